Source: an optimization exercise on an open RTL-to-GDS flow (aim: small area, a short achievable clock period and few clock cycles). Production flows keep margins and buffers that such runs may drop. RTL that was checked went through simulation tests only; none was proved equivalent to the original. Runs are listed by start time; runs that overlapped did not see each other's results, and the first one shown may already differ from the original design. Some runs may be left out. An edit can pass the tests and still lose a function that they never use. Function not checked in runs 1 to 7, 9 to 11, 14 to 17 and 20: the RTL went through the layout flow alone. The clock cells of runs 23 to 28 come from the design's own scripts or RTL, not from TritonCTS. No driver is modelled on the clock port, so clock power and skew are understated where the tree is cut down; a real chip needs a root buffer or a tree. No activity file was given, so power comes from the tool's default toggle rates.

<file path="flow/constraint.sdc">
create_clock -name core_clock -period 14.0 [get_ports {clk}]
set_input_delay 2.8000 -clock core_clock [delete_from_list [all_inputs] [get_ports {clk}]]
set_output_delay 2.8000 -clock core_clock [all_outputs]
set_load 0.01 [all_outputs]
</file>
<file path="flow/config.mk">
export PLATFORM = sky130hd
export DESIGN_NAME = ooo_core
export DESIGN_NICKNAME = ooo_core
export VERILOG_FILES = /design/flow/design.v
export SDC_FILE = /design/flow/constraint.sdc
export NUM_CORES = 4
export LEC_CHECK = 0
export CAP_MARGIN = 20
export CORE_MARGIN = 2
export CORE_UTILIZATION = 40
export PLACE_DENSITY = 0.6
export SLEW_MARGIN = 20
</file>
<file path="flow/run.sh">
#!/bin/bash
# synth_recipe.tcl (not shown) runs the flow's synth.tcl, then flattens the netlist and writes it again
# the make line also repeats each setting of config.mk as NAME=value (left out here)
make -C /OpenROAD-flow-scripts/flow DESIGN_CONFIG=/design/flow/config.mk WORK_HOME=/design/flow/orfs CLKGATE_MAP_FILE= SYNTH_SCRIPT=/design/flow/synth_recipe.tcl finish
</file>
<file path="flow/design.v">
`timescale 1ns/100ps
module exec_unit
(
	input  logic [16-1:0] a,
	input  logic [16-1:0] b,
	input  logic [16-1:0] imm,
	input  logic                   sub,
	input  logic                   bimm,
	input  logic                   za,
	input  logic                   arith,
	input  logic                   gsel,
	input  logic                   psel,
	output logic [16-1:0] result
);
	localparam int DW = 16;
	logic [DW-1:0] opa;
	logic [DW-1:0] opb;
	logic [DW-1:0] sum;
	assign opa = za ? '0 : a;
	assign opb = bimm ? imm : (b ^ {DW{sub}});
	assign sum = opa + opb + DW'(sub);
	assign result = ({DW{arith}} & sum)
	              | ({DW{gsel}}  & (a & b))
	              | ({DW{psel}}  & (a ^ b));
endmodule
`timescale 1ns/100ps
module ooo_core
(
	input  logic                   clk,
	input  logic                   rst_n,
	input  logic                   issue,
	input  logic [3:0]             op,
	input  logic [$clog2(8)-1:0]  rs1,
	input  logic [$clog2(8)-1:0]  rs2,
	input  logic [$clog2(8)-1:0]  rd,
	input  logic [16-1:0] imm,
	output logic                   dispatch_stall,
	output logic                   commit_valid,
	output logic [$clog2(8)-1:0]  commit_rd,
	output logic [16-1:0] commit_data
);
	localparam int NR = 8;
	localparam int DW = 16;
	logic                   ex_valid;
	logic [$clog2(8)-1:0]  ex_rd;
	logic [NR-1:0]          ex_sel1;    
	logic [NR-1:0]          ex_sel2;    
	logic [DW-1:0]          ex_imm;
	logic                   ex_sub;     
	logic                   ex_bimm;    
	logic                   ex_za;      
	logic                   ex_arith;   
	logic                   ex_gsel;    
	logic                   ex_psel;    
	logic [DW-1:0]          regs [NR];
	logic [NR-1:0]          written;
	logic [DW-1:0]          src_a;
	logic [DW-1:0]          src_b;
	logic [DW-1:0]          ex_result;
	assign dispatch_stall = 1'b0;
	always_ff @(posedge clk)
	begin
		ex_valid <= rst_n & issue;
		ex_rd    <= rd;
		ex_imm   <= imm;
		for (int k = 0; k < NR; k++)
		begin
			ex_sel1[k] <= (rs1 == $clog2(8)'(k));
			ex_sel2[k] <= (rs2 == $clog2(8)'(k));
		end
		ex_sub   <= (op == 4'd1);
		ex_bimm  <= (op == 4'd5) | (op == 4'd6);
		ex_za    <= (op == 4'd6);
		ex_arith <= (op == 4'd0) | (op == 4'd1) | (op == 4'd5) | (op == 4'd6);
		ex_gsel  <= (op == 4'd2) | (op == 4'd3);
		ex_psel  <= (op == 4'd4) | (op == 4'd3);
	end
	always_comb
	begin
		src_a = '0;
		src_b = '0;
		for (int k = 0; k < NR; k++)
		begin
			src_a = src_a | ({DW{ex_sel1[k]}} & (written[k] ? regs[k] : DW'(k)));
			src_b = src_b | ({DW{ex_sel2[k]}} & (written[k] ? regs[k] : DW'(k)));
		end
	end
	exec_unit u_exec
	(
		.a      (src_a),
		.b      (src_b),
		.imm    (ex_imm),
		.sub    (ex_sub),
		.bimm   (ex_bimm),
		.za     (ex_za),
		.arith  (ex_arith),
		.gsel   (ex_gsel),
		.psel   (ex_psel),
		.result (ex_result)
	);
	always_ff @(posedge clk)
	begin
		for (int k = 0; k < NR; k++)
		begin
			if (!rst_n)
				written[k] <= 1'b0;
			else if (ex_valid && ex_rd == $clog2(8)'(k))
				written[k] <= 1'b1;
		end
	end
	always_ff @(posedge clk)
	begin
		for (int k = 0; k < NR; k++)
		begin
			if (ex_valid && ex_rd == $clog2(8)'(k))
				regs[k] <= ex_result;
		end
	end
	always_ff @(posedge clk)
	begin
		commit_valid <= rst_n & ex_valid;
		commit_rd    <= ex_rd;
		commit_data  <= ex_result;
	end
endmodule
</file>
==> results of run 1 <==
-- registers in the layout, indices dropped and copies added (netlist names), 3 cells and up --
register     cells
written          8
ex_sel1          8
commit_rd        3
ex_imm          16
ex_rd            3
commit_data     16
regs           128
ex_sel2          8
-- metrics by stage --
step / hold slack, ns / util (%) / instance area (um2) / instances
2_1_floorplan: 0.343 / - / 8660 / 702
3_3_place_gp: 0.356 / 44.6 / 9430 / 997
3_5_place_dp: 0.363 / 44.6 / 9430 / 997
4_1_cts: 0.378 / 47.7 / 10100 / 1029
5_1_grt: 0.386 / 47.7 / 10100 / 1029
6_report: 0.374 / 47.7 / 10100 / 1029
-- cell type report --
cell class / instances / area (um2)
Clock buffer: 18 / 450
Multi-Input combinational cell: 450 / 3210
Fill cell: 1833 / 11100
Tap cell: 275 / 344
Sequential cell: 198 / 5250
Clock inverter: 14 / 204
Inverter: 13 / 48.8
Timing Repair Buffer: 61 / 586
-- final timing paths --
kind | cells after the start | endpoint | startpoint
max | 13 | regs[3][14]$_DFFE_PP_ | written[6]$_SDFFE_PN0P_
min reg2reg | 0 | commit_rd[0]$_DFF_P_ | ex_rd[0]$_DFF_P_
max reg2reg | 13 | regs[3][14]$_DFFE_PP_ | written[6]$_SDFFE_PN0P_
min | 0 | commit_rd[0]$_DFF_P_ | ex_rd[0]$_DFF_P_
-- kinds of logic after synthesis --
group | synth area share (%)
DFF | 60.6
AOI/OAI and AO/OA | 17.8
and+or+nand+nor | 11.4
other | 0.0433
adders and majority gates | 4.80
buffers and inverters | 2.56
muxes | 0.246
xor gates and xnor gates | 2.63
-- cell usage after synthesis, drive strengths merged, types with 17 or more instances --
cell / count
edfxtp: 128
a22oi: 116
dfxtp: 70
ha: 30
clkbuf: 29
nand2: 28
nand4: 26
o21ai: 26
nor2: 25
xnor2: 23
nand2b: 22
and2: 18
nand3: 18
nor2b: 17
-- critical path, cell delays in order, from the launching register on --
cell and delay, ns:
dfxtp_1 0.43, and2_1 0.76, a221oi_1 0.25, nand3_1 0.19, nand2b_1 0.09, fa_1 0.45, fa_1 0.48, nor2b_1 0.17
o21ai_2 0.07, a21boi_1 0.34, o31ai_1 0.15, o211ai_1 0.25, mux2_1 0.35, o211ai_1 0.34
-- layer usage --
layer,part of all wire [%],track usage [%]
met5,0,0
met4,1.8,7.43
met1,44,31.3
met2,45,33.6
met3,9.0,5.00
-- where the power goes --
group	internal, mW	switching (mW)	total [mW]	leakage, nW
Clock	0.286	0.241	0.527	0.313
Combinational	0.0358	0.0464	0.0822	1.47
Sequential	0.637	0.0108	0.648	1.79
Total	0.959	0.298	1.26	3.57
==> impl_results.md, run 1 <==
* Ant diodes at 0
* Max Buffers Root-to-Sink at 2
* Detail Route Antenna Nets at 0
* Resized Gates After CTS at 0
* Synth Net Count at 766
* # setup viols final at 0
* Final period utilization at 33.2%
* Most used DFF post-synth: edfxtp_1
* Top post-synthesis cells by area: edfxtp_1, dfxtp_1, a22oi_1
* Post-synth ARST share at 0%
* Seq/Total Area, Yosys at 60.6%
* Leakage at 3.57 nW
* Yosys top cell by area: edfxtp_1
* Setup WS pre-CTS at 9.49 ns
* Least-Margin Pin Slew at 1.02 ns
* Initial antenna violation count at 0
* Setup TNS at 0 ns
* Min Tclk post-route at 4.64 ns
* Die X-Extent at 151 um
* Mapped cell area at 0.00866 mm2
* Buffer count from post-CTS setup fixing at 0
* Die height at 151 um
* Skew-Pair Late Insertion Delay at 0.44 ns
* Clk slew on worst S/H paths at 0.08 ns
* Dpl hpwl at 16.0 mm
* Total power at 1.26 mW
* Endpoint type of the worst setup path: flop
* Initial Utilization at 40.9%
* Vias in the first global route at 6489
* TritonRoute pass-1 iters at 5
* Via count at 6396
* Post-CTS Hold Buffers at 0
* Area growth from synthesis to layout at 16.5%
* RSZ-0062 raised after global routing: false
* CP Max Fanout at 14
* Vias/cell at 6.22
* Setup Skew at 0.0126 ns
* Commonest cells after routing, fill and taps aside: edfxtp_1, a22oi_1, dfxtp_1
* Routed WL at 24.7 mm
* Setup crit start kind: flop
* Ports at 53
* Fin. max-slew vios at 0
* Register bit count reported by yosys at 198
* Unique masters post-synth at 53
* Largest net degree at the start of global routing at 35
* Syn_area_per_cell at 12.3 um2
* Clock Tree Root: clkbuf_16
* Clock H-tree levels at 4
* Yosys warns at 2
* Total track usage at 22.1%
* Hold Crit Class: flop to flop
* Max-Cap Viols at 0
* Critical path arrival at 4.79 ns
* Net count, final at 805
* DR WL/cell at 24.0 um
* Placer Congestion at 0.994
* Worst VDD drop at 0.0000711 V
* CP required at 14.14 ns
* Final hold vios at 0
* CTS Buf Count at 17
* FF-to-FF setup slack at 9.36 ns
* Die ar. at 0.0228 mm2
* Global route total overflow at 0
* Initial DRC count at 897
* Core ar. at 0.0212 mm2
* Layout cell share with drive strength beyond 1 at 6.50%
* Post-synth EDFFs at 128
* Fin worst setup slack at 9.36 ns
* Slew HR at 31.6%
* Highest Clock Rate at 0.215 GHz
* CP Class: flop to flop
* Global-route wire length before repair at 37.4 mm
* Status: complete, no violations
* I/O Buffers at 51
* DRC Markers at 0
* Cells after Synth at 702
* FP Rows at 53
* Yosys top cell area share at 44.4%
* CTS tree: built
* Clock Sinks at 198
* Commonest non-fill, non-tap cell in the layout: edfxtp_1
* PD cells at 125 mW/mm2
==> run 2: changes to the inputs <==
==> flow/flow/run.sh (new file) <==
#!/bin/bash
# The standard layout, with the resizer asked to repair setup timing to a
# margin beyond the clock period, so that it sizes the critical paths.
set -euo pipefail
bash standard.sh SETUP_SLACK_MARGIN=10.5 finish > orfs_make.log 2>&1
==> flow/standard.sh (new file) <==
#!/bin/bash
# synth_recipe.tcl (not shown) runs the flow's synth.tcl, then flattens the netlist and writes it again
# the make line also repeats each setting of config.mk as NAME=value (left out here)
make -C /OpenROAD-flow-scripts/flow DESIGN_CONFIG=/design/flow/config.mk WORK_HOME=/design/flow/orfs CLKGATE_MAP_FILE= SYNTH_SCRIPT=/design/flow/synth_recipe.tcl "${@:-finish}"
removed: flow/run.sh
==> impl_results.md, run 2 <==
* Global route total overflow at 0
* Post-synthesis compound-gate area fraction at 17.8%
* Reg2Reg Depth at 23
* CP Class: flop to flop
* Register bit count reported by yosys at 198
* # setup viols final at 0
* Setup crit start kind: flop
* Clock H-tree levels at 4
* Fin. max-slew vios at 0
* Commonest non-fill, non-tap cell in the layout: edfxtp_1
* Reg area at 0.00526 mm2
* DR WL/cell at 24.1 um
* Skew-Pair Late Insertion Delay at 0.44 ns
* TritonRoute pass-1 iters at 6
* Core ar. at 0.0212 mm2
* Endpoint type of the worst setup path: flop
* Most flops, register: regs
* Status: complete, no violations
* Vias in the first global route at 6501
* Layout cell share with drive strength beyond 1 at 23.6%
* Simple-gate area share of the yosys netlist at 11.4%
* Initial Utilization at 40.9%
* Unique masters post-synth at 53
* Gr busiest metal: met2
* Initial DRC count at 801
* Largest family of logic cells by synthesized area: compound AO/OA/AOI/OAI gates
* Area growth from synthesis to layout at 23.9%
* Ports at 53
* Post-CTS Hold Buffers at 0
* CP Max Fanout at 9
* CTS tree: built
* Yosys top cell area share at 44.4%
* Dpl hpwl at 16.2 mm
* Routed WL at 26.0 mm
* Hold Crit Class: flop to flop
* Yosys top cell by area: edfxtp_1
* Placer Congestion at 0.976
* Setup Skew at 0.0117 ns
* Routing usage on met1 at 29.7%
* Final Util at 50.7%
* Ant diodes at 0
* Vias/cell at 6.16
* Yosys warns at 2
* Fillers at 1753
* Leakage at 3.94 nW
* XOR/XNOR share of the synthesized area at 2.63%
* Post-synth EDFFs at 128
* Slew HR at 38.7%
* Net count, final at 855
* Synth Net Count at 766
* Biggest regs: regs (128), commit_data (16), ex_imm (16)
* DRC Markers at 0
* Syn_area_per_cell at 12.3 um2
* Most used DFF post-synth: edfxtp_1
* Setup WS pre-CTS at 9.65 ns
* Setup TNS at 0 ns
* Clock Sinks at 198
* Cells after Synth at 702
* Seq/Total Area, Yosys at 60.6%
* Post-synthesis mux area share at 0.246%
* GR Layer Usage met3 at 7.53%
* Initial antenna violation count at 0
* Post-synth ARST share at 0%
* PD cells at 114 mW/mm2
* FP Rows at 53
* CP required at 14.18 ns
* Commonest cells after routing, fill and taps aside: edfxtp_1, a22oi_1, dfxtp_1
* Area occupied by multi-input gates at 0.00352 mm2
* Clock Tree Root: clkbuf_16
* RSZ-0062 raised after global routing: true
* CTS Buf Count at 17
* Max Buffers Root-to-Sink at 2
* Die ar. at 0.0228 mm2
* Die X-Extent at 151 um
* Detail Route Antenna Nets at 0
* Highest Clock Rate at 0.256 GHz
* Min Tclk post-route at 3.90 ns
* Final period utilization at 27.9%
* Final hold vios at 0
* Via count at 6646
* Least-Margin Pin Slew at 0.919 ns
* Global-route wire length before repair at 37.7 mm
* FF-to-FF setup slack at 10.10 ns
* Max-Cap Viols at 0
* Worst VDD drop at 0.0000749 V
* Fin worst setup slack at 10.10 ns
* Hold Path Stages at 0
* Met2 usage at 35.1%
* Die height at 151 um
* Largest net degree at the start of global routing at 35
* Critical path arrival at 4.08 ns
* Mapped cell area at 0.00866 mm2
* I/O Buffers at 51
* Post-synthesis adder-cell area fraction at 4.80%
* Top post-synthesis cells by area: edfxtp_1, dfxtp_1, a22oi_1
* Top cells by count, synth: edfxtp_1, a22oi_1, dfxtp_1, ha_1, nand2_1
* Clk slew on worst S/H paths at 0.07 ns
* Largest register FFs at 128
* Most frequent cell after synthesis: edfxtp_1
* Total track usage at 22.6%
-- run 2: cell types whose count changed in the layout (fill, tap and decap cells not counted), moves of 5 or more --
cell,change
buf_2,+13
clkdlybuf4s50_1,-23
buf_6,+12
and2_2,+11
dfxtp_1,-12
and2_1,-16
buf_4,+38
o21ai_4,+7
dfxtp_2,+12
o21ai_1,-6
and2_4,+5
-- run 2: area by class of cell --
| cell class | count | area share [%] |
|---|---|---|
| Sequential cell | 198 | 49.0 |
| Inverter | 13 | 0.455 |
| Timing Repair Buffer | 109 | 9.17 |
| Clock inverter | 12 | 1.07 |
| Multi-Input combinational cell | 451 | 32.8 |
| Tap cell | 275 | 3.21 |
| Clock buffer | 20 | 4.27 |
| Timing Repair inverter | 1 | 0.0699 |
-- run 2: final timing paths --
| path | startpoint | to |
|---|---|---|
| max reg2reg | regs[3][0]$_DFFE_PP_ | regs[1][0]$_DFFE_PP_ |
| max | regs[3][0]$_DFFE_PP_ | regs[1][0]$_DFFE_PP_ |
| min | ex_rd[0]$_DFF_P_ | commit_rd[0]$_DFF_P_ |
| min reg2reg | ex_rd[0]$_DFF_P_ | commit_rd[0]$_DFF_P_ |
-- run 2: where the power goes --
part	internal, mW	switching, mW	total [mW]	leakage, nW
combinational	0.0484	0.0562	0.105	1.87
sequential	0.638	0.0111	0.649	1.80
clock	0.245	0.229	0.475	0.278
total	0.931	0.297	1.23	3.94
-- run 2: cells by family (layout without fill, tap and decap cells) --
logic type / after synthesis / count (layout)
compound gates: 209 / 210
flops: 198 / 198
simple gates: 180 / 180
buf+inv: 54 / 155
fa+ha+maj: 32 / 32
xor+xnor: 26 / 26
mux: 2 / 2
other cells: 1 / 1
-- run 2: through the flow --
| stage | total power, mW | hold WS [ns] | std cells | cell area, um2 |
|---|---|---|---|---|
| 2_1_floorplan | 0.703 | 0.343 | 702 | 8670 |
| 3_3_place_gp | 0.740 | 0.358 | 996 | 9430 |
| 3_5_place_dp | 0.742 | 0.353 | 996 | 9430 |
| 4_1_cts | 1.22 | 0.368 | 1061 | 10400 |
| 5_1_grt | 1.27 | 0.375 | 1079 | 10700 |
| 6_report | 1.23 | 0.364 | 1079 | 10700 |
-- run 2: what timing repair did --
| action | 4_1_cts | 5_1_grt |
|---|---|---|
| endpoints found under the setup margin | 145 | 155 |
| setup buffers | 30 | 15 |
| resized for setup | 147 | 38 |
| cloned | 3 | 3 |
| pin swaps | 12 | 22 |
-- run 2: worst max-delay path, cell delays in order, from the launching register on --
cell and delay (ns):
edfxtp_1 0.36, nand2b_4 0.16, a22o_1 0.25, a221oi_2 0.20, nand3_2 0.14, buf_4 0.17
buf_4 0.12, buf_4 0.12, buf_4 0.12, buf_4 0.12, buf_4 0.12, buf_4 0.12
buf_4 0.12, buf_4 0.12, buf_4 0.12, buf_4 0.12, buf_4 0.13, buf_4 0.12
buf_4 0.12, buf_4 0.12, ha_1 0.26, nand2_1 0.07, o211ai_1 0.11, buf_4 0.23
-- run 2: metal layers --
layer / up-vias / wire [um]
li1: 2900 / -
met1: 3217 / 10600
met2: 453 / 11800
met3: 76 / 3020
met4: 0 / 609
met5: - / 0
==> run 3: changes to the inputs <==
==> flow/flow/run.sh (replaced) <==
#!/bin/bash
# The standard layout, with the resizer asked to repair setup timing to a
# margin beyond the clock period, so that it sizes the critical paths.
set -euo pipefail
bash standard.sh SETUP_SLACK_MARGIN=10.0 finish > orfs_make.log 2>&1
==> impl_results.md, run 3 <==
* Clock power share at 41.8%
* Fin. max-slew vios at 0
* Total track usage at 22.2%
* Internal at 0.960 mW
* Die ar. at 0.0228 mm2
* FP Rows at 53
* CP Class: flop to flop
* Endpoint type of the worst setup path: flop
* Via count at 6463
* Top cells by count, synth: edfxtp_1, a22oi_1, dfxtp_1, ha_1, nand2_1
* Placer Congestion at 0.994
* Core ar. at 0.0212 mm2
* Yosys warns at 2
* Unique masters post-synth at 53
* Highest Clock Rate at 0.255 GHz
* Die X-Extent at 151 um
* Vias/cell at 6.21
* Clock Tree Root: clkbuf_16
* RSZ-0062 raised after global routing: false
* Largest net degree at the start of global routing at 35
* Dpl cell area at 0.00943 mm2
* R2r endpoint: regs[2][10]$_DFFE_PP_
* CP required at 14.16 ns
* Vias in the first global route at 6551
* Combinational cell fraction of total power at 6.8%
* Post-synth EDFFs at 128
* Min Tclk post-route at 3.92 ns
* Total power at 1.26 mW
* Sw Share at 23.9%
* Final instance area at 0.0103 mm2
* Setup TNS at 0 ns
* Max Buffers Root-to-Sink at 2
* Most frequent cell after synthesis: edfxtp_1
* Final period utilization at 28.0%
* Initial DRC count at 847
* Status: complete, no violations
* Dpl hpwl at 16.0 mm
* Worst VDD drop at 0.0000710 V
* Hold Path Stages at 0
* DRC Markers at 0
* Layout cell share with drive strength beyond 1 at 12.2%
* # setup viols final at 0
* Top post-synthesis cells by area: edfxtp_1, dfxtp_1, a22oi_1
* Post-CTS Hold Buffers at 0
* Global route total overflow at 0
* Clock Sinks at 198
* Detail Route Antenna Nets at 0
* Final hold vios at 0
* I/O Buffers at 51
* PD cells at 123 mW/mm2
* Syn_area_per_cell at 12.3 um2
* Cells after Synth at 702
* Clock H-tree levels at 4
* Net count, final at 816
* Initial Utilization at 40.9%
* Commonest cells after routing, fill and taps aside: edfxtp_1, a22oi_1, dfxtp_1
* Ant diodes at 0
* Hold Crit Class: flop to flop
* DR WL/cell at 24.3 um
* Synth Net Count at 766
* Slew HR at 31.8%
* Fillers at 1816
* Reg2Reg Launch Point: written[0]$_SDFFE_PN0P_
* Fin worst setup slack at 10.08 ns
* Setup crit start kind: flop
* Setup WS pre-CTS at 9.49 ns
* Most used DFF post-synth: edfxtp_1
* Skew-Pair Late Insertion Delay at 0.44 ns
* Largest register FFs at 128
* Reg2Reg Depth at 17
* Ports at 53
* Seq/Total Area, Yosys at 60.6%
* Yosys top cell by area: edfxtp_1
* Clk slew on worst S/H paths at 0.08 ns
* Die height at 151 um
* Initial antenna violation count at 0
* CP Max Fanout at 15
* Max-Cap Viols at 0
* Most flops, register: regs
* Mapped cell area at 0.00866 mm2
* CTS tree: built
* Reg power frac at 51.4%
* Least-Margin Pin Slew at 1.02 ns
* Biggest regs: regs (128), commit_data (16), ex_imm (16)
* Critical path arrival at 4.07 ns
* Commonest non-fill, non-tap cell in the layout: edfxtp_1
* Leakage at 3.74 nW
* Min-Delay Startpoint: ex_rd[0]$_DFF_P_
* Post-synth ARST share at 0%
* FF-to-FF setup slack at 10.08 ns
* Hold Path Sink: commit_rd[0]$_DFF_P_
* Setup Skew at 0.0130 ns
* Yosys top cell area share at 44.4%
* CTS Buf Count at 17
* TritonRoute pass-1 iters at 5
* Routed WL at 25.3 mm
* Global-route wire length before repair at 37.5 mm
* Area growth from synthesis to layout at 18.7%
* Psw at 0.301 mW
* Register bit count reported by yosys at 198
run 3: cell counts after synthesis:
Identical to the previous run, type by type.
run 3: worst max path at each step:
stage | start | slack (ns) | cells past startpoint | to
floorplan | regs[3][0]$_DFFE_PP_ | 10.32 | 16 | regs[0][14]$_DFFE_PP_
global placement | written[2]$_SDFFE_PN0P_ | 9.59 | 15 | regs[1][14]$_DFFE_PP_
detailed placement | written[2]$_SDFFE_PN0P_ | 9.49 | 15 | regs[7][8]$_DFFE_PP_
CTS | regs[3][0]$_DFFE_PP_ | 10.01 | 17 | regs[4][14]$_DFFE_PP_
global route | regs[3][0]$_DFFE_PP_ | 9.93 | 18 | regs[2][10]$_DFFE_PP_
finish | written[0]$_SDFFE_PN0P_ | 10.08 | 17 | regs[2][10]$_DFFE_PP_
run 3: final cells by class:
class	count	area, um2	share of cell area (%)
flip-flops and latches	198	5250	51.1
multi-input cells	452	3340	32.5
repair buffers	70	641	6.23
clock buffers	18	450	4.38
well taps	275	344	3.35
clock inverters	14	204	1.98
inverters	13	48.8	0.475
run 3: metal layers:
metal  global-route usage [%]  vias up  part of all wire [%]
li1                         -     2824                     -
met1                     31.0     3188                    43
met2                     33.9      393                    46
met3                     5.57       58                   9.8
met4                     7.66        0                   1.8
met5                        0        -                     0
run 3: critical path, cell delays in order, from the launching register on:
cell and delay [ns]:
dfxtp_1 0.33, and2_2 0.33, a221oi_2 0.26, nand3_1 0.15, xnor2_1 0.15, nor2_1 0.13
a21oi_1 0.07, fa_2 0.41, fa_2 0.38, nor2b_2 0.13, o21ai_2 0.07, a21boi_2 0.24
buf_4 0.16, o31a_1 0.16, o211ai_1 0.13, mux2i_2 0.25, buf_4 0.18, nand3_4 0.09
run 3: cell families after synthesis:
| family | synth area share [%] |
|---|---|
| other cells | 0.0433 |
| xor+xnor | 2.63 |
| mux | 0.246 |
| fa+ha+maj | 4.80 |
| flops | 60.6 |
| simple gates | 11.4 |
| compound gates | 17.8 |
| buf+inv | 2.56 |
run 3: metrics by stage:
| step | instances | hold WS (ns) | util, % |
|---|---|---|---|
| after global placement | 997 | 0.356 | 44.6 |
| after CTS | 1030 | 0.378 | 47.8 |
| final | 1040 | 0.374 | 48.6 |
| after floorplan | 702 | 0.343 | - |
| after global routing | 1040 | 0.386 | 48.6 |
| after detailed placement | 997 | 0.363 | 44.6 |
run 3: power groups by stage:
stage	combinational, mW	sequential (mW)	clock [mW]
global placement	0.0798	0.661	0
global route	0.0944	0.649	0.557
floorplan	0.0448	0.658	0
detailed placement	0.0810	0.661	0
CTS	0.0806	0.648	0.534
finish	0.0861	0.648	0.527
run 3: timing repair:
item | CTS | global route
endpoints found under the setup margin | 98 | 88
cloned | 0 | 3
pin swaps | 2 | 10
setup buffers | 1 | 7
gates resized for setup | 40 | 24
==> run 4: changes to the inputs <==
==> flow/design.v (replaced) <==
`timescale 1ns/100ps
module exec_unit
(
	input  logic [16-1:0] a,
	input  logic [16-1:0] b,
	input  logic [16-1:0] imm,
	input  logic                   sub,
	input  logic                   bimm,
	input  logic                   arith,
	input  logic                   gsel,
	input  logic                   psel,
	output logic [16-1:0] result
);
	localparam int DW = 16;
	logic [DW-1:0] opb;
	logic [DW-1:0] sum;
	logic [DW:0]   sum_c;
	assign opb = bimm ? imm : (b ^ {DW{sub}});
	assign sum_c = {a, 1'b1} + {opb, sub};
	assign sum   = sum_c[DW:1];
	assign result = ({DW{arith}} & sum)
	              | ({DW{gsel}}  & (a & b))
	              | ({DW{psel}}  & (a ^ b));
endmodule
`timescale 1ns/100ps
module ooo_core
(
	input  logic                   clk,
	input  logic                   rst_n,
	input  logic                   issue,
	input  logic [3:0]             op,
	input  logic [$clog2(8)-1:0]  rs1,
	input  logic [$clog2(8)-1:0]  rs2,
	input  logic [$clog2(8)-1:0]  rd,
	input  logic [16-1:0] imm,
	output logic                   dispatch_stall,
	output logic                   commit_valid,
	output logic [$clog2(8)-1:0]  commit_rd,
	output logic [16-1:0] commit_data
);
	localparam int NR = 8;
	localparam int RW = $clog2(8);
	localparam int DW = 16;
	logic [DW-1:0]          regs [NR];
	logic [NR-1:0]          written;
	logic                   ex_valid;
	logic [RW-1:0]          ex_rd;
	logic [NR-1:0]          ex_sel1;    
	logic [RW-1:0]          ex_rst1;    
	logic [DW-1:0]          ex_b;       
	logic                   ex_sub;     
	logic                   ex_bimm;    
	logic                   ex_arith;   
	logic                   ex_gsel;    
	logic                   ex_psel;    
	logic [NR-1:0]          we;         
	logic [NR-1:0]          wr_next;    
	logic                   use_rs1;
	logic                   use_imm;
	logic [NR-1:0]          hit1;
	logic [NR-1:0]          hit2;
	logic [RW-1:0]          rst1;
	logic [RW-1:0]          rst2;
	logic [DW-1:0]          src_a;
	logic [DW-1:0]          src_b;
	logic [DW-1:0]          ex_result;
	assign dispatch_stall = 1'b0;
	always_comb
	begin
		for (int k = 0; k < NR; k++)
			we[k] = ex_valid & (ex_rd == RW'(k));
		wr_next = written | we;
		use_rs1 = (op == 4'd0) | (op == 4'd1) | (op == 4'd2)
		        | (op == 4'd3) | (op == 4'd4) | (op == 4'd5);
		use_imm = (op == 4'd5) | (op == 4'd6);
		rst1 = '0;
		rst2 = '0;
		for (int k = 0; k < NR; k++)
		begin
			hit1[k] = (rs1 == RW'(k)) & use_rs1;
			hit2[k] = (rs2 == RW'(k));
			if (hit1[k] & ~wr_next[k])
				rst1 = rst1 | RW'(k);
			if (hit2[k] & ~wr_next[k])
				rst2 = rst2 | RW'(k);
		end
	end
	always_ff @(posedge clk)
	begin
		ex_valid <= rst_n & issue;
		ex_rd    <= rd;
		ex_sel1  <= hit1 & wr_next;
		ex_rst1  <= rst1;
		ex_b     <= use_imm ? imm : {{(DW-NR-RW){1'b0}}, rst2, hit2 & wr_next};
		ex_sub   <= (op == 4'd1);
		ex_bimm  <= use_imm;
		ex_arith <= (op == 4'd0) | (op == 4'd1) | (op == 4'd5) | (op == 4'd6);
		ex_gsel  <= (op == 4'd2) | (op == 4'd3);
		ex_psel  <= (op == 4'd4) | (op == 4'd3);
	end
	always_comb
	begin
		src_a = DW'(ex_rst1);
		src_b = DW'(ex_b[NR +: RW]);
		for (int k = 0; k < NR; k++)
		begin
			src_a = src_a | ({DW{ex_sel1[k]}} & regs[k]);
			src_b = src_b | ({DW{ex_b[k]}} & regs[k]);
		end
	end
	exec_unit u_exec
	(
		.a      (src_a),
		.b      (src_b),
		.imm    (ex_b),
		.sub    (ex_sub),
		.bimm   (ex_bimm),
		.arith  (ex_arith),
		.gsel   (ex_gsel),
		.psel   (ex_psel),
		.result (ex_result)
	);
	always_ff @(posedge clk)
	begin
		if (!rst_n)
			written <= '0;
		else
			written <= wr_next;
	end
	always_ff @(posedge clk)
	begin
		for (int k = 0; k < NR; k++)
		begin
			if (we[k])
				regs[k] <= ex_result;
		end
	end
	always_ff @(posedge clk)
	begin
		commit_valid <= rst_n & ex_valid;
		commit_rd    <= ex_rd;
		commit_data  <= ex_result;
	end
endmodule
==> flow/flow/run.sh (replaced) <==
#!/bin/bash
# The standard layout (standard.sh runs the standard flow's own ORFS make), with the
# resizer asked to repair setup timing to a margin beyond the clock period,
# so that it sizes the critical paths, and the ports buffered with a small
# buffer that the resizer upsizes where timing needs it.
set -euo pipefail
bash standard.sh SETUP_SLACK_MARGIN=10.2 'BUFFER_PORTS_ARGS=-buffer_cell sky130_fd_sc_hd__buf_1' finish > orfs_make.log 2>&1
==> impl_results.md, run 4 <==
* Status: complete, no violations
* CP Class: input pin to flop
* Mapped cell area at 0.00869 mm2
* Slowest stage delay, CP at 0.50 ns
* Die height at 151 um
* Dpl hpwl at 15.0 mm
* Initial DRC count at 1165
* Global route total overflow at 0
* DRC Markers at 0
* Post-CTS Hold Buffers at 0
* Global-route wire length before repair at 37.8 mm
* Area growth from synthesis to layout at 14.0%
* Core ar. at 0.0212 mm2
* Post-synthesis mux area share at 0.748%
* Yosys warns at 2
* Clock Sinks at 192
* Most flops, register: regs
* Met2 usage at 33.7%
* Layout cell share with drive strength beyond 1 at 11.4%
* RSZ-0062 raised after global routing: true
* Top post-synthesis cells by area: edfxtp_1, dfxtp_1, a22oi_1
* Min Tclk post-route at 3.78 ns
* Post-synthesis compound-gate area fraction at 19.0%
* Slew HR at 27.4%
* Highest Clock Rate at 0.265 GHz
* Clock Tree Root: clkbuf_16
* Setup WS pre-CTS at 9.82 ns
* Post-synthesis adder-cell area fraction at 4.69%
* Clock H-tree levels at 4
* CTS tree: built
* CP Cell Sequence: buf_1 -> xnor2_1 -> nor3_4 -> buf_4 -> o41ai_1
* Max-Cap Viols at 0
* # setup viols final at 0
* Detail Route Antenna Nets at 0
* Setup crit start kind: input pin
* Seq/Total Area, Yosys at 58.9%
* Clk slew on worst S/H paths at 0.08 ns
* Commonest non-fill, non-tap cell in the layout: edfxtp_1
* Final period utilization at 27.0%
* Hold Path Stages at 0
* Routed WL at 25.3 mm
* Fin. max-slew vios at 0
* Setup TNS at 0 ns
* Endpoint type of the worst setup path: flop
* TritonRoute pass-1 iters at 9
* Top cells by count, synth: edfxtp_1, a22oi_1, dfxtp_1, clkbuf_1, nand2_1
* Worst VDD drop at 0.0000723 V
* GR Layer Usage met3 at 5.84%
* Critical path's slowest cell: o41ai_1
* Setup Skew at 0.0106 ns
* Post-synth ARST share at 0%
* PD cells at 126 mW/mm2
* Cells after Synth at 726
* Vias/cell at 6.34
* Initial Utilization at 41.1%
* Total track usage at 22.5%
* Yosys top cell area share at 44.2%
* Net count, final at 829
* XOR/XNOR share of the synthesized area at 2.72%
* Hold Crit Class: flop to flop
* Skew-Pair Late Insertion Delay at 0.44 ns
* FP Rows at 53
* I/O Buffers at 51
* Vias in the first global route at 6644
* Leakage at 3.40 nW
* Initial antenna violation count at 0
* Ports at 53
* Syn_area_per_cell at 12.0 um2
* Simple-gate area share of the yosys netlist at 10.9%
* Placer Congestion at 0.857
* Largest register FFs at 128
* Critical path arrival at 4.07 ns
* Register bit count reported by yosys at 192
* Commonest cells after routing, fill and taps aside: edfxtp_1, a22oi_1, dfxtp_1
* Die ar. at 0.0229 mm2
* Most used DFF post-synth: edfxtp_1
* Most frequent cell after synthesis: edfxtp_1
* Final hold vios at 0
* CTS Buf Count at 17
* Via count at 6673
* Max Buffers Root-to-Sink at 2
* CP required at 14.29 ns
* Largest family of logic cells by synthesized area: compound AO/OA/AOI/OAI gates
* Fin worst setup slack at 10.22 ns
* Reg2Reg Depth at 9
* DR WL/cell at 24.0 um
* Die X-Extent at 151 um
* Ant diodes at 0
* Largest net degree at the start of global routing at 35
* Post-synth EDFFs at 128
* Routing usage on met1 at 29.7%
* Gr busiest metal: met2
* Synth Net Count at 790
* Yosys top cell by area: edfxtp_1
* CP Max Fanout at 28
* Unique masters post-synth at 61
* Least-Margin Pin Slew at 1.09 ns
* Biggest regs: regs (128), commit_data (16), ex_b (16)
## run 4: cell count changes in the layout (fill, tap and decap cells not counted), sizes merged, moves of 11 or more
cell / previous run / this run
clkdlybuf4s50: 31 / 0
dlygate4sd2: 20 / 0
nand2: 28 / 39
buf: 19 / 68
a21oi: 13 / 24
nand2b: 22 / 8
## run 4: layout make-up
class                      count  area, um2
inverter                      15       56.3
tap                          275        344
clock inverter                15        165
clock buffer                  17        425
multi-input combinational    471       3440
timing repair buffer          68        335
fill                        1827      11200
sequential                   192       5140
## run 4: where the power goes
| group | internal, mW | switching (mW) | leakage [nW] |
|---|---|---|---|
| clock | 0.240 | 0.241 | 0.280 |
| sequential | 0.628 | 0.0164 | 1.71 |
| combinational | 0.0453 | 0.0769 | 1.41 |
| total | 0.913 | 0.334 | 3.40 |
## run 4: what timing repair did
item	CTS	global route
setup buffers	0	4
gates resized for setup	12	19
gates cloned	1	1
pin swaps	0	14
endpoints found under the setup margin	88	91
endpoints found under the hold margin	0	0
## run 4: worst paths after layout
check / start / end / slack (ns)
worst min-delay path: ex_rd[1]$_DFF_P_ / commit_rd[1]$_DFF_P_ / 0.39
worst min register to register: ex_rd[1]$_DFF_P_ / commit_rd[1]$_DFF_P_ / 0.39
worst max-delay path: op[1] / ex_b[4]$_DFF_P_ / 10.22
worst max register to register: ex_sel1[2]$_DFF_P_ / regs[5][11]$_DFFE_PP_ / 10.34
## run 4: logic make-up after synthesis
kind of cell	Yosys count
AO/OA/AOI/OAI	228
XOR/XNOR	27
adder cells (fa/ha/maj)	32
buffers and inverters	65
flip-flops	192
multiplexers	5
other	1
AND/OR/NAND/NOR	176
## run 4: worst max-delay path: cells and delay by family
kind / cells / cell delay, ns
simple gates: 1 / 0.05
buf+inv: 2 / 0.50
xor+xnor: 1 / 0.21
compound gates: 1 / 0.50
## run 4: layer usage
metal	up-vias	routed length, um
li1	2945	-
met1	3177	10500
met2	451	11100
met3	100	2510
met4	0	1190
met5	-	0
## run 4: stage by stage
stage / power (mW) / util, % / cell area (um2) / hold slack [ns] / instances
final: 1.25 / 46.8 / 9910 / 0.394 / 1053
after global routing: 1.29 / 46.8 / 9910 / 0.409 / 1053
after CTS: 1.25 / 46.3 / 9790 / 0.395 / 1048
after detailed placement: 0.771 / 43.3 / 9160 / 0.383 / 1015
after global placement: 0.768 / 43.3 / 9160 / 0.376 / 1015
after floorplan: 0.733 / - / 8690 / 0.364 / 726
==> run 5: changes to the inputs <==
==> flow/flow/run.sh (replaced) <==
#!/bin/bash
# The standard layout (standard.sh runs the standard flow's own ORFS make), with the
# resizer asked to repair setup timing to a margin beyond the clock period,
# so that it sizes the critical paths, and the ports buffered with a small
# buffer that the resizer upsizes where timing needs it.
set -euo pipefail
bash standard.sh SETUP_SLACK_MARGIN=10.2  finish > orfs_make.log 2>&1
==> impl_results.md, run 5 <==
* Status: complete, no violations
* Yosys top cell area share at 44.2%
* Skew-Pair Late Insertion Delay at 0.44 ns
* CP Max Fanout at 1
* Register bit count reported by yosys at 192
* Min Tclk post-route at 3.77 ns
* Least-Margin Pin Slew at 1.08 ns
* Final instance area at 0.0103 mm2
* Setup crit start kind: flop
* Setup Skew at 0.0121 ns
* Detail Route Antenna Nets at 0
* Leakage at 3.61 nW
* Post-synth ARST share at 0%
* Die height at 151 um
* Yosys warns at 2
* Area growth from synthesis to layout at 17.9%
* DR WL/cell at 24.7 um
* PD cells at 123 mW/mm2
* RSZ-0062 raised after global routing: false
* Max-Cap Viols at 0
* Final Util at 48.5%
* Die X-Extent at 151 um
* Initial Utilization at 41.1%
* Combinational cell fraction of total power at 10.7%
* Most frequent cell after synthesis: edfxtp_1
* Top cells by count, synth: edfxtp_1, a22oi_1, dfxtp_1, clkbuf_1, nand2_1
* CP Class: flop to output port
* Global route total overflow at 0
* Synth Net Count at 790
* CP Cell Sequence: clkdlybuf4s15_1
* DRC Markers at 0
* Largest register FFs at 128
* Hold Crit Class: flop to flop
* CTS Buf Count at 17
* Via count at 6799
* Routed WL at 26.0 mm
* Net count, final at 830
* Top post-synthesis cells by area: edfxtp_1, dfxtp_1, a22oi_1
* Slew HR at 27.8%
* Fin. max-slew vios at 0
* Post-synth EDFFs at 128
* Post-CTS Hold Buffers at 0
* Initial DRC count at 807
* Yosys top cell by area: edfxtp_1
* Worst path top cell family by delay: flip-flops
* FP Rows at 53
* Most flops, register: regs
* Cells after Synth at 726
* Die ar. at 0.0229 mm2
* Clock Sinks at 192
* I/O Buffers at 51
* Endpoint type of the worst setup path: output port
* Critical path arrival at 0.97 ns
* Reg power frac at 51.2%
* Dpl cell area at 0.00946 mm2
* Total track usage at 23.5%
* Sw Share at 25.0%
* Biggest regs: regs (128), commit_data (16), ex_b (16)
* Max Buffers Root-to-Sink at 2
* Initial antenna violation count at 0
* Worst VDD drop at 0.0000785 V
* Vias/cell at 6.45
* Slowest stage delay, CP at 0.31 ns
* Core ar. at 0.0212 mm2
* Syn_area_per_cell at 12.0 um2
* Final period utilization at 26.9%
* Vias in the first global route at 6734
* Highest Clock Rate at 0.266 GHz
* Critical path's slowest cell: dfxtp_1
* Internal at 0.945 mW
* Largest net degree at the start of global routing at 35
* Placer Congestion at 0.856
* Dpl hpwl at 15.2 mm
* CP Buf/Inv Count at 1
* Unique masters post-synth at 61
* Ports at 53
* CTS tree: built
* TritonRoute pass-1 iters at 6
* # setup viols final at 0
* Layout cell share with drive strength beyond 1 at 14.8%
* Mapped cell area at 0.00869 mm2
* Clock H-tree levels at 4
* Clock Tree Root: clkbuf_16
* Clk slew on worst S/H paths at 0.07 ns
* Seq/Total Area, Yosys at 58.9%
* Psw at 0.316 mW
* Global-route wire length before repair at 39.1 mm
* Clock power share at 38.1%
* Commonest cells after routing, fill and taps aside: edfxtp_1, a22oi_1, dfxtp_1
* Setup TNS at 0 ns
* CP required at 11.20 ns
* Most used DFF post-synth: edfxtp_1
* Final hold vios at 0
* Ant diodes at 0
* Total power at 1.26 mW
* Commonest non-fill, non-tap cell in the layout: edfxtp_1
* Fillers at 1841
run 5: kinds of logic after synthesis:
family	after synthesis	synth area share, %
buf+inv	65	2.94
compound gates	228	19.0
simple gates	176	10.9
flops	192	58.9
mux	5	0.748
fa+ha+maj	32	4.69
xor+xnor	27	2.72
other cells	1	0.0431
run 5: metrics by stage:
stage          std cells  hold WS, ns  worst slack [ns]
3_3_place_gp        1012        0.375              9.20
6_report            1054        0.392             10.23
4_1_cts             1052        0.395             10.20
5_1_grt             1054        0.415             10.18
2_1_floorplan        726        0.364             10.20
3_5_place_dp        1012        0.385              9.09
run 5: final timing paths:
| check | startpoint | end | slack [ns] | cells after the start |
|---|---|---|---|---|
| worst min-delay path | ex_rd[1]$_DFF_P_ | commit_rd[1]$_DFF_P_ | 0.39 | 0 |
| worst max-delay path | commit_data[15]$_DFF_P_ | commit_data[15] | 10.23 | 1 |
| worst max register to register | ex_b[2]$_DFF_P_ | regs[0][12]$_DFFE_PP_ | 10.33 | 14 |
| worst min register to register | ex_rd[1]$_DFF_P_ | commit_rd[1]$_DFF_P_ | 0.39 | 0 |
run 5: cell type report:
cell class	count	area (um2)	area share [%]
clock buffers	18	450	4.39
clock inverters	14	145	1.42
inverters	15	56.3	0.549
multi-input cells	472	3520	34.4
flip-flops and latches	192	5150	50.2
well taps	275	344	3.36
repair buffers	68	586	5.71
run 5: layer usage:
metal	track usage [%]	up-vias	part of all wire (%)
met5	0	-	0
met1	30.5	3377	40
met4	12.9	0	4.2
met3	5.30	87	9.5
li1	-	2952	-
met2	36.5	383	46
run 5: power by group through the flow:
stage | logic (mW) | registers (mW) | clock network, mW
after floorplan | 0.0840 | 0.649 | 0
after global placement | 0.124 | 0.657 | 0
after detailed placement | 0.128 | 0.658 | 0
after CTS | 0.133 | 0.645 | 0.489
after global routing | 0.149 | 0.647 | 0.511
final | 0.135 | 0.646 | 0.481
run 5: timing repair:
item / 4_1_cts / 5_1_grt
gates resized for setup: 79 / 36
setup buffers: 6 / 1
gates cloned: 2 / 1
pin swaps: 3 / 9
endpoints found under the setup margin: 147 / 108
==> run 6: changes to the inputs <==
--- a/flow/flow/run.sh
+++ b/flow/flow/run.sh
@@ -4,4 +4,4 @@
 # so that it sizes the critical paths, and the ports buffered with a small
 # buffer that the resizer upsizes where timing needs it.
 set -euo pipefail
-bash standard.sh SETUP_SLACK_MARGIN=10.2  finish > orfs_make.log 2>&1
+bash standard.sh SETUP_SLACK_MARGIN=10.2 'BUFFER_PORTS_ARGS=-buffer_cell sky130_fd_sc_hd__buf_1' 'CTS_ARGS=-sink_clustering_enable -repair_clock_nets -dont_use_dummy_load -sink_clustering_size 40 -sink_clustering_max_diameter 100' finish > orfs_make.log 2>&1
==> impl_results.md, run 6 <==
* Status: complete, no violations
* Placed Cells at 1015
* Die height at 151 um
* Endpoint type of the worst setup path: flop
* Max Buffers Root-to-Sink at 2
* Mapped cell area at 0.00869 mm2
* Fin. max-slew vios at 0
* RSZ-0062 raised after global routing: false
* Setup Skew at 0.0263 ns
* Layout cell share with drive strength beyond 1 at 10.2%
* CP Class: flop to flop
* Largest net degree at the start of global routing at 35
* Critical path's slowest cell: dfxtp_1
* Vias/cell at 6.45
* Top cells by count, synth: edfxtp_1, a22oi_1, dfxtp_1, clkbuf_1, nand2_1
* Most used DFF post-synth: edfxtp_1
* Hold Crit Class: flop to flop
* CTS Buf Count at 17
* Min Tclk post-route at 3.73 ns
* Clock H-tree levels at 4
* Reg2Reg Depth at 10
* CP required at 14.17 ns
* Reg area at 0.00514 mm2
* Total track usage at 22.1%
* Register bit count reported by yosys at 192
* Ports at 53
* Biggest regs: regs (128), commit_data (16), ex_b (16)
* Area occupied by multi-input gates at 0.00347 mm2
* Worst setup startpoint: ex_sel1[3]$_DFF_P_
* Final hold vios at 0
* Commonest non-fill, non-tap cell in the layout: edfxtp_1
* CP Max Fanout at 16
* Routed WL at 25.2 mm
* Leakage at 3.37 nW
* Detail Route Antenna Nets at 0
* Unique masters post-synth at 61
* Core ar. at 0.0212 mm2
* Setup crit start kind: flop
* I/O Buffers at 51
* Most frequent cell after synthesis: edfxtp_1
* Die X-Extent at 151 um
* Crit path to: regs[1][10]$_DFFE_PP_
* DRC Markers at 0
* FF-to-FF setup slack at 10.27 ns
* Clock Tree Root: clkbuf_16
* Initial Utilization at 41.1%
* Max-Cap Viols at 0
* CTS tree: built
* Seq/Total Area, Yosys at 58.9%
* Slew HR at 29.7%
* Yosys warns at 2
* Most flops, register: regs
* Final period utilization at 26.7%
* Yosys top cell area share at 44.2%
* # setup viols final at 0
* Global route total overflow at 0
* Syn_area_per_cell at 12.0 um2
* Initial antenna violation count at 0
* Worst VDD drop at 0.0000706 V
* DR WL/cell at 24.2 um
* Post-synth ARST share at 0%
* Fillers at 1830
* Hold slack at 0.394 ns
* Die ar. at 0.0229 mm2
* CP Cell Sequence: a22oi_1 -> nand4_1 -> ha_1 -> and2_1 -> or3_1 -> or4b_4 -> a21oi_4 -> xor2_1 -> o21ai_2 -> buf_2
* Commonest cells after routing, fill and taps aside: edfxtp_1, a22oi_1, dfxtp_1
* Reg2Reg Launch Point: ex_sel1[3]$_DFF_P_
* Post-synth EDFFs at 128
* FP Rows at 53
* Least-Margin Pin Slew at 1.05 ns
* Via count at 6722
* Vias in the first global route at 6651
* Dpl hpwl at 15.0 mm
* Top post-synthesis cells by area: edfxtp_1, dfxtp_1, a22oi_1
* Highest Clock Rate at 0.268 GHz
* Setup TNS at 0 ns
* Global-route wire length before repair at 37.4 mm
* Largest register FFs at 128
* Slowest stage delay, CP at 1.01 ns
* Critical path arrival at 3.91 ns
* Area growth from synthesis to layout at 12.7%
* PD cells at 118 mW/mm2
* Ant diodes at 0
* TritonRoute pass-1 iters at 8
* Clock Sinks at 192
* Skew-Pair Late Insertion Delay at 0.44 ns
* Clk slew on worst S/H paths at 0.08 ns
* Net count, final at 833
* Yosys top cell by area: edfxtp_1
* Initial DRC count at 1152
* R2r endpoint: regs[1][10]$_DFFE_PP_
* Cells after Synth at 726
* Placer Congestion at 0.857
* Synth Net Count at 790
* Layout Cells excl Fill at 1042
run 6: area by class of cell:
cell class,count,area share (%)
tap,275,3.51
timing repair buffer,71,3.66
multi-input combinational,472,35.4
sequential,192,52.5
clock buffer,17,4.34
inverter,15,0.574
run 6: kinds of logic after synthesis:
group / count (synthesis) / synth area share (%)
AO/OA/AOI/OAI: 228 / 19.0
flip-flops: 192 / 58.9
AND/OR/NAND/NOR: 176 / 10.9
buffers and inverters: 65 / 2.94
adder cells (fa/ha/maj): 32 / 4.69
XOR/XNOR: 27 / 2.72
multiplexers: 5 / 0.748
other: 1 / 0.0431
run 6: what timing repair did:
action	CTS	global route
pin swaps	0	13
hold buffers	0	0
endpoints found under the setup margin	88	93
gates cloned	0	4
gates resized for setup	11	27
setup buffers	0	6
run 6: worst min path at each step:
| stage | start | endpoint | slack (ns) | depth (start not counted) |
|---|---|---|---|---|
| after floorplan | ex_rd[1]$_DFF_P_ | commit_rd[1]$_DFF_P_ | 0.36 | 0 |
| after global placement | ex_rd[1]$_DFF_P_ | commit_rd[1]$_DFF_P_ | 0.38 | 0 |
| after CTS | ex_rd[1]$_DFF_P_ | commit_rd[1]$_DFF_P_ | 0.39 | 0 |
| after detailed placement | ex_rd[1]$_DFF_P_ | commit_rd[1]$_DFF_P_ | 0.38 | 0 |
| after global routing | ex_rd[1]$_DFF_P_ | commit_rd[1]$_DFF_P_ | 0.41 | 0 |
| final | ex_rd[1]$_DFF_P_ | commit_rd[1]$_DFF_P_ | 0.39 | 0 |
run 6: stage by stage:
| step | utilization [%] | total power [mW] | setup WS [ns] | instance area [um2] |
|---|---|---|---|---|
| after floorplan | - | 0.733 | 10.20 | 8690 |
| after global placement | 43.3 | 0.768 | 9.91 | 9160 |
| after detailed placement | 43.3 | 0.771 | 9.82 | 9160 |
| after CTS | 45.4 | 1.16 | 10.25 | 9610 |
| after global routing | 46.3 | 1.21 | 10.16 | 9800 |
| final | 46.3 | 1.16 | 10.27 | 9800 |
run 6: power breakdown:
part	leakage [nW]	internal [mW]	switching [mW]	total [mW]
logic	1.45	0.0466	0.0783	0.125
clock network	0.209	0.211	0.180	0.391
registers	1.71	0.628	0.0164	0.645
run 6: worst max-delay path: cells and delay by family (launching register included):
kind / cells / cell delay [ns]
buffers and inverters: 1 / 0.17
AO/OA/AOI/OAI: 3 / 0.53
AND/OR/NAND/NOR: 4 / 1.26
XOR/XNOR: 1 / 0.21
flip-flops: 1 / 1.01
adder cells (fa/ha/maj): 1 / 0.28
run 6: routing by layer:
layer	up-vias	global-route usage (%)	wire, um
li1	2936	-	-
met2	482	33.5	11200
met3	108	5.66	2760
met4	0	10.6	1140
met1	3196	29.7	10100
met5	-	0	0
==> run 7: changes to the inputs <==
==> flow/flow/run.sh (replaced) <==
#!/bin/bash
# The standard layout (standard.sh runs the standard flow's own ORFS make), with the
# resizer asked to repair setup timing to a margin beyond the clock period,
# so that it sizes the critical paths, and the ports buffered with a small
# buffer that the resizer upsizes where timing needs it.
set -euo pipefail
bash standard.sh SETUP_SLACK_MARGIN=10.5 'BUFFER_PORTS_ARGS=-buffer_cell sky130_fd_sc_hd__buf_1' finish > orfs_make.log 2>&1
==> impl_results.md, run 7 <==
* Status: complete, no violations
* Clock Tree Root: clkbuf_16
* Least-Margin Pin Slew at 1.09 ns
* CP Max Fanout at 1
* Hold slack at 0.387 ns
* Final period utilization at 26.2%
* TritonRoute pass-1 iters at 6
* Syn_area_per_cell at 12.0 um2
* Ports at 53
* Most used DFF post-synth: edfxtp_1
* CP Buf/Inv Count at 1
* Clk slew on worst S/H paths at 0.07 ns
* Vias in the first global route at 6918
* Via count at 6829
* Psw at 0.317 mW
* CTS tree: built
* Sw Share at 24.8%
* Worst path top cell family by delay: flip-flops
* Global route total overflow at 0
* Area growth from synthesis to layout at 19.5%
* I/O Buffers at 51
* CP required at 11.20 ns
* Yosys top cell by area: edfxtp_1
* Cells after Synth at 726
* Yosys top cell area share at 44.2%
* Register bit count reported by yosys at 192
* Top post-synthesis cells by area: edfxtp_1, dfxtp_1, a22oi_1
* Initial Utilization at 41.1%
* Max-Cap Viols at 0
* CP Class: flop to output port
* DRC Markers at 0
* Critical path arrival at 0.87 ns
* Core ar. at 0.0212 mm2
* Fin. max-slew vios at 0
* Commonest cells after routing, fill and taps aside: edfxtp_1, a22oi_1, dfxtp_1
* RSZ-0062 raised after global routing: true
* Reg area at 0.00516 mm2
* Min Tclk post-route at 3.67 ns
* Setup TNS at 0 ns
* Most flops, register: regs
* Net count, final at 845
* Post-synth EDFFs at 128
* FP Rows at 53
* Die X-Extent at 151 um
* Vias/cell at 6.39
* Worst VDD drop at 0.0000776 V
* Detail Route Antenna Nets at 0
* Reg power frac at 50.6%
* Total track usage at 23.8%
* Clock H-tree levels at 4
* Biggest regs: regs (128), commit_data (16), ex_b (16)
* Max Buffers Root-to-Sink at 2
* Placed Cells at 1012
* Internal at 0.959 mW
* Initial DRC count at 984
* # setup viols final at 0
* Die height at 151 um
* Largest net degree at the start of global routing at 35
* Hold Crit Class: flop to flop
* CTS Buf Count at 17
* Clock power share at 38.1%
* Endpoint type of the worst setup path: output port
* Area occupied by multi-input gates at 0.00361 mm2
* Setup crit start kind: flop
* Synth Net Count at 790
* Highest Clock Rate at 0.272 GHz
* Largest register FFs at 128
* Most frequent cell after synthesis: edfxtp_1
* Yosys warns at 2
* Critical path's slowest cell: dfxtp_1
* Placer Congestion at 0.852
* Leakage at 3.71 nW
* Unique masters post-synth at 61
* Post-synth ARST share at 0%
* Seq/Total Area, Yosys at 58.9%
* Top cells by count, synth: edfxtp_1, a22oi_1, dfxtp_1, clkbuf_1, nand2_1
* Setup Skew at 0.0141 ns
* Dpl hpwl at 15.1 mm
* Die ar. at 0.0229 mm2
* Routed WL at 26.3 mm
* CP Cell Sequence: buf_2
* Clock Sinks at 192
* Layout Cells excl Fill at 1069
* Slowest stage delay, CP at 0.31 ns
* DR WL/cell at 24.6 um
* PD cells at 123 mW/mm2
* Commonest non-fill, non-tap cell in the layout: edfxtp_1
* Initial antenna violation count at 0
* Post-CTS Hold Buffers at 0
* Skew-Pair Late Insertion Delay at 0.44 ns
* Fillers at 1838
* Final hold vios at 0
* Combinational cell fraction of total power at 11.3%
* Mapped cell area at 0.00869 mm2
* Slew HR at 27.2%
* Ant diodes at 0
* Layout cell share with drive strength beyond 1 at 20.0%
* Global-route wire length before repair at 39.8 mm
-- run 7: cell types whose count changed in the layout (fill, tap and decap cells not counted), moves of 8 or more --
cell,before,now
buf_1,51,25
buf_2,1,13
buf_4,16,24
dfxtp_2,4,20
dfxtp_1,56,40
buf_6,2,14
-- run 7: cell type report --
class	count	share of cell area, %
Timing Repair Buffer	82	5.79
Timing Repair inverter	1	0.0723
Sequential cell	192	49.7
Tap cell	275	3.31
Clock buffer	24	5.16
Inverter	15	0.614
Multi-Input combinational cell	472	34.8
Clock inverter	8	0.566
-- run 7: kinds of logic (layout without fill, tap and decap cells) --
logic type      count (synthesis)  after routing  share of synthesized area (%)
other cells                     1              1                         0.0431
xor+xnor                       27             27                           2.72
fa+ha+maj                      32             32                           4.69
mux                             5              5                          0.748
flops                         192            192                           58.9
buf+inv                        65            130                           2.94
compound gates                228            230                           19.0
simple gates                  176            177                           10.9
-- run 7: final timing paths --
check | startpoint | depth (start not counted) | end | slack, ns
max | commit_data[2]$_DFF_P_ | 1 | commit_data[2] | 10.33
min | ex_rd[1]$_DFF_P_ | 0 | commit_rd[1]$_DFF_P_ | 0.39
max reg2reg | ex_b[3]$_DFF_P_ | 11 | regs[1][12]$_DFFE_PP_ | 10.44
min reg2reg | ex_rd[1]$_DFF_P_ | 0 | commit_rd[1]$_DFF_P_ | 0.39
-- run 7: power by group through the flow --
stage / clock network (mW) / logic (mW) / registers, mW
2_1_floorplan: 0 / 0.0871 / 0.649
3_3_place_gp: 0 / 0.112 / 0.657
3_5_place_dp: 0 / 0.115 / 0.657
4_1_cts: 0.491 / 0.136 / 0.644
5_1_grt: 0.515 / 0.158 / 0.647
6_report: 0.486 / 0.144 / 0.646
-- run 7: metal layers --
metal | up-vias | routed length [um] | global-route usage [%]
met5 | - | 0 | 0
met4 | 0 | 915 | 11.4
met3 | 72 | 2360 | 4.58
met2 | 430 | 12200 | 37.9
met1 | 3349 | 10700 | 31.1
li1 | 2978 | - | -
-- run 7: repair_timing --
action	4_1_cts	5_1_grt
setup buffers	17	4
cloned	3	1
pin swaps	24	14
setup endpoints to repair	157	149
gates resized for setup	89	25
-- run 7: per-stage QoR --
| step | area, um2 | worst slack [ns] | total power [mW] | utilization (%) |
|---|---|---|---|---|
| 3_5_place_dp | 9170 | 9.45 | 0.773 | 43.3 |
| 4_1_cts | 10200 | 10.31 | 1.27 | 48.4 |
| 2_1_floorplan | 8800 | 10.31 | 0.736 | - |
| 6_report | 10400 | 10.33 | 1.28 | 49.1 |
| 5_1_grt | 10400 | 10.23 | 1.32 | 49.1 |
| 3_3_place_gp | 9170 | 9.62 | 0.769 | 43.3 |
==> run 8: changes to the inputs <==
--- a/flow/design.v
+++ b/flow/design.v
@@ -46,7 +46,7 @@
 	logic                   ex_valid;
 	logic [RW-1:0]          ex_rd;
 	logic [NR-1:0]          ex_sel1;    
-	logic [RW-1:0]          ex_rst1;    
+	logic [RW-1:0]          ex_rs1;     
 	logic [DW-1:0]          ex_b;       
 	logic                   ex_sub;     
 	logic                   ex_bimm;    
@@ -59,8 +59,6 @@
 	logic                   use_imm;
 	logic [NR-1:0]          hit1;
 	logic [NR-1:0]          hit2;
-	logic [RW-1:0]          rst1;
-	logic [RW-1:0]          rst2;
 	logic [DW-1:0]          src_a;
 	logic [DW-1:0]          src_b;
 	logic [DW-1:0]          ex_result;
@@ -70,19 +68,12 @@
 		for (int k = 0; k < NR; k++)
 			we[k] = ex_valid & (ex_rd == RW'(k));
 		wr_next = written | we;
-		use_rs1 = (op == 4'd0) | (op == 4'd1) | (op == 4'd2)
-		        | (op == 4'd3) | (op == 4'd4) | (op == 4'd5);
-		use_imm = (op == 4'd5) | (op == 4'd6);
-		rst1 = '0;
-		rst2 = '0;
+		use_rs1 = ~(op[2] & op[1]);             
+		use_imm = op[2] & (op[1] | op[0]);      
 		for (int k = 0; k < NR; k++)
 		begin
 			hit1[k] = (rs1 == RW'(k)) & use_rs1;
 			hit2[k] = (rs2 == RW'(k));
-			if (hit1[k] & ~wr_next[k])
-				rst1 = rst1 | RW'(k);
-			if (hit2[k] & ~wr_next[k])
-				rst2 = rst2 | RW'(k);
 		end
 	end
 	always_ff @(posedge clk)
@@ -90,8 +81,9 @@
 		ex_valid <= rst_n & issue;
 		ex_rd    <= rd;
 		ex_sel1  <= hit1 & wr_next;
-		ex_rst1  <= rst1;
-		ex_b     <= use_imm ? imm : {{(DW-NR-RW){1'b0}}, rst2, hit2 & wr_next};
+		ex_rs1   <= use_rs1 ? rs1 : '0;
+		ex_b[DW-1:NR+RW]  <= imm[DW-1:NR+RW];
+		ex_b[NR+RW-1:0]   <= use_imm ? imm[NR+RW-1:0] : {rs2, hit2 & wr_next};
 		ex_sub   <= (op == 4'd1);
 		ex_bimm  <= use_imm;
 		ex_arith <= (op == 4'd0) | (op == 4'd1) | (op == 4'd5) | (op == 4'd6);
@@ -100,8 +92,8 @@
 	end
 	always_comb
 	begin
-		src_a = DW'(ex_rst1);
-		src_b = DW'(ex_b[NR +: RW]);
+		src_a = DW'(ex_rs1 & {RW{~|ex_sel1}});
+		src_b = DW'(ex_b[NR +: RW] & {RW{~|ex_b[NR-1:0]}});
 		for (int k = 0; k < NR; k++)
 		begin
 			src_a = src_a | ({DW{ex_sel1[k]}} & regs[k]);
==> flow/flow/run.sh (replaced) <==
#!/bin/bash
# The standard layout (standard.sh runs the standard flow's own ORFS make), with the
# resizer asked to repair setup timing to a margin beyond the clock period,
# so that it sizes the critical paths, and the ports buffered with a small
# buffer that the resizer upsizes where timing needs it.
set -euo pipefail
bash standard.sh SETUP_SLACK_MARGIN=10.3 'BUFFER_PORTS_ARGS=-buffer_cell sky130_fd_sc_hd__buf_1' 'CTS_ARGS=-sink_clustering_enable -repair_clock_nets -dont_use_dummy_load -root_buf sky130_fd_sc_hd__clkbuf_16 -buf_list sky130_fd_sc_hd__clkbuf_8' finish > orfs_make.log 2>&1
==> impl_results.md, run 8 <==
* Setup WS pre-CTS at 9.70 ns
* Yosys top cell area share at 44.9%
* Most frequent cell after synthesis: a22oi_1
* Max Buffers Root-to-Sink at 2
* Post-synth ARST share at 0%
* Mapped cell area at 0.00856 mm2
* Final hold vios at 0
* Syn_area_per_cell at 12.0 um2
* Clock H-tree levels at 4
* Clock Sinks at 192
* Initial Utilization at 40.7%
* CP Buf/Inv Count at 1
* Clock Tree Root: clkbuf_16
* Critical path arrival at 0.86 ns
* CP required at 11.20 ns
* Area growth from synthesis to layout at 10.8%
* Die height at 150 um
* Hold slack at 0.370 ns
* Vias in the first global route at 6450
* Max-Cap Viols at 0
* DRC Markers at 0
* Setup crit start kind: flop
* Clk slew on worst S/H paths at 0.13 ns
* Via count at 6435
* Placed Cells at 1004
* CP Cell Sequence: buf_6
* Total track usage at 21.9%
* I/O Buffers at 51
* FP Rows at 53
* Post-synthesis compound-gate area fraction at 19.2%
* Status: complete, no violations
* CP Max Fanout at 1
* Hold Crit Class: flop to flop
* Dpl hpwl at 15.1 mm
* Core ar. at 0.0210 mm2
* Global route total overflow at 0
* Slew HR at 41.7%
* Initial DRC count at 857
* Largest net degree at the start of global routing at 35
* Total power at 1.07 mW
* Seq/Total Area, Yosys at 59.9%
* Reg2Reg Launch Point: ex_b[2]$_DFF_P_
* Global-route wire length before repair at 36.7 mm
* Setup Skew at 0.0577 ns
* Routed WL at 24.2 mm
* Layout Cells excl Fill at 1031
* CP Class: flop to output port
* RSZ-0062 raised after global routing: true
* CTS tree: built
* Fin. max-slew vios at 0
* Yosys warns at 2
* Largest register FFs at 128
* Fillers at 1920
* Post-synthesis mux area share at 0.117%
* Net count, final at 822
* Die X-Extent at 150 um
* Post-synthesis adder-cell area fraction at 4.77%
* Unique masters post-synth at 57
* Cells after Synth at 716
* Least-Margin Pin Slew at 0.865 ns
* Yosys top cell by area: edfxtp_1
* Worst VDD drop at 0.0000648 V
* Min Tclk post-route at 3.66 ns
* Register bit count reported by yosys at 192
* Worst setup startpoint: commit_rd[1]$_DFF_P_
* Min-Delay Startpoint: ex_rd[1]$_DFF_P_
* Simple-gate area share of the yosys netlist at 10.1%
* Commonest non-fill, non-tap cell in the layout: a22oi_1
* Final period utilization at 26.2%
* Commonest cells after routing, fill and taps aside: a22oi_1, edfxtp_1, nand2_1
* PD cells at 113 mW/mm2
* Fin worst setup slack at 10.34 ns
* Ant diodes at 0
* Highest Clock Rate at 0.273 GHz
* DR WL/cell at 23.4 um
* Vias/cell at 6.24
* Detail Route Antenna Nets at 0
* Post-CTS Hold Buffers at 0
* Setup TNS at 0 ns
* Ports at 53
* XOR/XNOR share of the synthesized area at 2.56%
* Endpoint type of the worst setup path: output port
* Critical path's slowest cell: dfxtp_2
* Synth Net Count at 780
* CTS Buf Count at 17
* Placer Congestion at 0.887
* Top post-synthesis cells by area: edfxtp_1, dfxtp_1, a22oi_1
* Most flops, register: regs
* Skew-Pair Late Insertion Delay at 0.41 ns
* Leakage at 3.26 nW
* TritonRoute pass-1 iters at 6
* Largest family of logic cells by synthesized area: compound AO/OA/AOI/OAI gates
* Slowest stage delay, CP at 0.34 ns
* Most used DFF post-synth: edfxtp_1
* Worst path top cell family by delay: flip-flops
* Top cells by count, synth: a22oi_1, edfxtp_1, dfxtp_1, nand2_1, clkbuf_1
* Biggest regs: regs (128), commit_data (16), ex_b (16)
* # setup viols final at 0
* Post-synth EDFFs at 128
* Layout cell share with drive strength beyond 1 at 12.6%
* Initial antenna violation count at 0
* Die ar. at 0.0226 mm2
run 8: logic make-up after synthesis:
| kind of cell | Yosys count |
|---|---|
| multiplexers | 1 |
| other | 1 |
| buffers and inverters | 69 |
| flip-flops | 192 |
| AO/OA/AOI/OAI | 226 |
| adder cells (fa/ha/maj) | 32 |
| XOR/XNOR | 25 |
| AND/OR/NAND/NOR | 170 |
run 8: final timing paths:
check	end	slack, ns	cells past startpoint
max	commit_rd[1]	10.34	1
max reg2reg	regs[7][13]$_DFFE_PP_	10.50	13
min reg2reg	commit_rd[1]$_DFF_P_	0.37	0
min	commit_rd[1]$_DFF_P_	0.37	0
run 8: metrics by stage:
step / utilization (%) / area (um2)
6_report: 45.1 / 9480
5_1_grt: 45.1 / 9480
4_1_cts: 44.3 / 9310
3_5_place_dp: 42.8 / 8990
3_3_place_gp: 42.8 / 8990
2_1_floorplan: - / 8560
run 8: final cells by class:
cell class | count | area, um2 | area share, %
sequential | 192 | 5170 | 54.6
multi-input combinational | 455 | 3270 | 34.5
timing repair buffer | 71 | 365 | 3.85
tap | 275 | 344 | 3.63
clock buffer | 17 | 245 | 2.59
inverter | 21 | 78.8 | 0.831
run 8: power by group:
| part | total, mW | leakage (nW) | internal [mW] | switching [mW] |
|---|---|---|---|---|
| logic | 0.143 | 1.42 | 0.0524 | 0.0902 |
| registers | 0.649 | 1.72 | 0.633 | 0.0159 |
| clock network | 0.281 | 0.127 | 0.115 | 0.165 |
run 8: routing by layer:
| layer | part of all wire [%] | track usage [%] | wire length, um |
|---|---|---|---|
| met3 | 8.5 | 3.94 | 2050 |
| met4 | 2.4 | 8.02 | 590 |
| met1 | 42 | 29.3 | 10000 |
| met2 | 48 | 35.6 | 11500 |
| met5 | 0 | 0 | 0 |
run 8: what timing repair did:
| action | 4_1_cts | 5_1_grt |
|---|---|---|
| pin swaps | 0 | 0 |
| setup buffers | 0 | 10 |
| endpoints found under the setup margin | 105 | 112 |
| resized for setup | 33 | 32 |
Testbench counts for the RTL of run 8, summed over its fixed seeds: cycles 24,016.
==> run 9: changes to the inputs <==
--- a/flow/design.v
+++ b/flow/design.v
@@ -80,10 +80,10 @@
 	begin
 		ex_valid <= rst_n & issue;
 		ex_rd    <= rd;
-		ex_sel1  <= hit1 & wr_next;
+		ex_sel1  <= hit1;
 		ex_rs1   <= use_rs1 ? rs1 : '0;
 		ex_b[DW-1:NR+RW]  <= imm[DW-1:NR+RW];
-		ex_b[NR+RW-1:0]   <= use_imm ? imm[NR+RW-1:0] : {rs2, hit2 & wr_next};
+		ex_b[NR+RW-1:0]   <= use_imm ? imm[NR+RW-1:0] : {rs2, hit2};
 		ex_sub   <= (op == 4'd1);
 		ex_bimm  <= use_imm;
 		ex_arith <= (op == 4'd0) | (op == 4'd1) | (op == 4'd5) | (op == 4'd6);
@@ -92,8 +92,8 @@
 	end
 	always_comb
 	begin
-		src_a = DW'(ex_rs1 & {RW{~|ex_sel1}});
-		src_b = DW'(ex_b[NR +: RW] & {RW{~|ex_b[NR-1:0]}});
+		src_a = '0;
+		src_b = '0;
 		for (int k = 0; k < NR; k++)
 		begin
 			src_a = src_a | ({DW{ex_sel1[k]}} & regs[k]);
@@ -123,7 +123,9 @@
 	begin
 		for (int k = 0; k < NR; k++)
 		begin
-			if (we[k])
+			if (!rst_n)
+				regs[k] <= DW'(k);
+			else if (we[k])
 				regs[k] <= ex_result;
 		end
 	end
==> flow/flow/run.sh (replaced) <==
#!/bin/bash
# The standard layout (standard.sh runs the standard flow's own ORFS make), with the
# resizer asked to repair setup timing to a margin beyond the clock period,
# so that it sizes the critical paths, and the ports buffered with a small
# buffer that the resizer upsizes where timing needs it.
set -euo pipefail
bash standard.sh SETUP_SLACK_MARGIN=10.3 'BUFFER_PORTS_ARGS=-buffer_cell sky130_fd_sc_hd__buf_1' 'CTS_ARGS=-sink_clustering_enable -repair_clock_nets -dont_use_dummy_load -root_buf sky130_fd_sc_hd__clkbuf_16 -buf_list sky130_fd_sc_hd__clkbuf_8 -sink_clustering_size 12 -sink_clustering_max_diameter 50' finish > orfs_make.log 2>&1
==> impl_results.md, run 9 <==
* Simple-gate area share of the yosys netlist at 12.5%
* Hold Path Sink: commit_rd[0]$_DFF_P_
* R2r endpoint: regs[0][11]$_SDFFE_PN0P_
* Min Tclk post-route at 3.66 ns
* Setup Skew at 0.0336 ns
* # setup viols final at 0
* Seq/Total Area, Yosys at 41.8%
* Largest family of logic cells by synthesized area: compound AO/OA/AOI/OAI gates
* Commonest cells after routing, fill and taps aside: dfxtp_1, a22oi_1, o21ai_0
* Vias/cell at 6.22
* Yosys top cell area share at 41.8%
* Ports at 53
* Placer Congestion at 0.850
* Post-synth ARST share at 0%
* Final period utilization at 26.1%
* Detail Route Antenna Nets at 0
* Clock H-tree levels at 4
* Unique masters post-synth at 55
* Vias in the first global route at 7220
* CP required at 11.20 ns
* Reg2Reg Launch Point: ex_sel1[5]$_DFF_P_
* Post-synthesis mux area share at 0.260%
* CP Max Fanout at 1
* Fin. max-slew vios at 0
* Final hold vios at 0
* CP Cell Sequence: buf_1
* Least-Margin Pin Slew at 0.930 ns
* Setup TNS at 0 ns
* Net count, final at 1084
* Area growth from synthesis to layout at 9.24%
* Mapped cell area at 0.00867 mm2
* Skew-Pair Late Insertion Delay at 0.40 ns
* Largest net degree at the start of global routing at 83
* Final instance area at 0.00947 mm2
* DRC Markers at 0
* FF-to-FF setup slack at 10.37 ns
* TritonRoute pass-1 iters at 6
* Most used DFF post-synth: dfxtp_1
* Register bit count reported by yosys at 181
* Clk slew on worst S/H paths at 0.09 ns
* Reg2Reg Depth at 13
* Cells after Synth at 1008
* Setup crit start kind: flop
* Routed WL at 27.0 mm
* Post-CTS Hold Buffers at 0
* Largest register FFs at 128
* Syn_area_per_cell at 8.60 um2
* Critical path's slowest cell: dfxtp_1
* Hold Path Stages at 0
* Die ar. at 0.0229 mm2
* Worst VDD drop at 0.0000466 V
* Min-Delay Startpoint: ex_rd[0]$_DFF_P_
* Global route total overflow at 0
* Post-synth EDFFs at 0
* Layout cell share with drive strength beyond 1 at 8.64%
* CTS tree: built
* Commonest non-fill, non-tap cell in the layout: dfxtp_1
* CTS Buf Count at 17
* RSZ-0062 raised after global routing: true
* Post-synthesis adder-cell area fraction at 4.71%
* Top post-synthesis cells by area: dfxtp_1, a22oi_1, o21ai_0
* Endpoint type of the worst setup path: output port
* Critical path arrival at 0.86 ns
* Initial Utilization at 41.0%
* Most frequent cell after synthesis: dfxtp_1
* Highest Clock Rate at 0.274 GHz
* CP Class: flop to output port
* DR WL/cell at 20.9 um
* PD cells at 103 mW/mm2
* Max-Cap Viols at 0
* I/O Buffers at 51
* Global-route wire length before repair at 40.9 mm
* FP Rows at 53
* Die height at 151 um
* Yosys warns at 2
* Top cells by count, synth: dfxtp_1, a22oi_1, o21ai_0, nand2_1, clkbuf_1
* Synth Net Count at 1072
* Max Buffers Root-to-Sink at 2
* XOR/XNOR share of the synthesized area at 2.61%
* Slew HR at 37.9%
* Fillers at 2063
* Biggest regs: regs (128), commit_data (16), ex_b (16)
* Die X-Extent at 151 um
* Dpl cell area at 0.00907 mm2
* Worst path top cell family by delay: flip-flops
* CP Buf/Inv Count at 1
* Status: complete, no violations
* Initial DRC count at 1036
* Slowest stage delay, CP at 0.32 ns
* Initial antenna violation count at 0
* Via count at 8036
* Total track usage at 23.5%
* Clock Sinks at 181
* Core ar. at 0.0212 mm2
* Hold Crit Class: flop to flop
* Yosys top cell by area: dfxtp_1
* Leakage at 3.94 nW
* Clock Tree Root: clkbuf_16
* Most flops, register: regs
* Post-synthesis compound-gate area fraction at 32.7%
* Dpl hpwl at 16.7 mm
* Ant diodes at 0
-- run 9: cell count changes in the layout (fill, tap and decap cells not counted), sizes merged, moves of 12 or more --
cell	before	now
a21oi	12	58
a31oi	3	27
buf	66	78
dfxtp	64	181
edfxtp	128	0
nand2	48	98
nor2	27	53
o211a	1	29
o211ai	3	21
o21ai	36	111
-- run 9: logic make-up after synthesis --
group           after synthesis
buf+inv                     117
compound gates              416
flops                       181
fa+ha+maj                    32
other cells                   1
mux                           2
xor+xnor                     25
simple gates                234
-- run 9: worst max-delay path by stage --
stage / from / end / slack, ns / depth (start not counted)
after floorplan: op[2] / ex_b[9]$_DFF_P_ / 10.35 / 4
after global placement: op[2] / ex_b[9]$_DFF_P_ / 9.59 / 4
after detailed placement: op[2] / ex_b[9]$_DFF_P_ / 9.55 / 4
after CTS: commit_data[8]$_DFF_P_ / commit_data[8] / 10.31 / 1
after global routing: ex_b[5]$_DFF_P_ / regs[0][11]$_SDFFE_PN0P_ / 10.28 / 15
final: commit_data[14]$_DFF_P_ / commit_data[14] / 10.34 / 1
-- run 9: metal layers --
| metal | up-vias | wire length (um) | GRT usage (%) |
|---|---|---|---|
| li1 | 3784 | - | - |
| met3 | 58 | 2600 | 5.63 |
| met2 | 457 | 11700 | 34.8 |
| met4 | 0 | 582 | 7.99 |
| met5 | - | 0 | 0 |
| met1 | 3737 | 12100 | 33.3 |
-- run 9: final cells by class --
class,instances,area (um2),share of cell area (%)
Clock buffer,17,245,2.59
Inverter,22,82.6,0.872
Multi-Input combinational cell,710,4660,49.2
Sequential cell,181,3620,38.3
Tap cell,275,344,3.63
Timing Repair Buffer,88,513,5.42
-- run 9: stage by stage --
stage / cells / setup WS (ns) / power [mW] / hold WS (ns) / util (%)
after floorplan: 1008 / 10.35 / 0.652 / 0.329 / -
after global placement: 1265 / 9.59 / 0.697 / 0.456 / 42.7
after detailed placement: 1269 / 9.55 / 0.699 / 0.459 / 42.9
after CTS: 1288 / 10.31 / 0.979 / 0.470 / 44.2
after global routing: 1293 / 10.28 / 1.02 / 0.486 / 44.8
final: 1293 / 10.34 / 0.980 / 0.469 / 44.8
-- run 9: power by group --
| part | internal [mW] | switching, mW | leakage (nW) |
|---|---|---|---|
| sequential | 0.533 | 0.0150 | 1.48 |
| combinational | 0.0518 | 0.0990 | 2.34 |
| clock | 0.115 | 0.165 | 0.127 |
-- run 9: what timing repair did --
item	4_1_cts	5_1_grt
pin swaps	1	7
gates resized for setup	5	27
setup buffers	2	3
endpoints found under the setup margin	95	63
==> run 10: changes to the inputs <==
==> flow/flow/run.sh (replaced) <==
#!/bin/bash
# The standard layout (standard.sh runs the standard flow's own ORFS make), with the
# resizer asked to repair setup timing to a margin beyond the clock period,
# so that it sizes the critical paths, and the ports buffered with a small
# buffer that the resizer upsizes where timing needs it.
set -euo pipefail
bash standard.sh SETUP_SLACK_MARGIN=10.3 'BUFFER_PORTS_ARGS=-buffer_cell sky130_fd_sc_hd__buf_1' 'CTS_ARGS=-sink_clustering_enable -repair_clock_nets -dont_use_dummy_load -root_buf sky130_fd_sc_hd__clkbuf_16 -buf_list {sky130_fd_sc_hd__clkbuf_8 sky130_fd_sc_hd__clkbuf_16}' finish > orfs_make.log 2>&1
==> impl_results.md, run 10 <==
* Largest net degree at the start of global routing at 83
* Unique masters post-synth at 55
* Max-Cap Viols at 0
* I/O Buffers at 51
* Routing usage on met1 at 33.4%
* Commonest non-fill, non-tap cell in the layout: dfxtp_1
* CP Buf/Inv Count at 1
* R2r endpoint: regs[0][11]$_SDFFE_PN0P_
* Gr busiest metal: met2
* Clock Sinks at 181
* Register bit count reported by yosys at 181
* RSZ-0062 raised after global routing: true
* Post-synthesis compound-gate area fraction at 32.7%
* Min Tclk post-route at 3.67 ns
* Critical path arrival at 0.87 ns
* TritonRoute pass-1 iters at 6
* Worst path top cell family by delay: flip-flops
* CP Max Fanout at 1
* Yosys top cell by area: dfxtp_1
* Min-Delay Startpoint: ex_rd[0]$_DFF_P_
* Post-synth EDFFs at 0
* XOR/XNOR share of the synthesized area at 2.61%
* Total track usage at 23.7%
* Largest register FFs at 128
* Yosys top cell area share at 41.8%
* Largest family of logic cells by synthesized area: compound AO/OA/AOI/OAI gates
* PD cells at 113 mW/mm2
* Most used DFF post-synth: dfxtp_1
* Initial antenna violation count at 0
* Least-Margin Pin Slew at 0.929 ns
* Initial DRC count at 1068
* Post-synthesis adder-cell area fraction at 4.71%
* Final period utilization at 26.2%
* Vias/cell at 6.23
* Slowest stage delay, CP at 0.31 ns
* Skew-Pair Late Insertion Delay at 0.44 ns
* Setup TNS at 0 ns
* Status: complete, no violations
* Die ar. at 0.0229 mm2
* Via count at 8055
* Most frequent cell after synthesis: dfxtp_1
* DRC Markers at 0
* FP Rows at 53
* Vias in the first global route at 7249
* CP Class: flop to output port
* Setup Skew at 0.0202 ns
* Hold Path Stages at 0
* CP required at 11.20 ns
* Worst VDD drop at 0.0000532 V
* Die X-Extent at 151 um
* FF-to-FF setup slack at 10.35 ns
* Most flops, register: regs
* Highest Clock Rate at 0.272 GHz
* Commonest cells after routing, fill and taps aside: dfxtp_1, a22oi_1, o21ai_0
* Placer Congestion at 0.850
* Clock H-tree levels at 4
* Met2 usage at 35.3%
* Core ar. at 0.0212 mm2
* Reg power frac at 50.2%
* Clock Tree Root: clkbuf_16
* Simple-gate area share of the yosys netlist at 12.5%
* Clk slew on worst S/H paths at 0.06 ns
* Combinational cell fraction of total power at 13.8%
* DR WL/cell at 21.0 um
* Sw Share at 27.0%
* Setup crit start kind: flop
* Die height at 151 um
* CTS Buf Count at 17
* Area occupied by multi-input gates at 0.00466 mm2
* # setup viols final at 0
* Fillers at 2050
* Top cells by count, synth: dfxtp_1, a22oi_1, o21ai_0, nand2_1, clkbuf_1
* Reg area at 0.00363 mm2
* Yosys warns at 2
* Critical path's slowest cell: dfxtp_1
* Reg2Reg Launch Point: ex_sel1[5]$_DFF_P_
* Clock power share at 35.9%
* Detail Route Antenna Nets at 0
* Post-CTS Hold Buffers at 0
* Hold Path Sink: commit_rd[0]$_DFF_P_
* Mapped cell area at 0.00867 mm2
* Cells after Synth at 1008
* Dpl cell area at 0.00907 mm2
* GR Layer Usage met3 at 5.30%
* Psw at 0.295 mW
* Dpl hpwl at 16.7 mm
* Global route total overflow at 0
* Synth Net Count at 1072
* Max Buffers Root-to-Sink at 2
* Reg2Reg Depth at 13
* Ant diodes at 0
* Final Util at 45.7%
* Fin. max-slew vios at 0
* Hold Crit Class: flop to flop
* CP Cell Sequence: buf_2
* Routed WL at 27.1 mm
* Initial Utilization at 41.0%
* Top post-synthesis cells by area: dfxtp_1, a22oi_1, o21ai_0
* Final hold vios at 0
* Internal at 0.798 mW
* Net count, final at 1084
* Post-synthesis mux area share at 0.260%
* CTS tree: built
* Seq/Total Area, Yosys at 41.8%
* Endpoint type of the worst setup path: output port
* Leakage at 4.07 nW
* Worst setup startpoint: commit_data[13]$_DFF_P_
* Biggest regs: regs (128), commit_data (16), ex_b (16)
* Slew HR at 38.0%
* Final instance area at 0.00966 mm2
* Ports at 53
* Post-synth ARST share at 0%
* Area growth from synthesis to layout at 11.5%
* Layout cell share with drive strength beyond 1 at 10.1%
* Syn_area_per_cell at 8.60 um2
* Global-route wire length before repair at 41.2 mm
[run 10: what timing repair did]
item | in CTS | in global routing
setup endpoints to repair | 105 | 86
pin swaps | 1 | 6
resized for setup | 14 | 31
setup buffers | 2 | 3
[run 10: kinds of logic after synthesis]
family	Yosys count
muxes	2
buffers and inverters	117
and+or+nand+nor	234
adders and majority gates	32
DFF	181
AOI/OAI and AO/OA	416
xor gates and xnor gates	25
other	1
[run 10: per-layer routing]
metal	wire length (um)	up-vias
met4	672	0
met1	12200	3798
met2	11800	408
met5	0	-
met3	2440	65
li1	-	3784
[run 10: layout make-up]
type                    count  area share (%)
flip-flops and latches    181            37.6
multi-input cells         710            48.2
repair buffers             88            5.43
well taps                 275            3.56
clock buffers              17            4.40
inverters                  22           0.855
[run 10: power groups by stage]
stage / Sequential, mW / Combinational [mW] / Clock (mW)
detailed placement: 0.559 / 0.140 / 0
CTS: 0.548 / 0.142 / 0.400
finish: 0.549 / 0.151 / 0.393
floorplan: 0.555 / 0.0968 / 0
global route: 0.550 / 0.163 / 0.418
global placement: 0.560 / 0.137 / 0
[run 10: how the worst max path moves through the flow]
stage / cells past startpoint / to
floorplan: 4 / ex_b[9]$_DFF_P_
global placement: 4 / ex_b[9]$_DFF_P_
detailed placement: 4 / ex_b[9]$_DFF_P_
CTS: 1 / commit_data[12]
global route: 15 / regs[0][11]$_SDFFE_PN0P_
finish: 1 / commit_data[13]
[run 10: metrics by stage]
stage	total power, mW	hold WS, ns	worst slack [ns]	std cells
3_3_place_gp	0.697	0.456	9.59	1265
2_1_floorplan	0.652	0.329	10.35	1008
4_1_cts	1.09	0.468	10.30	1288
5_1_grt	1.13	0.484	10.26	1293
6_report	1.09	0.467	10.33	1293
3_5_place_dp	0.699	0.459	9.55	1269
==> run 11: changes to the inputs <==
==> flow/flow/run.sh (replaced) <==
#!/bin/bash
# The standard layout (standard.sh runs the standard flow's own ORFS make), with the
# resizer asked to repair setup timing to a margin beyond the clock period,
# so that it sizes the critical paths, and the ports buffered with a small
# buffer that the resizer upsizes where timing needs it.
set -euo pipefail
bash standard.sh SETUP_SLACK_MARGIN=10.3 'BUFFER_PORTS_ARGS=-buffer_cell sky130_fd_sc_hd__buf_1' 'CTS_ARGS=-sink_clustering_enable -repair_clock_nets -dont_use_dummy_load -root_buf sky130_fd_sc_hd__clkbuf_16 -buf_list sky130_fd_sc_hd__clkbuf_8 -sink_clustering_size 12 -sink_clustering_max_diameter 50' finish > orfs_make.log 2>&1
--- a/flow/config.mk
+++ b/flow/config.mk
@@ -7,6 +7,6 @@
 export LEC_CHECK = 0
 export CAP_MARGIN = 20
 export CORE_MARGIN = 2
-export CORE_UTILIZATION = 40
-export PLACE_DENSITY = 0.6
+export CORE_UTILIZATION = 70
+export PLACE_DENSITY = 0.8
 export SLEW_MARGIN = 20
==> impl_results.md, run 11 <==
* Setup TNS at 0 ns
* Global-route wire length before repair at 41.2 mm
* Commonest non-fill, non-tap cell in the layout: dfxtp_1
* Min Tclk post-route at 3.67 ns
* Most used DFF post-synth: dfxtp_1
* Endpoint type of the worst setup path: output port
* Initial Utilization at 71.9%
* Cells after Synth at 1008
* Vias in the first global route at 8108
* Commonest cells after routing, fill and taps aside: dfxtp_1, a22oi_1, o21ai_0
* CTS tree: built
* PD cells at 105 mW/mm2
* Reg area at 0.00363 mm2
* CP required at 11.20 ns
* Ports at 53
* Seq/Total Area, Yosys at 41.8%
* RSZ-0062 raised after global routing: false
* Hold Crit Class: flop to flop
* Clock Sinks at 181
* Status: complete, no violations
* Layout cell share with drive strength beyond 1 at 8.33%
* Reg2Reg Launch Point: ex_b[5]$_DFF_P_
* Clock Tree Root: clkbuf_16
* DRC Markers at 0
* Unique masters post-synth at 55
* Max Buffers Root-to-Sink at 2
* FP Rows at 40
* Slowest stage delay, CP at 0.34 ns
* Placer Congestion at 0.973
* Yosys top cell area share at 41.8%
* TritonRoute pass-1 iters at 8
* I/O Buffers at 51
* Via count at 8600
* Biggest regs: regs (128), commit_data (16), ex_b (16)
* R2r endpoint: regs[6][15]$_SDFFE_PN0P_
* Final period utilization at 26.2%
* Clock H-tree levels at 4
* Hold Path Sink: commit_rd[0]$_DFF_P_
* Critical path arrival at 0.87 ns
* CP Cell Sequence: buf_1
* Fin. max-slew vios at 0
* Highest Clock Rate at 0.272 GHz
* Fillers at 889
* CTS Buf Count at 17
* Die X-Extent at 115 um
* Synth Net Count at 1072
* Max-Cap Viols at 0
* Skew-Pair Late Insertion Delay at 0.39 ns
* Die ar. at 0.0133 mm2
* Post-synth ARST share at 0%
* CP Max Fanout at 1
* Routing usage on met1 at 50.7%
* Worst VDD drop at 0.0000999 V
* Critical path's slowest cell: dfxtp_1
* Met2 usage at 62.8%
* Routed WL at 27.0 mm
* # setup viols final at 0
* Worst path top cell family by delay: flip-flops
* Post-synth EDFFs at 0
* Net count, final at 1086
* Clk slew on worst S/H paths at 0.08 ns
* FF-to-FF setup slack at 10.53 ns
* Yosys warns at 2
* Vias/cell at 7.24
* Core ar. at 0.0121 mm2
* Total power at 0.974 mW
* Top post-synthesis cells by area: dfxtp_1, a22oi_1, o21ai_0
* Largest net degree at the start of global routing at 131
* Area occupied by multi-input gates at 0.00463 mm2
* Min-Delay Startpoint: ex_rd[0]$_DFF_P_
* Yosys top cell by area: dfxtp_1
* Most flops, register: regs
* CP Buf/Inv Count at 1
* Worst setup startpoint: commit_data[11]$_DFF_P_
* Least-Margin Pin Slew at 0.807 ns
* Slew HR at 46.1%
* Setup crit start kind: flop
* Final hold vios at 0
* Top cells by count, synth: dfxtp_1, a22oi_1, o21ai_0, nand2_1, clkbuf_1
* Ant diodes at 0
* Hold Path Stages at 0
* Total track usage at 40.2%
* Initial antenna violation count at 0
* Syn_area_per_cell at 8.60 um2
* Mapped cell area at 0.00867 mm2
* Reg2Reg Depth at 13
* DR WL/cell at 22.7 um
* Detail Route Antenna Nets at 0
* Largest register FFs at 128
* Area growth from synthesis to layout at 7.51%
* Leakage at 3.94 nW
* Setup Skew at 0.0307 ns
* Register bit count reported by yosys at 181
* CP Class: flop to output port
* GR Layer Usage met3 at 10.6%
* Gr busiest metal: met2
* Most frequent cell after synthesis: dfxtp_1
* Die height at 115 um
* Global route total overflow at 0
* Dpl hpwl at 16.2 mm
* Post-CTS Hold Buffers at 0
* Initial DRC count at 1238
## run 11: changes by cell type in the layout (fill, tap and decap cells not counted), moves of 4 or more
cell / before / now
nor2_1: 46 / 50
buf_2: 13 / 2
buf_1: 31 / 45
clkbuf_8: 0 / 16
nor2_2: 6 / 2
clkbuf_16: 17 / 1
## run 11: layout make-up
class	instances	share of cell area (%)
Sequential cell	181	38.9
Multi-Input combinational cell	710	49.7
Clock buffer	17	2.63
Timing Repair Buffer	90	5.61
Tap cell	168	2.26
Inverter	22	0.886
## run 11: worst max path at each step
stage / endpoint / cells past startpoint
2_1_floorplan: ex_b[9]$_DFF_P_ / 4
5_1_grt: commit_data[6] / 1
3_5_place_dp: ex_b[9]$_DFF_P_ / 4
6_report: commit_data[11] / 1
4_1_cts: commit_data[13] / 1
3_3_place_gp: ex_b[9]$_DFF_P_ / 4
## run 11: stage by stage
| step | setup WS, ns | hold slack (ns) | instances | utilization, % | area, um2 |
|---|---|---|---|---|---|
| finish | 10.33 | 0.472 | 1188 | 77.3 | 9320 |
| global route | 10.30 | 0.486 | 1188 | 77.3 | 9320 |
| CTS | 10.31 | 0.467 | 1179 | 76.1 | 9180 |
| detailed placement | 9.51 | 0.457 | 1157 | 73.7 | 8890 |
| global placement | 9.61 | 0.441 | 1157 | 73.7 | 8890 |
| floorplan | 10.35 | 0.329 | 1008 | - | 8670 |
## run 11: where the power goes
| part | leakage (nW) | switching (mW) | internal (mW) |
|---|---|---|---|
| Combinational | 2.34 | 0.0968 | 0.0521 |
| Sequential | 1.48 | 0.0178 | 0.534 |
| Clock | 0.127 | 0.159 | 0.115 |
## run 11: cells by family (layout without fill, tap and decap cells)
group | after synthesis | count (layout) | synth area share [%]
AOI/OAI and AO/OA | 416 | 416 | 32.7
xor gates and xnor gates | 25 | 25 | 2.61
adders and majority gates | 32 | 32 | 4.71
buffers and inverters | 117 | 129 | 5.40
DFF | 181 | 181 | 41.8
muxes | 2 | 2 | 0.260
other | 1 | 1 | 0.0433
and+or+nand+nor | 234 | 234 | 12.5
## run 11: repair_timing
| action | in CTS | in global routing |
|---|---|---|
| pin swaps | 4 | 4 |
| cloned | 0 | 1 |
| endpoints found under the hold margin | 0 | 0 |
| setup buffers | 5 | 6 |
| endpoints found under the setup margin | 130 | 56 |
| gates resized for setup | 4 | 22 |
## run 11: layer usage
| metal | wire (um) | share of wire (%) |
|---|---|---|
| met1 | 10100 | 37 |
| met2 | 11700 | 43 |
| met3 | 3510 | 13 |
| met4 | 1660 | 6.1 |
| met5 | 0 | 0 |
==> run 12: changes to the inputs <==
--- a/flow/design.v
+++ b/flow/design.v
@@ -80,10 +80,10 @@
 	begin
 		ex_valid <= rst_n & issue;
 		ex_rd    <= rd;
-		ex_sel1  <= hit1;
+		ex_sel1  <= hit1 & wr_next;
 		ex_rs1   <= use_rs1 ? rs1 : '0;
 		ex_b[DW-1:NR+RW]  <= imm[DW-1:NR+RW];
-		ex_b[NR+RW-1:0]   <= use_imm ? imm[NR+RW-1:0] : {rs2, hit2};
+		ex_b[NR+RW-1:0]   <= use_imm ? imm[NR+RW-1:0] : {rs2, hit2 & wr_next};
 		ex_sub   <= (op == 4'd1);
 		ex_bimm  <= use_imm;
 		ex_arith <= (op == 4'd0) | (op == 4'd1) | (op == 4'd5) | (op == 4'd6);
@@ -92,8 +92,8 @@
 	end
 	always_comb
 	begin
-		src_a = '0;
-		src_b = '0;
+		src_a = DW'(ex_rs1 & {RW{~|ex_sel1}});
+		src_b = DW'(ex_b[NR +: RW] & {RW{~|ex_b[NR-1:0]}});
 		for (int k = 0; k < NR; k++)
 		begin
 			src_a = src_a | ({DW{ex_sel1[k]}} & regs[k]);
@@ -123,9 +123,7 @@
 	begin
 		for (int k = 0; k < NR; k++)
 		begin
-			if (!rst_n)
-				regs[k] <= DW'(k);
-			else if (we[k])
+			if (we[k])
 				regs[k] <= ex_result;
 		end
 	end
==> flow/flow/run.sh (replaced) <==
#!/bin/bash
# The standard layout (standard.sh runs the standard flow's own ORFS make), with the
# resizer asked to repair setup timing to a margin beyond the clock period,
# so that it sizes the critical paths, and the ports buffered with a small
# buffer that the resizer upsizes where timing needs it.
set -euo pipefail
bash standard.sh SETUP_SLACK_MARGIN=10.3 'BUFFER_PORTS_ARGS=-buffer_cell sky130_fd_sc_hd__buf_1' 'CTS_ARGS=-sink_clustering_enable -repair_clock_nets -dont_use_dummy_load -root_buf sky130_fd_sc_hd__clkbuf_16 -buf_list sky130_fd_sc_hd__clkbuf_8 -sink_clustering_size 12 -sink_clustering_max_diameter 50' 'RECOVER_POWER=100' finish > orfs_make.log 2>&1
==> impl_results.md, run 12 <==
* Status: complete, but fails checks
* Violated checks: max-capacitance violations, max-slew violations
* Most used DFF post-synth: edfxtp_1
* Vias/cell at 7.50
* Dpl hpwl at 14.5 mm
* XOR/XNOR share of the synthesized area at 2.56%
* Skew-Pair Late Insertion Delay at 0.39 ns
* Post-synthesis adder-cell area fraction at 4.77%
* Yosys warns at 2
* Internal at 0.797 mW
* RSZ-0062 raised after global routing: false
* CP Max Fanout at 18
* Top post-synthesis cells by area: edfxtp_1, dfxtp_1, a22oi_1
* Largest net degree at the start of global routing at 35
* Register bit count reported by yosys at 192
* Endpoint type of the worst setup path: flop
* Post-synthesis mux area share at 0.117%
* Net count, final at 820
* Total power at 1.06 mW
* PD cells at 116 mW/mm2
* Fin. max-slew vios at 53
* Sw Share at 24.8%
* Syn_area_per_cell at 12.0 um2
* Placer Congestion at 0.995
* Highest Clock Rate at 0.213 GHz
* Global route total overflow at 0
* Fillers at 816
* FF-to-FF setup slack at 9.31 ns
* Cells after Synth at 716
* Yosys top cell area share at 44.9%
* Layout cell share with drive strength beyond 1 at 6.10%
* Area growth from synthesis to layout at 6.48%
* Seq/Total Area, Yosys at 59.9%
* Max-Cap Viols at 3
* Commonest cells after routing, fill and taps aside: a22oi_1, edfxtp_1, dfxtp_1
* Most flops, register: regs
* Clock power share at 25.7%
* Ant diodes at 0
* Reg2Reg Depth at 13
* Setup TNS at 0 ns
* Clock Sinks at 192
* Initial DRC count at 1097
* Ports at 53
* Post-synth ARST share at 0%
* Final hold vios at 0
* Least-Margin Pin Slew at 1.62 ns
* # setup viols final at 0
* Hold Path Stages at 0
* Clk slew on worst S/H paths at 0.08 ns
* Mapped cell area at 0.00856 mm2
* Top cells by count, synth: a22oi_1, edfxtp_1, dfxtp_1, nand2_1, clkbuf_1
* Worst VDD drop at 0.000106 V
* Most frequent cell after synthesis: a22oi_1
* Initial Utilization at 71.5%
* Initial antenna violation count at 0
* Hold Path Sink: commit_rd[1]$_DFF_P_
* CTS tree: built
* Biggest regs: regs (128), commit_data (16), ex_b (16)
* CTS Buf Count at 17
* Largest family of logic cells by synthesized area: compound AO/OA/AOI/OAI gates
* Via count at 6758
* Post-synthesis compound-gate area fraction at 19.2%
* Max Buffers Root-to-Sink at 2
* Vias in the first global route at 6534
* I/O Buffers at 51
* Setup Skew at 0.0308 ns
* DRC Markers at 0
* Min-Delay Startpoint: ex_rd[1]$_DFF_P_
* Combinational cell fraction of total power at 12.6%
* Leakage at 3.14 nW
* CP required at 14.06 ns
* FP Rows at 40
* Unique masters post-synth at 57
* Setup crit start kind: flop
* Simple-gate area share of the yosys netlist at 10.1%
* Min Tclk post-route at 4.69 ns
* Commonest non-fill, non-tap cell in the layout: a22oi_1
* Clock Tree Root: clkbuf_16
* Detail Route Antenna Nets at 0
* CP Class: flop to flop
* Critical path arrival at 4.75 ns
* Die X-Extent at 115 um
* Synth Net Count at 780
* R2r endpoint: regs[4][11]$_DFFE_PP_
* Total track usage at 36.4%
* Psw at 0.263 mW
* Die height at 115 um
* Hold Crit Class: flop to flop
* Routed WL at 23.8 mm
* Slew HR at -7.78%
* Reg2Reg Launch Point: ex_b[5]$_DFF_P_
* Yosys top cell by area: edfxtp_1
* Final period utilization at 33.5%
* Core ar. at 0.0120 mm2
* Post-synth EDFFs at 128
* Clock H-tree levels at 4
* Die ar. at 0.0131 mm2
* TritonRoute pass-1 iters at 8
* DR WL/cell at 26.4 um
* Largest register FFs at 128
* Global-route wire length before repair at 35.0 mm
* Reg power frac at 61.7%
## run 12: cell count changes after synthesis, moves of 18 or more
cell,change
edfxtp_1,+128
dfxtp_1,-117
o21ai_0,-78
nand2_1,-50
a21oi_1,-47
clkbuf_1,-41
o211a_1,-28
nor2_1,-27
a31oi_1,-23
o211ai_1,-18
## run 12: how the worst max path moves through the flow
stage,start,endpoint,slack [ns],depth (start not counted)
CTS,ex_b[4]$_DFF_P_,regs[3][10]$_DFFE_PP_,10.30,13
global route,ex_b[5]$_DFF_P_,regs[2][7]$_DFFE_PP_,8.98,13
floorplan,op[0],ex_b[5]$_DFF_P_,10.33,4
global placement,op[1],ex_b[4]$_DFF_P_,9.96,4
finish,ex_b[5]$_DFF_P_,regs[4][11]$_DFFE_PP_,9.31,13
detailed placement,ex_b[0]$_DFF_P_,regs[2][7]$_DFFE_PP_,9.73,13
## run 12: power groups by stage
| stage | clock [mW] | sequential [mW] | combinational (mW) |
|---|---|---|---|
| 6_report | 0.272 | 0.654 | 0.134 |
| 4_1_cts | 0.274 | 0.655 | 0.127 |
| 2_1_floorplan | 0 | 0.656 | 0.0936 |
| 5_1_grt | 0.292 | 0.654 | 0.148 |
| 3_3_place_gp | 0 | 0.666 | 0.118 |
| 3_5_place_dp | 0 | 0.667 | 0.124 |
## run 12: cell families after synthesis
kind of cell | Yosys count
XOR/XNOR | 25
AO/OA/AOI/OAI | 226
multiplexers | 1
buffers and inverters | 69
adder cells (fa/ha/maj) | 32
AND/OR/NAND/NOR | 170
other | 1
flip-flops | 192
## run 12: final cells by class
cell class | count | area (um2) | share of cell area (%)
Multi-Input combinational cell | 456 | 3160 | 34.6
Timing Repair Buffer | 68 | 289 | 3.17
Inverter | 21 | 78.8 | 0.865
Tap cell | 147 | 184 | 2.02
Clock buffer | 17 | 245 | 2.69
Sequential cell | 192 | 5160 | 56.6
## run 12: worst max-delay path, stage by stage (launching register included)
cell     delay (ns)
dfxtp_1        0.61
or4_1          0.63
nor2_1         0.22
nand2_1        0.09
nand4_1        0.14
xnor2_1        0.14
o21ai_0        0.10
ha_1           0.35
nor2b_1        0.16
o31ai_1        0.52
a31oi_2        0.18
a21oi_1        0.36
xor2_1         0.11
o21ai_0        0.76
## run 12: timing repair
item                                   in CTS  in global routing
setup endpoints to repair                 112                120
pin swaps                                   2                  3
endpoints found under the hold margin       0                  0
hold buffers                                0                  0
gates cloned                                0                  1
gates resized for setup                    27                 35
setup buffers                               0                  8
## run 12: routing by layer
metal / track usage, % / wire (um) / up-vias
li1: - / - / 2864
met1: 46.1 / 8600 / 3129
met2: 57.4 / 10900 / 620
met3: 10.7 / 3180 / 145
met4: 18.3 / 1170 / 0
met5: 0 / 0 / -
## run 12: stage by stage
step	setup slack, ns	hold slack [ns]	cell area (um2)	cells	util [%]
after global routing	8.98	0.370	9110	901	76.2
after global placement	9.96	0.355	8800	875	73.6
after CTS	10.30	0.370	9110	892	76.1
after floorplan	10.33	0.343	8560	716	-
final	9.31	0.368	9110	901	76.2
after detailed placement	9.73	0.362	8800	875	73.6
Testbench counts for the RTL of run 12, summed over its fixed seeds: cycles 24,016.
==> run 13: changes to the inputs <==
==> flow/flow/run.sh (replaced) <==
#!/bin/bash
# The standard layout (standard.sh runs the standard flow's own ORFS make), with the
# resizer asked to repair setup timing to a margin beyond the clock period,
# so that it sizes the critical paths, and the ports buffered with a small
# buffer that the resizer upsizes where timing needs it.
set -euo pipefail
bash standard.sh SETUP_SLACK_MARGIN=10.3 'BUFFER_PORTS_ARGS=-buffer_cell sky130_fd_sc_hd__buf_1' 'CTS_ARGS=-sink_clustering_enable -repair_clock_nets -dont_use_dummy_load -root_buf sky130_fd_sc_hd__clkbuf_16 -buf_list sky130_fd_sc_hd__clkbuf_8 -sink_clustering_size 12 -sink_clustering_max_diameter 50' finish > orfs_make.log 2>&1
==> impl_results.md, run 13 <==
* Most frequent cell after synthesis: a22oi_1
* Hold Path Stages at 0
* Detail Route Antenna Nets at 0
* CTS Buf Count at 17
* Max-Cap Viols at 0
* Wire length on met2 at 10.9 mm
* Area growth from synthesis to layout at 8.61%
* Min Tclk post-route at 3.67 ns
* Global-route wire length before repair at 35.0 mm
* Vias/cell at 7.46
* Dpl hpwl at 14.5 mm
* Highest Clock Rate at 0.272 GHz
* Routed WL at 23.8 mm
* Layout cell share with drive strength beyond 1 at 11.7%
* Largest register FFs at 128
* Most used DFF post-synth: edfxtp_1
* Syn_area_per_cell at 12.0 um2
* Final hold vios at 0
* Final period utilization at 26.2%
* DR WL/cell at 26.4 um
* Sw Share at 25.0%
* Hold slack at 0.365 ns
* CP Class: flop to output port
* Crit. path cell count at 1
* Biggest regs: regs (128), commit_data (16), ex_b (16)
* I/O Buffers at 51
* Unique masters post-synth at 57
* Net count, final at 820
* Initial antenna violation count at 0
* R2r endpoint: regs[7][13]$_DFFE_PP_
* M1 WL at 8.50 mm
* Endpoint type of the worst setup path: output port
* Register bit count reported by yosys at 192
* Hold Crit Class: flop to flop
* Yosys top cell area share at 44.9%
* Via count at 6717
* Clock Tree Root: clkbuf_16
* FP Rows at 40
* Yosys warns at 2
* Initial Utilization at 71.5%
* Total power at 1.07 mW
* Critical path's slowest cell: dfxtp_1
* Setup crit start kind: flop
* Clk slew on worst S/H paths at 0.08 ns
* Vias in the first global route at 6534
* Leakage at 3.23 nW
* Setup Skew at 0.0320 ns
* Core ar. at 0.0120 mm2
* Reg2Reg Launch Point: ex_b[5]$_DFF_P_
* Commonest non-fill, non-tap cell in the layout: a22oi_1
* FF-to-FF setup slack at 10.44 ns
* Die X-Extent at 115 um
* Yosys top cell by area: edfxtp_1
* Mapped cell area at 0.00856 mm2
* Post-synth EDFFs at 128
* Die height at 115 um
* CP Max Fanout at 1
* Most flops, register: regs
* Initial DRC count at 1177
* Skew-Pair Late Insertion Delay at 0.39 ns
* Largest net degree at the start of global routing at 35
* Wire length on met3 at 3.28 mm
* Critical path arrival at 0.87 ns
* CP Buf/Inv Count at 1
* Placed Cells at 875
* Synth Net Count at 780
* Cells after Synth at 716
* Worst VDD drop at 0.000107 V
* Clock power share at 25.5%
* Fin. max-slew vios at 0
* Die ar. at 0.0131 mm2
* Slew HR at 32.4%
* CP required at 11.20 ns
* Final Util at 77.7%
* Clock H-tree levels at 4
* RSZ-0062 raised after global routing: false
* Total track usage at 36.4%
* CTS tree: built
* Reg power frac at 61.1%
* DRC Markers at 0
* Post-CTS Hold Buffers at 0
* Status: complete, no violations
* Clock Sinks at 192
* Combinational cell fraction of total power at 13.4%
* Commonest cells after routing, fill and taps aside: a22oi_1, edfxtp_1, nand2_1, dfxtp_1, buf_1
* CP Cell Sequence: buf_2
* Worst setup startpoint: commit_data[11]$_DFF_P_
* # setup viols final at 0
* Top post-synthesis cells by area: edfxtp_1, dfxtp_1, a22oi_1
* Crit path to: commit_data[11]
* Layout Cells excl Fill at 901
* Reg2Reg Depth at 13
* Global route total overflow at 0
* Seq/Total Area, Yosys at 59.9%
* Max Buffers Root-to-Sink at 2
* Slowest stage delay, CP at 0.35 ns
* PD cells at 115 mW/mm2
* Internal at 0.801 mW
* Ports at 53
* Top cells by count, synth: a22oi_1, edfxtp_1, dfxtp_1, nand2_1, clkbuf_1
* Psw at 0.267 mW
* Setup TNS at 0 ns
* TritonRoute pass-1 iters at 8
* Max Used Layer: met4
* Placer Congestion at 0.995
* Ant diodes at 0
* Post-synth ARST share at 0%
* Worst path top cell family by delay: flip-flops
* Least-Margin Pin Slew at 1.01 ns
[run 13: cell counts after synthesis]
No cell type changed its count.
[run 13: repair_timing]
action,in CTS,in global routing
endpoints found under the setup margin,112,120
gates resized for setup,27,35
gates cloned,0,1
pin swaps,2,3
setup buffers,0,8
[run 13: cells by family (layout without fill, tap and decap cells)]
kind of cell	Yosys count	after routing	synth area share, %
AO/OA/AOI/OAI	226	227	19.2
XOR/XNOR	25	25	2.56
adder cells (fa/ha/maj)	32	32	4.77
buffers and inverters	69	106	3.32
flip-flops	192	192	59.9
multiplexers	1	1	0.117
other	1	1	0.0438
AND/OR/NAND/NOR	170	170	10.1
[run 13: power groups by stage]
stage	Clock, mW	Combinational [mW]	Sequential [mW]
6_report	0.272	0.143	0.653
2_1_floorplan	0	0.0936	0.656
3_5_place_dp	0	0.124	0.667
5_1_grt	0.292	0.157	0.654
4_1_cts	0.274	0.127	0.655
3_3_place_gp	0	0.118	0.666
[run 13: worst reg2reg max path: stages (launching register included)]
cell,delay [ns]
dfxtp_4,0.44
or4_4,0.56
nor2_4,0.14
nand2_1,0.06
nand4_1,0.14
xnor2_1,0.14
o21ai_1,0.08
ha_1,0.36
nor2b_2,0.19
o31ai_4,0.26
a31oi_2,0.16
a21oi_2,0.25
nor3_1,0.08
or3b_4,0.42
[run 13: through the flow]
step	worst slack [ns]	area, um2
after global placement	9.96	8800
final	10.33	9290
after detailed placement	9.73	8800
after floorplan	10.33	8560
after global routing	10.22	9290
after CTS	10.30	9110
[run 13: cell type report]
type / instances / area, um2
sequential: 192 / 5160
multi-input combinational: 456 / 3290
tap: 147 / 184
inverter: 21 / 78.8
timing repair buffer: 68 / 330
clock buffer: 17 / 245
fill: 771 / 2670
[run 13: routing by layer]
metal,global-route usage (%),vias to the layer above
li1,-,2870
met1,46.1,3101
met2,57.4,611
met3,10.7,135
met4,18.3,0
met5,0,-
[run 13: how the worst min path moves through the flow]
stage	to	from	slack [ns]
global route	commit_rd[1]$_DFF_P_	ex_rd[1]$_DFF_P_	0.37
global placement	commit_rd[1]$_DFF_P_	ex_rd[1]$_DFF_P_	0.35
finish	commit_rd[1]$_DFF_P_	ex_rd[1]$_DFF_P_	0.37
floorplan	commit_rd[1]$_DFF_P_	ex_rd[1]$_DFF_P_	0.34
CTS	commit_rd[1]$_DFF_P_	ex_rd[1]$_DFF_P_	0.37
detailed placement	commit_rd[1]$_DFF_P_	ex_rd[1]$_DFF_P_	0.36
==> run 14: changes to the inputs <==
--- a/flow/design.v
+++ b/flow/design.v
@@ -42,48 +42,35 @@
 	localparam int RW = $clog2(8);
 	localparam int DW = 16;
 	logic [DW-1:0]          regs [NR];
-	logic [NR-1:0]          written;
 	logic                   ex_valid;
 	logic [RW-1:0]          ex_rd;
 	logic [NR-1:0]          ex_sel1;    
-	logic [RW-1:0]          ex_rs1;     
 	logic [DW-1:0]          ex_b;       
 	logic                   ex_sub;     
 	logic                   ex_bimm;    
 	logic                   ex_arith;   
 	logic                   ex_gsel;    
 	logic                   ex_psel;    
-	logic [NR-1:0]          we;         
-	logic [NR-1:0]          wr_next;    
 	logic                   use_rs1;
 	logic                   use_imm;
-	logic [NR-1:0]          hit1;
-	logic [NR-1:0]          hit2;
 	logic [DW-1:0]          src_a;
 	logic [DW-1:0]          src_b;
 	logic [DW-1:0]          ex_result;
+	logic [NR-1:0]          reg_en;
+	logic [DW-1:0]          wdata_0;    
+	logic [DW-1:0]          wdata_1;    
 	assign dispatch_stall = 1'b0;
-	always_comb
-	begin
-		for (int k = 0; k < NR; k++)
-			we[k] = ex_valid & (ex_rd == RW'(k));
-		wr_next = written | we;
-		use_rs1 = ~(op[2] & op[1]);             
-		use_imm = op[2] & (op[1] | op[0]);      
-		for (int k = 0; k < NR; k++)
-		begin
-			hit1[k] = (rs1 == RW'(k)) & use_rs1;
-			hit2[k] = (rs2 == RW'(k));
-		end
-	end
+	assign use_rs1 = ~(op[2] & op[1]);             
+	assign use_imm = op[2] & (op[1] | op[0]);      
 	always_ff @(posedge clk)
 	begin
 		ex_valid <= rst_n & issue;
 		ex_rd    <= rd;
-		ex_sel1  <= hit1 & wr_next;
-		ex_rs1   <= use_rs1 ? rs1 : '0;
-		ex_b[DW-1:NR+RW]  <= imm[DW-1:NR+RW];
-		ex_b[NR+RW-1:0]   <= use_imm ? imm[NR+RW-1:0] : {rs2, hit2 & wr_next};
+		for (int k = 0; k < NR; k++)
+			ex_sel1[k] <= (rs1 == RW'(k)) & use_rs1;
+		ex_b[DW-1:NR] <= imm[DW-1:NR];
+		for (int k = 0; k < NR; k++)
+			ex_b[k] <= use_imm ? imm[k] : (rs2 == RW'(k));
 		ex_sub   <= (op == 4'd1);
 		ex_bimm  <= use_imm;
 		ex_arith <= (op == 4'd0) | (op == 4'd1) | (op == 4'd5) | (op == 4'd6);
@@ -92,8 +79,8 @@
 	end
 	always_comb
 	begin
-		src_a = DW'(ex_rs1 & {RW{~|ex_sel1}});
-		src_b = DW'(ex_b[NR +: RW] & {RW{~|ex_b[NR-1:0]}});
+		src_a = '0;
+		src_b = '0;
 		for (int k = 0; k < NR; k++)
 		begin
 			src_a = src_a | ({DW{ex_sel1[k]}} & regs[k]);
@@ -112,19 +99,16 @@
 		.psel   (ex_psel),
 		.result (ex_result)
 	);
-	always_ff @(posedge clk)
-	begin
-		if (!rst_n)
-			written <= '0;
-		else
-			written <= wr_next;
-	end
+	assign wdata_0 = ex_result & {DW{rst_n}};
+	assign wdata_1 = ex_result | {DW{~rst_n}};
 	always_ff @(posedge clk)
 	begin
 		for (int k = 0; k < NR; k++)
 		begin
-			if (we[k])
-				regs[k] <= ex_result;
+			reg_en[k] = ~rst_n | (ex_valid & (ex_rd == RW'(k)));
+			if (reg_en[k])
+				for (int i = 0; i < DW; i++)
+					regs[k][i] <= ((k >> i) & 1) ? wdata_1[i] : wdata_0[i];
 		end
 	end
 	always_ff @(posedge clk)
==> impl_results.md, run 14 <==
* Vias in the first global route at 6271
* RSZ-0062 raised after global routing: false
* Routing usage on met1 at 49.8%
* FP Rows at 39
* Slew HR at 20.5%
* Commonest non-fill, non-tap cell in the layout: a22oi_1
* Setup crit start kind: input pin
* Reg2Reg Launch Point: ex_sel1[1]$_DFF_P_
* Max-Cap Viols at 0
* Initial antenna violation count at 0
* FF-to-FF setup slack at 10.38 ns
* Mapped cell area at 0.00828 mm2
* DR WL/cell at 26.6 um
* Internal at 0.867 mW
* Layout cell share with drive strength beyond 1 at 9.71%
* Top cells by count, synth: a22oi_1, edfxtp_1, dfxtp_1, nand2_1, clkbuf_1
* Cells after Synth at 689
* Dpl cell area at 0.00859 mm2
* Total track usage at 36.0%
* Most used DFF post-synth: edfxtp_1
* Synth Net Count at 753
* Unique masters post-synth at 60
* Commonest cells after routing, fill and taps aside: a22oi_1, edfxtp_1, buf_1
* Final hold vios at 0
* Hold Crit Class: flop to flop
* Worst setup startpoint: rst_n
* Fillers at 698
* Yosys warns at 2
* Fin. max-slew vios at 0
* Highest Clock Rate at 0.273 GHz
* Dpl hpwl at 14.2 mm
* CP required at 14.15 ns
* Vias/cell at 7.61
* Die height at 113 um
* Global route total overflow at 0
* Sw Share at 30.0%
* DRC Markers at 0
* Detail Route Antenna Nets at 0
* Clock Tree Root: clkbuf_16
* TritonRoute pass-1 iters at 8
* Status: complete, no violations
* Total power at 1.24 mW
* Placer Congestion at 0.930
* Skew-Pair Late Insertion Delay at 0.38 ns
* Max Buffers Root-to-Sink at 2
* Gr busiest metal: met2
* R2r endpoint: regs[6][10]$_DFFE_PP_
* Least-Margin Pin Slew at 1.19 ns
* Clk slew on worst S/H paths at 0.09 ns
* Global-route wire length before repair at 34.1 mm
* Clock power share at 21.4%
* Yosys top cell area share at 46.4%
* Setup Skew at 0.0296 ns
* Post-synth ARST share at 0%
* Fin worst setup slack at 10.33 ns
* Worst VDD drop at 0.000146 V
* PD cells at 136 mW/mm2
* CP Class: input pin to flop
* Top post-synthesis cells by area: edfxtp_1, dfxtp_1, a22oi_1
* Die X-Extent at 113 um
* Via count at 6574
* Clock Sinks at 181
* Die ar. at 0.0127 mm2
* Net count, final at 787
* Initial DRC count at 1268
* Placed Cells at 843
* Largest net degree at the start of global routing at 34
* CP Max Fanout at 21
* GR Layer Usage met3 at 12.3%
* Reg2Reg Depth at 9
* Register bit count reported by yosys at 181
* # setup viols final at 0
* Most flops, register: regs
* Final period utilization at 26.2%
* I/O Buffers at 51
* CTS Buf Count at 17
* Crit path to: regs[3][13]$_DFFE_PP_
* Initial Utilization at 72.2%
* Area growth from synthesis to layout at 9.61%
* Combinational cell fraction of total power at 23.0%
* Setup TNS at 0 ns
* Reg power frac at 55.7%
* Seq/Total Area, Yosys at 59.2%
* Syn_area_per_cell at 12.0 um2
* Critical path arrival at 3.82 ns
* Final instance area at 0.00908 mm2
* Met2 usage at 52.8%
* Clock H-tree levels at 4
* Post-synth EDFFs at 128
* Layout Cells excl Fill at 864
* Ports at 53
* Setup WS pre-CTS at 9.47 ns
* Most frequent cell after synthesis: a22oi_1
* Leakage at 3.20 nW
* Routed WL at 23.0 mm
* Yosys top cell by area: edfxtp_1
* Endpoint type of the worst setup path: flop
* Core ar. at 0.0115 mm2
* Ant diodes at 0
* Min Tclk post-route at 3.67 ns
* Largest register FFs at 128
* Biggest regs: regs (128), commit_data (16), ex_b (16)
* Psw at 0.372 mW
* CTS tree: built
==> run 14: cell types whose count changed after synthesis, moves of 6 or more <==
cell / before / now
nor3_1: 15 / 4
nor2_1: 26 / 20
o21ai_0: 31 / 37
buf_2: 8 / 2
clkbuf_1: 36 / 45
inv_1: 21 / 15
nor2b_1: 9 / 3
dfxtp_1: 64 / 53
a221oi_1: 7 / 1
a22oi_1: 129 / 135
==> run 14: area by class of cell <==
type                       instances  area [um2]  area share, %
sequential                       181        4910           54.1
multi-input combinational        442        3350           36.9
timing repair buffer              65         327           3.60
clock buffer                      17         245           2.70
tap                              143         179           1.97
inverter                          16        65.1          0.717
==> run 14: layer usage <==
| metal | part of all wire, % | wire length (um) |
|---|---|---|
| met2 | 45 | 10300 |
| met1 | 37 | 8440 |
| met5 | 0 | 0 |
| met3 | 15 | 3550 |
| met4 | 3.2 | 726 |
==> run 14: worst min path at each step <==
stage	slack (ns)	start	endpoint	cells past startpoint
2_1_floorplan	0.34	ex_rd[2]$_DFF_P_	commit_rd[2]$_DFF_P_	0
3_3_place_gp	0.35	ex_rd[2]$_DFF_P_	commit_rd[2]$_DFF_P_	0
3_5_place_dp	0.36	ex_rd[2]$_DFF_P_	commit_rd[2]$_DFF_P_	0
4_1_cts	0.37	ex_rd[2]$_DFF_P_	commit_rd[2]$_DFF_P_	0
5_1_grt	0.39	ex_rd[2]$_DFF_P_	commit_rd[2]$_DFF_P_	0
6_report	0.37	ex_rd[2]$_DFF_P_	commit_rd[2]$_DFF_P_	0
==> run 14: cells by family (layout without fill, tap and decap cells) <==
family / count (synthesis) / count (layout) / share of synthesized area (%)
DFF: 181 / 181 / 59.2
other: 1 / 1 / 0.0453
buffers and inverters: 66 / 98 / 3.16
adders and majority gates: 32 / 32 / 4.92
xor gates and xnor gates: 20 / 20 / 2.11
and+or+nand+nor: 143 / 143 / 8.76
muxes: 3 / 3 / 0.363
AOI/OAI and AO/OA: 243 / 243 / 21.4
==> run 14: repair_timing <==
item	in CTS	in global routing
setup buffers	0	3
gates resized for setup	14	28
endpoints found under the setup margin	102	87
pin swaps	0	10
hold buffers	0	0
==> run 14: per-stage QoR <==
stage                     hold WS [ns]  utilization (%)
after global placement           0.354             74.9
after CTS                        0.372             77.7
after detailed placement         0.360             74.9
after global routing             0.389             79.2
final                            0.371             79.2
after floorplan                  0.343                -
==> run 14: power by group through the flow <==
stage	clock network [mW]	registers, mW	logic (mW)
after global routing	0.283	0.692	0.307
after global placement	0	0.693	0.246
after CTS	0.265	0.685	0.261
after floorplan	0	0.683	0.182
after detailed placement	0	0.697	0.255
final	0.265	0.690	0.284
==> run 14: critical path: stages <==
cell and delay (ns):
buf_1 0.11, buf_8 0.24, nand2_1 0.18, o32ai_4 0.47
==> run 15: changes to the inputs <==
==> flow/flow/run.sh (replaced) <==
#!/bin/bash
# The standard layout (standard.sh runs the standard flow's own ORFS make), with the
# resizer asked to repair setup timing to a margin beyond the clock period,
# so that it sizes the critical paths, and the ports buffered with a small
# buffer that the resizer upsizes where timing needs it.
set -euo pipefail
bash standard.sh SETUP_SLACK_MARGIN=10.45 'BUFFER_PORTS_ARGS=-buffer_cell sky130_fd_sc_hd__buf_1' 'CTS_ARGS=-sink_clustering_enable -repair_clock_nets -dont_use_dummy_load -root_buf sky130_fd_sc_hd__clkbuf_16 -buf_list sky130_fd_sc_hd__clkbuf_8 -sink_clustering_size 12 -sink_clustering_max_diameter 50' finish > orfs_make.log 2>&1
==> impl_results.md, run 15 <==
* Setup crit start kind: flop
* Combinational cell fraction of total power at 24.6%
* Mapped cell area at 0.00828 mm2
* I/O Buffers at 51
* Clock power share at 21.0%
* TritonRoute pass-1 iters at 7
* Status: complete, no violations
* Least-Margin Pin Slew at 1.11 ns
* Commonest cells after routing, fill and taps aside: a22oi_1, edfxtp_1, nand2_1
* Die ar. at 0.0127 mm2
* Leakage at 3.47 nW
* Critical path's slowest cell: dfxtp_4
* Via count at 6772
* Most used DFF post-synth: edfxtp_1
* CP Cell Sequence: buf_4 -> a22oi_1 -> nand4_1 -> xnor2_1 -> o21ai_0 -> ha_2 -> o211a_1 -> a211oi_4 -> a211oi_1 -> or3_1 -> a31o_1 -> and2_2
* DRC Markers at 0
* Cells after Synth at 689
* Psw at 0.389 mW
* Skew-Pair Late Insertion Delay at 0.39 ns
* Most flops, register: regs
* Vias/cell at 7.59
* Top post-synthesis cells by area: edfxtp_1, dfxtp_1, a22oi_1
* Area growth from synthesis to layout at 14.8%
* Setup TNS at 0 ns
* Worst path top cell family by delay: compound AO/OA/AOI/OAI gates
* Detail Route Antenna Nets at 0
* Final instance area at 0.00951 mm2
* Max-Cap Viols at 0
* Total track usage at 36.7%
* Hold Crit Class: flop to flop
* CTS tree: built
* CP Max Fanout at 8
* DR WL/cell at 27.2 um
* Most frequent cell after synthesis: a22oi_1
* Die X-Extent at 113 um
* CTS Buf Count at 17
* Max Buffers Root-to-Sink at 2
* Slowest stage delay, CP at 0.39 ns
* Routed WL at 24.2 mm
* Biggest regs: regs (128), commit_data (16), ex_b (16)
* CP Class: flop to flop
* Vias in the first global route at 6193
* Clock H-tree levels at 4
* Layout cell share with drive strength beyond 1 at 18.8%
* Largest register FFs at 128
* Min Tclk post-route at 3.64 ns
* CP Buf/Inv Count at 1
* Setup Skew at 0.0283 ns
* Unique masters post-synth at 60
* Highest Clock Rate at 0.275 GHz
* Post-synth EDFFs at 128
* Placer Congestion at 0.904
* Yosys warns at 2
* Initial DRC count at 1271
* Clock Tree Root: clkbuf_16
* RSZ-0062 raised after global routing: true
* Register bit count reported by yosys at 181
* FP Rows at 39
* Reg power frac at 54.4%
* Clock Sinks at 181
* Global-route wire length before repair at 34.6 mm
* Largest net degree at the start of global routing at 29
* Endpoint type of the worst setup path: flop
* PD cells at 135 mW/mm2
* Final period utilization at 26.0%
* Yosys top cell area share at 46.4%
* Sw Share at 30.4%
* Global route total overflow at 0
* Worst VDD drop at 0.000156 V
* # setup viols final at 0
* Synth Net Count at 753
* Ant diodes at 0
* CP required at 14.11 ns
* Die height at 113 um
* Dpl cell area at 0.00856 mm2
* Dpl hpwl at 14.2 mm
* Top cells by count, synth: a22oi_1, edfxtp_1, dfxtp_1, nand2_1, clkbuf_1
* Slew HR at 25.9%
* Syn_area_per_cell at 12.0 um2
* Internal at 0.890 mW
* Post-synth ARST share at 0%
* Commonest non-fill, non-tap cell in the layout: a22oi_1
* Yosys top cell by area: edfxtp_1
* Ports at 53
* Fin. max-slew vios at 0
* Final hold vios at 0
* Seq/Total Area, Yosys at 59.2%
* Initial antenna violation count at 1
* Critical path arrival at 3.75 ns
* Net count, final at 815
* Core ar. at 0.0115 mm2
* Clk slew on worst S/H paths at 0.08 ns
* Initial Utilization at 72.2%
## run 15: per-layer routing
layer | track usage [%] | share of wire (%)
met1 | 50.2 | 36
met4 | 14.6 | 3.9
met5 | 0 | 0
met2 | 54.7 | 45
met3 | 12.7 | 15
## run 15: cell type report
cell class,count,area (um2)
Sequential cell,181,4950
Multi-Input combinational cell,442,3420
Fill cell,611,1960
Timing Repair Buffer,93,649
Clock buffer,17,245
Tap cell,143,179
Inverter,16,65.1
## run 15: logic make-up (layout without fill, tap and decap cells)
family	Yosys count	in the layout	share of synthesized area, %
AOI/OAI and AO/OA	243	243	21.4
muxes	3	3	0.363
and+or+nand+nor	143	143	8.76
buffers and inverters	66	126	3.16
DFF	181	181	59.2
other	1	1	0.0453
adders and majority gates	32	32	4.92
xor gates and xnor gates	20	20	2.11
## run 15: final timing paths
path | start | endpoint | slack, ns | cells after the start
setup / recovery | ex_b[2]$_DFF_P_ | regs[1][11]$_DFFE_PP_ | 10.36 | 12
hold / removal | ex_rd[2]$_DFF_P_ | commit_rd[2]$_DFF_P_ | 0.37 | 0
setup reg to reg | ex_b[2]$_DFF_P_ | regs[1][11]$_DFFE_PP_ | 10.36 | 12
hold reg to reg | ex_rd[2]$_DFF_P_ | commit_rd[2]$_DFF_P_ | 0.37 | 0
## run 15: timing repair
action / 4_1_cts / 5_1_grt
cloned: 1 / 0
setup buffers: 3 / 36
resized for setup: 68 / 30
pin swaps: 2 / 20
endpoints found under the setup margin: 163 / 103
hold buffers: 0 / 0
## run 15: metrics by stage
| stage | cells | power [mW] | setup slack [ns] | utilization, % | hold slack, ns |
|---|---|---|---|---|---|
| 2_1_floorplan | 689 | 0.868 | 10.36 | - | 0.343 |
| 3_3_place_gp | 835 | 0.939 | 9.56 | 74.7 | 0.352 |
| 3_5_place_dp | 835 | 0.950 | 9.47 | 74.7 | 0.359 |
| 4_1_cts | 856 | 1.23 | 10.37 | 79.3 | 0.371 |
| 5_1_grt | 892 | 1.32 | 10.27 | 82.9 | 0.387 |
| 6_report | 892 | 1.28 | 10.36 | 82.9 | 0.372 |
## run 15: power by group through the flow
stage                     Combinational [mW]  Clock [mW]  Sequential (mW)
after floorplan                        0.184           0            0.683
after global routing                   0.336       0.286            0.699
after global placement                 0.236           0            0.703
final                                  0.314       0.269            0.696
after CTS                              0.264       0.266            0.695
after detailed placement               0.244           0            0.707
==> run 16: changes to the inputs <==
==> flow/flow/run.sh (replaced) <==
#!/bin/bash
# The standard layout (standard.sh runs the standard flow's own ORFS make), with the
# resizer asked to repair setup timing to a margin beyond the clock period,
# so that it sizes the critical paths, and the ports buffered with a small
# buffer that the resizer upsizes where timing needs it.
set -euo pipefail
bash standard.sh SETUP_SLACK_MARGIN=10.15 'BUFFER_PORTS_ARGS=-buffer_cell sky130_fd_sc_hd__buf_1' 'CTS_ARGS=-sink_clustering_enable -repair_clock_nets -dont_use_dummy_load -root_buf sky130_fd_sc_hd__clkbuf_16 -buf_list sky130_fd_sc_hd__clkbuf_8 -sink_clustering_size 12 -sink_clustering_max_diameter 50' finish > orfs_make.log 2>&1
==> impl_results.md, run 16 <==
* CP required at 14.06 ns
* Die ar. at 0.0127 mm2
* Vias/cell at 7.55
* Clock Sinks at 181
* Global-route wire length before repair at 34.7 mm
* Dpl hpwl at 14.9 mm
* Yosys warns at 2
* Commonest cells after routing, fill and taps aside: a22oi_1, edfxtp_1, dfxtp_1
* I/O Buffers at 51
* Hold Crit Class: flop to flop
* Highest Clock Rate at 0.254 GHz
* Fin. max-slew vios at 0
* Hold slack at 0.372 ns
* Worst VDD drop at 0.000109 V
* DRC Markers at 0
* DR WL/cell at 26.5 um
* Global route total overflow at 0
* Critical path arrival at 3.99 ns
* Mapped cell area at 0.00828 mm2
* Routed WL at 23.1 mm
* Most used DFF post-synth: edfxtp_1
* Die X-Extent at 113 um
* Layout cell share with drive strength beyond 1 at 8.53%
* Clock H-tree levels at 4
* Post-CTS Hold Buffers at 0
* Post-synth ARST share at 0%
* FP Rows at 39
* Most flops, register: regs
* Least-Margin Pin Slew at 0.965 ns
* Unique masters post-synth at 60
* Max-Cap Viols at 0
* Endpoint type of the worst setup path: flop
* Seq/Total Area, Yosys at 59.2%
* Area growth from synthesis to layout at 8.37%
* Initial Utilization at 72.2%
* Ports at 53
* Biggest regs: regs (128), commit_data (16), ex_b (16)
* Cells after Synth at 689
* Yosys top cell by area: edfxtp_1
* Detail Route Antenna Nets at 0
* Setup TNS at 0 ns
* Buffer count from post-CTS setup fixing at 0
* Net count, final at 793
* Most frequent cell after synthesis: a22oi_1
* Clk slew on worst S/H paths at 0.07 ns
* CTS Buf Count at 17
* Total track usage at 36.6%
* Core ar. at 0.0115 mm2
* TritonRoute pass-1 iters at 7
* Setup crit start kind: input pin
* Die height at 113 um
* Setup Skew at 0.0425 ns
* RSZ-0062 raised after global routing: true
* # setup viols final at 0
* Final hold vios at 0
* Yosys top cell area share at 46.4%
* PD cells at 137 mW/mm2
* CP Max Fanout at 21
* Clock Tree Root: clkbuf_16
* Min Tclk post-route at 3.93 ns
* Top post-synthesis cells by area: edfxtp_1, dfxtp_1, a22oi_1
* Max Buffers Root-to-Sink at 2
* Initial antenna violation count at 4
* Skew-Pair Late Insertion Delay at 0.39 ns
* Top cells by count, synth: a22oi_1, edfxtp_1, dfxtp_1, nand2_1, clkbuf_1
* CP Class: input pin to flop
* Largest register FFs at 128
* Vias in the first global route at 6453
* Register bit count reported by yosys at 181
* Largest net degree at the start of global routing at 29
* Status: complete, no violations
* Synth Net Count at 753
* Placer Congestion at 0.884
* Commonest non-fill, non-tap cell in the layout: a22oi_1
* Final period utilization at 28.1%
* Syn_area_per_cell at 12.0 um2
* Post-synth EDFFs at 128
* Initial DRC count at 1358
* Slew HR at 35.6%
* Leakage at 3.21 nW
* Via count at 6585
* CTS tree: built
## run 16: changes by cell type in the layout (fill, tap and decap cells not counted), moves of 8 or more
cell     change
buf_4       -15
buf_1       +20
dfxtp_2     -13
dfxtp_4      -8
buf_2       -17
dfxtp_1     +21
## run 16: layout make-up
class | instances | area (um2)
sequential | 181 | 4900
multi-input combinational | 442 | 3230
fill | 728 | 2490
timing repair buffer | 71 | 348
clock buffer | 17 | 245
tap | 143 | 179
inverter | 16 | 62.6
antenna | 2 | 5.00
## run 16: stage by stage
step | total power [mW] | util (%) | instances | setup slack (ns) | area, um2
after floorplan | 0.863 | - | 689 | 9.92 | 8280
after global placement | 0.942 | 75.1 | 853 | 9.05 | 8610
after detailed placement | 0.956 | 75.1 | 853 | 8.92 | 8610
after CTS | 1.21 | 77.4 | 870 | 9.96 | 8880
after global routing | 1.28 | 78.3 | 871 | 10.04 | 8970
final | 1.23 | 78.3 | 872 | 10.07 | 8980
## run 16: critical path: stages
cell,delay (ns)
clkdlybuf4s18_2,0.43
o21ai_1,0.40
buf_4,0.34
## run 16: final timing paths
check	from	endpoint	slack, ns	cells past startpoint
worst min-delay path	ex_rd[2]$_DFF_P_	commit_rd[2]$_DFF_P_	0.37	0
worst min register to register	ex_rd[2]$_DFF_P_	commit_rd[2]$_DFF_P_	0.37	0
worst max register to register	ex_sel1[0]$_DFF_P_	regs[4][15]$_DFFE_PP_	10.13	10
worst max-delay path	rst_n	regs[5][14]$_DFFE_PP_	10.07	3
## run 16: per-layer routing
| layer | global-route usage (%) | vias to the layer above | part of all wire (%) |
|---|---|---|---|
| met1 | 47.5 | 3078 | 35 |
| met2 | 55.2 | 600 | 45 |
| met3 | 13.0 | 116 | 15 |
| met5 | 0 | - | 0.056 |
| li1 | - | 2789 | - |
| met4 | 18.1 | 2 | 4.1 |
## run 16: logic make-up after synthesis
| logic type | after synthesis | share of synthesized area (%) |
|---|---|---|
| AOI/OAI and AO/OA | 243 | 21.4 |
| DFF | 181 | 59.2 |
| muxes | 3 | 0.363 |
| xor gates and xnor gates | 20 | 2.11 |
| buffers and inverters | 66 | 3.16 |
| adders and majority gates | 32 | 4.92 |
| other | 1 | 0.0453 |
| and+or+nand+nor | 143 | 8.76 |
## run 16: timing repair
action / CTS / global route
resized for setup: 7 / 17
endpoints found under the setup margin: 144 / 118
pin swaps: 0 / 0
## run 16: power breakdown
group	leakage, nW	switching, mW	internal (mW)
Clock	0.127	0.149	0.115
Combinational	1.33	0.182	0.101
Sequential	1.75	0.0387	0.646
Total	3.21	0.369	0.862
==> run 17: changes to the inputs <==
--- a/flow/design.v
+++ b/flow/design.v
@@ -3,9 +3,7 @@
 (
 	input  logic [16-1:0] a,
 	input  logic [16-1:0] b,
-	input  logic [16-1:0] imm,
 	input  logic                   sub,
-	input  logic                   bimm,
 	input  logic                   arith,
 	input  logic                   gsel,
 	input  logic                   psel,
@@ -15,12 +13,12 @@
 	logic [DW-1:0] opb;
 	logic [DW-1:0] sum;
 	logic [DW:0]   sum_c;
-	assign opb = bimm ? imm : (b ^ {DW{sub}});
+	assign opb = b ^ {DW{sub}};
 	assign sum_c = {a, 1'b1} + {opb, sub};
 	assign sum   = sum_c[DW:1];
 	assign result = ({DW{arith}} & sum)
-	              | ({DW{gsel}}  & (a & b))
-	              | ({DW{psel}}  & (a ^ b));
+	              | ({DW{gsel}}  & (a & opb))
+	              | ({DW{psel}}  & (a ^ opb));
 endmodule
 `timescale 1ns/100ps
 module ooo_core
@@ -80,20 +78,18 @@
 	always_comb
 	begin
 		src_a = '0;
-		src_b = '0;
+		src_b = {DW{ex_bimm}} & ex_b;
 		for (int k = 0; k < NR; k++)
 		begin
 			src_a = src_a | ({DW{ex_sel1[k]}} & regs[k]);
-			src_b = src_b | ({DW{ex_b[k]}} & regs[k]);
+			src_b = src_b | ({DW{ex_b[k] & ~ex_bimm}} & regs[k]);
 		end
 	end
 	exec_unit u_exec
 	(
 		.a      (src_a),
 		.b      (src_b),
-		.imm    (ex_b),
 		.sub    (ex_sub),
-		.bimm   (ex_bimm),
 		.arith  (ex_arith),
 		.gsel   (ex_gsel),
 		.psel   (ex_psel),
==> flow/flow/run.sh (replaced) <==
#!/bin/bash
# The standard layout (standard.sh runs the standard flow's own ORFS make), with the
# resizer asked to repair setup timing to a margin beyond the clock period,
# so that it sizes the critical paths, and the ports buffered with a small
# buffer that the resizer upsizes where timing needs it.
set -euo pipefail
bash standard.sh SETUP_SLACK_MARGIN=10.3 'BUFFER_PORTS_ARGS=-buffer_cell sky130_fd_sc_hd__buf_1' 'CTS_ARGS=-sink_clustering_enable -repair_clock_nets -dont_use_dummy_load -root_buf sky130_fd_sc_hd__clkbuf_16 -buf_list sky130_fd_sc_hd__clkbuf_8 -sink_clustering_size 12 -sink_clustering_max_diameter 50' finish > orfs_make.log 2>&1
==> impl_results.md, run 17 <==
* Status: complete, no violations
* Ant diodes at 0
* CP Class: input pin to flop
* Dpl hpwl at 13.8 mm
* Vias in the first global route at 6086
* Final period utilization at 26.5%
* Most used DFF post-synth: edfxtp_1
* Final instance area at 0.00891 mm2
* Core ar. at 0.0113 mm2
* Critical path arrival at 3.80 ns
* Total track usage at 36.1%
* Layout Cells excl Fill at 855
* Fillers at 673
* Placer Congestion at 0.890
* CP Max Fanout at 9
* Synth Net Count at 716
* Ports at 53
* Post-CTS Hold Buffers at 0
* Global-route wire length before repair at 33.2 mm
* Fin. max-slew vios at 0
* Commonest non-fill, non-tap cell in the layout: edfxtp_1
* Vias/cell at 7.65
* Placed Cells at 823
* Setup Skew at 0.0222 ns
* Clk slew on worst S/H paths at 0.08 ns
* Mapped cell area at 0.00807 mm2
* Layout cell share with drive strength beyond 1 at 12.6%
* Unique masters post-synth at 53
* Initial Utilization at 71.3%
* FP Rows at 39
* Clock Tree Root: clkbuf_16
* DR WL/cell at 27.1 um
* Hold Crit Class: flop to flop
* Setup TNS at 0 ns
* Routed WL at 23.2 mm
* Clock Sinks at 181
* Commonest cells after routing, fill and taps aside: edfxtp_1, a22oi_1, buf_1
* Biggest regs: regs (128), commit_data (16), ex_b (16)
* Top cells by count, synth: a22oi_1, edfxtp_1, dfxtp_1, nand2_1, clkbuf_1
* Syn_area_per_cell at 12.1 um2
* CP required at 14.09 ns
* Yosys warns at 2
* Slew HR at 47.0%
* Clock H-tree levels at 4
* Worst VDD drop at 0.000128 V
* Initial DRC count at 1167
* Most flops, register: regs
* Dpl cell area at 0.00834 mm2
* Area occupied by multi-input gates at 0.00303 mm2
* Highest Clock Rate at 0.269 GHz
* Seq/Total Area, Yosys at 60.8%
* Detail Route Antenna Nets at 0
* CTS tree: built
* Total power at 1.27 mW
* TritonRoute pass-1 iters at 7
* Global route total overflow at 0
* Yosys top cell by area: edfxtp_1
* Top post-synthesis cells by area: edfxtp_1, dfxtp_1, a22oi_1
* Max Buffers Root-to-Sink at 2
* Final hold vios at 0
* Die height at 111 um
* # setup viols final at 0
* CTS Buf Count at 17
* Largest register FFs at 128
* RSZ-0062 raised after global routing: true
* Reg area at 0.00495 mm2
* Skew-Pair Late Insertion Delay at 0.38 ns
* Leakage at 3.21 nW
* Die X-Extent at 111 um
* Setup crit start kind: input pin
* Register bit count reported by yosys at 181
* Post-synth ARST share at 0%
* Max-Cap Viols at 0
* Endpoint type of the worst setup path: flop
* Net count, final at 762
* DRC Markers at 0
* Cells after Synth at 668
* Via count at 6541
* Die ar. at 0.0124 mm2
* Post-synth EDFFs at 128
* Least-Margin Pin Slew at 0.794 ns
* Hold slack at 0.369 ns
* PD cells at 142 mW/mm2
* Initial antenna violation count at 0
* Largest net degree at the start of global routing at 26
* Yosys top cell area share at 47.6%
* Min Tclk post-route at 3.72 ns
* I/O Buffers at 51
* Area growth from synthesis to layout at 10.4%
* FF-to-FF setup slack at 10.34 ns
run 17: cell types whose count changed in the layout (fill, tap and decap cells not counted), moves of 7 or more:
cell | previous run | this run
a21oi_1 | 10 | 18
a22oi_1 | 135 | 125
dfxtp_1 | 53 | 37
dfxtp_2 | 0 | 7
dfxtp_4 | 0 | 9
ha_1 | 31 | 16
mux2i_1 | 1 | 13
o21ai_0 | 30 | 17
run 17: per-stage QoR:
| stage | utilization (%) | setup WS [ns] |
|---|---|---|
| after floorplan | - | 10.09 |
| after global placement | 73.6 | 9.70 |
| after detailed placement | 73.6 | 9.53 |
| after CTS | 76.5 | 10.32 |
| after global routing | 78.7 | 10.26 |
| final | 78.7 | 10.29 |
run 17: cell type report:
cell class	instances	area share, %
Inverter	18	0.814
Clock buffer	17	2.75
Tap cell	143	2.01
Timing Repair Buffer	77	4.88
Sequential cell	181	55.5
Multi-Input combinational cell	419	34.0
run 17: timing repair:
item	in CTS	in global routing
endpoints found under the setup margin	109	83
setup buffers	0	14
cloned	0	1
gates resized for setup	33	25
pin swaps	0	11
run 17: worst paths after layout:
| path | start | endpoint | cells past startpoint |
|---|---|---|---|
| setup / recovery | rst_n | regs[1][6]$_DFFE_PP_ | 4 |
| hold / removal | ex_rd[2]$_DFF_P_ | commit_rd[2]$_DFF_P_ | 0 |
| setup reg to reg | regs[3][0]$_DFFE_PP_ | regs[6][14]$_DFFE_PP_ | 14 |
| hold reg to reg | ex_rd[2]$_DFF_P_ | commit_rd[2]$_DFF_P_ | 0 |
run 17: power by group:
part | leakage (nW) | switching (mW) | internal (mW)
Sequential | 1.76 | 0.0542 | 0.657
Clock | 0.127 | 0.147 | 0.115
Combinational | 1.32 | 0.180 | 0.113
Total | 3.21 | 0.382 | 0.884
run 17: logic make-up after synthesis:
logic type | synth area share [%]
AO/OA/AOI/OAI | 20.6
XOR/XNOR | 2.50
adder cells (fa/ha/maj) | 2.48
buffers and inverters | 3.40
flip-flops | 60.8
multiplexers | 1.89
other | 0.0465
AND/OR/NAND/NOR | 8.28
run 17: metal layers:
layer	routed length, um	up-vias	GRT usage [%]	share of wire (%)
met5	0	-	0	0
met4	1620	0	21.9	7.0
met3	3040	153	8.71	13
met2	10700	601	57.4	46
met1	7850	3060	45.4	34
li1	-	2727	-	-
run 17: critical path: stages:
cell and delay [ns]:
clkbuf_2 0.17, buf_12 0.15, clkinv_4 0.11, a21oi_1 0.57
==> run 18: changes to the inputs <==
--- a/flow/design.v
+++ b/flow/design.v
@@ -3,7 +3,9 @@
 (
 	input  logic [16-1:0] a,
 	input  logic [16-1:0] b,
+	input  logic [16-1:0] imm,
 	input  logic                   sub,
+	input  logic                   bimm,
 	input  logic                   arith,
 	input  logic                   gsel,
 	input  logic                   psel,
@@ -13,7 +15,7 @@
 	logic [DW-1:0] opb;
 	logic [DW-1:0] sum;
 	logic [DW:0]   sum_c;
-	assign opb = b ^ {DW{sub}};
+	assign opb = bimm ? imm : (b ^ {DW{sub}});
 	assign sum_c = {a, 1'b1} + {opb, sub};
 	assign sum   = sum_c[DW:1];
 	assign result = ({DW{arith}} & sum)
@@ -78,18 +80,20 @@
 	always_comb
 	begin
 		src_a = '0;
-		src_b = {DW{ex_bimm}} & ex_b;
+		src_b = '0;
 		for (int k = 0; k < NR; k++)
 		begin
 			src_a = src_a | ({DW{ex_sel1[k]}} & regs[k]);
-			src_b = src_b | ({DW{ex_b[k] & ~ex_bimm}} & regs[k]);
+			src_b = src_b | ({DW{ex_b[k]}} & regs[k]);
 		end
 	end
 	exec_unit u_exec
 	(
 		.a      (src_a),
 		.b      (src_b),
+		.imm    (ex_b),
 		.sub    (ex_sub),
+		.bimm   (ex_bimm),
 		.arith  (ex_arith),
 		.gsel   (ex_gsel),
 		.psel   (ex_psel),
==> impl_results.md, run 18 <==
* CTS tree: built
* Hold slack at 0.366 ns
* Top post-synthesis cells by area: edfxtp_1, dfxtp_1, a22oi_1
* Setup crit start kind: flop
* DR WL/cell at 26.2 um
* Synth Net Count at 732
* TritonRoute pass-1 iters at 7
* Internal at 0.858 mW
* I/O Buffers at 51
* Yosys top cell by area: edfxtp_1
* Syn_area_per_cell at 11.8 um2
* Vias/cell at 7.54
* Seq/Total Area, Yosys at 60.7%
* Die X-Extent at 111 um
* CP Class: flop to flop
* Die ar. at 0.0124 mm2
* FP Rows at 39
* Area growth from synthesis to layout at 7.26%
* Commonest cells after routing, fill and taps aside: a22oi_1, edfxtp_1, nand2_1, buf_1, dfxtp_1
* Setup TNS at 0 ns
* Area occupied by multi-input gates at 0.00300 mm2
* CP required at 14.12 ns
* CTS Buf Count at 17
* Global-route wire length before repair at 33.7 mm
* Sw Share at 29.9%
* Combinational cell fraction of total power at 20.9%
* # setup viols final at 0
* Post-CTS Hold Buffers at 0
* Clk slew on worst S/H paths at 0.09 ns
* Unique masters post-synth at 52
* Total power at 1.22 mW
* CP Max Fanout at 16
* Yosys warns at 2
* Hold Crit Class: flop to flop
* Initial Utilization at 71.4%
* Psw at 0.365 mW
* Final instance area at 0.00867 mm2
* RSZ-0062 raised after global routing: false
* Fin. max-slew vios at 0
* Detail Route Antenna Nets at 0
* Leakage at 3.03 nW
* Min Tclk post-route at 3.71 ns
* Final period utilization at 26.5%
* Core ar. at 0.0113 mm2
* Endpoint type of the worst setup path: flop
* Reg power frac at 57.3%
* Fillers at 712
* Register bit count reported by yosys at 181
* Max Buffers Root-to-Sink at 2
* Largest net degree at the start of global routing at 33
* Top cells by count, synth: a22oi_1, edfxtp_1, dfxtp_1, clkbuf_1, nand2_1
* Clock Sinks at 181
* Highest Clock Rate at 0.269 GHz
* Reg area at 0.00493 mm2
* Status: complete, no violations
* Setup WS pre-CTS at 9.85 ns
* Setup Skew at 0.0295 ns
* Ports at 53
* Total track usage at 35.9%
* Worst VDD drop at 0.000111 V
* Dpl hpwl at 13.9 mm
* Biggest regs: regs (128), commit_data (16), ex_b (16)
* Placed Cells at 825
* Reg2Reg Launch Point: ex_sel1[2]$_DFF_P_
* Final hold vios at 0
* Layout cell share with drive strength beyond 1 at 8.38%
* Global route total overflow at 0
* Most frequent cell after synthesis: a22oi_1
* Mapped cell area at 0.00808 mm2
* Initial antenna violation count at 0
* Most flops, register: regs
* Least-Margin Pin Slew at 1.12 ns
* Ant diodes at 0
* Die height at 111 um
* Cells after Synth at 683
* Min-Delay Startpoint: ex_rd[2]$_DFF_P_
* Post-synth ARST share at 0%
* Commonest non-fill, non-tap cell in the layout: a22oi_1
* Max-Cap Viols at 0
* Vias in the first global route at 6129
* Clock power share at 21.8%
* Layout Cells excl Fill at 847
* Post-synth EDFFs at 128
* Most used DFF post-synth: edfxtp_1
* Slew HR at 25.6%
* Routed WL at 22.2 mm
* Worst setup startpoint: ex_sel1[2]$_DFF_P_
* Placer Congestion at 0.992
* Fin worst setup slack at 10.29 ns
* DRC Markers at 0
* Skew-Pair Late Insertion Delay at 0.38 ns
* Clock H-tree levels at 4
* Via count at 6389
* PD cells at 141 mW/mm2
* Largest register FFs at 128
* Net count, final at 755
* Initial DRC count at 1247
* Yosys top cell area share at 47.6%
* Clock Tree Root: clkbuf_16
* Final Util at 76.6%
* Critical path arrival at 3.83 ns
* Dpl cell area at 0.00832 mm2
[run 18: changes by cell type after synthesis, moves of 7 or more]
cell,before,now
a21oi_1,23,16
buf_2,12,3
clkbuf_1,35,51
mux2i_1,13,1
nand2_1,41,51
o21ai_0,25,39
[run 18: worst max-delay path, cell delays in order (launching register included)]
cell and delay, ns:
dfxtp_1 0.94, a22oi_1 0.22, nand4_1 0.23, ha_2 0.34, a21o_1 0.18, a221o_2 0.42
a211oi_4 0.39, nor3_1 0.08, a221o_1 0.36, and2_2 0.28
[run 18: path summary, 6_finish.rpt]
path | endpoint | slack, ns | depth (start not counted)
worst max-delay path | regs[2][11]$_DFFE_PP_ | 10.29 | 9
worst min-delay path | commit_rd[2]$_DFF_P_ | 0.37 | 0
worst max register to register | regs[2][11]$_DFFE_PP_ | 10.29 | 9
worst min register to register | commit_rd[2]$_DFF_P_ | 0.37 | 0
[run 18: repair_timing]
item                                   4_1_cts  5_1_grt
setup endpoints to repair                   76       72
endpoints found under the hold margin        0        0
pin swaps                                    0        6
gates resized for setup                     10       21
setup buffers                                0        5
[run 18: final cells by class]
type | count | share of cell area, %
sequential | 181 | 56.9
multi-input combinational | 434 | 34.7
timing repair buffer | 61 | 3.07
clock buffer | 17 | 2.83
tap | 143 | 2.06
inverter | 11 | 0.476
[run 18: kinds of logic after synthesis]
logic type	after synthesis	synth area share, %
adders and majority gates	17	2.73
muxes	2	0.263
DFF	181	60.7
and+or+nand+nor	161	10.3
other	1	0.0464
xor gates and xnor gates	19	2.06
buffers and inverters	68	3.30
AOI/OAI and AO/OA	234	20.6
[run 18: layer usage]
layer,wire length (um),part of all wire (%),track usage [%]
met5,0,0,0
met4,826,3.7,15.3
met3,3310,15,11.4
met2,9900,45,54.1
met1,8130,37,49.0
[run 18: power groups by stage]
stage | Sequential, mW | Clock, mW | Combinational, mW
after floorplan | 0.687 | 0 | 0.170
after global placement | 0.705 | 0 | 0.230
after detailed placement | 0.708 | 0 | 0.235
after CTS | 0.697 | 0.267 | 0.237
after global routing | 0.704 | 0.285 | 0.275
final | 0.701 | 0.267 | 0.255
Testbench counts for the RTL of run 18, summed over its fixed seeds: cycles 24,016.
==> run 19: changes to the inputs <==
==> flow/flow/run.sh (replaced) <==
#!/bin/bash
# The standard layout (standard.sh runs the standard flow's own ORFS make), with the
# resizer asked to repair setup timing to a margin beyond the clock period,
# so that it sizes the critical paths, and the ports buffered with a small
# buffer that the resizer upsizes where timing needs it.
set -euo pipefail
bash standard.sh SETUP_SLACK_MARGIN=10.36 'BUFFER_PORTS_ARGS=-buffer_cell sky130_fd_sc_hd__buf_1' 'CTS_ARGS=-sink_clustering_enable -repair_clock_nets -dont_use_dummy_load -root_buf sky130_fd_sc_hd__clkbuf_16 -buf_list sky130_fd_sc_hd__clkbuf_8 -sink_clustering_size 12 -sink_clustering_max_diameter 50' finish > orfs_make.log 2>&1
==> impl_results.md, run 19 <==
* Die ar. at 0.0124 mm2
* Dpl hpwl at 14.4 mm
* Vias in the first global route at 6206
* CP required at 13.99 ns
* Min-Delay Startpoint: ex_rd[2]$_DFF_P_
* Reg2Reg Depth at 9
* Die X-Extent at 111 um
* Die height at 111 um
* Most frequent cell after synthesis: a22oi_1
* Most used DFF post-synth: edfxtp_1
* Leakage at 3.11 nW
* Clock H-tree levels at 4
* Largest register FFs at 128
* Max Buffers Root-to-Sink at 2
* Clock Sinks at 181
* Least-Margin Pin Slew at 1.14 ns
* Initial DRC count at 1263
* Layout cell share with drive strength beyond 1 at 12.5%
* Clock Tree Root: clkbuf_16
* CP Class: input pin to flop
* Yosys top cell area share at 47.6%
* RSZ-0062 raised after global routing: true
* Cells after Synth at 683
* Core ar. at 0.0113 mm2
* Initial Utilization at 71.4%
* Slew HR at 23.9%
* I/O Buffers at 51
* DR WL/cell at 27.4 um
* Commonest non-fill, non-tap cell in the layout: a22oi_1
* Via count at 6461
* Endpoint type of the worst setup path: flop
* Initial antenna violation count at 0
* Net count, final at 756
* Final hold vios at 0
* Setup TNS at 0 ns
* Critical path arrival at 3.72 ns
* CP Max Fanout at 29
* Yosys warns at 2
* Status: complete, no violations
* TritonRoute pass-1 iters at 10
* FP Rows at 39
* Syn_area_per_cell at 11.8 um2
* PD cells at 141 mW/mm2
* Post-synth ARST share at 0%
* Clk slew on worst S/H paths at 0.09 ns
* Ports at 53
* Seq/Total Area, Yosys at 60.7%
* Highest Clock Rate at 0.268 GHz
* Post-CTS Hold Buffers at 0
* Unique masters post-synth at 52
* Setup crit start kind: input pin
* GR Layer Usage met3 at 13.6%
* Post-synth EDFFs at 128
* Skew-Pair Late Insertion Delay at 0.38 ns
* Placer Congestion at 0.931
* Vias/cell at 7.62
* Yosys top cell by area: edfxtp_1
* Min Tclk post-route at 3.73 ns
* Routed WL at 23.2 mm
* Routing usage on met1 at 49.3%
* Detail Route Antenna Nets at 0
* Synth Net Count at 732
* Hold Path Sink: commit_rd[2]$_DFF_P_
* Gr busiest metal: met2
* Most flops, register: regs
* Worst VDD drop at 0.000125 V
* Global-route wire length before repair at 34.4 mm
* Biggest regs: regs (128), commit_data (16), ex_b (16)
* Area growth from synthesis to layout at 8.66%
* Top post-synthesis cells by area: edfxtp_1, dfxtp_1, a22oi_1
* Hold Path Stages at 0
* Met2 usage at 56.0%
* Commonest cells after routing, fill and taps aside: a22oi_1, edfxtp_1, nand2_1
* Top cells by count, synth: a22oi_1, edfxtp_1, dfxtp_1, clkbuf_1, nand2_1
* Largest net degree at the start of global routing at 33
* Fin. max-slew vios at 0
* R2r endpoint: regs[2][13]$_DFFE_PP_
* CTS Buf Count at 17
* Max-Cap Viols at 0
* CTS tree: built
* Total power at 1.24 mW
* Global route total overflow at 0
* FF-to-FF setup slack at 10.35 ns
* # setup viols final at 0
* Ant diodes at 0
* Total track usage at 37.1%
* DRC Markers at 0
* Reg2Reg Launch Point: ex_sel1[3]$_DFF_P_
* Setup Skew at 0.0257 ns
* Final period utilization at 26.6%
* Hold Crit Class: flop to flop
* Mapped cell area at 0.00808 mm2
* Register bit count reported by yosys at 181
-- run 19: cell types whose count changed in the layout (fill, tap and decap cells not counted), sizes merged --
cell and change:
clkbuf +6, buf -5
-- run 19: metal layers --
metal,vias to the layer above,wire length [um]
met5,-,0
met4,0,927
met3,114,3660
met2,611,10500
met1,3034,8170
li1,2702,-
-- run 19: cell families after synthesis --
family	synth area share, %
compound gates	20.6
buf+inv	3.30
fa+ha+maj	2.73
xor+xnor	2.06
mux	0.263
other cells	0.0464
flops	60.7
simple gates	10.3
-- run 19: cell type report --
| type | count | area [um2] |
|---|---|---|
| Clock buffer | 17 | 245 |
| Tap cell | 143 | 179 |
| Fill cell | 704 | 2540 |
| Timing Repair Buffer | 62 | 337 |
| Inverter | 11 | 41.3 |
| Sequential cell | 181 | 4940 |
| Multi-Input combinational cell | 434 | 3040 |
-- run 19: power breakdown --
part	leakage, nW	internal (mW)	switching, mW
Combinational	1.22	0.0993	0.164
Sequential	1.76	0.650	0.0536
Clock	0.127	0.115	0.154
Total	3.11	0.864	0.371
-- run 19: worst max-delay path by stage --
stage	start	endpoint	slack (ns)
after floorplan	rst_n	regs[1][0]$_DFFE_PP_	10.28
after global placement	rst_n	regs[1][12]$_DFFE_PP_	9.79
after detailed placement	rst_n	regs[6][12]$_DFFE_PP_	9.71
after CTS	rst_n	regs[2][12]$_DFFE_PP_	10.31
after global routing	rst_n	regs[6][15]$_DFFE_PP_	10.24
final	rst_n	regs[7][15]$_DFFE_PP_	10.27
-- run 19: critical path, stage by stage --
cell,delay (ns)
buf_1,0.08
buf_4,0.40
o21ai_2,0.44
-- run 19: stage by stage --
stage	hold WS (ns)	util [%]	instance area (um2)	setup slack [ns]	std cells
after floorplan	0.343	-	8160	10.28	683
after CTS	0.367	76.1	8620	10.31	842
after global routing	0.401	77.6	8780	10.24	848
after global placement	0.346	73.4	8310	9.79	824
after detailed placement	0.355	73.5	8320	9.71	824
final	0.390	77.6	8780	10.27	848
-- run 19: repair_timing --
| item | CTS | global route |
|---|---|---|
| pin swaps | 1 | 5 |
| setup buffers | 1 | 4 |
| resized for setup | 27 | 39 |
| endpoints found under the setup margin | 184 | 162 |
==> run 20: changes to the inputs <==
--- a/flow/design.v
+++ b/flow/design.v
@@ -56,6 +56,7 @@
 	logic [DW-1:0]          src_a;
 	logic [DW-1:0]          src_b;
 	logic [DW-1:0]          ex_result;
+	logic                   rst_regs;
 	logic [NR-1:0]          reg_en;
 	logic [DW-1:0]          wdata_0;    
 	logic [DW-1:0]          wdata_1;    
@@ -99,13 +100,15 @@
 		.psel   (ex_psel),
 		.result (ex_result)
 	);
-	assign wdata_0 = ex_result & {DW{rst_n}};
-	assign wdata_1 = ex_result | {DW{~rst_n}};
+	assign wdata_0 = ex_result & {DW{~rst_regs}};
+	assign wdata_1 = ex_result | {DW{rst_regs}};
+	always_ff @(posedge clk)
+		rst_regs <= ~rst_n;
 	always_ff @(posedge clk)
 	begin
 		for (int k = 0; k < NR; k++)
 		begin
-			reg_en[k] = ~rst_n | (ex_valid & (ex_rd == RW'(k)));
+			reg_en[k] = rst_regs | (ex_valid & (ex_rd == RW'(k)));
 			if (reg_en[k])
 				for (int i = 0; i < DW; i++)
 					regs[k][i] <= ((k >> i) & 1) ? wdata_1[i] : wdata_0[i];
==> flow/flow/run.sh (replaced) <==
#!/bin/bash
# The standard layout (standard.sh runs the standard flow's own ORFS make), with the
# resizer asked to repair setup timing to a margin beyond the clock period,
# so that it sizes the critical paths, and the ports buffered with a small
# buffer that the resizer upsizes where timing needs it.
set -euo pipefail
bash standard.sh SETUP_SLACK_MARGIN=10.3 'BUFFER_PORTS_ARGS=-buffer_cell sky130_fd_sc_hd__buf_1' 'CTS_ARGS=-sink_clustering_enable -repair_clock_nets -dont_use_dummy_load -root_buf sky130_fd_sc_hd__clkbuf_16 -buf_list sky130_fd_sc_hd__clkbuf_8 -sink_clustering_size 12 -sink_clustering_max_diameter 50' finish > orfs_make.log 2>&1
==> impl_results.md, run 20 <==
* Most used DFF post-synth: edfxtp_1
* Area occupied by multi-input gates at 0.00300 mm2
* Initial Utilization at 71.5%
* Dpl hpwl at 14.1 mm
* Die height at 112 um
* Worst VDD drop at 0.000162 V
* Area growth from synthesis to layout at 6.67%
* Layout cell share with drive strength beyond 1 at 9.52%
* Setup Skew at 0.0308 ns
* Total power at 1.23 mW
* Clk slew on worst S/H paths at 0.08 ns
* I/O Buffers at 51
* Largest net degree at the start of global routing at 33
* Highest Clock Rate at 0.270 GHz
* Yosys warns at 2
* Largest family of logic cells by synthesized area: compound AO/OA/AOI/OAI gates
* CP Class: flop to flop
* DRC Markers at 0
* Setup WS pre-CTS at 9.81 ns
* PD cells at 141 mW/mm2
* XOR/XNOR share of the synthesized area at 2.05%
* Endpoint type of the worst setup path: flop
* TritonRoute pass-1 iters at 13
* CTS tree: built
* Post-synthesis adder-cell area fraction at 2.71%
* RSZ-0062 raised after global routing: false
* Vias in the first global route at 6270
* Synth Net Count at 734
* Setup TNS at 0 ns
* Critical path arrival at 3.80 ns
* Leakage at 3.05 nW
* Least-Margin Pin Slew at 1.06 ns
* Yosys top cell by area: edfxtp_1
* Global route total overflow at 0
* Reg power frac at 57.3%
* Post-synth ARST share at 0%
* Mapped cell area at 0.00813 mm2
* Fin worst setup slack at 10.30 ns
* Setup crit start kind: flop
* Skew-Pair Late Insertion Delay at 0.39 ns
* Net count, final at 755
* Via count at 6416
* Clock Tree Root: clkbuf_16
* Syn_area_per_cell at 11.9 um2
* Simple-gate area share of the yosys netlist at 9.84%
* Post-synthesis mux area share at 0.662%
* Global-route wire length before repair at 34.0 mm
* Commonest non-fill, non-tap cell in the layout: a22oi_1
* Post-synthesis compound-gate area fraction at 20.8%
* Final hold vios at 0
* Fin. max-slew vios at 0
* Most flops, register: regs
* Core ar. at 0.0114 mm2
* Initial DRC count at 1176
* Psw at 0.365 mW
* Ant diodes at 0
* Detail Route Antenna Nets at 0
* CP Max Fanout at 16
* Commonest cells after routing, fill and taps aside: a22oi_1, edfxtp_1, nand2_1
* Cells after Synth at 685
* Total track usage at 36.3%
* Critical path's slowest cell: dfxtp_1
* Seq/Total Area, Yosys at 60.6%
* Unique masters post-synth at 56
* Combinational cell fraction of total power at 21.0%
* CP Cell Sequence: a22oi_1 -> nand4_1 -> ha_2 -> a21o_1 -> a221o_1 -> a211oi_4 -> a2111oi_2 -> or3_4 -> nor2b_4
* Fillers at 731
* Largest register FFs at 128
* Post-synth EDFFs at 128
* Initial antenna violation count at 0
* Min Tclk post-route at 3.70 ns
* Max-Cap Viols at 0
* Ports at 53
* Slowest stage delay, CP at 0.96 ns
* CP required at 14.10 ns
* Internal at 0.862 mW
* Max Buffers Root-to-Sink at 2
* # setup viols final at 0
* Clock Sinks at 182
* Clock H-tree levels at 4
* Vias/cell at 7.57
* Clock power share at 21.8%
* Yosys top cell area share at 47.3%
* Top post-synthesis cells by area: edfxtp_1, dfxtp_1, a22oi_1
* Top cells by count, synth: a22oi_1, edfxtp_1, dfxtp_1, nand2_1, clkbuf_1
* Most frequent cell after synthesis: a22oi_1
* Routed WL at 22.6 mm
* Die X-Extent at 112 um
* CTS Buf Count at 17
* Sw Share at 29.7%
* Slew HR at 29.1%
* DR WL/cell at 26.7 um
* Status: complete, no violations
* FP Rows at 39
* Post-CTS Hold Buffers at 0
* Register bit count reported by yosys at 182
* Final period utilization at 26.5%
* Die ar. at 0.0125 mm2
* Biggest regs: regs (128), commit_data (16), ex_b (16)
* Placer Congestion at 0.933
* Reg area at 0.00494 mm2
* Hold Crit Class: flop to flop
## run 20: metal layers
metal,vias up,routed length (um),part of all wire (%),GRT usage (%)
met3,118,3650,16,13.8
li1,2714,-,-,-
met5,-,0,0,0
met2,611,9890,44,53.6
met4,0,1020,4.5,17.6
met1,2973,8060,36,48.0
## run 20: path summary, 6_finish.rpt
| path | slack [ns] | cells past startpoint | from | end |
|---|---|---|---|---|
| hold / removal | 0.42 | 0 | ex_rd[2]$_DFF_P_ | commit_rd[2]$_DFF_P_ |
| setup / recovery | 10.30 | 9 | ex_sel1[4]$_DFF_P_ | regs[1][13]$_DFFE_PP_ |
| setup reg to reg | 10.30 | 9 | ex_sel1[4]$_DFF_P_ | regs[1][13]$_DFFE_PP_ |
| hold reg to reg | 0.42 | 0 | ex_rd[2]$_DFF_P_ | commit_rd[2]$_DFF_P_ |
## run 20: logic make-up (layout without fill, tap and decap cells)
kind of cell | after synthesis | count (layout)
buffers and inverters | 69 | 88
xor gates and xnor gates | 19 | 19
and+or+nand+nor | 157 | 157
AOI/OAI and AO/OA | 235 | 235
DFF | 182 | 182
adders and majority gates | 17 | 17
other | 1 | 1
muxes | 5 | 5
## run 20: final cells by class
| class | instances | area share (%) |
|---|---|---|
| sequential | 182 | 57.1 |
| multi-input combinational | 434 | 34.6 |
| timing repair buffer | 59 | 2.92 |
| clock buffer | 17 | 2.83 |
| tap | 143 | 2.06 |
| inverter | 12 | 0.520 |
## run 20: power by group through the flow
stage          registers [mW]  logic [mW]  clock network [mW]
2_1_floorplan           0.689       0.172                   0
3_3_place_gp            0.707       0.232                   0
3_5_place_dp            0.710       0.239                   0
4_1_cts                 0.698       0.240               0.268
5_1_grt                 0.705       0.276               0.286
6_report                0.702       0.257               0.267
## run 20: per-stage QoR
stage          util, %  area [um2]  instances  hold slack, ns
2_1_floorplan        -        8130        685           0.387
3_3_place_gp      73.2        8320        828           0.399
3_5_place_dp      73.2        8320        828           0.406
4_1_cts           75.4        8580        845           0.421
5_1_grt           76.2        8670        847           0.428
6_report          76.2        8670        847           0.423
## run 20: critical path, delay by kind of cell (launching register included)
kind | cells | cell delay [ns]
compound gates | 5 | 1.31
flops | 1 | 0.96
simple gates | 3 | 0.80
fa+ha+maj | 1 | 0.35
## run 20: timing repair
action,CTS,global route
setup buffers,0,2
gates resized for setup,8,25
endpoints found under the setup margin,110,107
pin swaps,0,3
==> run 21: changes to the inputs <==
--- a/flow/design.v
+++ b/flow/design.v
@@ -74,9 +74,9 @@
 			ex_b[k] <= use_imm ? imm[k] : (rs2 == RW'(k));
 		ex_sub   <= (op == 4'd1);
 		ex_bimm  <= use_imm;
-		ex_arith <= (op == 4'd0) | (op == 4'd1) | (op == 4'd5) | (op == 4'd6);
-		ex_gsel  <= (op == 4'd2) | (op == 4'd3);
-		ex_psel  <= (op == 4'd4) | (op == 4'd3);
+		ex_arith <= rst_n & ((op == 4'd0) | (op == 4'd1) | (op == 4'd5) | (op == 4'd6));
+		ex_gsel  <= rst_n & ((op == 4'd2) | (op == 4'd3));
+		ex_psel  <= rst_n & ((op == 4'd4) | (op == 4'd3));
 	end
 	always_comb
 	begin
@@ -100,7 +100,7 @@
 		.psel   (ex_psel),
 		.result (ex_result)
 	);
-	assign wdata_0 = ex_result & {DW{~rst_regs}};
+	assign wdata_0 = ex_result;
 	assign wdata_1 = ex_result | {DW{rst_regs}};
 	always_ff @(posedge clk)
 		rst_regs <= ~rst_n;
==> impl_results.md, run 21 <==
* Yosys warns at 2
* Detail Route Antenna Nets at 0
* Fin. max-slew vios at 0
* CTS Buf Count at 17
* Critical path arrival at 0.86 ns
* Vias in the first global route at 6134
* Endpoint type of the worst setup path: output port
* CP Max Fanout at 1
* DR WL/cell at 26.8 um
* Max Buffers Root-to-Sink at 2
* CP Class: flop to output port
* Top cells by count, synth: a22oi_1, edfxtp_1, dfxtp_1, nand2_1, clkbuf_1
* Clock Sinks at 182
* FP Rows at 39
* Die X-Extent at 111 um
* Net count, final at 724
* Worst path top cell family by delay: flip-flops
* Core ar. at 0.0113 mm2
* Total power at 1.18 mW
* Register bit count reported by yosys at 182
* Setup crit start kind: flop
* Clk slew on worst S/H paths at 0.09 ns
* Clock H-tree levels at 4
* Reg2Reg Launch Point: ex_b[3]$_DFF_P_
* Setup Skew at 0.0324 ns
* Top post-synthesis cells by area: edfxtp_1, dfxtp_1, a22oi_1
* Critical path's slowest cell: dfxtp_1
* Unique masters post-synth at 56
* Slew HR at 26.1%
* Min-Delay Startpoint: ex_rd[2]$_DFF_P_
* Psw at 0.338 mW
* Clock power share at 22.7%
* Setup TNS at 0 ns
* Ports at 53
* Clock Tree Root: clkbuf_16
* Least-Margin Pin Slew at 1.11 ns
* Commonest non-fill, non-tap cell in the layout: a22oi_1
* Routed WL at 21.9 mm
* Initial Utilization at 70.9%
* Dpl cell area at 0.00818 mm2
* Slowest stage delay, CP at 0.33 ns
* Hold Crit Class: flop to flop
* Via count at 6239
* Die ar. at 0.0123 mm2
* I/O Buffers at 51
* Worst VDD drop at 0.0000974 V
* Mapped cell area at 0.00799 mm2
* Combinational cell fraction of total power at 17.5%
* Leakage at 2.99 nW
* Sw Share at 28.6%
* Highest Clock Rate at 0.273 GHz
* Skew-Pair Late Insertion Delay at 0.39 ns
* # setup viols final at 0
* Global route total overflow at 0
* Status: complete, no violations
* CP required at 11.20 ns
* Hold slack at 0.418 ns
* Post-synth ARST share at 0%
* RSZ-0062 raised after global routing: false
* Global-route wire length before repair at 33.4 mm
* Dpl hpwl at 13.2 mm
* Area growth from synthesis to layout at 5.67%
* DRC Markers at 0
* Internal at 0.843 mW
* Final period utilization at 26.1%
* CTS tree: built
* Syn_area_per_cell at 12.3 um2
* Die height at 111 um
* Max-Cap Viols at 0
* PD cells at 140 mW/mm2
* Initial antenna violation count at 0
* Initial DRC count at 1058
* Placer Congestion at 0.909
* Most flops, register: regs
* Final hold vios at 0
* CP Cell Sequence: buf_1
* Most used DFF post-synth: edfxtp_1
* Seq/Total Area, Yosys at 61.6%
* Yosys top cell by area: edfxtp_1
* CP Buf/Inv Count at 1
* Largest net degree at the start of global routing at 33
* Ant diodes at 0
* Worst setup startpoint: commit_data[12]$_DFF_P_
* Reg power frac at 59.8%
* Post-synth EDFFs at 128
* Final instance area at 0.00844 mm2
* Yosys top cell area share at 48.1%
* TritonRoute pass-1 iters at 7
* Biggest regs: regs (128), commit_data (16), ex_b (16)
* Layout cell share with drive strength beyond 1 at 6.69%
* Commonest cells after routing, fill and taps aside: a22oi_1, edfxtp_1, nand2_1
* Cells after Synth at 652
* Synth Net Count at 701
* Total track usage at 36.3%
* Most frequent cell after synthesis: a22oi_1
* Vias/cell at 7.65
* Largest register FFs at 128
* Min Tclk post-route at 3.66 ns
run 21: changes by cell type after synthesis, moves of 4 or more:
| cell | previous run | this run |
|---|---|---|
| a21oi_1 | 22 | 13 |
| clkbuf_1 | 50 | 46 |
| nor2_1 | 21 | 15 |
| nor3_1 | 8 | 4 |
| nor2b_1 | 5 | 1 |
run 21: final timing paths:
kind,end,slack (ns),cells after the start
max,commit_data[12],10.34,1
min,commit_rd[2]$_DFF_P_,0.42,0
max reg2reg,regs[0][9]$_DFFE_PP_,10.50,9
min reg2reg,commit_rd[2]$_DFF_P_,0.42,0
run 21: power by group through the flow:
| stage | Clock (mW) | Combinational [mW] | Sequential (mW) |
|---|---|---|---|
| floorplan | 0 | 0.157 | 0.685 |
| global placement | 0 | 0.193 | 0.708 |
| detailed placement | 0 | 0.199 | 0.712 |
| CTS | 0.267 | 0.201 | 0.701 |
| global route | 0.286 | 0.228 | 0.708 |
| finish | 0.268 | 0.207 | 0.706 |
run 21: logic make-up (layout without fill, tap and decap cells):
family	Yosys count	after routing	synth area share (%)
DFF	182	182	61.6
buffers and inverters	61	82	3.16
other	1	1	0.0469
xor gates and xnor gates	17	17	1.86
adders and majority gates	17	17	2.76
and+or+nand+nor	138	138	8.67
AOI/OAI and AO/OA	236	236	21.9
run 21: cell type report:
class | instances | area (um2)
clock buffer | 17 | 245
fill | 726 | 2830
inverter | 10 | 37.5
multi-input combinational | 409 | 2820
sequential | 182 | 4930
tap | 143 | 179
timing repair buffer | 55 | 224
run 21: timing repair:
item | 4_1_cts | 5_1_grt
endpoints found under the setup margin | 38 | 91
resized for setup | 6 | 10
pin swaps | 0 | 0
hold buffers | 0 | 0
setup buffers | 0 | 0
run 21: metrics by stage:
stage,setup WS [ns],cells,utilization [%]
finish,10.34,816,74.9
global route,10.30,816,74.9
CTS,10.23,816,74.8
detailed placement,9.76,799,72.5
global placement,9.97,799,72.5
floorplan,10.33,652,-
run 21: per-layer routing:
layer | GRT usage (%) | share of wire, % | vias up
met2 | 55.7 | 47 | 564
met5 | 0 | 0 | -
met3 | 9.29 | 13 | 83
met4 | 17.8 | 3.6 | 0
li1 | - | - | 2632
met1 | 48.7 | 37 | 2960
Testbench counts for the RTL of run 21, summed over its fixed seeds: cycles 24,016.
==> run 22: changes to the inputs <==
--- a/flow/config.mk
+++ b/flow/config.mk
@@ -7,6 +7,6 @@
 export LEC_CHECK = 0
 export CAP_MARGIN = 20
 export CORE_MARGIN = 2
-export CORE_UTILIZATION = 70
-export PLACE_DENSITY = 0.8
+export CORE_UTILIZATION = 80
+export PLACE_DENSITY = 0.88
 export SLEW_MARGIN = 20
==> impl_results.md, run 22 <==
* Status: complete, no violations
* Skew-Pair Late Insertion Delay at 0.40 ns
* Hold Path Sink: commit_rd[2]$_DFF_P_
* Final Util at 86.8%
* Top post-synthesis cells by area: edfxtp_1, dfxtp_1, a22oi_1
* Yosys warns at 2
* Largest net degree at the start of global routing at 33
* Placed Cells at 789
* Net count, final at 724
* Total track usage at 42.0%
* Ant diodes at 0
* Post-synth ARST share at 0%
* DR WL/cell at 27.3 um
* Die height at 104 um
* CP Buf/Inv Count at 1
* Clk slew on worst S/H paths at 0.08 ns
* Worst path top cell family by delay: flip-flops
* Syn_area_per_cell at 12.3 um2
* Synth Net Count at 701
* Final period utilization at 26.4%
* Ports at 53
* Seq/Total Area, Yosys at 61.6%
* Initial antenna violation count at 0
* Fin. max-slew vios at 0
* Die X-Extent at 104 um
* Yosys top cell by area: edfxtp_1
* Final hold vios at 0
* Max-Cap Viols at 0
* Min Tclk post-route at 3.69 ns
* RSZ-0062 raised after global routing: false
* Register bit count reported by yosys at 182
* Routed WL at 22.0 mm
* Commonest cells after routing, fill and taps aside: a22oi_1, edfxtp_1, nand2_1
* Post-synth EDFFs at 128
* CP Cell Sequence: buf_1
* Most frequent cell after synthesis: a22oi_1
* Total power at 1.18 mW
* Commonest non-fill, non-tap cell in the layout: a22oi_1
* Die ar. at 0.0108 mm2
* Most flops, register: regs
* CTS tree: built
* Hold Path Stages at 0
* Placer Congestion at 0.921
* Initial DRC count at 1031
* FF-to-FF setup slack at 10.43 ns
* Clock Tree Root: clkbuf_16
* Largest register FFs at 128
* Reg2Reg Depth at 7
* DRC Markers at 0
* Critical path's slowest cell: dfxtp_1
* Area growth from synthesis to layout at 5.68%
* Via count at 6332
* Global-route wire length before repair at 33.8 mm
* Most used DFF post-synth: edfxtp_1
* Mapped cell area at 0.00799 mm2
* Critical path arrival at 0.89 ns
* Leakage at 3.00 nW
* Worst VDD drop at 0.000162 V
* Unique masters post-synth at 56
* Highest Clock Rate at 0.271 GHz
* Reg2Reg Launch Point: ex_sel1[3]$_DFF_P_
* TritonRoute pass-1 iters at 7
* Clock H-tree levels at 4
* CTS Buf Count at 17
* # setup viols final at 0
* Setup TNS at 0 ns
* Crit. path cell count at 1
* FP Rows at 36
* Vias in the first global route at 6184
* Vias/cell at 7.86
* I/O Buffers at 51
* Top cells by count, synth: a22oi_1, edfxtp_1, dfxtp_1, nand2_1, clkbuf_1
* Endpoint type of the worst setup path: output port
* CP required at 11.20 ns
* Yosys top cell area share at 48.1%
* Post-CTS Hold Buffers at 0
* CP Class: flop to output port
* Max Buffers Root-to-Sink at 2
* Layout cell share with drive strength beyond 1 at 6.84%
* Dpl hpwl at 13.0 mm
* R2r endpoint: regs[0][8]$_DFFE_PP_
* PD cells at 140 mW/mm2
* Hold Crit Class: flop to flop
* Initial Utilization at 82.1%
* Min-Delay Startpoint: ex_rd[2]$_DFF_P_
* Detail Route Antenna Nets at 0
* Core ar. at 0.00973 mm2
* CP Max Fanout at 1
* Layout Cells excl Fill at 806
* Slowest stage delay, CP at 0.33 ns
* Least-Margin Pin Slew at 1.08 ns
* Setup Skew at 0.0329 ns
* Biggest regs: regs (128), commit_data (16), ex_b (16)
* Hold slack at 0.436 ns
* Cells after Synth at 652
* Clock Sinks at 182
* Slew HR at 28.0%
* Setup crit start kind: flop
* Global route total overflow at 0
-- run 22: per-stage QoR --
stage                     area (um2)  worst slack, ns
after detailed placement        8160             9.81
after CTS                       8420            10.31
final                           8450            10.31
after global routing            8450            10.30
after global placement          8160             9.96
after floorplan                 7990            10.33
-- run 22: repair_timing --
action / in CTS / in global routing
setup buffers: 0 / 0
resized for setup: 11 / 11
endpoints found under the setup margin: 36 / 30
endpoints found under the hold margin: 0 / 0
-- run 22: cells by family after synthesis --
family,synth area share (%)
fa+ha+maj,2.76
other cells,0.0469
xor+xnor,1.86
compound gates,21.9
buf+inv,3.16
flops,61.6
simple gates,8.67
-- run 22: report_power, final --
part / internal (mW) / total [mW] / leakage, nW / switching (mW)
sequential: 0.651 / 0.706 / 1.76 / 0.0549
combinational: 0.0765 / 0.209 / 1.11 / 0.133
clock: 0.115 / 0.269 / 0.127 / 0.154
-- run 22: area by class of cell --
type | count | area (um2)
Clock buffer | 17 | 245
Tap cell | 133 | 166
Sequential cell | 182 | 4950
Fill cell | 476 | 1280
Inverter | 10 | 37.5
Timing Repair Buffer | 55 | 228
Multi-Input combinational cell | 409 | 2820
-- run 22: layer usage --
layer / vias up / wire (um) / global-route usage (%)
met2: 651 / 9960 / 63.1
met4: 0 / 1070 / 20.7
li1: 2627 / - / -
met5: - / 0 / 0
met1: 2907 / 7410 / 56.2
met3: 147 / 3570 / 13.3
-- run 22: worst max path at each step --
stage | startpoint | to
6_report | commit_rd[1]$_DFF_P_ | commit_rd[1]
5_1_grt | commit_data[5]$_DFF_P_ | commit_data[5]
4_1_cts | commit_data[14]$_DFF_P_ | commit_data[14]
3_5_place_dp | op[2] | ex_b[3]$_DFF_P_
3_3_place_gp | op[2] | ex_b[2]$_DFF_P_
2_1_floorplan | op[2] | ex_b[2]$_DFF_P_
==> run 23: changes to the inputs <==
==> flow/flow/run.sh (replaced) <==
#!/bin/bash
# The standard layout (standard.sh runs the standard flow's own ORFS make) with these
# changes:
# - the resizer repairs setup timing to a margin beyond the clock period, so
#   that it sizes the critical paths;
# - the ports are buffered with a small buffer, which the resizer upsizes
#   where timing needs it;
# - after CTS, flow/post_cts.tcl rebuilds the clock tree as a balanced
#   two-level tree: the clock port feeds 4 buffers, each feeding 3 leaf
#   buffers among the flip-flops they clock.
# Each ORFS step writes its own log under orfs/logs; make's output goes to
# orfs_make.log here.
set -euo pipefail
bash standard.sh SETUP_SLACK_MARGIN=10.3 \
  'BUFFER_PORTS_ARGS=-buffer_cell sky130_fd_sc_hd__buf_1' \
  'CTS_ARGS=-sink_clustering_enable -repair_clock_nets -dont_use_dummy_load -root_buf sky130_fd_sc_hd__clkbuf_16 -buf_list sky130_fd_sc_hd__clkbuf_8 -sink_clustering_size 12 -sink_clustering_max_diameter 50' \
  "POST_CTS_TCL=$PWD/flow/post_cts.tcl" \
  finish > orfs_make.log 2>&1
==> flow/flow/clock_tree.tcl (new file) <==
# A two-level clock tree built by hand, in place of the one that
# clock_tree_synthesis builds: the clock port feeds NROOT buffers, each of
# which feeds NLEAF buffers placed among the flip-flops they clock. The sinks
# are split by recursive bisection of their locations into NROOT * NLEAF
# groups of equal size, so every flip-flop sits behind the same two buffers
# of the same kinds.

proc mct_bisect { idxs n } {
  if {$n <= 1} { return [list $idxs] }
  set xs [lmap i $idxs {lindex $::mct_sinks $i 1}]
  set ys [lmap i $idxs {lindex $::mct_sinks $i 2}]
  set dx [expr {[tcl::mathfunc::max {*}$xs] - [tcl::mathfunc::min {*}$xs]}]
  set dy [expr {[tcl::mathfunc::max {*}$ys] - [tcl::mathfunc::min {*}$ys]}]
  set ax [expr {$dx >= $dy ? 1 : 2}]
  set sorted [lsort -real -command [list apply {{ax a b} {
    set va [lindex $::mct_sinks $a $ax]; set vb [lindex $::mct_sinks $b $ax]
    expr {$va < $vb ? -1 : ($va > $vb ? 1 : 0)}
  }} $ax] $idxs]
  set nl [expr {$n / 2}]
  set h [expr {int(round(double([llength $sorted]) * $nl / $n))}]
  return [concat [mct_bisect [lrange $sorted 0 [expr {$h-1}]] $nl] \
                 [mct_bisect [lrange $sorted $h end] [expr {$n - $nl}]]]
}

proc mct_centroid { pts } {
  set sx 0.0; set sy 0.0
  foreach p $pts { set sx [expr {$sx + [lindex $p 0]}]; set sy [expr {$sy + [lindex $p 1]}] }
  return [list [expr {$sx / [llength $pts]}] [expr {$sy / [llength $pts]}]]
}

proc mct_buffer { block master name innet outname x y } {
  set inst [odb::dbInst_create $block $master $name]
  set net [odb::dbNet_create $block $outname]
  $net setSigType CLOCK
  [$inst findITerm A] connect $innet
  [$inst findITerm X] connect $net
  $inst setLocation [expr {int($x - [$master getWidth]/2)}] [expr {int($y - [$master getHeight]/2)}]
  $inst setPlacementStatus PLACED
  return $net
}

# Take out every buffer or inverter that the clock port's net reaches.
proc mct_remove_tree { clknet } {
  set removed 0
  set again 1
  while {$again} {
    set again 0
    foreach it [$clknet getITerms] {
      set inst [$it getInst]
      set m [[$inst getMaster] getName]
      if {![string match *clkbuf* $m] && ![string match *clkinv* $m] && ![string match *__buf_* $m] && ![string match *__inv_* $m]} continue
      set outnet {}
      foreach o [$inst getITerms] { if {[$o isOutputSignal]} { set outnet [$o getNet] } }
      if {$outnet ne {} && $outnet ne "NULL"} {
        foreach l [$outnet getITerms] {
          if {[$l getInst] eq $inst} continue
          $l disconnect
          $l connect $clknet
        }
      }
      odb::dbInst_destroy $inst
      if {$outnet ne {} && $outnet ne "NULL"} { odb::dbNet_destroy $outnet }
      incr removed
      set again 1
      break
    }
  }
  return $removed
}

proc manual_clock_tree { nroot nleaf rootcell leafcell } {
  set block [ord::get_db_block]
  set clknet [$block findNet clk]
  set removed [mct_remove_tree $clknet]
  set ::mct_sinks {}
  foreach it [$clknet getITerms] {
    set bb [[$it getInst] getBBox]
    lappend ::mct_sinks [list $it [expr {([$bb xMin]+[$bb xMax])/2.0}] [expr {([$bb yMin]+[$bb yMax])/2.0}]]
  }
  set n [llength $::mct_sinks]
  set idxs {}
  for {set i 0} {$i < $n} {incr i} { lappend idxs $i }
  set groups [mct_bisect $idxs [expr {$nroot * $nleaf}]]
  set rmaster [[ord::get_db] findMaster $rootcell]
  set lmaster [[ord::get_db] findMaster $leafcell]
  set sizes {}
  for {set r 0} {$r < $nroot} {incr r} {
    set lcent {}
    for {set l 0} {$l < $nleaf} {incr l} {
      set g [lindex $groups [expr {$r * $nleaf + $l}]]
      lappend lcent [mct_centroid [lmap i $g {lrange [lindex $::mct_sinks $i] 1 2}]]
    }
    lassign [mct_centroid $lcent] rx ry
    set rnet [mct_buffer $block $rmaster "clkbuf_root_$r" $clknet "clknet_root_$r" $rx $ry]
    for {set l 0} {$l < $nleaf} {incr l} {
      set g [lindex $groups [expr {$r * $nleaf + $l}]]
      lassign [lindex $lcent $l] lx ly
      set lnet [mct_buffer $block $lmaster "clkbuf_leaf_${r}_$l" $rnet "clknet_leaf_${r}_$l" $lx $ly]
      foreach i $g {
        set it [lindex $::mct_sinks $i 0]
        $it disconnect
        $it connect $lnet
      }
      lappend sizes [llength $g]
    }
  }
  puts "manual clock tree: removed $removed cells; $n sinks under $nroot x $nleaf buffers, groups of $sizes"
}
==> flow/flow/post_cts.tcl (new file) <==
# Runs at the end of ORFS's CTS step (POST_CTS_TCL): replaces the clock tree
# that clock_tree_synthesis built with a shallower one of the same kind for
# every flip-flop, then legalizes the placement of the new buffers.
source [file join [file dirname [info script]] clock_tree.tcl]
manual_clock_tree 4 3 sky130_fd_sc_hd__clkbuf_8 sky130_fd_sc_hd__clkbuf_8
detailed_placement
check_placement -verbose
--- a/flow/config.mk
+++ b/flow/config.mk
@@ -7,6 +7,6 @@
 export LEC_CHECK = 0
 export CAP_MARGIN = 20
 export CORE_MARGIN = 2
-export CORE_UTILIZATION = 80
-export PLACE_DENSITY = 0.88
+export CORE_UTILIZATION = 70
+export PLACE_DENSITY = 0.8
 export SLEW_MARGIN = 20
==> impl_results.md, run 23 <==
* Via count at 6178
* Worst VDD drop at 0.000121 V
* Biggest regs: regs (128), commit_data (16), ex_b (16)
* Most flops, register: regs
* CP required at 11.20 ns
* CP Cell Sequence: buf_1
* DR WL/cell at 26.6 um
* Post-synthesis adder-cell area fraction at 2.76%
* Die X-Extent at 111 um
* CP Buf/Inv Count at 1
* Status: complete, no violations
* Global-route wire length before repair at 33.6 mm
* CP Class: flop to output port
* RSZ-0062 raised after global routing: false
* Post-synth EDFFs at 128
* Commonest cells after routing, fill and taps aside: a22oi_1, edfxtp_1, nand2_1
* Slew HR at 27.1%
* Hold Crit Class: flop to flop
* Critical path arrival at 0.80 ns
* I/O Buffers at 51
* Least-Margin Pin Slew at 1.09 ns
* Clk slew on worst S/H paths at 0.10 ns
* Ant diodes at 0
* Largest register FFs at 128
* Final period utilization at 25.7%
* Register bit count reported by yosys at 182
* Leakage at 2.98 nW
* Critical path's slowest cell: dfxtp_1
* Post-synthesis mux area share at 0%
* Slowest stage delay, CP at 0.32 ns
* Skew-Pair Late Insertion Delay at 0.31 ns
* Final Util at 74.7%
* Fin worst setup slack at 10.40 ns
* Initial DRC count at 958
* FP Rows at 39
* Post-synth ARST share at 0%
* Most frequent cell after synthesis: a22oi_1
* Routed WL at 21.7 mm
* # setup viols final at 0
* Min Tclk post-route at 3.60 ns
* DRC Markers at 0
* Endpoint type of the worst setup path: output port
* Clock Sinks at 182
* Layout cell share with drive strength beyond 1 at 6.40%
* Mapped cell area at 0.00799 mm2
* Fin. max-slew vios at 0
* Net count, final at 723
* Cells after Synth at 652
* Die height at 111 um
* PD cells at 138 mW/mm2
* Hold slack at 0.418 ns
* Top post-synthesis cells by area: edfxtp_1, dfxtp_1, a22oi_1
* Vias/cell at 7.58
* Setup TNS at 0 ns
* Seq/Total Area, Yosys at 61.6%
* Syn_area_per_cell at 12.3 um2
* Simple-gate area share of the yosys netlist at 8.67%
* Post-synthesis compound-gate area fraction at 21.9%
* Highest Clock Rate at 0.278 GHz
* Vias in the first global route at 6186
* Yosys top cell by area: edfxtp_1
* Worst path top cell family by delay: flip-flops
* Setup WS pre-CTS at 9.76 ns
* Core ar. at 0.0113 mm2
* XOR/XNOR share of the synthesized area at 1.86%
* Setup crit start kind: flop
* Initial antenna violation count at 0
* Ports at 53
* Yosys top cell area share at 48.1%
* Area occupied by multi-input gates at 0.00283 mm2
* Total track usage at 35.6%
* Placer Congestion at 0.909
* Placed Cells at 799
* Most used DFF post-synth: edfxtp_1
* Setup Skew at 0.0352 ns
* Unique masters post-synth at 56
* Global route total overflow at 0
* TritonRoute pass-1 iters at 8
* Final hold vios at 0
* Layout Cells excl Fill at 815
* Largest net degree at the start of global routing at 33
* Initial Utilization at 70.9%
* Yosys warns at 2
* Fillers at 729
* Die ar. at 0.0123 mm2
* Reg area at 0.00493 mm2
* Commonest non-fill, non-tap cell in the layout: a22oi_1
* Max-Cap Viols at 0
* Dpl hpwl at 13.2 mm
* Detail Route Antenna Nets at 0
* Largest family of logic cells by synthesized area: compound AO/OA/AOI/OAI gates
* Area growth from synthesis to layout at 5.40%
* Synth Net Count at 701
* CP Max Fanout at 1
* Top cells by count, synth: a22oi_1, edfxtp_1, dfxtp_1, nand2_1, clkbuf_1
==> run 23: cell counts after synthesis <==
No cell type changed its count.
==> run 23: metrics by stage <==
| stage | total power, mW | cell area (um2) |
|---|---|---|
| 3_5_place_dp | 0.911 | 8180 |
| 6_report | 1.16 | 8420 |
| 5_1_grt | 1.20 | 8420 |
| 3_3_place_gp | 0.901 | 8180 |
| 2_1_floorplan | 0.842 | 7990 |
==> run 23: layout make-up <==
cell class	count	area share, %
Inverter	10	0.446
Timing Repair Buffer	55	2.64
Buffer	16	2.61
Tap cell	143	2.12
Sequential cell	182	58.6
Multi-Input combinational cell	409	33.6
==> run 23: power breakdown <==
part / leakage, nW / total (mW) / internal (mW) / switching [mW]
logic: 1.10 / 0.206 / 0.0765 / 0.130
clock network: 0.115 / 0.251 / 0.104 / 0.147
registers: 1.76 / 0.705 / 0.651 / 0.0542
total: 2.98 / 1.16 / 0.831 / 0.331
==> run 23: final timing paths <==
| path | startpoint | endpoint | slack, ns | cells past startpoint |
|---|---|---|---|---|
| max | commit_data[14]$_DFF_P_ | commit_data[14] | 10.40 | 1 |
| min | ex_rd[2]$_DFF_P_ | commit_rd[2]$_DFF_P_ | 0.42 | 0 |
| max reg2reg | ex_b[2]$_DFF_P_ | regs[0][9]$_DFFE_PP_ | 10.56 | 9 |
| min reg2reg | ex_rd[2]$_DFF_P_ | commit_rd[2]$_DFF_P_ | 0.42 | 0 |
==> run 23: kinds of logic after synthesis <==
group                    Yosys count
flip-flops                       182
AO/OA/AOI/OAI                    236
XOR/XNOR                          17
buffers and inverters             61
AND/OR/NAND/NOR                  138
other                              1
adder cells (fa/ha/maj)           17
==> run 23: routing by layer <==
metal,track usage [%],wire (um),vias up
met3,7.00,2880,97
met1,49.0,7850,2929
li1,-,-,2630
met5,0,0,-
met4,17.8,913,0
met2,55.0,10100,522
==> run 24: changes to the inputs <==
--- a/flow/flow/run.sh
+++ b/flow/flow/run.sh
@@ -11,7 +11,7 @@
 # Each ORFS step writes its own log under orfs/logs; make's output goes to
 # orfs_make.log here.
 set -euo pipefail
-bash standard.sh SETUP_SLACK_MARGIN=10.3 \
+bash standard.sh SETUP_SLACK_MARGIN=10.5 \
   'BUFFER_PORTS_ARGS=-buffer_cell sky130_fd_sc_hd__buf_1' \
   'CTS_ARGS=-sink_clustering_enable -repair_clock_nets -dont_use_dummy_load -root_buf sky130_fd_sc_hd__clkbuf_16 -buf_list sky130_fd_sc_hd__clkbuf_8 -sink_clustering_size 12 -sink_clustering_max_diameter 50' \
   "POST_CTS_TCL=$PWD/flow/post_cts.tcl" \
==> impl_results.md, run 24 <==
* Global-route wire length before repair at 32.4 mm
* Leakage at 3.08 nW
* Net count, final at 724
* Biggest regs: regs (128), commit_data (16), ex_b (16)
* Post-synth ARST share at 0%
* Endpoint type of the worst setup path: output port
* RSZ-0062 raised after global routing: true
* Setup TNS at 0 ns
* Worst setup startpoint: commit_data[7]$_DFF_P_
* Setup Skew at 0.0179 ns
* Most frequent cell after synthesis: a22oi_1
* Critical path's slowest cell: dfxtp_2
* Detail Route Antenna Nets at 0
* Via count at 6127
* Vias/cell at 7.51
* Total track usage at 34.6%
* CP Buf/Inv Count at 1
* Routed WL at 21.8 mm
* Internal at 0.836 mW
* # setup viols final at 0
* Final hold vios at 0
* Unique masters post-synth at 56
* Yosys top cell by area: edfxtp_1
* Placer Congestion at 0.933
* Dpl cell area at 0.00816 mm2
* Dpl hpwl at 13.2 mm
* Setup crit start kind: flop
* Simple-gate area share of the yosys netlist at 8.67%
* CP Cell Sequence: buf_6
* Reg power frac at 60.2%
* Syn_area_per_cell at 12.3 um2
* Highest Clock Rate at 0.282 GHz
* Hold Crit Class: flop to flop
* Yosys top cell area share at 48.1%
* Skew-Pair Late Insertion Delay at 0.30 ns
* Layout Cells excl Fill at 816
* Slew HR at 32.2%
* Final Util at 75.7%
* Min Tclk post-route at 3.55 ns
* Top cells by count, synth: a22oi_1, edfxtp_1, dfxtp_1, nand2_1, clkbuf_1
* Hold slack at 0.420 ns
* Reg2Reg Launch Point: ex_sel1[2]$_DFF_P_
* Post-synthesis compound-gate area fraction at 21.9%
* DR WL/cell at 26.7 um
* Commonest cells after routing, fill and taps aside: a22oi_1, edfxtp_1, nand2_1
* Core ar. at 0.0113 mm2
* Clk slew on worst S/H paths at 0.09 ns
* I/O Buffers at 51
* Layout cell share with drive strength beyond 1 at 11.1%
* Status: complete, no violations
* Area growth from synthesis to layout at 6.84%
* Worst path top cell family by delay: flip-flops
* DRC Markers at 0
* Post-synthesis adder-cell area fraction at 2.76%
* Clock Sinks at 182
* XOR/XNOR share of the synthesized area at 1.86%
* Die height at 111 um
* Fin. max-slew vios at 0
* Mapped cell area at 0.00799 mm2
* Initial Utilization at 70.9%
* Cells after Synth at 652
* Top post-synthesis cells by area: edfxtp_1, dfxtp_1, a22oi_1
* CP required at 11.20 ns
* Die ar. at 0.0123 mm2
* Initial DRC count at 1075
* Largest family of logic cells by synthesized area: compound AO/OA/AOI/OAI gates
* Most used DFF post-synth: edfxtp_1
* Register bit count reported by yosys at 182
* FP Rows at 39
* Ports at 53
* Worst VDD drop at 0.000124 V
* Sw Share at 28.7%
* Die X-Extent at 111 um
* Final period utilization at 25.4%
* Post-synthesis mux area share at 0%
* Initial antenna violation count at 0
* Max-Cap Viols at 0
* Synth Net Count at 701
* Clock power share at 21.2%
* Most flops, register: regs
* Seq/Total Area, Yosys at 61.6%
* Final instance area at 0.00854 mm2
* Commonest non-fill, non-tap cell in the layout: a22oi_1
* Yosys warns at 2
* Largest register FFs at 128
* CP Max Fanout at 1
* Global route total overflow at 0
* PD cells at 137 mW/mm2
* TritonRoute pass-1 iters at 7
* Min-Delay Startpoint: ex_rd[2]$_DFF_P_
* Slowest stage delay, CP at 0.36 ns
* Post-synth EDFFs at 128
* Ant diodes at 0
* Combinational cell fraction of total power at 18.6%
* Vias in the first global route at 5874
* Psw at 0.337 mW
* Critical path arrival at 0.75 ns
* Largest net degree at the start of global routing at 33
* Least-Margin Pin Slew at 1.02 ns
* Placed Cells at 797
* CP Class: flop to output port
==> run 24: worst paths after layout <==
| kind | to | depth (start not counted) | slack (ns) |
|---|---|---|---|
| min | commit_rd[2]$_DFF_P_ | 0 | 0.42 |
| min reg2reg | commit_rd[2]$_DFF_P_ | 0 | 0.42 |
| max reg2reg | regs[4][8]$_DFFE_PP_ | 7 | 10.55 |
| max | commit_data[7] | 1 | 10.45 |
==> run 24: metal layers <==
| metal | global-route usage [%] | up-vias | share of wire, % |
|---|---|---|---|
| li1 | - | 2633 | - |
| met1 | 49.5 | 2884 | 37 |
| met2 | 51.8 | 524 | 45 |
| met3 | 8.15 | 86 | 15 |
| met4 | 14.0 | 0 | 3.4 |
| met5 | 0 | - | 0 |
==> run 24: cells by family (layout without fill, tap and decap cells) <==
kind of cell / after synthesis / count (layout)
flops: 182 / 182
simple gates: 138 / 139
compound gates: 236 / 236
buf+inv: 61 / 81
other cells: 1 / 1
xor+xnor: 17 / 17
fa+ha+maj: 17 / 17
==> run 24: power by group through the flow <==
stage               clock network [mW]  registers [mW]  logic, mW
floorplan                            0           0.685      0.157
global placement                     0           0.709      0.195
detailed placement                   0           0.712      0.201
global route                     0.267           0.709      0.237
finish                           0.249           0.706      0.218
==> run 24: stage by stage <==
stage	setup WS [ns]	total power, mW
detailed placement	10.04	0.913
floorplan	10.51	0.842
finish	10.45	1.17
global placement	10.17	0.904
global route	10.43	1.21
==> run 24: layout make-up <==
type | instances | area [um2]
flip-flops and latches | 182 | 4960
multi-input cells | 410 | 2850
fillers | 729 | 2730
repair buffers | 55 | 284
plain buffers | 16 | 220
well taps | 143 | 179
inverters | 10 | 37.5
==> run 25: changes to the inputs <==
--- a/flow/flow/run.sh
+++ b/flow/flow/run.sh
@@ -11,7 +11,7 @@
 # Each ORFS step writes its own log under orfs/logs; make's output goes to
 # orfs_make.log here.
 set -euo pipefail
-bash standard.sh SETUP_SLACK_MARGIN=10.5 \
+bash standard.sh SETUP_SLACK_MARGIN=10.42 \
   'BUFFER_PORTS_ARGS=-buffer_cell sky130_fd_sc_hd__buf_1' \
   'CTS_ARGS=-sink_clustering_enable -repair_clock_nets -dont_use_dummy_load -root_buf sky130_fd_sc_hd__clkbuf_16 -buf_list sky130_fd_sc_hd__clkbuf_8 -sink_clustering_size 12 -sink_clustering_max_diameter 50' \
   "POST_CTS_TCL=$PWD/flow/post_cts.tcl" \
==> impl_results.md, run 25 <==
* Critical path's slowest cell: dfxtp_2
* Seq/Total Area, Yosys at 61.6%
* Fillers at 735
* DR WL/cell at 26.4 um
* Vias in the first global route at 5885
* Final hold vios at 0
* Endpoint type of the worst setup path: output port
* Clock Sinks at 182
* Worst VDD drop at 0.000104 V
* Min Tclk post-route at 3.55 ns
* Routed WL at 21.5 mm
* Die X-Extent at 111 um
* Yosys top cell area share at 48.1%
* CP Buf/Inv Count at 1
* Initial DRC count at 1081
* Placed Cells at 797
* CP Max Fanout at 1
* Layout cell share with drive strength beyond 1 at 10.1%
* Area growth from synthesis to layout at 6.14%
* Top post-synthesis cells by area: edfxtp_1, dfxtp_1, a22oi_1
* Status: complete, no violations
* Commonest cells after routing, fill and taps aside: a22oi_1, edfxtp_1, nand2_1
* Slowest stage delay, CP at 0.36 ns
* Global-route wire length before repair at 32.4 mm
* Leakage at 3.07 nW
* Core ar. at 0.0113 mm2
* DRC Markers at 0
* Most frequent cell after synthesis: a22oi_1
* CP Cell Sequence: buf_6
* Max-Cap Viols at 0
* Commonest non-fill, non-tap cell in the layout: a22oi_1
* Post-synthesis mux area share at 0%
* Simple-gate area share of the yosys netlist at 8.67%
* Synth Net Count at 701
* Net count, final at 722
* Detail Route Antenna Nets at 0
* Die ar. at 0.0123 mm2
* Yosys warns at 2
* Setup Skew at 0.0167 ns
* Vias/cell at 7.52
* Post-synth EDFFs at 128
* Cells after Synth at 652
* Total power at 1.17 mW
* Die height at 111 um
* Setup crit start kind: flop
* Yosys top cell by area: edfxtp_1
* CP required at 11.20 ns
* Worst path top cell family by delay: flip-flops
* Largest family of logic cells by synthesized area: compound AO/OA/AOI/OAI gates
* Register bit count reported by yosys at 182
* Final period utilization at 25.4%
* # setup viols final at 0
* Biggest regs: regs (128), commit_data (16), ex_b (16)
* Setup TNS at 0 ns
* Largest net degree at the start of global routing at 33
* Total track usage at 34.6%
* Post-synthesis compound-gate area fraction at 21.9%
* TritonRoute pass-1 iters at 6
* Highest Clock Rate at 0.282 GHz
* Clk slew on worst S/H paths at 0.09 ns
* Slew HR at 32.6%
* Mapped cell area at 0.00799 mm2
* Critical path arrival at 0.75 ns
* Placer Congestion at 0.933
* RSZ-0062 raised after global routing: false
* FP Rows at 39
* Fin. max-slew vios at 0
* Layout Cells excl Fill at 814
* Most flops, register: regs
* Post-synthesis adder-cell area fraction at 2.76%
* CP Class: flop to output port
* I/O Buffers at 51
* Ports at 53
* Top cells by count, synth: a22oi_1, edfxtp_1, dfxtp_1, nand2_1, clkbuf_1
* Initial Utilization at 70.9%
* Initial antenna violation count at 0
* Unique masters post-synth at 56
* Hold Crit Class: flop to flop
* Most used DFF post-synth: edfxtp_1
* Global route total overflow at 0
* FF-to-FF setup slack at 10.52 ns
* PD cells at 138 mW/mm2
* Skew-Pair Late Insertion Delay at 0.30 ns
* Syn_area_per_cell at 12.3 um2
* Largest register FFs at 128
* Least-Margin Pin Slew at 1.01 ns
* Via count at 6118
* Dpl hpwl at 13.2 mm
* Ant diodes at 0
* XOR/XNOR share of the synthesized area at 1.86%
* Post-synth ARST share at 0%
## run 25: area by class of cell
type,instances,area [um2],share of cell area [%]
plain buffers,16,220,2.60
inverters,10,37.5,0.443
well taps,143,179,2.11
flip-flops and latches,182,4950,58.4
repair buffers,54,251,2.97
multi-input cells,409,2840,33.5
## run 25: logic make-up after synthesis
family | count (synthesis)
XOR/XNOR | 17
buffers and inverters | 61
adder cells (fa/ha/maj) | 17
flip-flops | 182
AND/OR/NAND/NOR | 138
other | 1
AO/OA/AOI/OAI | 236
## run 25: worst paths after layout
kind | start | end | cells after the start
worst max register to register | ex_b[3]$_DFF_P_ | regs[1][13]$_DFFE_PP_ | 10
worst min register to register | ex_rd[2]$_DFF_P_ | commit_rd[2]$_DFF_P_ | 0
worst min-delay path | ex_rd[2]$_DFF_P_ | commit_rd[2]$_DFF_P_ | 0
worst max-delay path | commit_data[7]$_DFF_P_ | commit_data[7] | 1
## run 25: stage by stage
stage / util, % / setup slack (ns) / cell area [um2] / hold slack (ns)
3_3_place_gp: 72.4 / 10.17 / 8160 / 0.404
6_report: 75.2 / 10.45 / 8480 / 0.424
5_1_grt: 75.2 / 10.43 / 8480 / 0.445
2_1_floorplan: - / 10.51 / 8000 / 0.387
3_5_place_dp: 72.4 / 10.04 / 8160 / 0.409
## run 25: where the power goes
part	switching [mW]	total [mW]	leakage (nW)	internal (mW)
Clock	0.145	0.248	0.115	0.104
Combinational	0.136	0.215	1.19	0.0794
Sequential	0.0553	0.706	1.77	0.651
Total	0.335	1.17	3.07	0.834
## run 25: routing by layer
metal,track usage [%],routed length (um)
met1,49.4,8160
met2,51.9,9680
met3,8.15,2800
met4,14.2,883
met5,0,0
==> run 26: changes to the inputs <==
--- a/flow/config.mk
+++ b/flow/config.mk
@@ -7,6 +7,6 @@
 export LEC_CHECK = 0
 export CAP_MARGIN = 20
 export CORE_MARGIN = 2
-export CORE_UTILIZATION = 70
-export PLACE_DENSITY = 0.8
+export CORE_UTILIZATION = 60
+export PLACE_DENSITY = 0.7
 export SLEW_MARGIN = 20
==> impl_results.md, run 26 <==
* Total power at 1.17 mW
* Routing usage on met1 at 42.9%
* Die height at 119 um
* Clock power share at 21.7%
* Clock Sinks at 182
* Psw at 0.339 mW
* Cells after Synth at 652
* Unique masters post-synth at 56
* Global route total overflow at 0
* Sw Share at 28.9%
* Initial antenna violation count at 0
* Endpoint type of the worst setup path: output port
* Net count, final at 721
* Setup crit start kind: flop
* GR Layer Usage met3 at 7.52%
* Placed Cells at 830
* Final Util at 64.8%
* Reg power frac at 60.1%
* Gr busiest metal: met2
* Slew HR at 27.1%
* Max-Cap Viols at 0
* Most used DFF post-synth: edfxtp_1
* TritonRoute pass-1 iters at 7
* Post-synth EDFFs at 128
* Worst VDD drop at 0.0000941 V
* Routed WL at 21.4 mm
* Hold Path Sink: commit_rd[2]$_DFF_P_
* CP Cell Sequence: buf_2
* Seq/Total Area, Yosys at 61.6%
* Dpl hpwl at 13.3 mm
* Yosys warns at 2
* Register bit count reported by yosys at 182
* Reg area at 0.00495 mm2
* Largest register FFs at 128
* Area occupied by multi-input gates at 0.00284 mm2
* PD cells at 138 mW/mm2
* Most flops, register: regs
* R2r endpoint: regs[6][10]$_DFFE_PP_
* Mapped cell area at 0.00799 mm2
* Hold Path Stages at 0
* Area growth from synthesis to layout at 6.47%
* Worst path top cell family by delay: flip-flops
* Least-Margin Pin Slew at 1.09 ns
* Reg2Reg Launch Point: ex_sel1[6]$_DFF_P_
* Total track usage at 30.0%
* Syn_area_per_cell at 12.3 um2
* CP Class: flop to output port
* Layout cell share with drive strength beyond 1 at 10.3%
* Internal at 0.834 mW
* Detail Route Antenna Nets at 0
* Hold slack at 0.420 ns
* Vias in the first global route at 5831
* Ports at 53
* Layout Cells excl Fill at 846
* Yosys top cell area share at 48.1%
* Reg2Reg Depth at 8
* Setup TNS at 0 ns
* Hold Crit Class: flop to flop
* I/O Buffers at 51
* RSZ-0062 raised after global routing: true
* Final hold vios at 0
* Fillers at 1005
* Met2 usage at 45.4%
* Die X-Extent at 119 um
* Most frequent cell after synthesis: a22oi_1
* Commonest non-fill, non-tap cell in the layout: a22oi_1
* Via count at 6127
* Initial DRC count at 1040
* # setup viols final at 0
* FP Rows at 42
* Commonest cells after routing, fill and taps aside: a22oi_1, edfxtp_1, nand2_1
* Top post-synthesis cells by area: edfxtp_1, dfxtp_1, a22oi_1
* Biggest regs: regs (128), commit_data (16), ex_b (16)
* CP required at 11.20 ns
* Leakage at 3.05 nW
* Placer Congestion at 0.962
* Critical path arrival at 0.75 ns
* Highest Clock Rate at 0.282 GHz
* Fin. max-slew vios at 0
* Vias/cell at 7.24
* Top cells by count, synth: a22oi_1, edfxtp_1, dfxtp_1, nand2_1, clkbuf_1
* Yosys top cell by area: edfxtp_1
* Ant diodes at 0
* DRC Markers at 0
* Skew-Pair Late Insertion Delay at 0.31 ns
* Min-Delay Startpoint: ex_rd[2]$_DFF_P_
* Critical path's slowest cell: dfxtp_1
* Initial Utilization at 60.8%
* Largest net degree at the start of global routing at 33
* Slowest stage delay, CP at 0.33 ns
* CP Buf/Inv Count at 1
* Setup Skew at 0.0261 ns
* Status: complete, no violations
* Post-synth ARST share at 0%
* CP Max Fanout at 1
* Core ar. at 0.0131 mm2
* Global-route wire length before repair at 32.4 mm
* FF-to-FF setup slack at 10.48 ns
* Final period utilization at 25.3%
* Clk slew on worst S/H paths at 0.11 ns
* DR WL/cell at 25.3 um
* Die ar. at 0.0143 mm2
* Combinational cell fraction of total power at 18.2%
* Min Tclk post-route at 3.55 ns
* Synth Net Count at 701
-- run 26: power by group through the flow --
stage	clock (mW)	combinational (mW)	sequential, mW
finish	0.254	0.213	0.705
global route	0.276	0.233	0.708
detailed placement	0	0.202	0.711
global placement	0	0.197	0.710
floorplan	0	0.157	0.685
-- run 26: layout make-up --
cell class              count  share of cell area [%]
plain buffers              16                    2.59
multi-input cells         409                    33.4
inverters                  10                   0.441
well taps                 176                    2.59
flip-flops and latches    182                    58.2
repair buffers             53                    2.87
-- run 26: logic make-up after synthesis --
logic type	after synthesis	share of synthesized area [%]
other	1	0.0469
xor gates and xnor gates	17	1.86
and+or+nand+nor	138	8.67
adders and majority gates	17	2.76
AOI/OAI and AO/OA	236	21.9
DFF	182	61.6
buffers and inverters	61	3.16
-- run 26: worst max-delay path by stage --
stage / cells past startpoint / end / from
2_1_floorplan: 4 / ex_b[2]$_DFF_P_ / op[2]
3_3_place_gp: 4 / ex_b[3]$_DFF_P_ / op[2]
3_5_place_dp: 4 / ex_b[3]$_DFF_P_ / op[2]
5_1_grt: 4 / ex_b[3]$_DFF_P_ / op[1]
6_report: 1 / commit_data[15] / commit_data[15]$_DFF_P_
-- run 26: metrics by stage --
stage / setup WS [ns] / cell area, um2
finish: 10.45 / 8510
global route: 10.41 / 8510
detailed placement: 9.92 / 8210
global placement: 9.99 / 8210
floorplan: 10.51 / 8000
-- run 26: per-layer routing --
layer / wire length [um] / part of all wire [%]
met2: 9470 / 44
met4: 706 / 3.3
met5: 0 / 0
met3: 2790 / 13
met1: 8430 / 39
==> run 27: changes to the inputs <==
--- a/flow/config.mk
+++ b/flow/config.mk
@@ -7,6 +7,6 @@
 export LEC_CHECK = 0
 export CAP_MARGIN = 20
 export CORE_MARGIN = 2
-export CORE_UTILIZATION = 60
-export PLACE_DENSITY = 0.7
+export CORE_UTILIZATION = 78
+export PLACE_DENSITY = 0.88
 export SLEW_MARGIN = 20
==> impl_results.md, run 27 <==
* Status: complete, no violations
* Critical path arrival at 0.76 ns
* Dpl cell area at 0.00815 mm2
* Mapped cell area at 0.00799 mm2
* Setup TNS at 0 ns
* Initial DRC count at 1270
* Core ar. at 0.00986 mm2
* DR WL/cell at 28.8 um
* Worst setup startpoint: commit_rd[1]$_DFF_P_
* Area growth from synthesis to layout at 6.70%
* Placer Congestion at 1.01
* Dpl hpwl at 13.5 mm
* Most frequent cell after synthesis: a22oi_1
* Fin. max-slew vios at 0
* Top cells by count, synth: a22oi_1, edfxtp_1, dfxtp_1, nand2_1, clkbuf_1
* Setup crit start kind: flop
* PD cells at 139 mW/mm2
* Least-Margin Pin Slew at 1.08 ns
* Final period utilization at 25.4%
* Via count at 6485
* Worst path top cell family by delay: flip-flops
* RSZ-0062 raised after global routing: false
* Die height at 105 um
* Seq/Total Area, Yosys at 61.6%
* Total power at 1.19 mW
* Skew-Pair Late Insertion Delay at 0.30 ns
* Reg2Reg Launch Point: ex_sel1[4]$_DFF_P_
* Min Tclk post-route at 3.56 ns
* Reg2Reg Depth at 8
* Final Util at 86.4%
* Largest register FFs at 128
* Top post-synthesis cells by area: edfxtp_1, dfxtp_1, a22oi_1
* Register bit count reported by yosys at 182
* Synth Net Count at 701
* Layout cell share with drive strength beyond 1 at 11.3%
* Detail Route Antenna Nets at 0
* Area occupied by multi-input gates at 0.00285 mm2
* Final hold vios at 0
* Post-synth ARST share at 0%
* Commonest cells after routing, fill and taps aside: a22oi_1, edfxtp_1, nand2_1
* Biggest regs: regs (128), commit_data (16), ex_b (16)
* DRC Markers at 0
* Crit path to: commit_rd[1]
* Reg area at 0.00495 mm2
* Ant diodes at 0
* R2r endpoint: regs[7][10]$_DFFE_PP_
* Worst VDD drop at 0.000134 V
* Initial Utilization at 81.0%
* TritonRoute pass-1 iters at 9
* Syn_area_per_cell at 12.3 um2
* Yosys top cell by area: edfxtp_1
* Leakage at 3.07 nW
* Ports at 53
* Vias/cell at 8.07
* Die X-Extent at 105 um
* Placed Cells at 787
* Routed WL at 23.2 mm
* Slew HR at 28.3%
* FF-to-FF setup slack at 10.48 ns
* CP Cell Sequence: buf_2
* Setup Skew at 0.0298 ns
* Layout Cells excl Fill at 804
* CP Buf/Inv Count at 1
* Vias in the first global route at 6149
* Fillers at 443
* Total track usage at 41.5%
* Critical path's slowest cell: dfxtp_1
* Global-route wire length before repair at 34.4 mm
* Commonest non-fill, non-tap cell in the layout: a22oi_1
* Initial antenna violation count at 0
* Clock Sinks at 182
* # setup viols final at 0
* Most used DFF post-synth: edfxtp_1
* CP Class: flop to output port
* I/O Buffers at 51
* Max-Cap Viols at 0
* Hold Crit Class: flop to flop
* CP required at 11.20 ns
* Post-synth EDFFs at 128
* Most flops, register: regs
* CP Max Fanout at 1
* Net count, final at 722
* Global route total overflow at 0
* Slowest stage delay, CP at 0.33 ns
* Unique masters post-synth at 56
* Final instance area at 0.00853 mm2
* Crit. path cell count at 1
* Yosys top cell area share at 48.1%
* Endpoint type of the worst setup path: output port
* Highest Clock Rate at 0.281 GHz
* Clk slew on worst S/H paths at 0.09 ns
* Yosys warns at 2
* FP Rows at 36
* Largest net degree at the start of global routing at 33
* Die ar. at 0.0111 mm2
* Cells after Synth at 652
==> run 27: changes by cell type in the layout (fill, tap and decap cells not counted), moves of 5 or more <==
cell	before	now
buf_2	18	10
buf_6	2	10
dfxtp_1	39	34
dfxtp_2	13	18
==> run 27: per-layer routing <==
layer	GRT usage, %	vias to the layer above	wire length (um)
li1	-	2627	-
met4	17.0	0	1210
met1	57.3	2941	7730
met2	64.1	737	10400
met3	10.1	180	3860
met5	0	-	0
==> run 27: worst min-delay path by stage <==
stage,startpoint,endpoint,slack (ns),cells past startpoint
final,ex_rd[2]$_DFF_P_,commit_rd[2]$_DFF_P_,0.44,0
after detailed placement,ex_rd[2]$_DFF_P_,commit_rd[2]$_DFF_P_,0.42,0
after floorplan,ex_rd[2]$_DFF_P_,commit_rd[2]$_DFF_P_,0.39,0
after global placement,ex_rd[2]$_DFF_P_,commit_rd[2]$_DFF_P_,0.40,0
after global routing,ex_rd[2]$_DFF_P_,commit_rd[2]$_DFF_P_,0.45,0
==> run 27: per-stage QoR <==
stage	setup WS (ns)	hold slack, ns
floorplan	10.51	0.387
global placement	10.15	0.400
detailed placement	10.04	0.420
global route	10.40	0.448
finish	10.44	0.437
==> run 27: cell type report <==
| cell class | instances | share of cell area (%) |
|---|---|---|
| Buffer | 16 | 2.58 |
| Inverter | 10 | 0.440 |
| Multi-Input combinational cell | 409 | 33.4 |
| Sequential cell | 182 | 58.1 |
| Tap cell | 133 | 1.95 |
| Timing Repair Buffer | 54 | 3.54 |
==> run 27: power by group <==
part	internal [mW]	switching [mW]	leakage, nW
Clock	0.104	0.145	0.115
Combinational	0.0839	0.140	1.19
Sequential	0.652	0.0612	1.77
Total	0.840	0.345	3.07
==> run 27: logic make-up (layout without fill, tap and decap cells) <==
| family | Yosys count | in the layout | synth area share, % |
|---|---|---|---|
| AOI/OAI and AO/OA | 236 | 236 | 21.9 |
| DFF | 182 | 182 | 61.6 |
| and+or+nand+nor | 138 | 138 | 8.67 |
| buffers and inverters | 61 | 80 | 3.16 |
| adders and majority gates | 17 | 17 | 2.76 |
| xor gates and xnor gates | 17 | 17 | 1.86 |
| other | 1 | 1 | 0.0469 |
==> run 28: changes to the inputs <==
--- a/flow/flow/run.sh
+++ b/flow/flow/run.sh
@@ -7,12 +7,13 @@
 #   where timing needs it;
 # - after CTS, flow/post_cts.tcl rebuilds the clock tree as a balanced
 #   two-level tree: the clock port feeds 4 buffers, each feeding 3 leaf
-#   buffers among the flip-flops they clock.
+#   buffers among the flip-flops they clock; the CTS step repairs setup
+#   timing only after that (in flow/post_cts.tcl).
 # Each ORFS step writes its own log under orfs/logs; make's output goes to
 # orfs_make.log here.
 set -euo pipefail
 bash standard.sh SETUP_SLACK_MARGIN=10.42 \
   'BUFFER_PORTS_ARGS=-buffer_cell sky130_fd_sc_hd__buf_1' \
   'CTS_ARGS=-sink_clustering_enable -repair_clock_nets -dont_use_dummy_load -root_buf sky130_fd_sc_hd__clkbuf_16 -buf_list sky130_fd_sc_hd__clkbuf_8 -sink_clustering_size 12 -sink_clustering_max_diameter 50' \
-  "POST_CTS_TCL=$PWD/flow/post_cts.tcl" \
+  "POST_CTS_TCL=$PWD/flow/post_cts.tcl" SKIP_CTS_REPAIR_TIMING=1 \
   finish > orfs_make.log 2>&1
==> flow/flow/post_cts.tcl (replaced) <==
# Runs at the end of ORFS's CTS step (POST_CTS_TCL): replaces the clock tree
# that clock_tree_synthesis built with a shallower one of the same kind for
# every flip-flop, legalizes the placement of the new buffers, and then does
# the CTS step's setup repair (skipped in cts.tcl with SKIP_CTS_REPAIR_TIMING)
# against this tree.
source [file join [file dirname [info script]] clock_tree.tcl]
manual_clock_tree 4 3 sky130_fd_sc_hd__clkbuf_8 sky130_fd_sc_hd__clkbuf_8
detailed_placement
estimate_parasitics -placement
repair_timing_helper
detailed_placement
check_placement -verbose
--- a/flow/config.mk
+++ b/flow/config.mk
@@ -7,6 +7,6 @@
 export LEC_CHECK = 0
 export CAP_MARGIN = 20
 export CORE_MARGIN = 2
-export CORE_UTILIZATION = 78
-export PLACE_DENSITY = 0.88
+export CORE_UTILIZATION = 70
+export PLACE_DENSITY = 0.8
 export SLEW_MARGIN = 20
==> impl_results.md, run 28 <==
* Final hold vios at 0
* Largest net degree at the start of global routing at 33
* Placer Congestion at 0.933
* Post-synth EDFFs at 128
* Max-Cap Viols at 0
* Total power at 1.17 mW
* Syn_area_per_cell at 12.3 um2
* Largest register FFs at 128
* CP Cell Sequence: buf_1
* Setup Skew at 0.0132 ns
* FF-to-FF setup slack at 10.50 ns
* Min Tclk post-route at 3.56 ns
* Min-Delay Startpoint: ex_rd[2]$_DFF_P_
* Reg2Reg Depth at 10
* Cells after Synth at 652
* Final period utilization at 25.5%
* DR WL/cell at 26.3 um
* Critical path's slowest cell: dfxtp_1
* Worst path top cell family by delay: flip-flops
* PD cells at 138 mW/mm2
* Unique masters post-synth at 56
* Top post-synthesis cells by area: edfxtp_1, dfxtp_1, a22oi_1
* DRC Markers at 0
* Synth Net Count at 701
* Yosys top cell by area: edfxtp_1
* CP Max Fanout at 1
* Layout cell share with drive strength beyond 1 at 8.35%
* CP Class: flop to output port
* Yosys top cell area share at 48.1%
* Initial antenna violation count at 0
* I/O Buffers at 51
* Biggest regs: regs (128), commit_data (16), ex_b (16)
* Die height at 111 um
* Setup crit start kind: flop
* Clk slew on worst S/H paths at 0.10 ns
* # setup viols final at 0
* CP Buf/Inv Count at 1
* Commonest non-fill, non-tap cell in the layout: a22oi_1
* FP Rows at 39
* Reg area at 0.00495 mm2
* Initial DRC count at 1040
* Hold Path Sink: commit_rd[2]$_DFF_P_
* Ports at 53
* Endpoint type of the worst setup path: output port
* Via count at 6081
* Dpl hpwl at 13.2 mm
* Core ar. at 0.0113 mm2
* R2r endpoint: regs[1][13]$_DFFE_PP_
* Commonest cells after routing, fill and taps aside: a22oi_1, edfxtp_1, nand2_1
* TritonRoute pass-1 iters at 8
* Least-Margin Pin Slew at 1.03 ns
* Routed WL at 21.4 mm
* Yosys warns at 2
* Initial Utilization at 70.9%
* CP required at 11.20 ns
* Detail Route Antenna Nets at 0
* Seq/Total Area, Yosys at 61.6%
* Die ar. at 0.0123 mm2
* Slew HR at 31.2%
* Global route total overflow at 0
* Area occupied by multi-input gates at 0.00284 mm2
* Area growth from synthesis to layout at 5.76%
* RSZ-0062 raised after global routing: false
* Post-synth ARST share at 0%
* Mapped cell area at 0.00799 mm2
* Critical path arrival at 0.76 ns
* Die X-Extent at 111 um
* Most used DFF post-synth: edfxtp_1
* Most flops, register: regs
* Net count, final at 722
* Leakage at 3.02 nW
* Setup TNS at 0 ns
* Top cells by count, synth: a22oi_1, edfxtp_1, dfxtp_1, nand2_1, clkbuf_1
* Clock Sinks at 182
* Fillers at 734
* Fin. max-slew vios at 0
* Hold Crit Class: flop to flop
* Most frequent cell after synthesis: a22oi_1
* Hold Path Stages at 0
* Register bit count reported by yosys at 182
* Status: complete, no violations
* Worst VDD drop at 0.000103 V
* Vias/cell at 7.47
* Reg2Reg Launch Point: ex_b[3]$_DFF_P_
* Slowest stage delay, CP at 0.33 ns
* Total track usage at 34.4%
* Skew-Pair Late Insertion Delay at 0.30 ns
* Highest Clock Rate at 0.281 GHz
* Global-route wire length before repair at 32.3 mm
* Vias in the first global route at 5865
* Ant diodes at 0
## run 28: cell counts after synthesis
Identical to the previous run, type by type.
## run 28: metal layers
layer	track usage (%)	part of all wire, %
met5	0	0
met4	14.0	3.2
met3	8.09	14
met2	51.7	45
met1	49.3	37
## run 28: worst max path at each step
stage	from	endpoint	slack, ns	cells after the start
detailed placement	ex_b[0]$_DFF_P_	regs[2][7]$_DFFE_PP_	10.04	10
floorplan	op[2]	ex_b[2]$_DFF_P_	10.51	4
global placement	ex_b[3]$_DFF_P_	regs[2][7]$_DFFE_PP_	10.17	10
global route	commit_data[1]$_DFF_P_	commit_data[1]	10.42	1
finish	commit_data[15]$_DFF_P_	commit_data[15]	10.44	1
## run 28: cells by family (layout without fill, tap and decap cells)
group | Yosys count | in the layout | synth area share (%)
AOI/OAI and AO/OA | 236 | 236 | 21.9
DFF | 182 | 182 | 61.6
and+or+nand+nor | 138 | 138 | 8.67
buffers and inverters | 61 | 80 | 3.16
adders and majority gates | 17 | 17 | 2.76
xor gates and xnor gates | 17 | 17 | 1.86
other | 1 | 1 | 0.0469
## run 28: layout make-up
cell class	instances	area share, %
timing repair buffer	54	2.66
inverter	10	0.444
multi-input combinational	409	33.6
sequential	182	58.5
tap	143	2.12
buffer	16	2.61
## run 28: power by group
part           internal, mW  switching [mW]
combinational        0.0773           0.135
sequential            0.651          0.0550
clock                 0.104           0.143
total                 0.832           0.334
## run 28: per-stage QoR
step           utilization [%]  cells  setup slack, ns  instance area (um2)  hold slack (ns)
3_5_place_dp              72.4    797            10.04                 8160            0.409
5_1_grt                   75.0    814            10.42                 8450            0.440
2_1_floorplan                -    652            10.51                 8000            0.387
3_3_place_gp              72.4    797            10.17                 8160            0.404
6_report                  75.0    814            10.44                 8450            0.429

[static timing again, ports no longer ideal]
No port has a modelled driver above. Below, the same layouts with a new extraction and two added sets of constraints.
Step 1 sets driving cells, clkbuf_16 on the clock port and buf_2 on the other inputs (assumed; they add their load-dependent delay and slew).
Step 2 adds t to the input delays and takes it off the output delays; t is the mean of the earliest and latest rising clock arrival at the registers after step 1. Input paths then give back, and output paths get back, about the clock's delay inside the block.
Three values: ideal, step 1, step 2; two values: the first two.
| run | t (ns) | setup slack, ns | hold WS [ns] | slew at the worst register clock pin (ns) |
|---|---|---|---|---|
| run 1 | 0.481 | 9.357 / 9.357 / 9.357 | 0.374 / 0.374 / 0.374 | 0.08 / 0.08 |
| run 2 | 0.478 | 10.098 / 10.098 / 10.089 | 0.364 / 0.364 / 0.364 | 0.08 / 0.08 |
| run 3 | 0.479 | 10.083 / 10.053 / 10.009 | 0.374 / 0.374 / 0.374 | 0.08 / 0.08 |
| run 4 | 0.480 | 10.224 / 10.224 / 9.760 | 0.394 / 0.394 / 0.394 | 0.08 / 0.08 |
| run 5 | 0.476 | 10.234 / 10.190 / 9.845 | 0.392 / 0.392 / 0.392 | 0.08 / 0.08 |
| run 6 | 0.467 | 10.265 / 10.234 / 9.853 | 0.394 / 0.394 / 0.394 | 0.08 / 0.08 |
| run 7 | 0.485 | 10.325 / 10.278 / 10.044 | 0.387 / 0.387 / 0.387 | 0.08 / 0.08 |
| run 8 | 0.429 | 10.336 / 10.289 / 10.080 | 0.370 / 0.370 / 0.370 | 0.13 / 0.13 |
| run 9 | 0.429 | 10.344 / 10.297 / 10.055 | 0.469 / 0.469 / 0.469 | 0.10 / 0.10 |
| run 10 | 0.475 | 10.329 / 10.281 / 10.020 | 0.467 / 0.467 / 0.467 | 0.07 / 0.07 |
| run 11 | 0.420 | 10.328 / 10.287 / 9.999 | 0.472 / 0.472 / 0.472 | 0.09 / 0.09 |
| run 12 | 0.420 | 9.306 / 9.306 / 9.306 | 0.368 / 0.368 / 0.368 | 0.09 / 0.09 |
| run 13 | 0.420 | 10.327 / 10.285 / 10.019 | 0.365 / 0.365 / 0.365 | 0.09 / 0.09 |
| run 14 | 0.410 | 10.331 / 10.307 / 9.940 | 0.371 / 0.371 / 0.371 | 0.09 / 0.09 |
| run 15 | 0.421 | 10.359 / 10.336 / 10.044 | 0.372 / 0.372 / 0.372 | 0.09 / 0.09 |
| run 16 | 0.411 | 10.070 / 10.046 / 9.635 | 0.372 / 0.372 / 0.372 | 0.10 / 0.10 |
| run 17 | 0.410 | 10.285 / 10.295 / 9.893 | 0.369 / 0.369 / 0.369 | 0.08 / 0.08 |
| run 18 | 0.418 | 10.287 / 10.281 / 9.965 | 0.366 / 0.366 / 0.366 | 0.10 / 0.10 |
| run 19 | 0.411 | 10.273 / 10.281 / 9.870 | 0.390 / 0.390 / 0.390 | 0.09 / 0.09 |
| run 20 | 0.410 | 10.296 / 10.296 / 10.097 | 0.423 / 0.423 / 0.423 | 0.09 / 0.09 |
| run 21 | 0.421 | 10.342 / 10.299 / 10.004 | 0.418 / 0.418 / 0.418 | 0.10 / 0.10 |
| run 22 | 0.425 | 10.308 / 10.266 / 10.111 | 0.436 / 0.436 / 0.436 | 0.09 / 0.09 |
| run 23 | 0.365 | 10.403 / 10.329 / 10.205 | 0.418 / 0.418 / 0.418 | 0.10 / 0.10 |
| run 24 | 0.359 | 10.448 / 10.378 / 10.226 | 0.420 / 0.420 / 0.420 | 0.10 / 0.10 |
| run 25 | 0.359 | 10.449 / 10.379 / 10.233 | 0.424 / 0.424 / 0.424 | 0.10 / 0.10 |
| run 26 | 0.366 | 10.454 / 10.380 / 10.154 | 0.420 / 0.420 / 0.420 | 0.11 / 0.11 |
| run 27 | 0.358 | 10.439 / 10.367 / 10.216 | 0.437 / 0.437 / 0.437 | 0.10 / 0.10 |
| run 28 | 0.357 | 10.436 / 10.368 / 10.268 | 0.429 / 0.429 / 0.429 | 0.10 / 0.10 |
For run 4, which loses most, drivers alone change the setup slack by 0.000 ns; drivers and shift together by -0.464 ns.
